This is an optimization exercise on Yosys and OpenROAD, whose aim is small area, a short achievable clock period and few clock cycles per item, not a production implementation. Only simulation tests tie the RTL to the original design; equivalence was not proved. The runs stand in the order in which they began. Some may have run side by side, so a run need not build on the results above it, and the first need not be the original design. Not every run is shown, and edits may drop behaviour that the tests do not exercise.

[flow/run.sh]
#!/bin/bash
# synth_recipe.tcl (not shown) runs the flow's synth.tcl, then flattens the netlist and writes it again
# the make line also repeats each setting of config.mk as NAME=value (left out here)
make -C /OpenROAD-flow-scripts/flow DESIGN_CONFIG=/design/flow/config.mk WORK_HOME=/design/flow/orfs CLKGATE_MAP_FILE= SYNTH_SCRIPT=/design/flow/synth_recipe.tcl finish
[flow/config.mk]
export PLATFORM = sky130hd
export DESIGN_NAME = sensor_thp_compensation_top
export DESIGN_NICKNAME = sensor_thp_compensation_top
export VERILOG_FILES = /design/flow/design.v
export SDC_FILE = /design/flow/constraint.sdc
export NUM_CORES = 4
export LEC_CHECK = 0
export CAP_MARGIN = 40
export CORE_MARGIN = 2
export CORE_UTILIZATION = 30
export PLACE_DENSITY = 0.45
export SLEW_MARGIN = 40
[flow/constraint.sdc]
create_clock -name core_clock -period 20.0 [get_ports {clk}]
set_input_delay 4.0000 -clock core_clock [delete_from_list [all_inputs] [get_ports {clk}]]
set_output_delay 4.0000 -clock core_clock [all_outputs]
set_load 0.01 [all_outputs]
[flow/design.v]
package sthp_pkg;
	localparam int unsigned CmdW = 2;
	localparam int unsigned RawW = 20;
	localparam int unsigned OutW = 18;
	localparam int unsigned CfgIdxW = 3;
	localparam int unsigned CfgDataW = 64;
	localparam logic [CmdW-1:0] CMD_TEMP  = 2'd0;
	localparam logic [CmdW-1:0] CMD_PRESS = 2'd1;
	localparam logic [CmdW-1:0] CMD_HUMID = 2'd2;
	localparam logic [CfgIdxW-1:0] REG_TEMP     = 3'd0;
	localparam logic [CfgIdxW-1:0] REG_PRESS_LO = 3'd1;
	localparam logic [CfgIdxW-1:0] REG_PRESS_HI = 3'd2;
	localparam logic [CfgIdxW-1:0] REG_PRESS_P9 = 3'd3;
	localparam logic [CfgIdxW-1:0] REG_HUMID    = 3'd4;
	localparam logic signed [31:0] TEMP_MIN   = -32'sd4000;
	localparam logic signed [31:0] TEMP_MAX   = 32'sd8500;
	localparam logic [31:0]        PRESS_MIN  = 32'd30000;
	localparam logic [31:0]        PRESS_MAX  = 32'd110000;
	localparam logic signed [31:0] HUM_CAP    = 32'sd419430400;
	localparam logic signed [31:0] HUM_MAX    = 32'sd102400;
endpackage
import sthp_pkg::*;
module sthp_div (
	input  logic        clk,
	input  logic        arst_n,
	input  logic        start,
	input  logic [31:0] num,
	input  logic [31:0] den,
	output logic        done,
	output logic [31:0] quo
);
	logic [31:0] rem_q;
	logic [31:0] quo_q;
	logic [31:0] den_q;
	logic [5:0]  cnt_q;
	logic        busy_q;
	logic        done_q;
	logic [32:0] shifted;
	logic [32:0] diff;
	assign shifted = {rem_q, quo_q[31]};
	assign diff    = shifted - {1'b0, den_q};
	always_ff @(posedge clk or negedge arst_n) begin
		if (!arst_n) begin
			busy_q <= 1'b0;
			done_q <= 1'b0;
			cnt_q  <= '0;
		end else begin
			done_q <= 1'b0;
			if (start) begin
				busy_q <= 1'b1;
				cnt_q  <= 6'd0;
			end else if (busy_q) begin
				cnt_q <= cnt_q + 6'd1;
				if (cnt_q == 6'd31) begin
					busy_q <= 1'b0;
					done_q <= 1'b1;
				end
			end
		end
	end
	always_ff @(posedge clk) begin
		if (start) begin
			rem_q <= '0;
			quo_q <= num;
			den_q <= den;
		end else if (busy_q) begin
			if (!diff[32]) begin
				rem_q <= diff[31:0];
				quo_q <= {quo_q[30:0], 1'b1};
			end else begin
				rem_q <= shifted[31:0];
				quo_q <= {quo_q[30:0], 1'b0};
			end
		end
	end
	assign done = done_q;
	assign quo  = quo_q;
endmodule
import sthp_pkg::*;
module sensor_thp_compensation_top (
	input  logic                          clk,
	input  logic                          arst_n,
	input  logic                          s_tvalid,
	output logic                          s_tready,
	input  logic [23:0]                   s_tdata,   
	input  logic [sthp_pkg::CmdW-1:0]     s_tuser,   
	output logic                          m_tvalid,
	input  logic                          m_tready,
	output logic [23:0]                   m_tdata,   
	input  logic                          cfg_valid,
	output logic                          cfg_ready,
	input  logic [sthp_pkg::CfgIdxW-1:0]  cfg_index,
	input  logic [sthp_pkg::CfgDataW-1:0] cfg_data
);
	typedef enum logic [5:0] {
		ST_IDLE,
		ST_T0, ST_T1, ST_T2, ST_T3, ST_T4, ST_T5,
		ST_P0, ST_P1, ST_P2, ST_P3, ST_P4, ST_P5, ST_P6, ST_P7, ST_P8, ST_P9,
		ST_P10, ST_P11, ST_P12, ST_PDIV, ST_P14, ST_P15, ST_P16, ST_P17, ST_P18,
		ST_H0, ST_H1, ST_H2, ST_H3, ST_H4, ST_H5, ST_H6, ST_H7, ST_H8, ST_H9, ST_H10,
		ST_OUT
	} state_t;
	function automatic logic signed [31:0] sdiv(input logic signed [31:0] x,
		input int unsigned k);
		logic signed [31:0] bias;
		bias = x[31] ? ((32'sd1 <<< k) - 32'sd1) : 32'sd0;
		sdiv = (x + bias) >>> k;
	endfunction
	state_t state_q;
	logic [47:0] tcal_q;
	logic [63:0] pcal_lo_q, pcal_hi_q, hcal_q;
	logic [15:0] p9_q;
	logic signed [31:0] ft_q;
	logic signed [31:0] a_q, b_q, c_q, d_q, e_q;
	logic [31:0] p_q;
	logic [RawW-1:0] raw_q;
	logic hi_q;
	logic [OutW-1:0] res_q;
	logic m_tvalid_q;
	logic [OutW-1:0] m_data_q;
	logic signed [31:0] t1, t2, t3, p1, p2, p3, p4, p5, p6, p7, p8, p9;
	logic signed [31:0] h1, h2, h3, h4, h5, h6;
	logic signed [31:0] mul_a, mul_b, prod, tmp, hum;
	logic signed [31:0] adc;
	logic div_start, div_done;
	logic [31:0] div_num, div_quo;
	assign t1 = {16'd0, tcal_q[15:0]};
	assign t2 = {{16{tcal_q[31]}}, tcal_q[31:16]};
	assign t3 = {{16{tcal_q[47]}}, tcal_q[47:32]};
	assign p1 = {16'd0, pcal_lo_q[15:0]};
	assign p2 = {{16{pcal_lo_q[31]}}, pcal_lo_q[31:16]};
	assign p3 = {{16{pcal_lo_q[47]}}, pcal_lo_q[47:32]};
	assign p4 = {{16{pcal_lo_q[63]}}, pcal_lo_q[63:48]};
	assign p5 = {{16{pcal_hi_q[15]}}, pcal_hi_q[15:0]};
	assign p6 = {{16{pcal_hi_q[31]}}, pcal_hi_q[31:16]};
	assign p7 = {{16{pcal_hi_q[47]}}, pcal_hi_q[47:32]};
	assign p8 = {{16{pcal_hi_q[63]}}, pcal_hi_q[63:48]};
	assign p9 = {{16{p9_q[15]}}, p9_q};
	assign h1 = {24'd0, hcal_q[7:0]};
	assign h2 = {{16{hcal_q[23]}}, hcal_q[23:8]};
	assign h3 = {24'd0, hcal_q[31:24]};
	assign h4 = {{20{hcal_q[43]}}, hcal_q[43:32]};
	assign h5 = {{20{hcal_q[55]}}, hcal_q[55:44]};
	assign h6 = {{24{hcal_q[63]}}, hcal_q[63:56]};
	assign adc = {12'd0, raw_q};
	always_comb begin
		mul_a = '0;
		mul_b = '0;
		unique case (state_q)
			ST_T1:  begin mul_a = a_q; mul_b = t2; end
			ST_T2:  begin mul_a = b_q; mul_b = b_q; end
			ST_T3:  begin mul_a = b_q; mul_b = t3; end
			ST_T5:  begin mul_a = ft_q; mul_b = 32'sd5; end
			ST_P1:  begin mul_a = sdiv(a_q, 2); mul_b = sdiv(a_q, 2); end
			ST_P2:  begin mul_a = sdiv(c_q, 11); mul_b = p6; end
			ST_P3:  begin mul_a = a_q; mul_b = p5; end
			ST_P6:  begin mul_a = p3; mul_b = sdiv(c_q, 13); end
			ST_P7:  begin mul_a = p2; mul_b = a_q; end
			ST_P9:  begin mul_a = a_q + 32'sd32768; mul_b = p1; end
			ST_P11: begin mul_a = p_q; mul_b = 32'sd3125; end
			ST_P14: begin mul_a = {3'd0, p_q[31:3]}; mul_b = {3'd0, p_q[31:3]}; end
			ST_P15: begin mul_a = p9; mul_b = {13'd0, c_q[31:13]}; end
			ST_P16: begin mul_a = {2'd0, p_q[31:2]}; mul_b = p8; end
			ST_H1:  begin mul_a = h5; mul_b = a_q; end
			ST_H3:  begin mul_a = a_q; mul_b = h6; end
			ST_H4:  begin mul_a = a_q; mul_b = h3; end
			ST_H6:  begin mul_a = b_q; mul_b = c_q; end
			ST_H7:  begin mul_a = d_q; mul_b = h2; end
			ST_H8:  begin mul_a = e_q; mul_b = b_q; end
			ST_H9:  begin mul_a = sdiv(c_q, 15); mul_b = sdiv(c_q, 15); end
			ST_H10: begin mul_a = d_q; mul_b = h1; end
			default: begin mul_a = '0; mul_b = '0; end
		endcase
	end
	assign prod = mul_a * mul_b;
	always_comb begin
		tmp = sdiv(prod + 32'sd128, 8);
		hum = c_q - sdiv(prod, 4);
		if (hum < 0)
			hum = '0;
		if (hum > HUM_CAP)
			hum = HUM_CAP;
		hum = hum >>> 12;
		if (hum > HUM_MAX)
			hum = HUM_MAX;
	end
	assign div_start = (state_q == ST_P12);
	assign div_num = p_q[31] ? p_q : {p_q[30:0], 1'b0};
	sthp_div u_div (
		.clk    (clk),
		.arst_n (arst_n),
		.start  (div_start),
		.num    (div_num),
		.den    (a_q),
		.done   (div_done),
		.quo    (div_quo)
	);
	assign cfg_ready = 1'b1;
	always_ff @(posedge clk or negedge arst_n) begin
		if (!arst_n) begin
			tcal_q    <= '0;
			pcal_lo_q <= '0;
			pcal_hi_q <= '0;
			p9_q      <= '0;
			hcal_q    <= '0;
		end else if (cfg_valid) begin
			unique case (cfg_index)
				REG_TEMP:     tcal_q    <= cfg_data[47:0];
				REG_PRESS_LO: pcal_lo_q <= cfg_data;
				REG_PRESS_HI: pcal_hi_q <= cfg_data;
				REG_PRESS_P9: p9_q      <= cfg_data[15:0];
				REG_HUMID:    hcal_q    <= cfg_data;
				default:      ;
			endcase
		end
	end
	always_ff @(posedge clk or negedge arst_n) begin
		if (!arst_n) begin
			state_q    <= ST_IDLE;
			ft_q       <= '0;
			m_tvalid_q <= 1'b0;
			m_data_q   <= '0;
			res_q      <= '0;
			raw_q      <= '0;
			hi_q       <= 1'b0;
			a_q        <= '0;
			b_q        <= '0;
			c_q        <= '0;
			d_q        <= '0;
			e_q        <= '0;
			p_q        <= '0;
		end else begin
			if (m_tvalid_q && m_tready && state_q != ST_OUT)
				m_tvalid_q <= 1'b0;
			unique case (state_q)
				ST_IDLE: if (s_tvalid) begin
					raw_q <= s_tdata[RawW-1:0];
					unique case (s_tuser)
						CMD_TEMP:  state_q <= ST_T0;
						CMD_PRESS: state_q <= ST_P0;
						CMD_HUMID: state_q <= ST_H0;
						default: begin
							res_q   <= '0;
							state_q <= ST_OUT;
						end
					endcase
				end
				ST_T0: begin
					a_q <= {15'd0, adc[19:3]} - (t1 <<< 1);
					b_q <= {16'd0, adc[19:4]} - t1;
					state_q <= ST_T1;
				end
				ST_T1: begin a_q <= sdiv(prod, 11); state_q <= ST_T2; end
				ST_T2: begin b_q <= sdiv(prod, 12); state_q <= ST_T3; end
				ST_T3: begin b_q <= sdiv(prod, 14); state_q <= ST_T4; end
				ST_T4: begin ft_q <= a_q + b_q; state_q <= ST_T5; end
				ST_T5: begin
					if (tmp < TEMP_MIN)
						res_q <= TEMP_MIN[OutW-1:0];
					else if (tmp > TEMP_MAX)
						res_q <= TEMP_MAX[OutW-1:0];
					else
						res_q <= tmp[OutW-1:0];
					state_q <= ST_OUT;
				end
				ST_P0: begin a_q <= sdiv(ft_q, 1) - 32'sd64000; state_q <= ST_P1; end
				ST_P1: begin c_q <= prod; state_q <= ST_P2; end
				ST_P2: begin b_q <= prod; state_q <= ST_P3; end
				ST_P3: begin d_q <= prod; state_q <= ST_P4; end
				ST_P4: begin b_q <= b_q + (d_q <<< 1); state_q <= ST_P5; end
				ST_P5: begin b_q <= sdiv(b_q, 2) + (p4 <<< 16); state_q <= ST_P6; end
				ST_P6: begin e_q <= sdiv(prod, 3); state_q <= ST_P7; end
				ST_P7: begin d_q <= sdiv(prod, 1); state_q <= ST_P8; end
				ST_P8: begin a_q <= sdiv(e_q + d_q, 18); state_q <= ST_P9; end
				ST_P9: begin a_q <= sdiv(prod, 15); state_q <= ST_P10; end
				ST_P10: begin
					if (a_q == 0) begin
						res_q   <= PRESS_MIN[OutW-1:0];
						state_q <= ST_OUT;
					end else begin
						p_q     <= 32'd1048576 - {12'd0, raw_q} - sdiv(b_q, 12);
						state_q <= ST_P11;
					end
				end
				ST_P11: begin p_q <= prod; state_q <= ST_P12; end
				ST_P12: begin hi_q <= p_q[31]; state_q <= ST_PDIV; end
				ST_PDIV: if (div_done) begin
					p_q     <= hi_q ? {div_quo[30:0], 1'b0} : div_quo;
					state_q <= ST_P14;
				end
				ST_P14: begin c_q <= prod; state_q <= ST_P15; end
				ST_P15: begin a_q <= sdiv(prod, 12); state_q <= ST_P16; end
				ST_P16: begin b_q <= sdiv(prod, 13); state_q <= ST_P17; end
				ST_P17: begin c_q <= sdiv(a_q + b_q + p7, 4); state_q <= ST_P18; end
				ST_P18: begin
					p_q <= p_q + c_q;
					if (p_q + c_q < PRESS_MIN)
						res_q <= PRESS_MIN[OutW-1:0];
					else if (p_q + c_q > PRESS_MAX)
						res_q <= PRESS_MAX[OutW-1:0];
					else
						res_q <= p_q[OutW-1:0] + c_q[OutW-1:0];
					state_q <= ST_OUT;
				end
				ST_H0: begin a_q <= ft_q - 32'sd76800; state_q <= ST_H1; end
				ST_H1: begin
					d_q <= prod;
					b_q <= (adc <<< 14) - (h4 <<< 20);
					state_q <= ST_H2;
				end
				ST_H2: begin e_q <= sdiv(b_q - d_q + 32'sd16384, 15); state_q <= ST_H3; end
				ST_H3: begin b_q <= sdiv(prod, 10); state_q <= ST_H4; end
				ST_H4: begin c_q <= sdiv(prod, 11); state_q <= ST_H5; end
				ST_H5: begin c_q <= c_q + 32'sd32768; state_q <= ST_H6; end
				ST_H6: begin d_q <= sdiv(prod, 10) + 32'sd2097152; state_q <= ST_H7; end
				ST_H7: begin b_q <= sdiv(prod + 32'sd8192, 14); state_q <= ST_H8; end
				ST_H8: begin c_q <= prod; state_q <= ST_H9; end
				ST_H9: begin d_q <= sdiv(prod, 7); state_q <= ST_H10; end
				ST_H10: begin res_q <= hum[OutW-1:0]; state_q <= ST_OUT; end
				ST_OUT: if (!m_tvalid_q || m_tready) begin
					m_data_q   <= res_q;
					m_tvalid_q <= 1'b1;
					state_q    <= ST_IDLE;
				end
				default: state_q <= ST_IDLE;
			endcase
		end
	end
	assign s_tready = (state_q == ST_IDLE);
	assign m_tvalid = m_tvalid_q;
	assign m_tdata  = {{(24-OutW){1'b0}}, m_data_q};
endmodule
==> results of run 1 <==
## cells by family after synthesis
group,synth area share
simple gates,0.172
buf+inv,0.0675
mux,0.0577
xor+xnor,0.0961
flops,0.213
compound gates,0.189
fa+ha+maj,0.205
other cells,0.0000980
## worst max path at each step
stage          startpoint   endpoint  slack (ps)  cells after the start
2_1_floorplan     c_q[31]  res_q[10]        4300                     65
3_3_place_gp   state_q[0]   res_q[5]        2300                     65
3_5_place_dp   state_q[0]   res_q[5]        2380                     60
4_1_cts        state_q[0]   res_q[5]        2310                     60
5_1_grt        state_q[3]  res_q[14]        1370                     61
6_report       state_q[5]   res_q[5]        1900                     62
## cell usage in the layout (no fill, tap or decap), types with 57 or more instances in the layout
cell type	n
sky130_fd_sc_hd__a211oi_1	80
sky130_fd_sc_hd__a21o_1	99
sky130_fd_sc_hd__a21oi_1	467
sky130_fd_sc_hd__a221oi_1	103
sky130_fd_sc_hd__a222oi_1	84
sky130_fd_sc_hd__a22oi_1	167
sky130_fd_sc_hd__and3_1	83
sky130_fd_sc_hd__buf_4	507
sky130_fd_sc_hd__clkbuf_16	91
sky130_fd_sc_hd__clkdlybuf4s50_1	110
sky130_fd_sc_hd__dfrtp_1	536
sky130_fd_sc_hd__edfxtp_1	64
sky130_fd_sc_hd__fa_1	420
sky130_fd_sc_hd__ha_1	584
sky130_fd_sc_hd__inv_1	825
sky130_fd_sc_hd__mux2_2	300
sky130_fd_sc_hd__mux2i_1	102
sky130_fd_sc_hd__nand2_1	813
sky130_fd_sc_hd__nand2b_1	91
sky130_fd_sc_hd__nand3_1	195
sky130_fd_sc_hd__nand4_1	93
sky130_fd_sc_hd__nor2_1	862
sky130_fd_sc_hd__nor2b_1	68
sky130_fd_sc_hd__nor3_1	168
sky130_fd_sc_hd__o211ai_1	72
sky130_fd_sc_hd__o21a_1	75
sky130_fd_sc_hd__o21ai_0	428
sky130_fd_sc_hd__o221ai_1	58
sky130_fd_sc_hd__or2_2	69
sky130_fd_sc_hd__or3_1	57
sky130_fd_sc_hd__xnor2_1	567
sky130_fd_sc_hd__xor2_1	222
## sequential cells by signal, indices dropped and copies added, names as in the netlist, 48 cells and up
register,count
pcal_hi_q,64
hcal_q,64
tcal_q,48
pcal_lo_q,64
## final cells by class
cell class | instances | area (um^2)
clock buffer | 121 | 2570
fill | 26632 | 166000
inverter | 837 | 3140
clock inverter | 45 | 699
sequential | 645 | 16300
antenna | 34 | 85.1
timing repair buffer | 645 | 5240
multi-input combinational | 7174 | 56100
tap | 3366 | 4210
## worst register-to-register path: cells and delay by family (launching register included)
kind | cells | cell delay, ps
AO/OA/AOI/OAI | 18 | 3920
XOR/XNOR | 11 | 2870
adder cells (fa/ha/maj) | 9 | 4470
buffers and inverters | 12 | 2620
flip-flops | 1 | 680
AND/OR/NAND/NOR | 12 | 3370
## metrics by stage
| stage | setup WS (ps) | hold WS (ps) | util |
|---|---|---|---|
| floorplan | 4300 | 435 | - |
| global placement | 2300 | 456 | 0.332 |
| detailed placement | 2380 | 465 | 0.334 |
| CTS | 2310 | 481 | 0.347 |
| global route | 1370 | 511 | 0.347 |
| finish | 1900 | 473 | 0.348 |
## routing by layer
layer	vias to the layer above	global-route usage
met5	-	0.00128
met1	38972	0.443
met3	1260	0.137
met4	26	0.282
li1	32687	-
met2	4372	0.521
==> Implementation_results.wiki, run 1 <==
{| class="wikitable"
! Metric !! Value
|-
| Status || timing/DRC/antenna clean
|-
| Violation count after the first detailed-route iteration || ~9.6k
|-
| Max-capacitance violation count || 0
|-
| Synthesized cell area || 76600 um^2
|-
| Clock buffers created by TritonCTS || 89
|-
| Setup Total Neg Slack || 0 ps
|-
| GR Overflow Total || 0
|-
| Number of endpoints failing setup at the final stage || 0
|-
| Final hold vios || 0
|-
| Portion of the clock cycle consumed by the worst path in the final layout || 0.905
|-
| Fmax || 55.3 MHz
|-
| Worst Hold Depth || 1
|-
| Sink of the worst hold path || u_div.done_q
|-
| Horizontal die dimension || between 500 and 600 um
|-
| Amount of wire on met3 after detailed routing || 54400 um
|-
| Final period demand of the worst path || 18100 ps
|-
| Number of buffers added on ports || roughly 110
|-
| Half-perimeter wire length of the detailed placement result || 384000 um
|-
| Layout Cells excl Fill || ~13k
|-
| Synth cell count leaders || sky130_fd_sc_hd__nor2_1, sky130_fd_sc_hd__inv_1, sky130_fd_sc_hd__nand2_1, sky130_fd_sc_hd__xnor2_1, sky130_fd_sc_hd__ha_1
|-
| CP Data Arrival Time || approximately 19000 ps
|-
| Sequential fraction of the synthesis area || 0.213
|-
| Buffers & Inverters on Critical Path || 12
|-
| Synth area leaders || sky130_fd_sc_hd__dfrtp_1, sky130_fd_sc_hd__fa_1, sky130_fd_sc_hd__ha_1, sky130_fd_sc_hd__xnor2_1, sky130_fd_sc_hd__mux2_2
|-
| Critical-path cell with the highest stage delay || sky130_fd_sc_hd__or4b_1
|-
| Io pins || 125
|-
| Library cell with the highest instance count after synthesis || sky130_fd_sc_hd__nor2_1
|-
| Drt wl/cell || 37.6 um
|-
| Number of buffers between clock root and the deepest sink || 3
|-
| # DRC || 0
|-
| Clock root buffer || sky130_fd_sc_hd__clkbuf_16
|-
| Area leader, netlist || sky130_fd_sc_hd__dfrtp_1
|-
| Worst-skew pair later-pin latency || 820 ps
|-
| FF-to-FF setup slack || 1900 ps
|-
| Drt pass-1 iters || 11
|-
| Final weighted congestion in routability-driven placement || roughly 1.1
|-
| Number of cells produced by synthesis || 9165
|-
| Post-Layout Inst Area || 88400 um^2
|-
| Final Routed Wirelength || 484000 um
|-
| Length of routed met2 wiring || between 150000 and 200000 um
|-
| Delay of the slowest cell on the worst path || 980 ps
|-
| Number of cells upsized or downsized after cts || 0
|-
| Final #Nets || 10.5k
|-
| Top layer reached by signal wires || met5
|-
| Async set-reset flop share out of synthesis || 0.851
|-
| Fraction of layout cells with a size suffix above 1 || 0.134
|-
| Via count || 77.3k
|-
| Slew @ Worst Pin || 1060 ps
|-
| Effective utilization at floorplan || 0.302
|-
| Area of the die || 260000 um^2
|-
| CTS tree || done
|-
| Placeable core area || roughly 250000 um^2
|-
| Unrepaired setup endpoints after global routing || false
|-
| Htree depth || 3
|-
| Buffers inserted during post-CTS setup optimization || 0
|-
| Post-placement cell area || 84900 um^2
|-
| Number of slew-limit violations in the final report || 0
|-
| Post-Place Cells || roughly 13k
|-
| Hold Crit Class || reg -> reg
|-
| Post-CTS Hold Buffers || 0
|-
| Cell variety after synth || 114
|-
| DRT met1 WL || 188000 um
|-
| Standard-cell rows || around 190
|-
| Ys flop type || sky130_fd_sc_hd__dfrtp_1
|-
| Startpoint of the tightest hold check path || u_div.cnt_q[5]
|-
| Endpoint type of the worst setup path || flip-flop
|-
| Total routing usage reported by global routing || 0.365
|-
| Per-cell via count in the routed design || 6.01
|-
| Vias in the first global route || 74.9k
|-
| Crit start category || flip-flop
|-
| Clock-pin slew reported for the worst setup and hold paths after clock tree synthesis || 60 ps
|-
| Maximum net fanout on the critical path || 30
|-
| Worst path required time || between 20000 and 25000 ps
|-
| Warning count from the yosys run || 2
|-
| Worst path most repeated cell || sky130_fd_sc_hd__fa_1
|-
| Initial antenna violation count || between 60 and 70
|-
| Type of the worst setup path || reg -> reg
|-
| Die height || 509 um
|-
| First-pass GRT wire length || 649000 um
|-
| Count of cells along the worst register-to-register path || 62
|-
| Final clock skew || 78.5 ps
|-
| Pin count of the biggest net entering global routing || 137
|-
| Number of enable-type register cells in the synthesized netlist || 64
|-
| Area growth syn-to-layout || 15.3%
|-
| Clk sink count || 645
|-
| Fraction of synthesized cell area taken by the top area cell type || 0.179
|-
| Headroom to the max-slew limit || 0.290
|-
| R2R Path Start || state_q[5]
|-
| Seq cells post-synth || about 650
|-
| Destination of the worst register-to-register timing path || res_q[5]
|-
| Number of nets with antenna violations after routing || 0
|-
| Average size of a mapped cell || 8.36 um^2
|-
| Dominant delay contributor by cell family on the critical path || adder cells
|}
Testbench counts, summed over its fixed seeds: cycles 82,414, items 3,200.
Power of run 1 is left out: the tool's default activity adds up to more than one toggle a clock period on the data nets, which glitch-free logic cannot reach.
==> run 2: changes to the inputs <==
==> flow/design.v (replaced) <==
package sthp_pkg;
	localparam int unsigned CmdW = 2;
	localparam int unsigned RawW = 20;
	localparam int unsigned OutW = 18;
	localparam int unsigned CfgIdxW = 3;
	localparam int unsigned CfgDataW = 64;
	localparam logic [CmdW-1:0] CMD_TEMP  = 2'd0;
	localparam logic [CmdW-1:0] CMD_PRESS = 2'd1;
	localparam logic [CmdW-1:0] CMD_HUMID = 2'd2;
	localparam logic [CfgIdxW-1:0] REG_TEMP     = 3'd0;
	localparam logic [CfgIdxW-1:0] REG_PRESS_LO = 3'd1;
	localparam logic [CfgIdxW-1:0] REG_PRESS_HI = 3'd2;
	localparam logic [CfgIdxW-1:0] REG_PRESS_P9 = 3'd3;
	localparam logic [CfgIdxW-1:0] REG_HUMID    = 3'd4;
	localparam logic signed [31:0] TEMP_MIN   = -32'sd4000;
	localparam logic signed [31:0] TEMP_MAX   = 32'sd8500;
	localparam logic [31:0]        PRESS_MIN  = 32'd30000;
	localparam logic [31:0]        PRESS_MAX  = 32'd110000;
	localparam logic signed [31:0] HUM_CAP    = 32'sd419430400;
	localparam logic signed [31:0] HUM_MAX    = 32'sd102400;
endpackage
import sthp_pkg::*;
module sthp_div #(parameter int unsigned STEPS = 4) (
	input  logic [15:0] rem_i,
	input  logic [31:0] nq_i,
	input  logic [15:0] den_i,
	output logic [15:0] rem_o,
	output logic [31:0] nq_o
);
	always_comb begin
		logic [16:0] sh, diff;
		rem_o = rem_i;
		nq_o  = nq_i;
		for (int i = 0; i < STEPS; i++) begin
			sh   = {rem_o, nq_o[31]};
			diff = sh - {1'b0, den_i};
			if (!diff[16]) begin
				rem_o = diff[15:0];
				nq_o  = {nq_o[30:0], 1'b1};
			end else begin
				rem_o = sh[15:0];
				nq_o  = {nq_o[30:0], 1'b0};
			end
		end
	end
endmodule
import sthp_pkg::*;
module sensor_thp_compensation_top (
	input  logic                          clk,
	input  logic                          arst_n,
	input  logic                          s_tvalid,
	output logic                          s_tready,
	input  logic [23:0]                   s_tdata,   
	input  logic [sthp_pkg::CmdW-1:0]     s_tuser,   
	output logic                          m_tvalid,
	input  logic                          m_tready,
	output logic [23:0]                   m_tdata,   
	input  logic                          cfg_valid,
	output logic                          cfg_ready,
	input  logic [sthp_pkg::CfgIdxW-1:0]  cfg_index,
	input  logic [sthp_pkg::CfgDataW-1:0] cfg_data
);
	localparam int DIVK  = 8;              
	localparam int DIVS  = 4;              
	localparam int NST   = 8 + DIVK;       
	localparam int CAP   = NST + 2;        
	localparam int PW    = 5;               
	function automatic logic signed [31:0] sdiv(input logic signed [31:0] x,
		input int unsigned k);
		logic signed [31:0] bias;
		bias = x[31] ? ((32'sd1 <<< k) - 32'sd1) : 32'sd0;
		sdiv = (x + bias) >>> k;
	endfunction
	logic [47:0] tcal_q;
	logic [63:0] pcal_lo_q, pcal_hi_q, hcal_q;
	logic [15:0] p9_q;
	assign cfg_ready = 1'b1;
	always_ff @(posedge clk or negedge arst_n) begin
		if (!arst_n) begin
			tcal_q    <= '0;
			pcal_lo_q <= '0;
			pcal_hi_q <= '0;
			p9_q      <= '0;
			hcal_q    <= '0;
		end else if (cfg_valid) begin
			unique case (cfg_index)
				REG_TEMP:     tcal_q    <= cfg_data[47:0];
				REG_PRESS_LO: pcal_lo_q <= cfg_data;
				REG_PRESS_HI: pcal_hi_q <= cfg_data;
				REG_PRESS_P9: p9_q      <= cfg_data[15:0];
				REG_HUMID:    hcal_q    <= cfg_data;
				default:      ;
			endcase
		end
	end
	logic        [15:0] t1, p1;
	logic signed [15:0] t2, t3, p2, p3, p4, p5, p6, p7, p8, p9, h2;
	logic        [7:0]  h1, h3;
	logic signed [11:0] h4, h5;
	logic signed [7:0]  h6;
	assign t1 = tcal_q[15:0];
	assign t2 = tcal_q[31:16];
	assign t3 = tcal_q[47:32];
	assign p1 = pcal_lo_q[15:0];
	assign p2 = pcal_lo_q[31:16];
	assign p3 = pcal_lo_q[47:32];
	assign p4 = pcal_lo_q[63:48];
	assign p5 = pcal_hi_q[15:0];
	assign p6 = pcal_hi_q[31:16];
	assign p7 = pcal_hi_q[47:32];
	assign p8 = pcal_hi_q[63:48];
	assign p9 = p9_q;
	assign h1 = hcal_q[7:0];
	assign h2 = hcal_q[23:8];
	assign h3 = hcal_q[31:24];
	assign h4 = hcal_q[43:32];
	assign h5 = hcal_q[55:44];
	assign h6 = hcal_q[63:56];
	logic [NST-1:0] v_q;                   
	logic [1:0]     cmd_q [NST];           
	logic           s_tready_q;
	logic [PW:0]    cnt_q;                 
	logic           acc, del;
	assign acc = s_tvalid && s_tready_q;
	assign del = m_tvalid && m_tready;
	logic signed [21:0] ft_q;              
	logic               ft_we;
	logic signed [21:0] ft_new;
	logic [19:0]        raw0, raw1, raw2, raw3;
	logic signed [20:0] s1_a;              
	logic signed [19:0] s1_b;              
	logic signed [21:0] s2_ft;             
	logic [31:0]        s2_a, s2_b, s2_c;  
	logic [31:0]        s3_a, s3_b;        
	logic [31:0]        s3_x, s3_y;        
	logic [31:0]        s4_m;              
	logic [21:0]        s4_x;              
	logic [31:0]        s5_nq;             
	logic signed [16:0] s5_den;            
	logic               s5_hi;
	logic [15:0]        dv_rem [DIVK+1];
	logic [31:0]        dv_nq  [DIVK+1];
	logic [15:0]        dv_den [DIVK+1];
	logic               dv_hi  [DIVK+1];
	logic               dv_neg [DIVK+1];   
	logic               dv_zero[DIVK+1];   
	logic               dv_qn  [DIVK+1];
	logic [31:0]        e1_m, e1_x;        
	logic               e1_zero;
	logic [31:0]        e2_a, e2_b, e2_x;
	logic               e2_zero;
	logic signed [17:0] t_a0;
	logic signed [16:0] t_b0;
	logic signed [33:0] m1a;
	logic signed [33:0] m1b;
	logic signed [31:0] s1_an, s1_bn;
	always_comb begin
		t_a0 = signed'({1'b0, raw0[19:3]}) - signed'({1'b0, t1, 1'b0});
		t_b0 = signed'({1'b0, raw0[19:4]}) - signed'({1'b0, t1});
		m1a  = t_a0 * t2;
		m1b  = t_b0 * t_b0;
		s1_an = sdiv(m1a[31:0], 11);
		s1_bn = sdiv(m1b[31:0], 12);
	end
	logic signed [31:0] pa, pq, ha, ft32;
	logic signed [21:0] x2a, x2b, x2c;
	logic signed [18:0] y2a;
	logic signed [15:0] y2b, y2c;
	logic signed [40:0] m2a;
	logic signed [37:0] m2b, m2c;
	logic signed [31:0] m2t, ft_t;
	always_comb begin
		ft32 = ft_q;
		pa = sdiv(ft32, 1) - 32'sd64000;
		pq = sdiv(pa, 2);
		ha = ft32 - 32'sd76800;
		x2a = '0; y2a = '0; x2b = '0; y2b = '0; x2c = '0; y2c = '0;
		unique case (cmd_q[1])
			CMD_TEMP: begin
				x2b = s1_b; y2b = t3;
			end
			CMD_PRESS: begin
				x2a = pq[21:0]; y2a = pq[18:0];
				x2b = pa[21:0]; y2b = p5;
				x2c = pa[21:0]; y2c = p2;
			end
			default: begin
				x2a = ha[21:0]; y2a = h5;
				x2b = ha[21:0]; y2b = h6;
				x2c = ha[21:0]; y2c = {8'd0, h3};
			end
		endcase
		m2a = x2a * y2a;
		m2b = x2b * y2b;
		m2c = x2c * y2c;
		m2t = sdiv(m2b[31:0], 14);
		ft_t = s1_a;
		ft_t = ft_t + m2t;
		ft_new = ft_t[21:0];
		ft_we = v_q[1] && cmd_q[1] == CMD_TEMP;
	end
	logic signed [20:0] x3a;
	logic signed [18:0] y3a;
	logic signed [40:0] m3a;
	logic signed [34:0] m3b;
	logic signed [31:0] s13, t_tmp, h_e, s11, hb3, hc3, ft2_32, h4_32;
	logic signed [18:0] s13n;
	logic [17:0]        t_res;
	always_comb begin
		s13  = sdiv(s2_a, 13);
		s13n = s13[18:0];
		s11  = sdiv(s2_a, 11);
		hb3  = sdiv(s2_b, 10);
		hc3  = sdiv(s2_c, 11) + 32'sd32768;
		if (cmd_q[2] == CMD_PRESS) begin
			x3a = s11[20:0];
			y3a = p6;
		end else begin
			x3a = hb3[20:0];
			y3a = hc3[18:0];
		end
		m3a = x3a * y3a;
		m3b = p3 * s13n;
		ft2_32 = s2_ft;
		t_tmp = sdiv(ft2_32 * 32'sd5 + 32'sd128, 8);
		if (t_tmp < TEMP_MIN)
			t_res = TEMP_MIN[OutW-1:0];
		else if (t_tmp > TEMP_MAX)
			t_res = TEMP_MAX[OutW-1:0];
		else
			t_res = t_tmp[OutW-1:0];
		h4_32 = h4;
		h_e = sdiv((signed'({12'd0, raw2}) <<< 14) - (h4_32 <<< 20) - signed'(s2_a) + 32'sd16384, 15);
	end
	logic signed [31:0] p_b, p_a2, p_p0, p4_32;
	logic signed [31:0] x4;
	logic signed [16:0] y4;
	logic signed [48:0] m4;
	always_comb begin
		p4_32 = p4;
		p_b  = sdiv(signed'(s3_a) + (signed'(s3_x) <<< 1), 2) + (p4_32 <<< 16);
		p_p0 = 32'sd1048576 - signed'({12'd0, raw3}) - sdiv(p_b, 12);
		p_a2 = sdiv(sdiv(signed'(s3_b), 3) + sdiv(signed'(s3_y), 1), 18) + 32'sd32768;
		if (cmd_q[3] == CMD_PRESS) begin
			x4 = signed'({16'd0, p1});
			y4 = signed'({1'b0, p_a2[15:0]});
		end else begin
			x4 = sdiv(signed'(s3_a), 10) + 32'sd2097152;
			y4 = h2;
		end
		m4 = x4 * y4;
	end
	logic signed [31:0] p_a3, p_1v, h_b, p0_32;
	logic signed [21:0] p0_22;
	logic signed [16:0] he5;
	logic signed [17:0] hb5;
	logic signed [34:0] m5;
	logic [31:0]        p_num;
	always_comb begin
		p_a3  = sdiv(signed'(s4_m), 15);
		p0_22 = s4_x;
		p0_32 = p0_22;
		p_1v  = p0_32 * 32'sd3125;
		p_num = p_1v[31] ? p_1v : {p_1v[30:0], 1'b0};
		h_b   = sdiv(signed'(s4_m) + 32'sd8192, 14);
		he5   = s4_x[16:0];
		hb5   = h_b[17:0];
		m5    = he5 * hb5;
	end
	logic [15:0] dv_rem_n [DIVK];
	logic [31:0] dv_nq_n  [DIVK];
	genvar gi;
	generate
		for (gi = 0; gi < DIVK; gi++) begin : g_div
			sthp_div #(.STEPS(DIVS)) u_div (
				.rem_i (dv_rem[gi]),
				.nq_i  (dv_nq[gi]),
				.den_i (dv_den[gi]),
				.rem_o (dv_rem_n[gi]),
				.nq_o  (dv_nq_n[gi])
			);
		end
	endgenerate
	assign dv_nq[0]   = s5_nq;
	assign dv_rem[0]  = '0;
	assign dv_den[0]  = s5_den[15:0];
	assign dv_hi[0]   = s5_hi;
	assign dv_neg[0]  = s5_den[16];
	assign dv_zero[0] = s5_den == 0;
	assign dv_qn[0]   = neg_q;
	logic [16:0] neg_m;
	logic        neg_q;
	always_comb begin
		neg_m = 17'(-s5_den);
		neg_q = (~s5_nq) < {15'd0, neg_m};
	end
	logic [31:0]        p_2v, q_fin;
	logic [29:0]        xe1;
	logic [59:0]        me1;
	logic signed [31:0] h_s;
	logic signed [29:0] xe1s;
	always_comb begin
		q_fin = dv_neg[DIVK] ? {31'd0, dv_qn[DIVK]} : dv_nq[DIVK];
		p_2v  = dv_hi[DIVK] ? {q_fin[30:0], 1'b0} : q_fin;
		h_s   = sdiv(signed'(dv_nq[DIVK]), 15);
		xe1   = (cmd_q[5+DIVK] == CMD_PRESS) ? {1'b0, p_2v[31:3]} : h_s[29:0];
		xe1s  = xe1;
		me1   = xe1s * xe1s;
	end
	logic signed [24:0] xe2b;
	logic signed [15:0] ye2b;
	logic signed [46:0] me2a;
	logic signed [30:0] pe2;
	logic signed [31:0] hd2, pc2;
	logic signed [40:0] me2b;
	always_comb begin
		pe2  = {1'b0, e1_x[31:2]};
		me2a = pe2 * p8;
		pc2  = {13'd0, e1_m[31:13]};
		hd2  = sdiv(signed'(e1_m), 7);
		if (cmd_q[6+DIVK] == CMD_PRESS) begin
			xe2b = pc2[24:0];
			ye2b = p9;
		end else begin
			xe2b = hd2[24:0];
			ye2b = {8'd0, h1};
		end
		me2b = xe2b * ye2b;
	end
	logic signed [31:0] p_c, hum, p7_32;
	logic [31:0]        p_sum;
	logic [17:0]        res;
	always_comb begin
		p7_32 = p7;
		p_c   = sdiv(sdiv(signed'(e2_b), 12) + sdiv(signed'(e2_a), 13) + p7_32, 4);
		p_sum = e2_x + p_c;
		hum   = signed'(e2_x) - sdiv(signed'(e2_b), 4);
		if (hum < 0)
			hum = '0;
		if (hum > HUM_CAP)
			hum = HUM_CAP;
		hum = hum >>> 12;
		if (hum > HUM_MAX)
			hum = HUM_MAX;
		unique case (cmd_q[NST-1])
			CMD_PRESS: begin
				if (e2_zero || p_sum < PRESS_MIN)
					res = PRESS_MIN[OutW-1:0];
				else if (p_sum > PRESS_MAX)
					res = PRESS_MAX[OutW-1:0];
				else
					res = p_sum[OutW-1:0];
			end
			CMD_HUMID: res = hum[OutW-1:0];
			CMD_TEMP:  res = e2_x[OutW-1:0];
			default:   res = '0;
		endcase
	end
	always_ff @(posedge clk) begin
		raw0 <= s_tdata[RawW-1:0];
		raw1 <= raw0;
		s1_a <= s1_an[20:0];
		s1_b <= s1_bn[19:0];
		raw2  <= raw1;
		s2_ft <= ft_new;
		s2_a  <= m2a[31:0];
		s2_b  <= m2b[31:0];
		s2_c  <= m2c[31:0];
		raw3 <= raw2;
		s3_a <= m3a[31:0];
		s3_b <= m3b[31:0];
		unique case (cmd_q[2])
			CMD_PRESS: begin s3_x <= s2_b; s3_y <= s2_c; end
			CMD_HUMID: begin s3_x <= h_e;  s3_y <= s2_c; end
			default:   begin s3_x <= {14'd0, t_res}; s3_y <= s2_c; end
		endcase
		s4_m <= m4[31:0];
		s4_x <= (cmd_q[3] == CMD_PRESS) ? p_p0[21:0] : s3_x[21:0];
		s5_nq  <= (cmd_q[4] == CMD_PRESS) ? p_num :
		          (cmd_q[4] == CMD_HUMID) ? m5[31:0] : {14'd0, s4_x[17:0]};
		s5_den <= p_a3[16:0];
		s5_hi  <= p_1v[31];
		for (int i = 0; i < DIVK; i++) begin
			dv_rem[i+1]  <= dv_rem_n[i];
			dv_nq[i+1]   <= (cmd_q[5+i] == CMD_PRESS) ? dv_nq_n[i] : dv_nq[i];
			dv_den[i+1]  <= dv_den[i];
			dv_hi[i+1]   <= dv_hi[i];
			dv_neg[i+1]  <= dv_neg[i];
			dv_zero[i+1] <= dv_zero[i];
			dv_qn[i+1]   <= dv_qn[i];
		end
		e1_m    <= me1[31:0];
		e1_x    <= (cmd_q[5+DIVK] == CMD_PRESS) ? p_2v : dv_nq[DIVK];
		e1_zero <= dv_zero[DIVK];
		e2_a    <= me2a[31:0];
		e2_b    <= me2b[31:0];
		e2_x    <= e1_x;
		e2_zero <= e1_zero;
		for (int i = 0; i < NST; i++)
			cmd_q[i] <= (i == 0) ? s_tuser : cmd_q[i-1];
	end
	logic [OutW-1:0] fifo_q [CAP];
	logic [PW-1:0]   wp_q, rp_q;
	logic [PW:0]     fcnt_q;
	logic            m_tvalid_q;
	logic            wr;
	logic [PW:0]     fcnt_n, cnt_n;
	assign wr     = v_q[NST-1];
	assign fcnt_n = fcnt_q + (wr ? 1 : 0) - (del ? 1 : 0);
	assign cnt_n  = cnt_q + (acc ? 1 : 0) - (del ? 1 : 0);
	always_ff @(posedge clk) begin
		if (wr)
			fifo_q[wp_q] <= res;
	end
	always_ff @(posedge clk or negedge arst_n) begin
		if (!arst_n) begin
			v_q        <= '0;
			ft_q       <= '0;
			s_tready_q <= 1'b1;
			cnt_q      <= '0;
			fcnt_q     <= '0;
			wp_q       <= '0;
			rp_q       <= '0;
			m_tvalid_q <= 1'b0;
		end else begin
			v_q <= {v_q[NST-2:0], acc};
			if (ft_we)
				ft_q <= ft_new;
			cnt_q      <= cnt_n;
			s_tready_q <= cnt_n < CAP;
			fcnt_q     <= fcnt_n;
			m_tvalid_q <= fcnt_n != 0;
			if (wr)
				wp_q <= (wp_q == PW'(CAP - 1)) ? '0 : wp_q + 1'b1;
			if (del)
				rp_q <= (rp_q == PW'(CAP - 1)) ? '0 : rp_q + 1'b1;
		end
	end
	assign s_tready = s_tready_q;
	assign m_tvalid = m_tvalid_q;
	assign m_tdata  = {{(24-OutW){1'b0}}, fifo_q[rp_q]};
endmodule
==> Implementation_results.wiki, run 2 <==
{| class="wikitable"
! Metric !! Value
|-
| Final #Nets || 32.8k (+210%)
|-
| Sequential fraction of the synthesis area || 0.168 (-0.0451)
|-
| Post-CTS Hold Buffers || 0 (unchanged)
|-
| CP Data Arrival Time || 18110 ps (-650 ps)
|-
| FF-to-FF setup slack || 2740 ps (+840 ps)
|-
| Max-capacitance violation count || 0 (unchanged)
|-
| Number of nets with antenna violations after routing || 0 (unchanged)
|-
| Leading registers by flop count || fifo_q (324), dv_nq (256)
|-
| Status || timing/DRC/antenna clean
|-
| Final hold vios || 0 (unchanged)
|-
| Buffers inserted during post-CTS setup optimization || 0 (unchanged)
|-
| Drt pass-1 iters || 8 (-3)
|-
| Via count || 181k (+130%)
|-
| Clock root buffer || sky130_fd_sc_hd__clkbuf_16
|-
| Number of cells upsized or downsized after cts || 0 (unchanged)
|-
| Io pins || 125 (unchanged)
|-
| Area used by multi-input combinational logic || 185000 um^2 (+230%)
|-
| Fmax || 57.9 MHz (+4.9%)
|-
| Initial antenna violation count || 78 (+26%)
|-
| Synth area leaders || sky130_fd_sc_hd__fa_1, sky130_fd_sc_hd__ha_1, sky130_fd_sc_hd__dfxtp_1, sky130_fd_sc_hd__inv_1, sky130_fd_sc_hd__nand2_1
|-
| Maximum net fanout on the critical path || 11 (-63%)
|-
| Crit path from || ft_q[0]
|-
| # DRC || 0 (unchanged)
|-
| Fillcell total || 84.7k (+220%)
|-
| Portion of the clock cycle consumed by the worst path in the final layout || 0.863 (-0.0420)
|-
| Worst path required time || 20850 ps (+190 ps)
|-
| Crit start category || flip-flop
|-
| Warning count from the yosys run || 20 (+18)
|-
| Type of the worst setup path || reg -> reg
|-
| Delay of the slowest cell on the worst path || 650 ps (-330 ps)
|-
| Effective utilization at floorplan || 0.301 (-0.000549)
|-
| Biggest register || fifo_q
|-
| Half-perimeter wire length of the detailed placement result || 649000 um (+69%)
|-
| Slew @ Worst Pin || 949 ps (-116 ps)
|-
| Placeable core area || 817000 um^2 (+220%)
|-
| Synthesized cell area || 246000 um^2 (+220%)
|-
| Setup Total Neg Slack || 0 ps (unchanged)
|-
| Standard-cell rows || 332 (+79%)
|-
| Cell variety after synth || 102 (-11%)
|-
| Top library cells by usage in the layout, fill and taps aside || sky130_fd_sc_hd__inv_1, sky130_fd_sc_hd__fa_1, sky130_fd_sc_hd__nand2_1
|-
| Worst-skew pair later-pin latency || 1030 ps (+210 ps)
|-
| Ys flop type || sky130_fd_sc_hd__dfxtp_1
|-
| Final period demand of the worst path || 17260 ps (-840 ps)
|-
| Area leader, netlist || sky130_fd_sc_hd__fa_1
|-
| Clk sink count || 1817 (+180%)
|-
| Number of slew-limit violations in the final report || 0 (unchanged)
|-
| Number of buffers added on ports || 113 (unchanged)
|-
| Library cell with the highest instance count after synthesis || sky130_fd_sc_hd__inv_1
|-
| Seq cells post-synth || 1817 (+180%)
|-
| Final clock skew || 98.2 ps (+19.6 ps)
|-
| First-pass GRT wire length || 1210000 um (+87%)
|-
| Worst path most repeated cell || sky130_fd_sc_hd__o21ai_0
|-
| Per-cell via count in the routed design || 4.80 (-20%)
|-
| Drt wl/cell || 21.2 um (-44%)
|-
| Fraction of layout cells with a size suffix above 1 || 0.0763 (-0.0573)
|-
| Startpoint of the tightest hold check path || v_q[7]
|-
| Async set-reset flop share out of synthesis || 0.175 (-0.676)
|-
| Pin count of the biggest net entering global routing || 115 (-16%)
|-
| Clock-pin slew reported for the worst setup and hold paths after clock tree synthesis || 60 ps (about the same)
|-
| Horizontal die dimension || 909 um (+79%)
|-
| Clock buffers created by TritonCTS || 232 (+160%)
|-
| R2R Path Start || ft_q[0]
|-
| Endpoint type of the worst setup path || flip-flop
|-
| Number of flip-flops in the largest register || between 300 and 400
|-
| Violation count after the first detailed-route iteration || 10.9k (+13%)
|-
| Headroom to the max-slew limit || 0.367 (+0.0765)
|-
| Number of enable-type register cells in the synthesized netlist || 324 (+410%)
|-
| Area growth syn-to-layout || 9.89%
|-
| Unrepaired setup endpoints after global routing || false
|-
| GR Overflow Total || 0 (unchanged)
|-
| Area of the die || 827000 um^2 (+220%)
|-
| Number of cells produced by synthesis || 26.7k (+190%)
|-
| Synth cell count leaders || sky130_fd_sc_hd__inv_1, sky130_fd_sc_hd__fa_1, sky130_fd_sc_hd__nand2_1, sky130_fd_sc_hd__ha_1, sky130_fd_sc_hd__nor2_1
|-
| Hold Crit Class || reg -> reg
|-
| Final Routed Wirelength || 798000 um (+65%)
|-
| Register area || 41200 um^2 (+150%)
|-
| Vias in the first global route || 189k (+150%)
|-
| CTS tree || done
|-
| Fraction of synthesized cell area taken by the top area cell type || 0.306 (+0.126)
|-
| Number of buffers between clock root and the deepest sink || 4 (+1)
|-
| Critical-path cell with the highest stage delay || sky130_fd_sc_hd__o21bai_1
|-
| Number of endpoints failing setup at the final stage || 0 (unchanged)
|-
| Total routing usage reported by global routing || 0.192 (-0.173)
|-
| Commonest non-fill, non-tap cell in the layout || sky130_fd_sc_hd__inv_1
|-
| Htree depth || 4 (+1)
|-
| Average size of a mapped cell || 9.22 um^2 (+10%)
|-
| Final weighted congestion in routability-driven placement || 0.924 (-14%)
|-
| Die height || 909 um (+79%)
|}
## run 2: cell count changes after synthesis, sizes merged, moves of 571 or more
| cell | change |
|---|---|
| ha | +1740 |
| fa | +3335 |
| nor2 | +784 |
| dfxtp | +1143 |
| nand2 | +2435 |
| and2 | +571 |
| inv | +3905 |
## run 2: worst max-delay path, delay by kind of cell, from the launching register on
kind / cells / cell delay (ps)
AND/OR/NAND/NOR: 14 / 3490
adder cells (fa/ha/maj): 11 / 4550
flip-flops: 1 / 620
XOR/XNOR: 4 / 970
AO/OA/AOI/OAI: 30 / 6710
multiplexers: 1 / 270
buffers and inverters: 6 / 480
## run 2: worst paths after layout
path / cells after the start / to
max in group asynchronous: 3 / tcal_q[24]
min: 0 / v_q[8]
max: 66 / ft_q[20]
min reg2reg: 0 / v_q[8]
max reg2reg: 66 / ft_q[20]
min in group asynchronous: 1 / cnt_q[3]
## run 2: per-layer routing
metal | vias up | global-route usage | wire length [um]
met5 | - | 0 | 80
met4 | 10 | 0.0617 | 30200
met3 | 872 | 0.0207 | 36800
met2 | 3920 | 0.323 | 377000
met1 | 91790 | 0.259 | 355000
li1 | 84427 | - | -
## run 2: logic make-up after synthesis
group	after synthesis	synth area share
buf+inv	5636	0.0862
flops	1817	0.168
compound gates	3302	0.0847
simple gates	7289	0.134
mux	914	0.0454
other cells	2	0.0000305
xor+xnor	1633	0.0585
fa+ha+maj	6083	0.424
## run 2: area by class of cell
type,instances,share of cell area
timing repair buffer,587,0.0177
tap,10855,0.0502
clock buffer,294,0.0235
antenna,41,0.000380
clock inverter,136,0.00580
sequential,1817,0.153
multi-input combinational,19245,0.684
inverter,4744,0.0659
## run 2: metrics by stage
stage	utilization	hold slack (ps)	instances	cell area (um^2)	setup slack, ps
4_1_cts	0.330	287	37671	270000	2650
3_5_place_dp	0.321	312	37241	262000	2730
3_3_place_gp	0.320	312	37234	262000	2960
6_report	0.331	298	37719	270000	2740
5_1_grt	0.331	302	37701	270000	1640
2_1_floorplan	-	310	26698	246000	5710
Testbench counts for the RTL of run 2, summed over its fixed seeds: cycles 3,352, items 3,200.
Power of run 2 is left out for the same reason.
==> run 3: changes to the inputs <==
--- a/flow/design.v
+++ b/flow/design.v
@@ -45,4 +45,64 @@
 	end
 endmodule
+module sthp_mul #(parameter int NA = 16, parameter int NB = 16, parameter int W = 32) (
+	input  logic [NA-1:0] a,
+	input  logic [NB-1:0] b,
+	input  logic [W-1:0]  c,
+	output logic [W-1:0]  y
+);
+	logic [W-1:0] rows [NB+2];
+	always_comb begin
+		logic [W-1:0] k;
+		k = '0;
+		for (int j = 0; j <= NB + 1; j++)
+			rows[j] = '0;
+		for (int j = 0; j < NB; j++)
+			for (int i = 0; i < NA; i++)
+				if (i + j < W) begin
+					if ((i == NA - 1) != (j == NB - 1)) begin
+						rows[j][i+j] = ~(a[i] & b[j]);
+						k = k - (W'(1) << (i + j));
+					end else
+						rows[j][i+j] = a[i] & b[j];
+				end
+		rows[NB] = k;
+		rows[NB+1] = c;
+	end
+	always_comb begin
+		y = '0;
+		for (int j = 0; j <= NB + 1; j++)
+			y = y + rows[j];
+	end
+endmodule
+module sthp_sqr #(parameter int N = 17, parameter int W = 32) (
+	input  logic [N-1:0] x,
+	output logic [W-1:0] y
+);
+	logic [W-1:0] rows [N+1];
+	always_comb begin
+		logic [W-1:0] k;
+		k = '0;
+		for (int i = 0; i <= N; i++)
+			rows[i] = '0;
+		for (int i = 0; i < N; i++)
+			if (2 * i < W)
+				rows[N][2*i] = x[i];
+		for (int i = 0; i < N - 1; i++)
+			for (int j = i + 1; j < N; j++)
+				if (i + j + 1 < W) begin
+					if (j == N - 1) begin
+						rows[i][i+j+1] = ~(x[i] & x[j]);
+						k = k - (W'(1) << (i + j + 1));
+					end else
+						rows[i][i+j+1] = x[i] & x[j];
+				end
+		rows[N-1] = k;
+	end
+	always_comb begin
+		y = '0;
+		for (int i = 0; i <= N; i++)
+			y = y + rows[i];
+	end
+endmodule
 import sthp_pkg::*;
 module sensor_thp_compensation_top (
@@ -61,6 +121,5 @@
 	input  logic [sthp_pkg::CfgDataW-1:0] cfg_data
 );
-	localparam int DIVK  = 8;              
-	localparam int DIVS  = 4;              
+	localparam int DIVK  = 11;             
 	localparam int NST   = 8 + DIVK;       
 	localparam int CAP   = NST + 2;        
@@ -72,4 +131,10 @@
 		sdiv = (x + bias) >>> k;
 	endfunction
+	function automatic logic signed [31:0] sneg(input logic signed [31:0] x,
+		input int unsigned k);
+		logic [31:0] mask;
+		mask = (32'd1 << k) - 32'd1;
+		sneg = {31'd0, x[31] && ((x & mask) != 32'd0)};
+	endfunction
 	logic [47:0] tcal_q;
 	logic [63:0] pcal_lo_q, pcal_hi_q, hcal_q;
@@ -133,5 +198,5 @@
 	logic [31:0]        s2_a, s2_b, s2_c;  
 	logic [31:0]        s3_a, s3_b;        
-	logic [31:0]        s3_x, s3_y;        
+	logic [31:0]        s3_x;              
 	logic [31:0]        s4_m;              
 	logic [21:0]        s4_x;              
@@ -152,32 +217,32 @@
 	logic signed [17:0] t_a0;
 	logic signed [16:0] t_b0;
-	logic signed [33:0] m1a;
-	logic signed [33:0] m1b;
+	logic [31:0]        m1a, m1b;
 	logic signed [31:0] s1_an, s1_bn;
 	always_comb begin
 		t_a0 = signed'({1'b0, raw0[19:3]}) - signed'({1'b0, t1, 1'b0});
 		t_b0 = signed'({1'b0, raw0[19:4]}) - signed'({1'b0, t1});
-		m1a  = t_a0 * t2;
-		m1b  = t_b0 * t_b0;
-		s1_an = sdiv(m1a[31:0], 11);
-		s1_bn = sdiv(m1b[31:0], 12);
+		s1_an = sdiv(m1a, 11);
+		s1_bn = sdiv(m1b, 12);
 	end
-	logic signed [31:0] pa, pq, ha, ft32;
+	sthp_mul #(.NA(18), .NB(16)) u_m1a (.a(t_a0), .b(t2), .c('0), .y(m1a));
+	sthp_sqr #(.N(17))           u_m1b (.x(t_b0), .y(m1b));
+	logic signed [31:0] pa, pq, ha, ft32, h4_32, m2tx;
+	logic [31:0]        c2a;
+	logic signed [18:0] nh5;
 	logic signed [21:0] x2a, x2b, x2c;
 	logic signed [18:0] y2a;
 	logic signed [15:0] y2b, y2c;
-	logic signed [40:0] m2a;
-	logic signed [37:0] m2b, m2c;
+	logic [31:0]        m2a, m2b, m2c, m2tp;
 	logic signed [31:0] m2t, ft_t;
 	always_comb begin
 		ft32 = ft_q;
-		pa = sdiv(ft32, 1) - 32'sd64000;
+		pa = (ft32 >>> 1) + sneg(ft32, 1) - 32'sd64000;
 		pq = sdiv(pa, 2);
 		ha = ft32 - 32'sd76800;
-		x2a = '0; y2a = '0; x2b = '0; y2b = '0; x2c = '0; y2c = '0;
+		h4_32 = h4;
+		nh5 = h5;
+		nh5 = -nh5;
+		x2a = '0; y2a = '0; x2b = '0; y2b = '0; x2c = '0; y2c = '0; c2a = '0;
 		unique case (cmd_q[1])
-			CMD_TEMP: begin
-				x2b = s1_b; y2b = t3;
-			end
 			CMD_PRESS: begin
 				x2a = pq[21:0]; y2a = pq[18:0];
@@ -186,23 +251,26 @@
 			end
 			default: begin
-				x2a = ha[21:0]; y2a = h5;
+				x2a = ha[21:0]; y2a = nh5;
+				c2a = (signed'({12'd0, raw1}) <<< 14) - (h4_32 <<< 20) + 32'sd16384;
 				x2b = ha[21:0]; y2b = h6;
 				x2c = ha[21:0]; y2c = {8'd0, h3};
 			end
 		endcase
-		m2a = x2a * y2a;
-		m2b = x2b * y2b;
-		m2c = x2c * y2c;
-		m2t = sdiv(m2b[31:0], 14);
+		m2tx = m2tp;
 		ft_t = s1_a;
-		ft_t = ft_t + m2t;
+		ft_t = ft_t + (m2tx >>> 14) + sneg(m2tx, 14);
 		ft_new = ft_t[21:0];
 		ft_we = v_q[1] && cmd_q[1] == CMD_TEMP;
 	end
+	sthp_mul #(.NA(20), .NB(16)) u_m2t (.a(s1_b), .b(t3),  .c('0),  .y(m2tp));
+	sthp_mul #(.NA(22), .NB(19)) u_m2a (.a(x2a),  .b(y2a), .c(c2a), .y(m2a));
+	sthp_mul #(.NA(22), .NB(16)) u_m2b (.a(x2b),  .b(y2b), .c('0),  .y(m2b));
+	sthp_mul #(.NA(22), .NB(16)) u_m2c (.a(x2c),  .b(y2c), .c('0),  .y(m2c));
 	logic signed [20:0] x3a;
 	logic signed [18:0] y3a;
-	logic signed [40:0] m3a;
-	logic signed [34:0] m3b;
-	logic signed [31:0] s13, t_tmp, h_e, s11, hb3, hc3, ft2_32, h4_32;
+	logic [31:0]        m3a, m3b;
+	logic signed [31:0] p_ed, m3bx, s2cx;
+	logic [31:0]        c3a;
+	logic signed [31:0] s13, t_tmp, h_e, s11, hb3, hc3, ft2_32;
 	logic signed [18:0] s13n;
 	logic [17:0]        t_res;
@@ -216,10 +284,13 @@
 			x3a = s11[20:0];
 			y3a = p6;
+			c3a = {s2_b[30:0], 1'b0};
 		end else begin
 			x3a = hb3[20:0];
 			y3a = hc3[18:0];
+			c3a = '0;
 		end
-		m3a = x3a * y3a;
-		m3b = p3 * s13n;
+		m3bx = m3b;
+		s2cx = s2_c;
+		p_ed = (m3bx >>> 3) + sneg(m3bx, 3) + (s2cx >>> 1) + sneg(s2cx, 1);
 		ft2_32 = s2_ft;
 		t_tmp = sdiv(ft2_32 * 32'sd5 + 32'sd128, 8);
@@ -230,30 +301,36 @@
 		else
 			t_res = t_tmp[OutW-1:0];
-		h4_32 = h4;
-		h_e = sdiv((signed'({12'd0, raw2}) <<< 14) - (h4_32 <<< 20) - signed'(s2_a) + 32'sd16384, 15);
+		h_e = sdiv(s2_a, 15);
 	end
-	logic signed [31:0] p_b, p_a2, p_p0, p4_32;
+	sthp_mul #(.NA(21), .NB(19)) u_m3a (.a(x3a), .b(y3a),  .c(c3a), .y(m3a));
+	sthp_mul #(.NA(16), .NB(19)) u_m3b (.a(p3),  .b(s13n), .c('0),  .y(m3b));
+	logic signed [31:0] p_b, p_a2, p_p0, p4_32, s3ax, s3bx;
+	logic [31:0]        c4;
 	logic signed [31:0] x4;
 	logic signed [16:0] y4;
-	logic signed [48:0] m4;
+	logic [31:0]        m4;
 	always_comb begin
 		p4_32 = p4;
-		p_b  = sdiv(signed'(s3_a) + (signed'(s3_x) <<< 1), 2) + (p4_32 <<< 16);
-		p_p0 = 32'sd1048576 - signed'({12'd0, raw3}) - sdiv(p_b, 12);
-		p_a2 = sdiv(sdiv(signed'(s3_b), 3) + sdiv(signed'(s3_y), 1), 18) + 32'sd32768;
+		s3ax = s3_a;
+		s3bx = s3_b;
+		p_b  = (s3ax >>> 2) + sneg(s3ax, 2) + (p4_32 <<< 16);
+		p_p0 = 32'sd1048576 - signed'({12'd0, raw3}) - (p_b >>> 12) - sneg(p_b, 12);
+		p_a2 = (s3bx >>> 18) + sneg(s3bx, 18) + 32'sd32768;
 		if (cmd_q[3] == CMD_PRESS) begin
 			x4 = signed'({16'd0, p1});
 			y4 = signed'({1'b0, p_a2[15:0]});
+			c4 = '0;
 		end else begin
-			x4 = sdiv(signed'(s3_a), 10) + 32'sd2097152;
+			x4 = (s3ax >>> 10) + sneg(s3ax, 10) + 32'sd2097152;
 			y4 = h2;
+			c4 = 32'd8192;
 		end
-		m4 = x4 * y4;
 	end
+	sthp_mul #(.NA(32), .NB(17)) u_m4 (.a(x4), .b(y4), .c(c4), .y(m4));
 	logic signed [31:0] p_a3, p_1v, h_b, p0_32;
 	logic signed [21:0] p0_22;
 	logic signed [16:0] he5;
 	logic signed [17:0] hb5;
-	logic signed [34:0] m5;
+	logic [31:0]        m5;
 	logic [31:0]        p_num;
 	always_comb begin
@@ -263,9 +340,9 @@
 		p_1v  = p0_32 * 32'sd3125;
 		p_num = p_1v[31] ? p_1v : {p_1v[30:0], 1'b0};
-		h_b   = sdiv(signed'(s4_m) + 32'sd8192, 14);
+		h_b   = sdiv(signed'(s4_m), 14);
 		he5   = s4_x[16:0];
 		hb5   = h_b[17:0];
-		m5    = he5 * hb5;
 	end
+	sthp_mul #(.NA(17), .NB(18)) u_m5 (.a(he5), .b(hb5), .c('0), .y(m5));
 	logic [15:0] dv_rem_n [DIVK];
 	logic [31:0] dv_nq_n  [DIVK];
@@ -273,5 +350,5 @@
 	generate
 		for (gi = 0; gi < DIVK; gi++) begin : g_div
-			sthp_div #(.STEPS(DIVS)) u_div (
+			sthp_div #(.STEPS(gi == DIVK - 1 ? 2 : 3)) u_div (
 				.rem_i (dv_rem[gi]),
 				.nq_i  (dv_nq[gi]),
@@ -297,7 +374,6 @@
 	logic [31:0]        p_2v, q_fin;
 	logic [29:0]        xe1;
-	logic [59:0]        me1;
+	logic [31:0]        me1;
 	logic signed [31:0] h_s;
-	logic signed [29:0] xe1s;
 	always_comb begin
 		q_fin = dv_neg[DIVK] ? {31'd0, dv_qn[DIVK]} : dv_nq[DIVK];
@@ -305,16 +381,14 @@
 		h_s   = sdiv(signed'(dv_nq[DIVK]), 15);
 		xe1   = (cmd_q[5+DIVK] == CMD_PRESS) ? {1'b0, p_2v[31:3]} : h_s[29:0];
-		xe1s  = xe1;
-		me1   = xe1s * xe1s;
 	end
+	sthp_sqr #(.N(30)) u_me1 (.x(xe1), .y(me1));
 	logic signed [24:0] xe2b;
 	logic signed [15:0] ye2b;
-	logic signed [46:0] me2a;
+	logic [31:0]        me2a;
 	logic signed [30:0] pe2;
 	logic signed [31:0] hd2, pc2;
-	logic signed [40:0] me2b;
+	logic [31:0]        me2b;
 	always_comb begin
 		pe2  = {1'b0, e1_x[31:2]};
-		me2a = pe2 * p8;
 		pc2  = {13'd0, e1_m[31:13]};
 		hd2  = sdiv(signed'(e1_m), 7);
@@ -326,14 +400,18 @@
 			ye2b = {8'd0, h1};
 		end
-		me2b = xe2b * ye2b;
 	end
-	logic signed [31:0] p_c, hum, p7_32;
+	sthp_mul #(.NA(31), .NB(16)) u_me2a (.a(pe2),  .b(p8),   .c('0), .y(me2a));
+	sthp_mul #(.NA(25), .NB(16)) u_me2b (.a(xe2b), .b(ye2b), .c('0), .y(me2b));
+	logic signed [31:0] p_s3, hum, p7_32, e2ax, e2bx, e2xx;
 	logic [31:0]        p_sum;
 	logic [17:0]        res;
 	always_comb begin
 		p7_32 = p7;
-		p_c   = sdiv(sdiv(signed'(e2_b), 12) + sdiv(signed'(e2_a), 13) + p7_32, 4);
-		p_sum = e2_x + p_c;
-		hum   = signed'(e2_x) - sdiv(signed'(e2_b), 4);
+		e2ax  = e2_a;
+		e2bx  = e2_b;
+		e2xx  = e2_x;
+		p_s3  = (e2bx >>> 12) + sneg(e2bx, 12) + (e2ax >>> 13) + sneg(e2ax, 13) + p7_32;
+		p_sum = e2xx + (p_s3 >>> 4) + sneg(p_s3, 4);
+		hum   = e2xx - (e2bx >>> 4) - sneg(e2bx, 4);
 		if (hum < 0)
 			hum = '0;
@@ -364,19 +442,15 @@
 		raw2  <= raw1;
 		s2_ft <= ft_new;
-		s2_a  <= m2a[31:0];
-		s2_b  <= m2b[31:0];
-		s2_c  <= m2c[31:0];
+		s2_a  <= m2a;
+		s2_b  <= m2b;
+		s2_c  <= m2c;
 		raw3 <= raw2;
-		s3_a <= m3a[31:0];
-		s3_b <= m3b[31:0];
-		unique case (cmd_q[2])
-			CMD_PRESS: begin s3_x <= s2_b; s3_y <= s2_c; end
-			CMD_HUMID: begin s3_x <= h_e;  s3_y <= s2_c; end
-			default:   begin s3_x <= {14'd0, t_res}; s3_y <= s2_c; end
-		endcase
-		s4_m <= m4[31:0];
+		s3_a <= m3a;
+		s3_b <= p_ed;
+		s3_x <= (cmd_q[2] == CMD_HUMID) ? h_e : {14'd0, t_res};
+		s4_m <= m4;
 		s4_x <= (cmd_q[3] == CMD_PRESS) ? p_p0[21:0] : s3_x[21:0];
 		s5_nq  <= (cmd_q[4] == CMD_PRESS) ? p_num :
-		          (cmd_q[4] == CMD_HUMID) ? m5[31:0] : {14'd0, s4_x[17:0]};
+		          (cmd_q[4] == CMD_HUMID) ? m5 : {14'd0, s4_x[17:0]};
 		s5_den <= p_a3[16:0];
 		s5_hi  <= p_1v[31];
@@ -390,9 +464,9 @@
 			dv_qn[i+1]   <= dv_qn[i];
 		end
-		e1_m    <= me1[31:0];
+		e1_m    <= me1;
 		e1_x    <= (cmd_q[5+DIVK] == CMD_PRESS) ? p_2v : dv_nq[DIVK];
 		e1_zero <= dv_zero[DIVK];
-		e2_a    <= me2a[31:0];
-		e2_b    <= me2b[31:0];
+		e2_a    <= me2a;
+		e2_b    <= me2b;
 		e2_x    <= e1_x;
 		e2_zero <= e1_zero;
--- a/flow/config.mk
+++ b/flow/config.mk
@@ -8,5 +8,5 @@
 export CAP_MARGIN = 40
 export CORE_MARGIN = 2
-export CORE_UTILIZATION = 30
-export PLACE_DENSITY = 0.45
+export CORE_UTILIZATION = 45
+export PLACE_DENSITY = 0.55
 export SLEW_MARGIN = 40
==> Implementation_results.wiki, run 3 <==
{| class="wikitable"
! Metric !! Value
|-
| Die height || 731 um (-20%)
|-
| Library cell with the highest instance count after synthesis || sky130_fd_sc_hd__inv_1
|-
| Placeable core area || 528000 um^2 (-35%)
|-
| Pin count of the biggest net entering global routing || 94 (-18%)
|-
| Portion of netlist area occupied by mux cells || 0.0534 (+0.00808)
|-
| Area growth syn-to-layout || 8.36%
|-
| GRT met2 Usage || 0.418 (+0.0952)
|-
| Area of the die || 535000 um^2 (-35%)
|-
| Final period demand of the worst path || 14080 ps (-3180 ps)
|-
| Worst path required time || 20840 ps (about the same)
|-
| Leading registers by flop count || fifo_q (378), dv_nq (352)
|-
| Setup Total Neg Slack || 0 ps (unchanged)
|-
| Post-route worst setup slack || 5920 ps (+3180 ps)
|-
| Hold Crit Class || reg -> reg
|-
| Clock root buffer || sky130_fd_sc_hd__clkbuf_16
|-
| Crit start category || flip-flop
|-
| Max-capacitance violation count || 0 (unchanged)
|-
| Half-perimeter wire length of the detailed placement result || 570000 um (-12%)
|-
| Simple-gate portion of the synthesized area || 0.145 (+0.0108)
|-
| CTS tree || done
|-
| Horizontal die dimension || 731 um (-20%)
|-
| Combinational family with the most area after synthesis || adder cells
|-
| Number of flip-flops in the largest register || 378 (+17%)
|-
| Number of cells upsized or downsized after cts || 0 (unchanged)
|-
| Status || timing/DRC/antenna clean
|-
| Delay of the slowest cell on the worst path || 730 ps (+80 ps)
|-
| Clk sink count || 2040 (+12%)
|-
| Met1 usage || 0.363 (+0.104)
|-
| Place WS || 5770 ps (+3040 ps)
|-
| Commonest non-fill, non-tap cell in the layout || sky130_fd_sc_hd__inv_1
|-
| Ys flop type || sky130_fd_sc_hd__dfxtp_1
|-
| CP Data Arrival Time || 14920 ps (-3190 ps)
|-
| Drt wl/cell || 21.9 um (+3.4%)
|-
| Io pins || 125 (unchanged)
|-
| Top library cells by usage in the layout, fill and taps aside || sky130_fd_sc_hd__inv_1, sky130_fd_sc_hd__fa_1, sky130_fd_sc_hd__nand2_1
|-
| Final hold vios || 0 (unchanged)
|-
| Number of endpoints failing setup at the final stage || 0 (unchanged)
|-
| Unrepaired setup endpoints after global routing || false
|-
| Final Routed Wirelength || 710000 um (-11%)
|-
| Synthesized cell area || 238000 um^2 (-3.2%)
|-
| Final clock skew || 173 ps (+75.2 ps)
|-
| Headroom to the max-slew limit || 0.324 (-0.0427)
|-
| Critical-path cell with the highest stage delay || sky130_fd_sc_hd__o31ai_1
|-
| Effective utilization at floorplan || 0.451 (+0.150)
|-
| Post-placement cell area || 249000 um^2 (-5.0%)
|-
| Htree depth || 4 (unchanged)
|-
| Biggest register || fifo_q
|-
| Compound-cell area share of the yosys netlist || 0.0784 (-0.00624)
|-
| Slew @ Worst Pin || 1010 ps (+57.8 ps)
|-
| # DRC || 0 (unchanged)
|-
| Warning count from the yosys run || 45 (+130%)
|-
| Arithmetic-cell share of the synthesized area counting full adders, half adders and majority gates || 0.405 (-0.0189)
|-
| Synth cell count leaders || sky130_fd_sc_hd__inv_1, sky130_fd_sc_hd__fa_1, sky130_fd_sc_hd__nand2_1, sky130_fd_sc_hd__ha_1, sky130_fd_sc_hd__nor2_1
|-
| Post-CTS Hold Buffers || 0 (unchanged)
|-
| Clock-pin slew reported for the worst setup and hold paths after clock tree synthesis || 60 ps (about the same)
|-
| Vias in the first global route || 179k (-5.6%)
|-
| Number of cells produced by synthesis || 25.3k (-5.2%)
|-
| Number of enable-type register cells in the synthesized netlist || 378 (+17%)
|-
| Fmax || 71.0 MHz (+23%)
|-
| Clock buffers created by TritonCTS || 245 (+5.6%)
|-
| GR Overflow Total || 0 (unchanged)
|-
| Buffers & Inverters on Critical Path || 6 (unchanged)
|-
| Area leader, netlist || sky130_fd_sc_hd__fa_1
|-
| Met3 track utilization from global routing || 0.0611 (+0.0404)
|-
| Standard-cell rows || 267 (-20%)
|-
| Drt pass-1 iters || 6 (-2)
|-
| Async set-reset flop share out of synthesis || 0.157 (-0.0177)
|-
| Maximum net fanout on the critical path || 18 (+7)
|-
| Type of the worst setup path || reg -> reg
|-
| Initial antenna violation count || 74 (-5.1%)
|-
| Dominant delay contributor by cell family on the critical path || compound AO/OA/AOI/OAI gates
|-
| Final weighted congestion in routability-driven placement || 0.952 (+3.1%)
|-
| Via count || 175k (-3.3%)
|-
| First-pass GRT wire length || 1090000 um (-10%)
|-
| Per-cell via count in the routed design || 5.40 (+13%)
|-
| Number of nets with antenna violations after routing || 0 (unchanged)
|-
| Worst path most repeated cell || sky130_fd_sc_hd__fa_1
|-
| Synth area leaders || sky130_fd_sc_hd__fa_1, sky130_fd_sc_hd__ha_1, sky130_fd_sc_hd__dfxtp_1, sky130_fd_sc_hd__inv_1, sky130_fd_sc_hd__nand2_1
|-
| Violation count after the first detailed-route iteration || 11.7k (+8.0%)
|-
| Number of buffers added on ports || 113 (unchanged)
|-
| Sequential fraction of the synthesis area || 0.194 (+0.0267)
|-
| Post-Layout Inst Area || 258000 um^2 (-4.6%)
|-
| Fraction of layout cells with a size suffix above 1 || 0.0865 (+0.0103)
|-
| Cell variety after synth || 108 (+5.9%)
|-
| Number of buffers between clock root and the deepest sink || 4 (unchanged)
|-
| Portion of the clock cycle consumed by the worst path in the final layout || 0.704 (-0.159)
|-
| Fillcell total || 49.9k (-41%)
|-
| Total routing usage reported by global routing || 0.266 (+0.0741)
|-
| Final #Nets || 30.9k (-5.8%)
|-
| Fraction of synthesized cell area taken by the top area cell type || 0.288 (-0.0172)
|-
| Worst-skew pair later-pin latency || 1080 ps (+50 ps)
|-
| Number of slew-limit violations in the final report || 0 (unchanged)
|-
| Endpoint type of the worst setup path || flip-flop
|-
| Seq cells post-synth || 2040 (+12%)
|-
| Buffers inserted during post-CTS setup optimization || 0 (unchanged)
|-
| Average size of a mapped cell || 9.41 um^2 (+2.0%)
|-
| Synthesized-area fraction occupied by xor and xnor cells || 0.0502 (-0.00834)
|-
| Busiest grt layer || met2
|}
run 3: cell types whose count changed in the layout (fill, tap and decap cells not counted), sizes merged, moves of 99 or more:
cell   change
inv     -1027
fa       -326
xnor2    -174
dfxtp    +166
and2     +123
a21o     -106
ha       -106
o21ai    -103
xor2      -99
run 3: metrics by stage:
stage | utilization | cells | hold WS [ps]
3_3_place_gp | 0.470 | 31896 | 310
6_report | 0.489 | 32426 | 303
3_5_place_dp | 0.471 | 31901 | 312
4_1_cts | 0.488 | 32353 | 300
5_1_grt | 0.488 | 32375 | 307
2_1_floorplan | - | 25317 | 310
run 3: cell type report:
cell class,instances,area (um^2),area share
Sequential cell,2040,46300,0.179
Multi-Input combinational cell,18602,176000,0.682
Inverter,3723,14000,0.0542
Clock buffer,334,6960,0.0270
Timing Repair Buffer,550,4360,0.0169
Tap cell,6994,8750,0.0339
Clock inverter,118,1610,0.00625
Antenna cell,65,163,0.000631
run 3: metal layers:
metal	wire, um	share of wire	up-vias
li1	-	-	80910
met1	309000	0.43	88346
met2	316000	0.45	4823
met3	57600	0.081	979
met4	27400	0.039	18
met5	111	0.00016	-
run 3: final timing paths:
| path | startpoint | cells past startpoint | endpoint | slack [ps] |
|---|---|---|---|---|
| worst max-delay path | s2_a[31] | 52 | s3_b[30] | 5920 |
| worst min register to register | dv_zero[3] | 0 | dv_zero[4] | 300 |
| worst max register to register | s2_a[31] | 52 | s3_b[30] | 5920 |
| min in group asynchronous | arst_n | 1 | fcnt_q[4] | 2840 |
| worst min-delay path | dv_zero[3] | 0 | dv_zero[4] | 300 |
| max in group asynchronous | arst_n | 4 | tcal_q[29] | 14490 |
run 3: worst reg2reg max path: cells and delay by family, from the launching register on:
kind	cells	cell delay, ps
AOI/OAI and AO/OA	22	6720
adders and majority gates	11	3660
and+or+nand+nor	10	1330
xor gates and xnor gates	3	840
buffers and inverters	6	750
DFF	1	640
run 3: cell families after synthesis:
logic type | Yosys count
fa+ha+maj | 5649
flops | 2040
other cells | 2
compound gates | 2932
buf+inv | 4675
mux | 1038
simple gates | 7602
xor+xnor | 1357
Testbench counts for the RTL of run 3, summed over its fixed seeds: cycles 3,376, items 3,200.
Power of run 3 is left out for the same reason.
==> run 4: changes to the inputs <==
--- a/flow/design.v
+++ b/flow/design.v
@@ -49,39 +49,56 @@
 	input  logic [NB-1:0] b,
 	input  logic [W-1:0]  c,
+	input  logic [W-1:0]  d,
 	output logic [W-1:0]  y
 );
-	logic [W-1:0] rows [NB+2];
-	always_comb begin
-		logic [W-1:0] k;
-		k = '0;
-		for (int j = 0; j <= NB + 1; j++)
-			rows[j] = '0;
-		for (int j = 0; j < NB; j++)
-			for (int i = 0; i < NA; i++)
-				if (i + j < W) begin
-					if ((i == NA - 1) != (j == NB - 1)) begin
-						rows[j][i+j] = ~(a[i] & b[j]);
-						k = k - (W'(1) << (i + j));
-					end else
-						rows[j][i+j] = a[i] & b[j];
-				end
-		rows[NB] = k;
-		rows[NB+1] = c;
+	localparam int NBE = (NB + 1) / 2 * 2;         
+	localparam int ND  = NBE / 2;                  
+	logic [NBE:0]  bx;                             
+	logic [W-1:0]  rows [ND+3];
+	always_comb begin
+		logic [W-1:0]    k, negs;
+		logic            b0, b1, b2, one, two, neg;
+		logic [NA:0]     mag, r;
+		logic [W+NA+2:0] row;
+		bx   = {{(NBE - NB + 1){b[NB-1]}}, b, 1'b0};
+		k    = '0;
+		negs = '0;
+		for (int i = 0; i < ND; i++) begin
+			b0   = bx[2*i];
+			b1   = bx[2*i+1];
+			b2   = bx[2*i+2];
+			one  = b1 ^ b0;
+			two  = (b2 & ~b1 & ~b0) | (~b2 & b1 & b0);
+			neg  = b2;
+			mag  = one ? {a[NA-1], a} : (two ? {a, 1'b0} : '0);
+			r    = neg ? ~mag : mag;
+			row  = '0;
+			row[NA:0] = {~r[NA], r[NA-1:0]};
+			row  = row << (2 * i);
+			rows[i] = row[W-1:0];
+			if (2 * i < W)
+				negs[2*i] = neg;
+			k = k - (W'(1) << (NA + 2 * i));
+		end
+		rows[ND]   = k + negs;
+		rows[ND+1] = c;
+		rows[ND+2] = d;
 	end
 	always_comb begin
 		y = '0;
-		for (int j = 0; j <= NB + 1; j++)
-			y = y + rows[j];
+		for (int i = 0; i < ND + 3; i++)
+			y = y + rows[i];
 	end
 endmodule
 module sthp_sqr #(parameter int N = 17, parameter int W = 32) (
 	input  logic [N-1:0] x,
+	input  logic [W-1:0] c,
 	output logic [W-1:0] y
 );
-	logic [W-1:0] rows [N+1];
+	logic [W-1:0] rows [N+2];
 	always_comb begin
 		logic [W-1:0] k;
 		k = '0;
-		for (int i = 0; i <= N; i++)
+		for (int i = 0; i <= N + 1; i++)
 			rows[i] = '0;
 		for (int i = 0; i < N; i++)
@@ -98,8 +115,9 @@
 				end
 		rows[N-1] = k;
+		rows[N+1] = c;
 	end
 	always_comb begin
 		y = '0;
-		for (int i = 0; i <= N; i++)
+		for (int i = 0; i <= N + 1; i++)
 			y = y + rows[i];
 	end
@@ -193,6 +211,8 @@
 	logic signed [21:0] ft_new;
 	logic [19:0]        raw0, raw1, raw2, raw3;
-	logic signed [20:0] s1_a;              
-	logic signed [19:0] s1_b;              
+	logic signed [20:0] s1_ax;             
+	logic               s1_as;
+	logic signed [19:0] s1_bx;             
+	logic               s1_bs;
 	logic signed [21:0] s2_ft;             
 	logic [31:0]        s2_a, s2_b, s2_c;  
@@ -218,26 +238,22 @@
 	logic signed [16:0] t_b0;
 	logic [31:0]        m1a, m1b;
-	logic signed [31:0] s1_an, s1_bn;
 	always_comb begin
 		t_a0 = signed'({1'b0, raw0[19:3]}) - signed'({1'b0, t1, 1'b0});
 		t_b0 = signed'({1'b0, raw0[19:4]}) - signed'({1'b0, t1});
-		s1_an = sdiv(m1a, 11);
-		s1_bn = sdiv(m1b, 12);
 	end
-	sthp_mul #(.NA(18), .NB(16)) u_m1a (.a(t_a0), .b(t2), .c('0), .y(m1a));
-	sthp_sqr #(.N(17))           u_m1b (.x(t_b0), .y(m1b));
-	logic signed [31:0] pa, pq, ha, ft32, h4_32, m2tx;
-	logic [31:0]        c2a;
-	logic signed [18:0] nh5;
+	sthp_mul #(.NA(18), .NB(16)) u_m1a (.a(t_a0), .b(t2), .c('0), .d('0), .y(m1a));
+	sthp_sqr #(.N(17))           u_m1b (.x(t_b0), .c('0), .y(m1b));
+	logic signed [31:0] pa, pqx, ha, ft32, h4_32, m2tx, ft_t, t3_32, s1ax32;
+	logic               pqs;
 	logic signed [21:0] x2a, x2b, x2c;
-	logic signed [18:0] y2a;
+	logic signed [18:0] y2a, nh5;
 	logic signed [15:0] y2b, y2c;
-	logic [31:0]        m2a, m2b, m2c, m2tp;
-	logic signed [31:0] m2t, ft_t;
+	logic [31:0]        c2a, m2a, m2b, m2c, m2tp;
 	always_comb begin
 		ft32 = ft_q;
-		pa = (ft32 >>> 1) + sneg(ft32, 1) - 32'sd64000;
-		pq = sdiv(pa, 2);
-		ha = ft32 - 32'sd76800;
+		pa  = (ft32 >>> 1) + sneg(ft32, 1) - 32'sd64000;
+		pqx = pa >>> 2;
+		pqs = pa[31] && (pa[1:0] != 2'd0);
+		ha  = ft32 - 32'sd76800;
 		h4_32 = h4;
 		nh5 = h5;
@@ -246,5 +262,6 @@
 		unique case (cmd_q[1])
 			CMD_PRESS: begin
-				x2a = pq[21:0]; y2a = pq[18:0];
+				x2a = pqx[21:0]; y2a = pqx[18:0];
+				c2a = pqs ? {pqx[30:0], 1'b1} : '0;
 				x2b = pa[21:0]; y2b = p5;
 				x2c = pa[21:0]; y2c = p2;
@@ -257,39 +274,43 @@
 			end
 		endcase
-		m2tx = m2tp;
-		ft_t = s1_a;
-		ft_t = ft_t + (m2tx >>> 14) + sneg(m2tx, 14);
+		t3_32  = t3;
+		m2tx   = m2tp;
+		s1ax32 = s1_ax;
+		ft_t   = s1ax32 + signed'({31'd0, s1_as}) + (m2tx >>> 14) + sneg(m2tx, 14);
 		ft_new = ft_t[21:0];
-		ft_we = v_q[1] && cmd_q[1] == CMD_TEMP;
+		ft_we  = v_q[1] && cmd_q[1] == CMD_TEMP;
 	end
-	sthp_mul #(.NA(20), .NB(16)) u_m2t (.a(s1_b), .b(t3),  .c('0),  .y(m2tp));
-	sthp_mul #(.NA(22), .NB(19)) u_m2a (.a(x2a),  .b(y2a), .c(c2a), .y(m2a));
-	sthp_mul #(.NA(22), .NB(16)) u_m2b (.a(x2b),  .b(y2b), .c('0),  .y(m2b));
-	sthp_mul #(.NA(22), .NB(16)) u_m2c (.a(x2c),  .b(y2c), .c('0),  .y(m2c));
+	sthp_mul #(.NA(20), .NB(16)) u_m2t (.a(s1_bx), .b(t3), .c(s1_bs ? t3_32 : '0), .d('0), .y(m2tp));
+	sthp_mul #(.NA(22), .NB(19)) u_m2a (.a(x2a), .b(y2a), .c(c2a), .d('0), .y(m2a));
+	sthp_mul #(.NA(22), .NB(16)) u_m2b (.a(x2b), .b(y2b), .c('0),  .d('0), .y(m2b));
+	sthp_mul #(.NA(22), .NB(16)) u_m2c (.a(x2c), .b(y2c), .c('0),  .d('0), .y(m2c));
 	logic signed [20:0] x3a;
-	logic signed [18:0] y3a;
-	logic [31:0]        m3a, m3b;
-	logic signed [31:0] p_ed, m3bx, s2cx;
-	logic [31:0]        c3a;
-	logic signed [31:0] s13, t_tmp, h_e, s11, hb3, hc3, ft2_32;
-	logic signed [18:0] s13n;
+	logic signed [18:0] y3a, x13;
+	logic [31:0]        m3a, m3b, c3a, d3a, d3b;
+	logic signed [31:0] p_ed, m3bx, s2ax, s2cx, p6_32, p3_32;
+	logic signed [31:0] t_tmp, h_e, hb3, hc3, ft2_32, x11;
 	logic [17:0]        t_res;
 	always_comb begin
-		s13  = sdiv(s2_a, 13);
-		s13n = s13[18:0];
-		s11  = sdiv(s2_a, 11);
-		hb3  = sdiv(s2_b, 10);
-		hc3  = sdiv(s2_c, 11) + 32'sd32768;
+		s2ax  = s2_a;
+		s2cx  = s2_c;
+		p6_32 = p6;
+		p3_32 = p3;
+		x11   = s2ax >>> 11;
+		x13   = 19'(s2ax >>> 13);
+		d3b   = sneg(s2ax, 13) != 0 ? p3_32 : '0;
+		hb3   = sdiv(s2_b, 10);
+		hc3   = sdiv(s2_c, 11) + 32'sd32768;
 		if (cmd_q[2] == CMD_PRESS) begin
-			x3a = s11[20:0];
+			x3a = x11[20:0];
 			y3a = p6;
 			c3a = {s2_b[30:0], 1'b0};
+			d3a = sneg(s2ax, 11) != 0 ? p6_32 : '0;
 		end else begin
 			x3a = hb3[20:0];
 			y3a = hc3[18:0];
 			c3a = '0;
+			d3a = '0;
 		end
 		m3bx = m3b;
-		s2cx = s2_c;
 		p_ed = (m3bx >>> 3) + sneg(m3bx, 3) + (s2cx >>> 1) + sneg(s2cx, 1);
 		ft2_32 = s2_ft;
@@ -303,35 +324,37 @@
 		h_e = sdiv(s2_a, 15);
 	end
-	sthp_mul #(.NA(21), .NB(19)) u_m3a (.a(x3a), .b(y3a),  .c(c3a), .y(m3a));
-	sthp_mul #(.NA(16), .NB(19)) u_m3b (.a(p3),  .b(s13n), .c('0),  .y(m3b));
-	logic signed [31:0] p_b, p_a2, p_p0, p4_32, s3ax, s3bx;
-	logic [31:0]        c4;
-	logic signed [31:0] x4;
+	sthp_mul #(.NA(21), .NB(19)) u_m3a (.a(x3a), .b(y3a), .c(c3a), .d(d3a), .y(m3a));
+	sthp_mul #(.NA(19), .NB(16)) u_m3b (.a(x13), .b(p3),  .c('0),  .d(d3b), .y(m3b));
+	logic signed [31:0] p_b, p_p0, p4_32, s3ax, s3bx, a2x, h4x, h2_32;
+	logic [22:0]        x4;
 	logic signed [16:0] y4;
-	logic [31:0]        m4;
+	logic [31:0]        c4, d4, m4;
 	always_comb begin
 		p4_32 = p4;
+		h2_32 = h2;
 		s3ax = s3_a;
 		s3bx = s3_b;
 		p_b  = (s3ax >>> 2) + sneg(s3ax, 2) + (p4_32 <<< 16);
 		p_p0 = 32'sd1048576 - signed'({12'd0, raw3}) - (p_b >>> 12) - sneg(p_b, 12);
-		p_a2 = (s3bx >>> 18) + sneg(s3bx, 18) + 32'sd32768;
+		a2x  = s3bx >>> 18;
+		h4x  = s3ax >>> 10;
 		if (cmd_q[3] == CMD_PRESS) begin
-			x4 = signed'({16'd0, p1});
-			y4 = signed'({1'b0, p_a2[15:0]});
+			x4 = {7'd0, p1};
+			y4 = signed'({1'b0, ~a2x[15], a2x[14:0]});
 			c4 = '0;
+			d4 = sneg(s3bx, 18) != 0 ? {16'd0, p1} : '0;
 		end else begin
-			x4 = (s3ax >>> 10) + sneg(s3ax, 10) + 32'sd2097152;
+			x4 = {1'b0, ~h4x[21], h4x[20:0]};
 			y4 = h2;
 			c4 = 32'd8192;
+			d4 = sneg(s3ax, 10) != 0 ? h2_32 : '0;
 		end
 	end
-	sthp_mul #(.NA(32), .NB(17)) u_m4 (.a(x4), .b(y4), .c(c4), .y(m4));
-	logic signed [31:0] p_a3, p_1v, h_b, p0_32;
+	sthp_mul #(.NA(23), .NB(17)) u_m4 (.a(x4), .b(y4), .c(c4), .d(d4), .y(m4));
+	logic signed [31:0] p_a3, p_1v, p0_32, hbx, he32;
 	logic signed [21:0] p0_22;
 	logic signed [16:0] he5;
 	logic signed [17:0] hb5;
-	logic [31:0]        m5;
-	logic [31:0]        p_num;
+	logic [31:0]        p_num, m5;
 	always_comb begin
 		p_a3  = sdiv(signed'(s4_m), 15);
@@ -340,9 +363,11 @@
 		p_1v  = p0_32 * 32'sd3125;
 		p_num = p_1v[31] ? p_1v : {p_1v[30:0], 1'b0};
-		h_b   = sdiv(signed'(s4_m), 14);
 		he5   = s4_x[16:0];
-		hb5   = h_b[17:0];
+		he32  = he5;
+		hbx   = signed'(s4_m) >>> 14;
+		hb5   = hbx[17:0];
 	end
-	sthp_mul #(.NA(17), .NB(18)) u_m5 (.a(he5), .b(hb5), .c('0), .y(m5));
+	sthp_mul #(.NA(18), .NB(17)) u_m5 (.a(hb5), .b(he5), .c('0),
+		.d(sneg(s4_m, 14) != 0 ? he32 : '0), .y(m5));
 	logic [15:0] dv_rem_n [DIVK];
 	logic [31:0] dv_nq_n  [DIVK];
@@ -350,5 +375,5 @@
 	generate
 		for (gi = 0; gi < DIVK; gi++) begin : g_div
-			sthp_div #(.STEPS(gi == DIVK - 1 ? 2 : 3)) u_div (
+			sthp_div #(.STEPS(gi < 32 % DIVK ? 32 / DIVK + 1 : 32 / DIVK)) u_div (
 				.rem_i (dv_rem[gi]),
 				.nq_i  (dv_nq[gi]),
@@ -372,35 +397,45 @@
 		neg_q = (~s5_nq) < {15'd0, neg_m};
 	end
-	logic [31:0]        p_2v, q_fin;
+	logic [31:0]        p_2v, q_fin, ce1, me1;
 	logic [29:0]        xe1;
-	logic [31:0]        me1;
-	logic signed [31:0] h_s;
+	logic signed [31:0] hsx, dvx;
+	logic               hss;
 	always_comb begin
 		q_fin = dv_neg[DIVK] ? {31'd0, dv_qn[DIVK]} : dv_nq[DIVK];
 		p_2v  = dv_hi[DIVK] ? {q_fin[30:0], 1'b0} : q_fin;
-		h_s   = sdiv(signed'(dv_nq[DIVK]), 15);
-		xe1   = (cmd_q[5+DIVK] == CMD_PRESS) ? {1'b0, p_2v[31:3]} : h_s[29:0];
+		dvx   = dv_nq[DIVK];
+		hsx   = dvx >>> 15;
+		hss   = sneg(dvx, 15) != 0;
+		if (cmd_q[5+DIVK] == CMD_PRESS) begin
+			xe1 = {1'b0, p_2v[31:3]};
+			ce1 = '0;
+		end else begin
+			xe1 = hsx[29:0];
+			ce1 = hss ? {hsx[30:0], 1'b1} : '0;
+		end
 	end
-	sthp_sqr #(.N(30)) u_me1 (.x(xe1), .y(me1));
+	sthp_sqr #(.N(30)) u_me1 (.x(xe1), .c(ce1), .y(me1));
 	logic signed [24:0] xe2b;
 	logic signed [15:0] ye2b;
-	logic [31:0]        me2a;
+	logic [31:0]        me2a, me2b, de2b;
 	logic signed [30:0] pe2;
-	logic signed [31:0] hd2, pc2;
-	logic [31:0]        me2b;
+	logic signed [31:0] hd2, pc2, e1mx;
 	always_comb begin
 		pe2  = {1'b0, e1_x[31:2]};
 		pc2  = {13'd0, e1_m[31:13]};
-		hd2  = sdiv(signed'(e1_m), 7);
+		e1mx = e1_m;
+		hd2  = e1mx >>> 7;
 		if (cmd_q[6+DIVK] == CMD_PRESS) begin
 			xe2b = pc2[24:0];
 			ye2b = p9;
+			de2b = '0;
 		end else begin
 			xe2b = hd2[24:0];
 			ye2b = {8'd0, h1};
+			de2b = sneg(e1mx, 7) != 0 ? {24'd0, h1} : '0;
 		end
 	end
-	sthp_mul #(.NA(31), .NB(16)) u_me2a (.a(pe2),  .b(p8),   .c('0), .y(me2a));
-	sthp_mul #(.NA(25), .NB(16)) u_me2b (.a(xe2b), .b(ye2b), .c('0), .y(me2b));
+	sthp_mul #(.NA(31), .NB(16)) u_me2a (.a(pe2),  .b(p8),   .c('0), .d('0),  .y(me2a));
+	sthp_mul #(.NA(25), .NB(16)) u_me2b (.a(xe2b), .b(ye2b), .c('0), .d(de2b), .y(me2b));
 	logic signed [31:0] p_s3, hum, p7_32, e2ax, e2bx, e2xx;
 	logic [31:0]        p_sum;
@@ -437,7 +472,9 @@
 	always_ff @(posedge clk) begin
 		raw0 <= s_tdata[RawW-1:0];
-		raw1 <= raw0;
-		s1_a <= s1_an[20:0];
-		s1_b <= s1_bn[19:0];
+		raw1  <= raw0;
+		s1_ax <= 21'(signed'(m1a) >>> 11);
+		s1_as <= sneg(m1a, 11) != 0;
+		s1_bx <= 20'(signed'(m1b) >>> 12);
+		s1_bs <= sneg(m1b, 12) != 0;
 		raw2  <= raw1;
 		s2_ft <= ft_new;
--- a/flow/config.mk
+++ b/flow/config.mk
@@ -6,4 +6,5 @@
 export NUM_CORES = 4
 export LEC_CHECK = 0
+export ABC_AREA = 1
 export CAP_MARGIN = 40
 export CORE_MARGIN = 2
==> Implementation_results.wiki, run 4 <==
{| class="wikitable"
! Metric !! Value
|-
| Standard-cell rows || 258 (-3.4%)
|-
| Cell variety after synth || 91 (-16%)
|-
| Setup Total Neg Slack || 0 ps (unchanged)
|-
| Initial antenna violation count || 52 (-30%)
|-
| Synthesized cell area || 224000 um^2 (-6.0%)
|-
| Buffers inserted during post-CTS setup optimization || 0 (unchanged)
|-
| Final weighted congestion in routability-driven placement || 0.962 (+0.98%)
|-
| Number of buffers added on ports || 113 (unchanged)
|-
| Area growth syn-to-layout || 7.48%
|-
| Fillcell total || 48.8k (-2.1%)
|-
| Htree depth || 4 (unchanged)
|-
| Horizontal die dimension || 709 um (-3.0%)
|-
| Number of slew-limit violations in the final report || 0 (unchanged)
|-
| Final period demand of the worst path || 10660 ps (-3420 ps)
|-
| Effective utilization at floorplan || 0.452 (+0.00160)
|-
| Number of buffers between clock root and the deepest sink || 4 (unchanged)
|-
| Via count || 190k (+8.5%)
|-
| Number of flip-flops in the largest register || 378 (unchanged)
|-
| Sequential fraction of the synthesis area || 0.207 (+0.0127)
|-
| Biggest register || fifo_q
|-
| Busiest grt layer || met2
|-
| Seq cells post-synth || 2043 (+0.15%)
|-
| Commonest non-fill, non-tap cell in the layout || sky130_fd_sc_hd__nand2_1
|-
| Number of cells produced by synthesis || 28.2k (+11%)
|-
| Fmax || 93.8 MHz (+32%)
|-
| Drt pass-1 iters || 8 (+2)
|-
| Hold Crit Class || reg -> reg
|-
| Worst path most repeated cell || sky130_fd_sc_hd__nand2_1
|-
| Clock-pin slew reported for the worst setup and hold paths after clock tree synthesis || 70 ps (about the same)
|-
| Clock root buffer || sky130_fd_sc_hd__clkbuf_16
|-
| GR Overflow Total || 0 (unchanged)
|-
| Max-capacitance violation count || 0 (unchanged)
|-
| Unrepaired setup endpoints after global routing || false
|-
| Type of the worst setup path || reg -> reg
|-
| Final #Nets || 32.0k (+3.4%)
|-
| Met1 usage || 0.400 (+0.0378)
|-
| Clock buffers created by TritonCTS || 239 (-2.4%)
|-
| Area of the die || 503000 um^2 (-6.0%)
|-
| GRT met2 Usage || 0.451 (+0.0326)
|-
| Die height || 709 um (-3.0%)
|-
| CTS tree || done
|-
| Synth area leaders || sky130_fd_sc_hd__fa_1, sky130_fd_sc_hd__ha_1, sky130_fd_sc_hd__dfxtp_1, sky130_fd_sc_hd__xor2_1, sky130_fd_sc_hd__nand2_1
|-
| Endpoint type of the worst setup path || flip-flop
|-
| Crit start category || flip-flop
|-
| Fraction of layout cells with a size suffix above 1 || 0.0457 (-0.0409)
|-
| Per-cell via count in the routed design || 5.49 (+1.6%)
|-
| Fraction of synthesized cell area taken by the top area cell type || 0.175 (-0.113)
|-
| Io pins || 125 (unchanged)
|-
| Number of cells upsized or downsized after cts || 0 (unchanged)
|-
| Async set-reset flop share out of synthesis || 0.157 (-0.000231)
|-
| Number of enable-type register cells in the synthesized netlist || 378 (unchanged)
|-
| Warning count from the yosys run || 45 (unchanged)
|-
| # DRC || 0 (unchanged)
|-
| Ys flop type || sky130_fd_sc_hd__dfxtp_1
|-
| Violation count after the first detailed-route iteration || 15.7k (+34%)
|-
| Leading registers by flop count || fifo_q (378), dv_nq (352)
|-
| Library cell with the highest instance count after synthesis || sky130_fd_sc_hd__nand2_1
|-
| Met3 track utilization from global routing || 0.0453 (-0.0158)
|-
| Area leader, netlist || sky130_fd_sc_hd__fa_1
|-
| Number of endpoints failing setup at the final stage || 0 (unchanged)
|-
| Top library cells by usage in the layout, fill and taps aside || sky130_fd_sc_hd__nand2_1, sky130_fd_sc_hd__inv_1, sky130_fd_sc_hd__xor2_1
|-
| Synth cell count leaders || sky130_fd_sc_hd__nand2_1, sky130_fd_sc_hd__inv_1, sky130_fd_sc_hd__xor2_1, sky130_fd_sc_hd__ha_1, sky130_fd_sc_hd__o21ai_0
|-
| Drt wl/cell || 21.3 um (-2.9%)
|-
| Portion of the clock cycle consumed by the worst path in the final layout || 0.533 (-0.171)
|-
| Final hold vios || 0 (unchanged)
|-
| Number of nets with antenna violations after routing || 0 (unchanged)
|-
| Placeable core area || 494000 um^2 (-6.4%)
|-
| Maximum net fanout on the critical path || 22 (+4)
|-
| Total routing usage reported by global routing || 0.289 (+0.0224)
|-
| Critical-path cell with the highest stage delay || sky130_fd_sc_hd__nand2_1
|-
| Pin count of the biggest net entering global routing || 110 (+17%)
|-
| Core utilization of the finished layout || 0.486 (-0.00224)
|-
| Half-perimeter wire length of the detailed placement result || 571000 um (+0.23%)
|-
| Worst path required time || 20780 ps (-60 ps)
|-
| CP Data Arrival Time || 11450 ps (-3470 ps)
|-
| Worst-skew pair later-pin latency || 1000 ps (-80 ps)
|-
| Vias in the first global route || 186k (+3.9%)
|-
| Post-CTS Hold Buffers || 0 (unchanged)
|-
| Delay of the slowest cell on the worst path || 610 ps (-120 ps)
|-
| Slew @ Worst Pin || 962 ps (-44.7 ps)
|-
| Headroom to the max-slew limit || 0.358 (+0.0338)
|-
| Clk sink count || 2043 (+0.15%)
|-
| First-pass GRT wire length || 1120000 um (+3.4%)
|-
| Final clock skew || 106 ps (-67.3 ps)
|-
| Average size of a mapped cell || 7.93 um^2 (-16%)
|-
| Final Routed Wirelength || 736000 um (+3.6%)
|-
| Status || timing/DRC/antenna clean
|}
## run 4: cell types whose count changed after synthesis, moves of 760 or more
cell | previous run | this run
sky130_fd_sc_hd__nand2_1 | 3317 | 5173
sky130_fd_sc_hd__xor2_1 | 417 | 2401
sky130_fd_sc_hd__o22ai_1 | 45 | 1310
sky130_fd_sc_hd__a21oi_1 | 813 | 1573
sky130_fd_sc_hd__mux2_2 | 774 | 11
sky130_fd_sc_hd__fa_1 | 3429 | 1955
sky130_fd_sc_hd__o21ai_0 | 709 | 2028
## run 4: per-layer routing
metal / vias up / routed length, um
li1: 91010 / -
met1: 91444 / 330000
met2: 6214 / 322000
met3: 1199 / 52800
met4: 12 / 31500
met5: - / 92
## run 4: cells by family (layout without fill, tap and decap cells)
logic type,after synthesis,in the layout,share of synthesized area
AOI/OAI and AO/OA,5953,5953,0.151
xor gates and xnor gates,2784,2784,0.109
adders and majority gates,4115,4115,0.296
buffers and inverters,5496,5227,0.0938
DFF,2043,2043,0.207
muxes,19,19,0.000912
other,2,43,0.0000336
and+or+nand+nor,7790,7790,0.142
## run 4: layout make-up
type	instances	area [um^2]	area share
sequential	2043	46300	0.193
timing repair buffer	492	4140	0.0172
clock inverter	121	1530	0.00635
inverter	4290	16100	0.0671
antenna	29	72.6	0.000302
tap	6630	8300	0.0345
multi-input combinational	20675	157000	0.653
clock buffer	324	6850	0.0285
## run 4: worst paths after layout
check                           start         end  slack (ps)  cells after the start
min in group asynchronous      arst_n  hcal_q[62]        2900                      1
setup reg to reg           tcal_q[37]    ft_q[20]        9340                     41
max in group asynchronous      arst_n     rp_q[0]       15310                      3
setup / recovery           tcal_q[37]    ft_q[20]        9340                     41
hold reg to reg                v_q[8]      v_q[9]         290                      0
hold / removal                 v_q[8]      v_q[9]         290                      0
## run 4: per-stage QoR
stage          hold WS (ps)  std cells  worst slack (ps)  cell area (um^2)
4_1_cts                 266      34563              9330            240000
2_1_floorplan           310      28214             11470            224000
6_report                289      34604              9340            240000
3_5_place_dp            312      34118              9310            232000
5_1_grt                 274      34588              8660            240000
3_3_place_gp            312      34113              9330            231000
## run 4: critical path, delay by kind of cell, from the launching register on
| family | cells | cell delay, ps |
|---|---|---|
| fa+ha+maj | 10 | 3500 |
| flops | 1 | 310 |
| compound gates | 14 | 3350 |
| buf+inv | 5 | 1130 |
| simple gates | 10 | 1570 |
| xor+xnor | 2 | 620 |
Testbench counts for the RTL of run 4, summed over its fixed seeds: cycles 3,376, items 3,200.
Power of run 4 is left out for the same reason.
==> run 5: changes to the inputs <==
--- a/flow/design.v
+++ b/flow/design.v
@@ -50,4 +50,6 @@
 	input  logic [W-1:0]  c,
 	input  logic [W-1:0]  d,
+	input  logic [W-1:0]  e,
+	input  logic [W-1:0]  f,
 	output logic [W-1:0]  y
 );
@@ -55,5 +57,5 @@
 	localparam int ND  = NBE / 2;                  
 	logic [NBE:0]  bx;                             
-	logic [W-1:0]  rows [ND+3];
+	logic [W-1:0]  rows [ND+5];
 	always_comb begin
 		logic [W-1:0]    k, negs;
@@ -84,8 +86,10 @@
 		rows[ND+1] = c;
 		rows[ND+2] = d;
+		rows[ND+3] = e;
+		rows[ND+4] = f;
 	end
 	always_comb begin
 		y = '0;
-		for (int i = 0; i < ND + 3; i++)
+		for (int i = 0; i < ND + 5; i++)
 			y = y + rows[i];
 	end
@@ -140,5 +144,6 @@
 );
 	localparam int DIVK  = 11;             
-	localparam int NST   = 8 + DIVK;       
+	localparam int DS    = 7;              
+	localparam int NST   = DS + DIVK + 3;  
 	localparam int CAP   = NST + 2;        
 	localparam int PW    = 5;               
@@ -207,21 +212,32 @@
 	assign acc = s_tvalid && s_tready_q;
 	assign del = m_tvalid && m_tready;
-	logic signed [21:0] ft_q;              
+	logic signed [20:0] pa_q;
+	logic signed [18:0] pqx_q;
+	logic               pqs_q;
+	logic signed [21:0] ha_q;
 	logic               ft_we;
 	logic signed [21:0] ft_new;
-	logic [19:0]        raw0, raw1, raw2, raw3;
-	logic signed [20:0] s1_ax;             
-	logic               s1_as;
+	logic signed [31:0] pa_n, ha_n;
+	logic [19:0]        raw0, raw1, raw2, raw3, raw4;
+	logic signed [17:0] s0_ta;             
+	logic signed [16:0] s0_tb;             
+	logic signed [20:0] s1_ax, s2_ax;      
+	logic               s1_as, s2_as;
 	logic signed [19:0] s1_bx;             
 	logic               s1_bs;
-	logic signed [21:0] s2_ft;             
-	logic [31:0]        s2_a, s2_b, s2_c;  
-	logic [31:0]        s3_a, s3_b;        
-	logic [31:0]        s3_x;              
-	logic [31:0]        s4_m;              
-	logic [21:0]        s4_x;              
-	logic [31:0]        s5_nq;             
-	logic signed [16:0] s5_den;            
-	logic               s5_hi;
+	logic [31:0]        s2_t;              
+	logic signed [21:0] s3_ft;             
+	logic [31:0]        s3_a, s3_b, s3_c;  
+	logic [31:0]        s4_a, s4_b, s4_d;  
+	logic [17:0]        s4_r;              
+	logic [15:0]        s5_ax;             
+	logic               s5_as;             
+	logic [21:0]        s5_x;              
+	logic [21:0]        s5_hx;             
+	logic [31:0]        s6_m;              
+	logic [21:0]        s6_x;              
+	logic [31:0]        s7_nq;             
+	logic signed [16:0] s7_den;            
+	logic               s7_hi;
 	logic [15:0]        dv_rem [DIVK+1];
 	logic [31:0]        dv_nq  [DIVK+1];
@@ -237,83 +253,93 @@
 	logic signed [17:0] t_a0;
 	logic signed [16:0] t_b0;
-	logic [31:0]        m1a, m1b;
 	always_comb begin
-		t_a0 = signed'({1'b0, raw0[19:3]}) - signed'({1'b0, t1, 1'b0});
-		t_b0 = signed'({1'b0, raw0[19:4]}) - signed'({1'b0, t1});
+		t_a0 = signed'({1'b0, s_tdata[19:3]}) - signed'({1'b0, t1, 1'b0});
+		t_b0 = signed'({1'b0, s_tdata[19:4]}) - signed'({1'b0, t1});
 	end
-	sthp_mul #(.NA(18), .NB(16)) u_m1a (.a(t_a0), .b(t2), .c('0), .d('0), .y(m1a));
-	sthp_sqr #(.N(17))           u_m1b (.x(t_b0), .c('0), .y(m1b));
-	logic signed [31:0] pa, pqx, ha, ft32, h4_32, m2tx, ft_t, t3_32, s1ax32;
+	logic [31:0]        m1a, m1b;
+	sthp_mul #(.NA(18), .NB(16)) u_m1a (.a(s0_ta), .b(t2), .c('0), .d('0), .e('0), .f('0), .y(m1a));
+	sthp_sqr #(.N(17))           u_m1b (.x(s0_tb), .c('0), .y(m1b));
+	logic signed [31:0] t3_32;
+	logic [31:0]        m2t;
+	assign t3_32 = t3;
+	sthp_mul #(.NA(20), .NB(16)) u_m2t (.a(s1_bx), .b(t3), .c(s1_bs ? t3_32 : '0), .d('0), .e('0), .f('0), .y(m2t));
+	logic signed [31:0] pa, pqx, ha, ft32, h4_32, s2tx, ft_t, s2ax32;
 	logic               pqs;
-	logic signed [21:0] x2a, x2b, x2c;
-	logic signed [18:0] y2a, nh5;
-	logic signed [15:0] y2b, y2c;
-	logic [31:0]        c2a, m2a, m2b, m2c, m2tp;
-	always_comb begin
-		ft32 = ft_q;
-		pa  = (ft32 >>> 1) + sneg(ft32, 1) - 32'sd64000;
-		pqx = pa >>> 2;
-		pqs = pa[31] && (pa[1:0] != 2'd0);
-		ha  = ft32 - 32'sd76800;
+	logic signed [21:0] x3a, x3b, x3c;
+	logic signed [18:0] y3a, nh5;
+	logic signed [15:0] y3b, y3c;
+	logic [31:0]        c3a, m3a, m3b, m3c;
+	always_comb begin
+		pa  = pa_q;
+		pqx = pqx_q;
+		pqs = pqs_q;
+		ha  = ha_q;
 		h4_32 = h4;
 		nh5 = h5;
 		nh5 = -nh5;
-		x2a = '0; y2a = '0; x2b = '0; y2b = '0; x2c = '0; y2c = '0; c2a = '0;
-		unique case (cmd_q[1])
+		x3a = '0; y3a = '0; x3b = '0; y3b = '0; x3c = '0; y3c = '0; c3a = '0;
+		unique case (cmd_q[2])
 			CMD_PRESS: begin
-				x2a = pqx[21:0]; y2a = pqx[18:0];
-				c2a = pqs ? {pqx[30:0], 1'b1} : '0;
-				x2b = pa[21:0]; y2b = p5;
-				x2c = pa[21:0]; y2c = p2;
+				x3a = pqx[21:0]; y3a = pqx[18:0];
+				c3a = pqs ? {pqx[30:0], 1'b1} : '0;
+				x3b = pa[21:0]; y3b = p5;
+				x3c = pa[21:0]; y3c = p2;
 			end
 			default: begin
-				x2a = ha[21:0]; y2a = nh5;
-				c2a = (signed'({12'd0, raw1}) <<< 14) - (h4_32 <<< 20) + 32'sd16384;
-				x2b = ha[21:0]; y2b = h6;
-				x2c = ha[21:0]; y2c = {8'd0, h3};
+				x3a = ha[21:0]; y3a = nh5;
+				c3a = (signed'({12'd0, raw2}) <<< 14) - (h4_32 <<< 20) + 32'sd16384;
+				x3b = ha[21:0]; y3b = h6;
+				x3c = ha[21:0]; y3c = {8'd0, h3};
 			end
 		endcase
-		t3_32  = t3;
-		m2tx   = m2tp;
-		s1ax32 = s1_ax;
-		ft_t   = s1ax32 + signed'({31'd0, s1_as}) + (m2tx >>> 14) + sneg(m2tx, 14);
+		s2tx   = s2_t;
+		s2ax32 = s2_ax;
+		ft_t   = s2ax32 + signed'({31'd0, s2_as}) + (s2tx >>> 14) + sneg(s2tx, 14);
 		ft_new = ft_t[21:0];
-		ft_we  = v_q[1] && cmd_q[1] == CMD_TEMP;
-	end
-	sthp_mul #(.NA(20), .NB(16)) u_m2t (.a(s1_bx), .b(t3), .c(s1_bs ? t3_32 : '0), .d('0), .y(m2tp));
-	sthp_mul #(.NA(22), .NB(19)) u_m2a (.a(x2a), .b(y2a), .c(c2a), .d('0), .y(m2a));
-	sthp_mul #(.NA(22), .NB(16)) u_m2b (.a(x2b), .b(y2b), .c('0),  .d('0), .y(m2b));
-	sthp_mul #(.NA(22), .NB(16)) u_m2c (.a(x2c), .b(y2c), .c('0),  .d('0), .y(m2c));
-	logic signed [20:0] x3a;
-	logic signed [18:0] y3a, x13;
-	logic [31:0]        m3a, m3b, c3a, d3a, d3b;
-	logic signed [31:0] p_ed, m3bx, s2ax, s2cx, p6_32, p3_32;
-	logic signed [31:0] t_tmp, h_e, hb3, hc3, ft2_32, x11;
+		ft32   = ft_new;
+		pa_n   = (ft32 >>> 1) + sneg(ft32, 1) - 32'sd64000;
+		ha_n   = ft32 - 32'sd76800;
+		ft_we  = v_q[2] && cmd_q[2] == CMD_TEMP;
+	end
+	sthp_mul #(.NA(22), .NB(19)) u_m3a (.a(x3a), .b(y3a), .c(c3a), .d('0), .e('0), .f('0), .y(m3a));
+	sthp_mul #(.NA(22), .NB(16)) u_m3b (.a(x3b), .b(y3b), .c('0),  .d('0), .e('0), .f('0), .y(m3b));
+	sthp_mul #(.NA(22), .NB(16)) u_m3c (.a(x3c), .b(y3c), .c('0),  .d('0), .e('0), .f('0), .y(m3c));
+	logic signed [20:0] x4a;
+	logic signed [18:0] y4a, x13;
+	logic [31:0]        m4a, m4b, c4a, d4a, e4a, f4a, d4b;
+	logic signed [31:0] s3bx, s3cx, hx1, hx2;
+	logic               hs1, hs2;
+	logic signed [31:0] s3ax, p6_32, p3_32, t_tmp, ft3_32, x11;
 	logic [17:0]        t_res;
 	always_comb begin
-		s2ax  = s2_a;
-		s2cx  = s2_c;
+		s3ax  = s3_a;
 		p6_32 = p6;
 		p3_32 = p3;
-		x11   = s2ax >>> 11;
-		x13   = 19'(s2ax >>> 13);
-		d3b   = sneg(s2ax, 13) != 0 ? p3_32 : '0;
-		hb3   = sdiv(s2_b, 10);
-		hc3   = sdiv(s2_c, 11) + 32'sd32768;
-		if (cmd_q[2] == CMD_PRESS) begin
-			x3a = x11[20:0];
-			y3a = p6;
-			c3a = {s2_b[30:0], 1'b0};
-			d3a = sneg(s2ax, 11) != 0 ? p6_32 : '0;
+		x11   = s3ax >>> 11;
+		x13   = 19'(s3ax >>> 13);
+		d4b   = sneg(s3ax, 13) != 0 ? p3_32 : '0;
+		s3bx  = s3_b;
+		s3cx  = s3_c;
+		hx1   = s3bx >>> 10;
+		hs1   = sneg(s3bx, 10) != 0;
+		hx2   = s3cx >>> 11;
+		hs2   = sneg(s3cx, 11) != 0;
+		if (cmd_q[3] == CMD_PRESS) begin
+			x4a = x11[20:0];
+			y4a = p6;
+			c4a = {s3_b[30:0], 1'b0};
+			d4a = sneg(s3ax, 11) != 0 ? p6_32 : '0;
+			e4a = '0;
+			f4a = '0;
 		end else begin
-			x3a = hb3[20:0];
-			y3a = hc3[18:0];
-			c3a = '0;
-			d3a = '0;
+			x4a = hx1[20:0];
+			y4a = hx2[18:0];
+			c4a = hx1 <<< 15;
+			d4a = hs2 ? hx1 : '0;
+			e4a = hs1 ? hx2 : '0;
+			f4a = {16'd0, hs1, 14'd0, hs1 & hs2};
 		end
-		m3bx = m3b;
-		p_ed = (m3bx >>> 3) + sneg(m3bx, 3) + (s2cx >>> 1) + sneg(s2cx, 1);
-		ft2_32 = s2_ft;
-		t_tmp = sdiv(ft2_32 * 32'sd5 + 32'sd128, 8);
+		ft3_32 = s3_ft;
+		t_tmp = sdiv(ft3_32 * 32'sd5 + 32'sd128, 8);
 		if (t_tmp < TEMP_MIN)
 			t_res = TEMP_MIN[OutW-1:0];
@@ -322,52 +348,57 @@
 		else
 			t_res = t_tmp[OutW-1:0];
-		h_e = sdiv(s2_a, 15);
 	end
-	sthp_mul #(.NA(21), .NB(19)) u_m3a (.a(x3a), .b(y3a), .c(c3a), .d(d3a), .y(m3a));
-	sthp_mul #(.NA(19), .NB(16)) u_m3b (.a(x13), .b(p3),  .c('0),  .d(d3b), .y(m3b));
-	logic signed [31:0] p_b, p_p0, p4_32, s3ax, s3bx, a2x, h4x, h2_32;
-	logic [22:0]        x4;
-	logic signed [16:0] y4;
-	logic [31:0]        c4, d4, m4;
+	sthp_mul #(.NA(21), .NB(19)) u_m4a (.a(x4a), .b(y4a), .c(c4a), .d(d4a), .e(e4a), .f(f4a), .y(m4a));
+	sthp_mul #(.NA(19), .NB(16)) u_m4b (.a(x13), .b(p3),  .c('0),  .d(d4b), .e('0), .f('0), .y(m4b));
+	logic signed [31:0] p_ed, p_b, p_p0, p4_32, s4ax, s4bx, s4dx, a2x, h4x, h_e;
 	always_comb begin
 		p4_32 = p4;
+		s4ax = s4_a;
+		s4bx = s4_b;
+		s4dx = s4_d;
+		p_ed = (s4bx >>> 3) + sneg(s4bx, 3) + (s4dx >>> 1) + sneg(s4dx, 1);
+		a2x  = p_ed >>> 18;
+		p_b  = (s4ax >>> 2) + sneg(s4ax, 2) + (p4_32 <<< 16);
+		p_p0 = 32'sd1048576 - signed'({12'd0, raw4}) - (p_b >>> 12) - sneg(p_b, 12);
+		h4x  = s4ax >>> 10;
+		h_e  = sdiv(s4_d, 15);
+	end
+	logic [22:0]        x6;
+	logic signed [16:0] y6;
+	logic signed [31:0] h2_32;
+	logic [31:0]        c6, d6, m6;
+	always_comb begin
 		h2_32 = h2;
-		s3ax = s3_a;
-		s3bx = s3_b;
-		p_b  = (s3ax >>> 2) + sneg(s3ax, 2) + (p4_32 <<< 16);
-		p_p0 = 32'sd1048576 - signed'({12'd0, raw3}) - (p_b >>> 12) - sneg(p_b, 12);
-		a2x  = s3bx >>> 18;
-		h4x  = s3ax >>> 10;
-		if (cmd_q[3] == CMD_PRESS) begin
-			x4 = {7'd0, p1};
-			y4 = signed'({1'b0, ~a2x[15], a2x[14:0]});
-			c4 = '0;
-			d4 = sneg(s3bx, 18) != 0 ? {16'd0, p1} : '0;
+		if (cmd_q[5] == CMD_PRESS) begin
+			x6 = {7'd0, p1};
+			y6 = signed'({1'b0, s5_ax});
+			c6 = '0;
+			d6 = s5_as ? {16'd0, p1} : '0;
 		end else begin
-			x4 = {1'b0, ~h4x[21], h4x[20:0]};
-			y4 = h2;
-			c4 = 32'd8192;
-			d4 = sneg(s3ax, 10) != 0 ? h2_32 : '0;
+			x6 = {1'b0, s5_hx};
+			y6 = h2;
+			c6 = 32'd8192;
+			d6 = s5_as ? h2_32 : '0;
 		end
 	end
-	sthp_mul #(.NA(23), .NB(17)) u_m4 (.a(x4), .b(y4), .c(c4), .d(d4), .y(m4));
+	sthp_mul #(.NA(23), .NB(17)) u_m6 (.a(x6), .b(y6), .c(c6), .d(d6), .e('0), .f('0), .y(m6));
 	logic signed [31:0] p_a3, p_1v, p0_32, hbx, he32;
 	logic signed [21:0] p0_22;
-	logic signed [16:0] he5;
-	logic signed [17:0] hb5;
-	logic [31:0]        p_num, m5;
+	logic signed [16:0] he7;
+	logic signed [17:0] hb7;
+	logic [31:0]        p_num, m7;
 	always_comb begin
-		p_a3  = sdiv(signed'(s4_m), 15);
-		p0_22 = s4_x;
+		p_a3  = sdiv(signed'(s6_m), 15);
+		p0_22 = s6_x;
 		p0_32 = p0_22;
 		p_1v  = p0_32 * 32'sd3125;
 		p_num = p_1v[31] ? p_1v : {p_1v[30:0], 1'b0};
-		he5   = s4_x[16:0];
-		he32  = he5;
-		hbx   = signed'(s4_m) >>> 14;
-		hb5   = hbx[17:0];
+		he7   = s6_x[16:0];
+		he32  = he7;
+		hbx   = signed'(s6_m) >>> 14;
+		hb7   = hbx[17:0];
 	end
-	sthp_mul #(.NA(18), .NB(17)) u_m5 (.a(hb5), .b(he5), .c('0),
-		.d(sneg(s4_m, 14) != 0 ? he32 : '0), .y(m5));
+	sthp_mul #(.NA(18), .NB(17)) u_m7 (.a(hb7), .b(he7), .c('0),
+		.d(sneg(s6_m, 14) != 0 ? he32 : '0), .e('0), .f('0), .y(m7));
 	logic [15:0] dv_rem_n [DIVK];
 	logic [31:0] dv_nq_n  [DIVK];
@@ -384,16 +415,16 @@
 		end
 	endgenerate
-	assign dv_nq[0]   = s5_nq;
+	assign dv_nq[0]   = s7_nq;
 	assign dv_rem[0]  = '0;
-	assign dv_den[0]  = s5_den[15:0];
-	assign dv_hi[0]   = s5_hi;
-	assign dv_neg[0]  = s5_den[16];
-	assign dv_zero[0] = s5_den == 0;
+	assign dv_den[0]  = s7_den[15:0];
+	assign dv_hi[0]   = s7_hi;
+	assign dv_neg[0]  = s7_den[16];
+	assign dv_zero[0] = s7_den == 0;
 	assign dv_qn[0]   = neg_q;
 	logic [16:0] neg_m;
 	logic        neg_q;
 	always_comb begin
-		neg_m = 17'(-s5_den);
-		neg_q = (~s5_nq) < {15'd0, neg_m};
+		neg_m = 17'(-s7_den);
+		neg_q = (~s7_nq) < {15'd0, neg_m};
 	end
 	logic [31:0]        p_2v, q_fin, ce1, me1;
@@ -407,5 +438,5 @@
 		hsx   = dvx >>> 15;
 		hss   = sneg(dvx, 15) != 0;
-		if (cmd_q[5+DIVK] == CMD_PRESS) begin
+		if (cmd_q[DS+DIVK] == CMD_PRESS) begin
 			xe1 = {1'b0, p_2v[31:3]};
 			ce1 = '0;
@@ -426,5 +457,5 @@
 		e1mx = e1_m;
 		hd2  = e1mx >>> 7;
-		if (cmd_q[6+DIVK] == CMD_PRESS) begin
+		if (cmd_q[DS+DIVK+1] == CMD_PRESS) begin
 			xe2b = pc2[24:0];
 			ye2b = p9;
@@ -436,6 +467,6 @@
 		end
 	end
-	sthp_mul #(.NA(31), .NB(16)) u_me2a (.a(pe2),  .b(p8),   .c('0), .d('0),  .y(me2a));
-	sthp_mul #(.NA(25), .NB(16)) u_me2b (.a(xe2b), .b(ye2b), .c('0), .d(de2b), .y(me2b));
+	sthp_mul #(.NA(31), .NB(16)) u_me2a (.a(pe2),  .b(p8),   .c('0), .d('0),  .e('0), .f('0), .y(me2a));
+	sthp_mul #(.NA(25), .NB(16)) u_me2b (.a(xe2b), .b(ye2b), .c('0), .d(de2b), .e('0), .f('0), .y(me2b));
 	logic signed [31:0] p_s3, hum, p7_32, e2ax, e2bx, e2xx;
 	logic [31:0]        p_sum;
@@ -471,5 +502,7 @@
 	end
 	always_ff @(posedge clk) begin
-		raw0 <= s_tdata[RawW-1:0];
+		raw0  <= s_tdata[RawW-1:0];
+		s0_ta <= t_a0;
+		s0_tb <= t_b0;
 		raw1  <= raw0;
 		s1_ax <= 21'(signed'(m1a) >>> 11);
@@ -478,21 +511,31 @@
 		s1_bs <= sneg(m1b, 12) != 0;
 		raw2  <= raw1;
-		s2_ft <= ft_new;
-		s2_a  <= m2a;
-		s2_b  <= m2b;
-		s2_c  <= m2c;
-		raw3 <= raw2;
-		s3_a <= m3a;
-		s3_b <= p_ed;
-		s3_x <= (cmd_q[2] == CMD_HUMID) ? h_e : {14'd0, t_res};
-		s4_m <= m4;
-		s4_x <= (cmd_q[3] == CMD_PRESS) ? p_p0[21:0] : s3_x[21:0];
-		s5_nq  <= (cmd_q[4] == CMD_PRESS) ? p_num :
-		          (cmd_q[4] == CMD_HUMID) ? m5 : {14'd0, s4_x[17:0]};
-		s5_den <= p_a3[16:0];
-		s5_hi  <= p_1v[31];
+		s2_t  <= m2t;
+		s2_ax <= s1_ax;
+		s2_as <= s1_as;
+		raw3  <= raw2;
+		s3_ft <= ft_new;
+		s3_a  <= m3a;
+		s3_b  <= m3b;
+		s3_c  <= m3c;
+		raw4 <= raw3;
+		s4_a <= m4a;
+		s4_b <= m4b;
+		s4_d <= (cmd_q[3] == CMD_PRESS) ? s3_c : s3_a;
+		s4_r <= t_res;
+		s5_ax <= {~a2x[15], a2x[14:0]};
+		s5_as <= (cmd_q[4] == CMD_PRESS) ? sneg(p_ed, 18) != 0 : sneg(s4ax, 10) != 0;
+		s5_hx <= {~h4x[21], h4x[20:0]};
+		s5_x  <= (cmd_q[4] == CMD_PRESS) ? p_p0[21:0] :
+		         (cmd_q[4] == CMD_HUMID) ? h_e[21:0] : {4'd0, s4_r};
+		s6_m <= m6;
+		s6_x <= s5_x;
+		s7_nq  <= (cmd_q[6] == CMD_PRESS) ? p_num :
+		          (cmd_q[6] == CMD_HUMID) ? m7 : {14'd0, s6_x[17:0]};
+		s7_den <= p_a3[16:0];
+		s7_hi  <= p_1v[31];
 		for (int i = 0; i < DIVK; i++) begin
 			dv_rem[i+1]  <= dv_rem_n[i];
-			dv_nq[i+1]   <= (cmd_q[5+i] == CMD_PRESS) ? dv_nq_n[i] : dv_nq[i];
+			dv_nq[i+1]   <= (cmd_q[DS+i] == CMD_PRESS) ? dv_nq_n[i] : dv_nq[i];
 			dv_den[i+1]  <= dv_den[i];
 			dv_hi[i+1]   <= dv_hi[i];
@@ -502,5 +545,5 @@
 		end
 		e1_m    <= me1;
-		e1_x    <= (cmd_q[5+DIVK] == CMD_PRESS) ? p_2v : dv_nq[DIVK];
+		e1_x    <= (cmd_q[DS+DIVK] == CMD_PRESS) ? p_2v : dv_nq[DIVK];
 		e1_zero <= dv_zero[DIVK];
 		e2_a    <= me2a;
@@ -527,5 +570,8 @@
 		if (!arst_n) begin
 			v_q        <= '0;
-			ft_q       <= '0;
+			pa_q       <= -21'sd64000;
+			pqx_q      <= -19'sd16000;
+			pqs_q      <= 1'b0;
+			ha_q       <= -22'sd76800;
 			s_tready_q <= 1'b1;
 			cnt_q      <= '0;
@@ -536,6 +582,10 @@
 		end else begin
 			v_q <= {v_q[NST-2:0], acc};
-			if (ft_we)
-				ft_q <= ft_new;
+			if (ft_we) begin
+				pa_q  <= pa_n[20:0];
+				pqx_q <= pa_n[20:2];
+				pqs_q <= pa_n[31] && (pa_n[1:0] != 2'd0);
+				ha_q  <= ha_n[21:0];
+			end
 			cnt_q      <= cnt_n;
 			s_tready_q <= cnt_n < CAP;
==> Implementation_results.wiki, run 5 <==
{| class="wikitable"
! Metric !! Value
|-
| Portion of the clock cycle consumed by the worst path in the final layout || 0.485 (-0.0478)
|-
| GR Overflow Total || 0 (unchanged)
|-
| Half-perimeter wire length of the detailed placement result || 592000 um (+3.6%)
|-
| Clock root buffer || sky130_fd_sc_hd__clkbuf_16
|-
| Seq cells post-synth || 2289 (+12%)
|-
| Leading registers by flop count || fifo_q (414), dv_nq (352)
|-
| Pin count of the biggest net entering global routing || 114 (+3.6%)
|-
| Setup Total Neg Slack || 0 ps (unchanged)
|-
| Number of cells produced by synthesis || 29.1k (+3.1%)
|-
| Worst hold margin || 268 ps (-20.7 ps)
|-
| Post-route worst setup slack || 10290 ps (+955 ps)
|-
| Worst-skew pair later-pin latency || 960 ps (-40 ps)
|-
| Final clock skew || 74.4 ps (-31.6 ps)
|-
| Final period demand of the worst path || 9710 ps (-955 ps)
|-
| Hold Crit Class || reg -> reg
|-
| Endpoint type of the worst setup path || flip-flop
|-
| Async set-reset flop share out of synthesis || 0.151 (-0.00640)
|-
| Final weighted congestion in routability-driven placement || 0.961 (about the same)
|-
| CTS tree || done
|-
| Warning count from the yosys run || 45 (unchanged)
|-
| Post-CTS Hold Buffers || 0 (unchanged)
|-
| Number of flip-flops in the largest register || 414 (+9.5%)
|-
| Standard-cell rows || 263 (+1.9%)
|-
| R2R Path Start || cmd_q[2][0]
|-
| Drt wl/cell || 21.3 um (about the same)
|-
| Area of the die || 521000 um^2 (+3.7%)
|-
| Area leader, netlist || sky130_fd_sc_hd__fa_1
|-
| Commonest non-fill, non-tap cell in the layout || sky130_fd_sc_hd__nand2_1
|-
| Top library cells by usage in the layout, fill and taps aside || sky130_fd_sc_hd__nand2_1, sky130_fd_sc_hd__inv_1, sky130_fd_sc_hd__o21ai_0
|-
| Delay of the slowest cell on the worst path || 560 ps (-50 ps)
|-
| Final hold vios || 0 (unchanged)
|-
| Number of buffers between clock root and the deepest sink || 4 (unchanged)
|-
| Via count || 196k (+3.0%)
|-
| Core utilization of the finished layout || 0.487 (+0.000816)
|-
| Sequential fraction of the synthesis area || 0.223 (+0.0159)
|-
| Register area || 51700 um^2 (+12%)
|-
| Horizontal die dimension || 722 um (+1.8%)
|-
| Crit start category || flip-flop
|-
| Placeable core area || 513000 um^2 (+3.9%)
|-
| Library cell with the highest instance count after synthesis || sky130_fd_sc_hd__nand2_1
|-
| Clock-pin slew reported for the worst setup and hold paths after clock tree synthesis || 60 ps (about the same)
|-
| Headroom to the max-slew limit || 0.347 (-0.0107)
|-
| Area growth syn-to-layout || 7.80%
|-
| Slew @ Worst Pin || 978 ps (+16.1 ps)
|-
| Clk sink count || 2289 (+12%)
|-
| Effective utilization at floorplan || 0.452 (-0.000552)
|-
| Max-capacitance violation count || 0 (unchanged)
|-
| Unrepaired setup endpoints after global routing || false
|-
| Final Routed Wirelength || 758000 um (+3.0%)
|-
| Count of cells along the worst register-to-register path || 38 (-7.3%)
|-
| Place WS || 10460 ps (+1150 ps)
|-
| Synth cell count leaders || sky130_fd_sc_hd__nand2_1, sky130_fd_sc_hd__inv_1, sky130_fd_sc_hd__o21ai_0, sky130_fd_sc_hd__xor2_1, sky130_fd_sc_hd__ha_1
|-
| Cell variety after synth || 81 (-11%)
|-
| Drt pass-1 iters || 8 (unchanged)
|-
| Final #Nets || 32.8k (+2.8%)
|-
| Violation count after the first detailed-route iteration || 16.6k (+5.7%)
|-
| Destination of the worst register-to-register timing path || s3_a[31]
|-
| Number of nets with antenna violations after routing || 0 (unchanged)
|-
| Clock buffers created by TritonCTS || 279 (+17%)
|-
| Number of slew-limit violations in the final report || 0 (unchanged)
|-
| CP Data Arrival Time || 10550 ps (-900 ps)
|-
| Number of enable-type register cells in the synthesized netlist || 414 (+9.5%)
|-
| Synth area leaders || sky130_fd_sc_hd__fa_1, sky130_fd_sc_hd__dfxtp_1, sky130_fd_sc_hd__ha_1, sky130_fd_sc_hd__xor2_1, sky130_fd_sc_hd__nand2_1
|-
| Critical-path cell with the highest stage delay || sky130_fd_sc_hd__fa_1
|-
| Maximum net fanout on the critical path || 40 (+82%)
|-
| Ys flop type || sky130_fd_sc_hd__dfxtp_1
|-
| Total routing usage reported by global routing || 0.284 (-0.00414)
|-
| Number of endpoints failing setup at the final stage || 0 (unchanged)
|-
| Type of the worst setup path || reg -> reg
|-
| Synthesized cell area || 232000 um^2 (+3.7%)
|-
| Worst Setup EP || s3_a[31]
|-
| First-pass GRT wire length || 1150000 um (+2.5%)
|-
| Average size of a mapped cell || 7.98 um^2 (+0.64%)
|-
| Per-cell via count in the routed design || 5.49 (about the same)
|-
| Vias in the first global route || 190k (+2.2%)
|-
| Fmax || 103 MHz (+9.8%)
|-
| Worst path required time || 20840 ps (+60 ps)
|-
| Area used by multi-input combinational logic || 160000 um^2 (+1.6%)
|-
| Die height || 722 um (+1.8%)
|-
| Status || timing/DRC/antenna clean
|-
| Io pins || 125 (unchanged)
|-
| # DRC || 0 (unchanged)
|-
| Worst path most repeated cell || sky130_fd_sc_hd__nand2_1
|-
| Fraction of synthesized cell area taken by the top area cell type || 0.171 (-0.00450)
|-
| Initial antenna violation count || 57 (+9.6%)
|-
| Fraction of layout cells with a size suffix above 1 || 0.0473 (+0.00167)
|-
| Number of buffers added on ports || 113 (unchanged)
|-
| Htree depth || 5 (+1)
|-
| Biggest register || fifo_q
|-
| Fillcell total || 50.5k (+3.3%)
|-
| Buffers inserted during post-CTS setup optimization || 0 (unchanged)
|-
| Crit path from || cmd_q[2][0]
|-
| FF-to-FF setup slack || 10290 ps (+960 ps)
|-
| Number of cells upsized or downsized after cts || 0 (unchanged)
|}
-- run 5: cell types whose count changed after synthesis, sizes merged, moves of 29 or more --
cell / previous run / this run
a211oi: 62 / 96
a21oi: 1576 / 1871
a31oi: 115 / 144
clkbuf: 901 / 945
dfxtp: 1344 / 1530
edfxtp: 378 / 414
nand2: 5225 / 5314
nand3: 705 / 663
nor3: 196 / 161
o211ai: 159 / 275
o21ai: 2236 / 2746
o22ai: 1310 / 882
xor2: 2403 / 2336
-- run 5: how the worst min path moves through the flow --
stage	startpoint	endpoint	slack, ps	depth (start not counted)
floorplan	cmd_q[0][0]	cmd_q[1][0]	310	0
global route	dv_zero[9]	dv_zero[10]	310	0
global placement	cmd_q[1][0]	cmd_q[2][0]	310	0
detailed placement	dv_qn[10]	dv_qn[11]	310	0
finish	dv_zero[9]	dv_zero[10]	270	0
CTS	dv_zero[9]	dv_zero[10]	270	0
-- run 5: metrics by stage --
step           std cells  area [um^2]
6_report           35625       250000
5_1_grt            35583       250000
4_1_cts            35569       250000
3_5_place_dp       35064       240000
3_3_place_gp       35054       240000
2_1_floorplan      29082       232000
-- run 5: layer usage --
| layer | share of wire | vias up | track usage |
|---|---|---|---|
| li1 | - | 93798 | - |
| met1 | 0.44 | 93649 | 0.388 |
| met2 | 0.44 | 6794 | 0.447 |
| met3 | 0.075 | 1379 | 0.0505 |
| met4 | 0.044 | 40 | 0.112 |
| met5 | 0.00033 | - | 0 |
-- run 5: cell type report --
class	count	area share
well taps	6757	0.0338
inverters	4318	0.0649
flip-flops and latches	2289	0.207
clock buffers	371	0.0318
multi-input cells	21210	0.638
diodes	51	0.000510
repair buffers	495	0.0165
clock inverters	134	0.00739
-- run 5: cell families (layout without fill, tap and decap cells) --
logic type                 after synthesis  after routing  synth area share
xor gates and xnor gates              2743           2743             0.104
other                                    2             65         0.0000324
adders and majority gates             4142           4142             0.287
buffers and inverters                 5583           5318            0.0922
and+or+nand+nor                       7789           7789             0.136
DFF                                   2289           2289             0.223
muxes                                   10             10          0.000442
AOI/OAI and AO/OA                     6512           6512             0.157
-- run 5: critical path, delay by kind of cell, from the launching register on --
kind | cells | cell delay, ps
xor+xnor | 2 | 360
fa+ha+maj | 7 | 2600
flops | 1 | 340
buf+inv | 11 | 2710
compound gates | 8 | 1950
simple gates | 10 | 1520
Testbench counts for the RTL of run 5, summed over its fixed seeds: cycles 3,392, items 3,200.
Power of run 5 is left out for the same reason.
==> run 6: changes to the inputs <==
--- a/flow/design.v
+++ b/flow/design.v
@@ -240,7 +240,5 @@
 	logic signed [16:0] s7_den;            
 	logic               s7_hi;
-	logic [15:0]        dv_rem [DIVK+1];
-	logic [31:0]        dv_nq  [DIVK+1];
-	logic [15:0]        dv_den [DIVK+1];
+	logic [31:0]        dv_nq  [DIVK+1];   
 	logic               dv_hi  [DIVK+1];
 	logic               dv_neg [DIVK+1];   
@@ -251,17 +249,37 @@
 	logic [31:0]        e2_a, e2_b, e2_x;
 	logic               e2_zero;
+	logic               hold_v;            
+	logic [1:0]         hold_cmd;
+	logic [19:0]        hold_raw;
+	logic [1:0]         in_cmd;
+	logic [19:0]        in_raw;
+	logic               cand, clash, issue;
 	logic signed [17:0] t_a0;
 	logic signed [16:0] t_b0;
 	always_comb begin
-		t_a0 = signed'({1'b0, s_tdata[19:3]}) - signed'({1'b0, t1, 1'b0});
-		t_b0 = signed'({1'b0, s_tdata[19:4]}) - signed'({1'b0, t1});
+		in_cmd = hold_v ? hold_cmd : s_tuser;
+		in_raw = hold_v ? hold_raw : s_tdata[RawW-1:0];
+		cand   = hold_v || acc;
+		clash  = v_q[0] && cmd_q[0] == in_cmd && (in_cmd == CMD_TEMP || in_cmd == CMD_PRESS);
+		issue  = cand && !clash;
+		t_a0 = signed'({1'b0, in_raw[19:3]}) - signed'({1'b0, t1, 1'b0});
+		t_b0 = signed'({1'b0, in_raw[19:4]}) - signed'({1'b0, t1});
 	end
-	logic [31:0]        m1a, m1b;
-	sthp_mul #(.NA(18), .NB(16)) u_m1a (.a(s0_ta), .b(t2), .c('0), .d('0), .e('0), .f('0), .y(m1a));
-	sthp_sqr #(.N(17))           u_m1b (.x(s0_tb), .c('0), .y(m1b));
 	logic signed [31:0] t3_32;
-	logic [31:0]        m2t;
-	assign t3_32 = t3;
-	sthp_mul #(.NA(20), .NB(16)) u_m2t (.a(s1_bx), .b(t3), .c(s1_bs ? t3_32 : '0), .d('0), .e('0), .f('0), .y(m2t));
+	logic               sel_t3;
+	logic signed [19:0] xt;
+	logic signed [15:0] yt;
+	logic [31:0]        ct, mt, m1a, m1b, m2t;
+	always_comb begin
+		t3_32  = t3;
+		sel_t3 = v_q[1] && cmd_q[1] == CMD_TEMP;
+		xt     = sel_t3 ? s1_bx : 20'(s0_ta);
+		yt     = sel_t3 ? t3 : t2;
+		ct     = (sel_t3 && s1_bs) ? t3_32 : '0;
+	end
+	sthp_mul #(.NA(20), .NB(16)) u_mt (.a(xt), .b(yt), .c(ct), .d('0), .e('0), .f('0), .y(mt));
+	assign m1a = mt;
+	assign m2t = mt;
+	sthp_sqr #(.N(17))           u_m1b (.x(s0_tb), .c('0), .y(m1b));
 	logic signed [31:0] pa, pqx, ha, ft32, h4_32, s2tx, ft_t, s2ax32;
 	logic               pqs;
@@ -401,21 +419,44 @@
 	sthp_mul #(.NA(18), .NB(17)) u_m7 (.a(hb7), .b(he7), .c('0),
 		.d(sneg(s6_m, 14) != 0 ? he32 : '0), .e('0), .f('0), .y(m7));
-	logic [15:0] dv_rem_n [DIVK];
-	logic [31:0] dv_nq_n  [DIVK];
+	localparam int DIVU = (DIVK + 1) / 2;
+	logic [15:0] lrem_q [DIVU];
+	logic [31:0] lnq_q  [DIVU];
+	logic [15:0] lden_q [DIVU];
+	logic [15:0] lrem_n [DIVU];
+	logic [31:0] lnq_n  [DIVU];
+	logic [DIVU-1:0] lload;                 
 	genvar gi;
 	generate
-		for (gi = 0; gi < DIVK; gi++) begin : g_div
-			sthp_div #(.STEPS(gi < 32 % DIVK ? 32 / DIVK + 1 : 32 / DIVK)) u_div (
-				.rem_i (dv_rem[gi]),
-				.nq_i  (dv_nq[gi]),
-				.den_i (dv_den[gi]),
-				.rem_o (dv_rem_n[gi]),
-				.nq_o  (dv_nq_n[gi])
+		for (gi = 0; gi < DIVU; gi++) begin : g_div
+			sthp_div #(.STEPS(2 * gi < 32 % DIVK ? 32 / DIVK + 1 : 32 / DIVK)) u_div (
+				.rem_i (lrem_q[gi]),
+				.nq_i  (lnq_q[gi]),
+				.den_i (lden_q[gi]),
+				.rem_o (lrem_n[gi]),
+				.nq_o  (lnq_n[gi])
 			);
+			if (gi == 0) begin : g_first
+				assign lload[gi] = v_q[DS-1] && cmd_q[DS-1] == CMD_PRESS;
+			end else begin : g_next
+				assign lload[gi] = v_q[DS+2*gi-1] && cmd_q[DS+2*gi-1] == CMD_PRESS;
+			end
 		end
 	endgenerate
+	always_ff @(posedge clk) begin
+		for (int j = 0; j < DIVU; j++) begin
+			if (j == 0) begin
+				lrem_q[j] <= lload[j] ? 16'd0 : lrem_n[j];
+				lnq_q[j]  <= lload[j] ? p_num : lnq_n[j];
+				if (lload[j])
+					lden_q[j] <= p_a3[15:0];
+			end else begin
+				lrem_q[j] <= lload[j] ? lrem_n[j-1] : lrem_n[j];
+				lnq_q[j]  <= lload[j] ? lnq_n[j-1] : lnq_n[j];
+				if (lload[j])
+					lden_q[j] <= lden_q[j-1];
+			end
+		end
+	end
 	assign dv_nq[0]   = s7_nq;
-	assign dv_rem[0]  = '0;
-	assign dv_den[0]  = s7_den[15:0];
 	assign dv_hi[0]   = s7_hi;
 	assign dv_neg[0]  = s7_den[16];
@@ -502,5 +543,5 @@
 	end
 	always_ff @(posedge clk) begin
-		raw0  <= s_tdata[RawW-1:0];
+		raw0  <= in_raw;
 		s0_ta <= t_a0;
 		s0_tb <= t_b0;
@@ -536,7 +577,8 @@
 		s7_hi  <= p_1v[31];
 		for (int i = 0; i < DIVK; i++) begin
-			dv_rem[i+1]  <= dv_rem_n[i];
-			dv_nq[i+1]   <= (cmd_q[DS+i] == CMD_PRESS) ? dv_nq_n[i] : dv_nq[i];
-			dv_den[i+1]  <= dv_den[i];
+			if (i == DIVK - 1)
+				dv_nq[i+1] <= (cmd_q[DS+i] == CMD_PRESS) ? lnq_n[DIVU-1] : dv_nq[i];
+			else
+				dv_nq[i+1] <= dv_nq[i];
 			dv_hi[i+1]   <= dv_hi[i];
 			dv_neg[i+1]  <= dv_neg[i];
@@ -552,5 +594,5 @@
 		e2_zero <= e1_zero;
 		for (int i = 0; i < NST; i++)
-			cmd_q[i] <= (i == 0) ? s_tuser : cmd_q[i-1];
+			cmd_q[i] <= (i == 0) ? in_cmd : cmd_q[i-1];
 	end
 	logic [OutW-1:0] fifo_q [CAP];
@@ -560,14 +602,21 @@
 	logic            wr;
 	logic [PW:0]     fcnt_n, cnt_n;
+	logic [PW-1:0]   rp_n;
+	logic [OutW-1:0] out_q;                
 	assign wr     = v_q[NST-1];
 	assign fcnt_n = fcnt_q + (wr ? 1 : 0) - (del ? 1 : 0);
 	assign cnt_n  = cnt_q + (acc ? 1 : 0) - (del ? 1 : 0);
+	assign rp_n   = !del ? rp_q : (rp_q == PW'(CAP - 1)) ? '0 : rp_q + 1'b1;
 	always_ff @(posedge clk) begin
 		if (wr)
 			fifo_q[wp_q] <= res;
+		out_q <= (wr && wp_q == rp_n) ? res : fifo_q[rp_n];
 	end
 	always_ff @(posedge clk or negedge arst_n) begin
 		if (!arst_n) begin
 			v_q        <= '0;
+			hold_v     <= 1'b0;
+			hold_cmd   <= '0;
+			hold_raw   <= '0;
 			pa_q       <= -21'sd64000;
 			pqx_q      <= -19'sd16000;
@@ -581,5 +630,10 @@
 			m_tvalid_q <= 1'b0;
 		end else begin
-			v_q <= {v_q[NST-2:0], acc};
+			v_q <= {v_q[NST-2:0], issue};
+			hold_v <= cand && clash;
+			if (!hold_v) begin
+				hold_cmd <= s_tuser;
+				hold_raw <= s_tdata[RawW-1:0];
+			end
 			if (ft_we) begin
 				pa_q  <= pa_n[20:0];
@@ -589,15 +643,14 @@
 			end
 			cnt_q      <= cnt_n;
-			s_tready_q <= cnt_n < CAP;
+			s_tready_q <= cnt_n < CAP && !(cand && clash);
 			fcnt_q     <= fcnt_n;
 			m_tvalid_q <= fcnt_n != 0;
 			if (wr)
 				wp_q <= (wp_q == PW'(CAP - 1)) ? '0 : wp_q + 1'b1;
-			if (del)
-				rp_q <= (rp_q == PW'(CAP - 1)) ? '0 : rp_q + 1'b1;
+			rp_q <= rp_n;
 		end
 	end
 	assign s_tready = s_tready_q;
 	assign m_tvalid = m_tvalid_q;
-	assign m_tdata  = {{(24-OutW){1'b0}}, fifo_q[rp_q]};
+	assign m_tdata  = {{(24-OutW){1'b0}}, out_q};
 endmodule
==> Implementation_results.wiki, run 6 <==
{| class="wikitable"
! Metric !! Value
|-
| Post-placement cell area || 224000 um^2 (-6.9%)
|-
| CTS tree || done
|-
| Area growth syn-to-layout || 8.34%
|-
| Fraction of synthesized cell area taken by the top area cell type || 0.175 (+0.00439)
|-
| Post-Layout Inst Area || 233000 um^2 (-6.8%)
|-
| Max-capacitance violation count || 0 (unchanged)
|-
| CP Data Arrival Time || 10790 ps (+240 ps)
|-
| Type of the worst setup path || reg -> reg
|-
| Die height || 696 um (-3.7%)
|-
| Synth cell count leaders || sky130_fd_sc_hd__nand2_1, sky130_fd_sc_hd__inv_1, sky130_fd_sc_hd__xor2_1, sky130_fd_sc_hd__o21ai_0, sky130_fd_sc_hd__fa_1
|-
| Vias in the first global route || 173k (-8.6%)
|-
| Htree depth || 5 (unchanged)
|-
| Final weighted congestion in routability-driven placement || 0.954 (-0.72%)
|-
| Destination of the worst register-to-register timing path || s4_a[30]
|-
| Post-Place Cells || 31.8k (-9.4%)
|-
| Number of nets with antenna violations after routing || 0 (unchanged)
|-
| Worst-skew pair later-pin latency || 970 ps (about the same)
|-
| Library cell with the highest instance count after synthesis || sky130_fd_sc_hd__nand2_1
|-
| Area of the die || 484000 um^2 (-7.2%)
|-
| Number of buffers between clock root and the deepest sink || 4 (unchanged)
|-
| Final Routed Wirelength || 716000 um (-5.5%)
|-
| Via count || 178k (-9.2%)
|-
| Horizontal die dimension || 696 um (-3.7%)
|-
| Endpoint type of the worst setup path || flip-flop
|-
| GR Overflow Total || 0 (unchanged)
|-
| Fmax || 101 MHz (-2.0%)
|-
| Fraction of layout cells with a size suffix above 1 || 0.0512 (+0.00387)
|-
| FF-to-FF setup slack || 10100 ps (-200 ps)
|-
| Violation count after the first detailed-route iteration || 16.7k (+0.52%)
|-
| Number of cells produced by synthesis || 26.0k (-10%)
|-
| Number of slew-limit violations in the final report || 0 (unchanged)
|-
| Standard-cell rows || 253 (-3.8%)
|-
| Average size of a mapped cell || 8.27 um^2 (+3.6%)
|-
| Buffers inserted during post-CTS setup optimization || 0 (unchanged)
|-
| Per-cell via count in the routed design || 5.50 (about the same)
|-
| Total routing usage reported by global routing || 0.292 (+0.00782)
|-
| Number of flip-flops in the largest register || 414 (unchanged)
|-
| Maximum net fanout on the critical path || 81 (+100%)
|-
| Area leader, netlist || sky130_fd_sc_hd__fa_1
|-
| Crit path from || cmd_q[3][1]
|-
| Final period demand of the worst path || 9900 ps (+197 ps)
|-
| Worst path required time || 20890 ps (+50 ps)
|-
| Cell variety after synth || 90 (+11%)
|-
| Initial antenna violation count || 67 (+18%)
|-
| Number of endpoints failing setup at the final stage || 0 (unchanged)
|-
| Number of buffers added on ports || 113 (unchanged)
|-
| Effective utilization at floorplan || 0.453 (+0.000646)
|-
| Clk sink count || 2360 (+3.1%)
|-
| Biggest register || fifo_q
|-
| Commonest non-fill, non-tap cell in the layout || sky130_fd_sc_hd__nand2_1
|-
| Unrepaired setup endpoints after global routing || false
|-
| Io pins || 125 (unchanged)
|-
| Portion of the clock cycle consumed by the worst path in the final layout || 0.495 (+0.00983)
|-
| Slew @ Worst Pin || 987 ps (+8.83 ps)
|-
| Number of cells upsized or downsized after cts || 0 (unchanged)
|-
| Post-CTS Hold Buffers || 0 (unchanged)
|-
| First-pass GRT wire length || 1080000 um (-6.0%)
|-
| Sequential fraction of the synthesis area || 0.252 (+0.0290)
|-
| Drt pass-1 iters || 8 (unchanged)
|-
| Number of enable-type register cells in the synthesized netlist || 510 (+23%)
|-
| Startpoint of the tightest hold check path || raw3[15]
|-
| Count of cells along the worst register-to-register path || 36 (-5.3%)
|-
| Clock buffers created by TritonCTS || 272 (-2.5%)
|-
| Layout Cells excl Fill || 32.3k (-9.3%)
|-
| Ys flop type || sky130_fd_sc_hd__dfxtp_1
|-
| Clock-pin slew reported for the worst setup and hold paths after clock tree synthesis || 70 ps (about the same)
|-
| Final #Nets || 29.5k (-10%)
|-
| Headroom to the max-slew limit || 0.335 (-0.0120)
|-
| Worst path most repeated cell || sky130_fd_sc_hd__fa_1
|-
| Clock root buffer || sky130_fd_sc_hd__clkbuf_16
|-
| Critical-path cell with the highest stage delay || sky130_fd_sc_hd__nor2_4
|-
| # DRC || 0 (unchanged)
|-
| Top library cells by usage in the layout, fill and taps aside || sky130_fd_sc_hd__nand2_1, sky130_fd_sc_hd__inv_1, sky130_fd_sc_hd__xor2_1
|-
| Delay of the slowest cell on the worst path || 530 ps (-30 ps)
|-
| Final hold vios || 0 (unchanged)
|-
| Async set-reset flop share out of synthesis || 0.156 (+0.00521)
|-
| R2R Path Start || cmd_q[3][1]
|-
| Synth area leaders || sky130_fd_sc_hd__fa_1, sky130_fd_sc_hd__dfxtp_1, sky130_fd_sc_hd__ha_1, sky130_fd_sc_hd__xor2_1, sky130_fd_sc_hd__nand2_1
|-
| Drt wl/cell || 22.1 um (+4.1%)
|-
| Final clock skew || 97.1 ps (+22.7 ps)
|-
| Setup Total Neg Slack || 0 ps (unchanged)
|-
| Hold Crit Class || reg -> reg
|-
| Worst Hold Depth || 0 (unchanged)
|-
| Synthesized cell area || 215000 um^2 (-7.2%)
|-
| Seq cells post-synth || 2360 (+3.1%)
|-
| Pin count of the biggest net entering global routing || 107 (-6.1%)
|-
| Status || timing/DRC/antenna clean
|-
| Half-perimeter wire length of the detailed placement result || 553000 um (-6.7%)
|-
| Warning count from the yosys run || 45 (unchanged)
|-
| Placeable core area || 475000 um^2 (-7.4%)
|-
| Crit start category || flip-flop
|-
| Leading registers by flop count || fifo_q (414), dv_nq (352), lnq_q (192)
|-
| Sink of the worst hold path || raw4[15]
|}
[run 6: changes by cell type after synthesis, moves of 50 or more]
| cell | previous run | this run |
|---|---|---|
| sky130_fd_sc_hd__nand2_1 | 5275 | 4515 |
| sky130_fd_sc_hd__o21ai_0 | 2491 | 2013 |
| sky130_fd_sc_hd__inv_1 | 4203 | 3765 |
| sky130_fd_sc_hd__ha_1 | 2166 | 1860 |
| sky130_fd_sc_hd__a21oi_1 | 1863 | 1565 |
| sky130_fd_sc_hd__xor2_1 | 2333 | 2107 |
| sky130_fd_sc_hd__nor2_1 | 1266 | 1139 |
| sky130_fd_sc_hd__edfxtp_1 | 414 | 510 |
| sky130_fd_sc_hd__fa_1 | 1976 | 1880 |
| sky130_fd_sc_hd__o211ai_1 | 269 | 183 |
| sky130_fd_sc_hd__xnor2_1 | 406 | 320 |
| sky130_fd_sc_hd__nand3_1 | 656 | 722 |
| sky130_fd_sc_hd__o21bai_1 | 113 | 51 |
| sky130_fd_sc_hd__clkbuf_1 | 940 | 890 |
[run 6: layout make-up]
cell class	count	area (um^2)
clock buffers	369	7700
multi-input cells	18612	142000
inverters	3899	14600
repair buffers	532	4540
diodes	56	140
fillers	46444	242000
clock inverters	124	1570
well taps	6375	7980
flip-flops and latches	2360	54200
[run 6: routing by layer]
metal / vias to the layer above / wire length, um / GRT usage
met5: - / 119 / 0.00230
met4: 18 / 25400 / 0.100
met3: 1101 / 61200 / 0.0536
met2: 6910 / 310000 / 0.446
met1: 85683 / 319000 / 0.415
li1: 84008 / - / -
[run 6: cells by family after synthesis]
family	share of synthesized area
xor gates and xnor gates	0.0994
and+or+nand+nor	0.131
other	0.0000349
AOI/OAI and AO/OA	0.144
buffers and inverters	0.0900
muxes	0.000564
DFF	0.252
adders and majority gates	0.283
[run 6: worst max-delay path: cells and delay by family, from the launching register on]
kind | cells | cell delay [ps]
compound gates | 7 | 870
xor+xnor | 2 | 400
fa+ha+maj | 7 | 3290
buf+inv | 9 | 2090
flops | 1 | 360
simple gates | 11 | 2620
[run 6: worst max-delay path by stage]
stage / endpoint / slack [ps]
2_1_floorplan: s4_a[30] / 12940
3_3_place_gp: s4_a[30] / 9990
3_5_place_dp: s3_a[31] / 10190
4_1_cts: s4_a[30] / 10200
5_1_grt: s4_a[30] / 9590
6_report: s4_a[30] / 10100
[run 6: per-stage QoR]
stage / setup WS, ps / hold WS [ps] / util
2_1_floorplan: 12940 / 310 / -
3_3_place_gp: 9990 / 310 / 0.469
3_5_place_dp: 10190 / 312 / 0.470
4_1_cts: 10200 / 245 / 0.490
5_1_grt: 9590 / 265 / 0.490
6_report: 10100 / 271 / 0.490
Testbench counts for the RTL of run 6, summed over its fixed seeds: cycles 3,392, items 3,200.
Power of run 6 is left out for the same reason.
==> run 7: changes to the inputs <==
--- a/flow/design.v
+++ b/flow/design.v
@@ -45,7 +45,25 @@
 	end
 endmodule
-module sthp_mul #(parameter int NA = 16, parameter int NB = 16, parameter int W = 32) (
-	input  logic [NA-1:0] a,
+module sthp_benc #(parameter int NB = 16, parameter int ND = (NB + 1) / 2) (
 	input  logic [NB-1:0] b,
+	output logic [ND-1:0] one,
+	output logic [ND-1:0] two,
+	output logic [ND-1:0] neg
+);
+	logic [2*ND:0] bx;                             
+	always_comb begin
+		bx = {{(2 * ND - NB + 1){b[NB-1]}}, b, 1'b0};
+		for (int i = 0; i < ND; i++) begin
+			one[i] = bx[2*i+1] ^ bx[2*i];
+			two[i] = (bx[2*i+2] & ~bx[2*i+1] & ~bx[2*i]) | (~bx[2*i+2] & bx[2*i+1] & bx[2*i]);
+			neg[i] = bx[2*i+2];
+		end
+	end
+endmodule
+module sthp_mulp #(parameter int NA = 16, parameter int ND = 8, parameter int W = 32) (
+	input  logic [NA-1:0] a,
+	input  logic [ND-1:0] one,
+	input  logic [ND-1:0] two,
+	input  logic [ND-1:0] neg,
 	input  logic [W-1:0]  c,
 	input  logic [W-1:0]  d,
@@ -54,25 +72,14 @@
 	output logic [W-1:0]  y
 );
-	localparam int NBE = (NB + 1) / 2 * 2;         
-	localparam int ND  = NBE / 2;                  
-	logic [NBE:0]  bx;                             
-	logic [W-1:0]  rows [ND+5];
+	logic [W-1:0] rows [ND+5];
 	always_comb begin
 		logic [W-1:0]    k, negs;
-		logic            b0, b1, b2, one, two, neg;
 		logic [NA:0]     mag, r;
 		logic [W+NA+2:0] row;
-		bx   = {{(NBE - NB + 1){b[NB-1]}}, b, 1'b0};
 		k    = '0;
 		negs = '0;
 		for (int i = 0; i < ND; i++) begin
-			b0   = bx[2*i];
-			b1   = bx[2*i+1];
-			b2   = bx[2*i+2];
-			one  = b1 ^ b0;
-			two  = (b2 & ~b1 & ~b0) | (~b2 & b1 & b0);
-			neg  = b2;
-			mag  = one ? {a[NA-1], a} : (two ? {a, 1'b0} : '0);
-			r    = neg ? ~mag : mag;
+			mag  = one[i] ? {a[NA-1], a} : (two[i] ? {a, 1'b0} : '0);
+			r    = neg[i] ? ~mag : mag;
 			row  = '0;
 			row[NA:0] = {~r[NA], r[NA-1:0]};
@@ -80,5 +87,5 @@
 			rows[i] = row[W-1:0];
 			if (2 * i < W)
-				negs[2*i] = neg;
+				negs[2*i] = neg[i];
 			k = k - (W'(1) << (NA + 2 * i));
 		end
@@ -95,4 +102,19 @@
 	end
 endmodule
+module sthp_mul #(parameter int NA = 16, parameter int NB = 16, parameter int W = 32) (
+	input  logic [NA-1:0] a,
+	input  logic [NB-1:0] b,
+	input  logic [W-1:0]  c,
+	input  logic [W-1:0]  d,
+	input  logic [W-1:0]  e,
+	input  logic [W-1:0]  f,
+	output logic [W-1:0]  y
+);
+	localparam int ND = (NB + 1) / 2;
+	logic [ND-1:0] one, two, neg;
+	sthp_benc #(.NB(NB)) u_enc (.b(b), .one(one), .two(two), .neg(neg));
+	sthp_mulp #(.NA(NA), .ND(ND), .W(W)) u_mul (.a(a), .one(one), .two(two), .neg(neg),
+		.c(c), .d(d), .e(e), .f(f), .y(y));
+endmodule
 module sthp_sqr #(parameter int N = 17, parameter int W = 32) (
 	input  logic [N-1:0] x,
@@ -205,4 +227,41 @@
 	assign h5 = hcal_q[55:44];
 	assign h6 = hcal_q[63:56];
+	logic signed [18:0] nh5c, p6c, h5x;
+	logic signed [16:0] p1c, h2c;
+	logic signed [15:0] h6c, h3c, h1c;
+	assign h5x  = h5;
+	assign nh5c = -h5x;
+	assign p6c  = p6;
+	assign p1c  = {1'b0, p1};
+	assign h2c  = h2;
+	assign h6c  = h6;
+	assign h3c  = {8'd0, h3};
+	assign h1c  = {8'd0, h1};
+	logic [7:0] t2_o, t2_t, t2_n, t3_o, t3_t, t3_n, p5_o, p5_t, p5_n, h6_o, h6_t, h6_n;
+	logic [7:0] p2_o, p2_t, p2_n, h3_o, h3_t, h3_n, p3_o, p3_t, p3_n, p8_o, p8_t, p8_n;
+	logic [7:0] p9_o, p9_t, p9_n, h1_o, h1_t, h1_n;
+	logic [9:0] nh5_o, nh5_t, nh5_n, p6_o, p6_t, p6_n;
+	logic [8:0] p1_o, p1_t, p1_n, h2_o, h2_t, h2_n;
+	sthp_benc #(.NB(16)) u_et2  (.b(t2),   .one(t2_o),  .two(t2_t),  .neg(t2_n));
+	sthp_benc #(.NB(16)) u_et3  (.b(t3),   .one(t3_o),  .two(t3_t),  .neg(t3_n));
+	sthp_benc #(.NB(16)) u_ep5  (.b(p5),   .one(p5_o),  .two(p5_t),  .neg(p5_n));
+	sthp_benc #(.NB(16)) u_eh6  (.b(h6c),  .one(h6_o),  .two(h6_t),  .neg(h6_n));
+	sthp_benc #(.NB(16)) u_ep2  (.b(p2),   .one(p2_o),  .two(p2_t),  .neg(p2_n));
+	sthp_benc #(.NB(16)) u_eh3  (.b(h3c),  .one(h3_o),  .two(h3_t),  .neg(h3_n));
+	sthp_benc #(.NB(16)) u_ep3  (.b(p3),   .one(p3_o),  .two(p3_t),  .neg(p3_n));
+	sthp_benc #(.NB(16)) u_ep8  (.b(p8),   .one(p8_o),  .two(p8_t),  .neg(p8_n));
+	sthp_benc #(.NB(16)) u_ep9  (.b(p9),   .one(p9_o),  .two(p9_t),  .neg(p9_n));
+	sthp_benc #(.NB(16)) u_eh1  (.b(h1c),  .one(h1_o),  .two(h1_t),  .neg(h1_n));
+	sthp_benc #(.NB(19)) u_eh5  (.b(nh5c), .one(nh5_o), .two(nh5_t), .neg(nh5_n));
+	sthp_benc #(.NB(19)) u_ep6  (.b(p6c),  .one(p6_o),  .two(p6_t),  .neg(p6_n));
+	sthp_benc #(.NB(17)) u_ep1  (.b(p1c),  .one(p1_o),  .two(p1_t),  .neg(p1_n));
+	sthp_benc #(.NB(17)) u_eh2  (.b(h2c),  .one(h2_o),  .two(h2_t),  .neg(h2_n));
+	logic [7:0] p3_oq, p3_tq, p8_oq, p8_tq;
+	logic [9:0] p6_oq, p6_tq;
+	always_ff @(posedge clk) begin
+		p3_oq  <= p3_o;  p3_tq  <= p3_t;
+		p8_oq  <= p8_o;  p8_tq  <= p8_t;
+		p6_oq  <= p6_o;  p6_tq  <= p6_t;
+	end
 	logic [NST-1:0] v_q;                   
 	logic [1:0]     cmd_q [NST];           
@@ -214,4 +273,5 @@
 	logic signed [20:0] pa_q;
 	logic signed [18:0] pqx_q;
+	logic [9:0]         pq_o, pq_t, pq_n;
 	logic               pqs_q;
 	logic signed [21:0] ha_q;
@@ -220,10 +280,7 @@
 	logic signed [31:0] pa_n, ha_n;
 	logic [19:0]        raw0, raw1, raw2, raw3, raw4;
-	logic signed [17:0] s0_ta;             
 	logic signed [16:0] s0_tb;             
 	logic signed [20:0] s1_ax, s2_ax;      
 	logic               s1_as, s2_as;
-	logic signed [19:0] s1_bx;             
-	logic               s1_bs;
 	logic [31:0]        s2_t;              
 	logic signed [21:0] s3_ft;             
@@ -231,10 +288,8 @@
 	logic [31:0]        s4_a, s4_b, s4_d;  
 	logic [17:0]        s4_r;              
-	logic [15:0]        s5_ax;             
-	logic               s5_as;             
 	logic [21:0]        s5_x;              
-	logic [21:0]        s5_hx;             
 	logic [31:0]        s6_m;              
 	logic [21:0]        s6_x;              
+	logic [8:0]         s6_eo, s6_et, s6_en;  
 	logic [31:0]        s7_nq;             
 	logic signed [16:0] s7_den;            
@@ -268,47 +323,37 @@
 	logic signed [31:0] t3_32;
 	logic               sel_t3;
-	logic signed [19:0] xt;
-	logic signed [15:0] yt;
+	logic signed [19:0] tx_q;
+	logic [7:0]         tb_oq, tb_tq, tb_nq;
+	logic               tc_q;
+	logic signed [31:0] m1bx, m1bs;
+	logic signed [19:0] ta20;
 	logic [31:0]        ct, mt, m1a, m1b, m2t;
 	always_comb begin
 		t3_32  = t3;
-		sel_t3 = v_q[1] && cmd_q[1] == CMD_TEMP;
-		xt     = sel_t3 ? s1_bx : 20'(s0_ta);
-		yt     = sel_t3 ? t3 : t2;
-		ct     = (sel_t3 && s1_bs) ? t3_32 : '0;
+		sel_t3 = v_q[0] && cmd_q[0] == CMD_TEMP;    
+		m1bx   = m1b;
+		m1bs   = m1bx >>> 12;
+		ta20   = t_a0;
+		ct     = tc_q ? t3_32 : '0;
+	end
+	always_ff @(posedge clk) begin
+		tx_q  <= sel_t3 ? m1bs[19:0] : ta20;
+		tb_oq <= sel_t3 ? t3_o : t2_o;
+		tb_tq <= sel_t3 ? t3_t : t2_t;
+		tb_nq <= sel_t3 ? t3_n : t2_n;
+		tc_q  <= sel_t3 && sneg(m1bx, 12) != 0;
 	end
-	sthp_mul #(.NA(20), .NB(16)) u_mt (.a(xt), .b(yt), .c(ct), .d('0), .e('0), .f('0), .y(mt));
+	sthp_mulp #(.NA(20), .ND(8)) u_mt (.a(tx_q), .one(tb_oq), .two(tb_tq), .neg(tb_nq),
+		.c(ct), .d('0), .e('0), .f('0), .y(mt));
 	assign m1a = mt;
 	assign m2t = mt;
 	sthp_sqr #(.N(17))           u_m1b (.x(s0_tb), .c('0), .y(m1b));
-	logic signed [31:0] pa, pqx, ha, ft32, h4_32, s2tx, ft_t, s2ax32;
-	logic               pqs;
-	logic signed [21:0] x3a, x3b, x3c;
-	logic signed [18:0] y3a, nh5;
-	logic signed [15:0] y3b, y3c;
-	logic [31:0]        c3a, m3a, m3b, m3c;
-	always_comb begin
-		pa  = pa_q;
-		pqx = pqx_q;
-		pqs = pqs_q;
-		ha  = ha_q;
-		h4_32 = h4;
-		nh5 = h5;
-		nh5 = -nh5;
-		x3a = '0; y3a = '0; x3b = '0; y3b = '0; x3c = '0; y3c = '0; c3a = '0;
-		unique case (cmd_q[2])
-			CMD_PRESS: begin
-				x3a = pqx[21:0]; y3a = pqx[18:0];
-				c3a = pqs ? {pqx[30:0], 1'b1} : '0;
-				x3b = pa[21:0]; y3b = p5;
-				x3c = pa[21:0]; y3c = p2;
-			end
-			default: begin
-				x3a = ha[21:0]; y3a = nh5;
-				c3a = (signed'({12'd0, raw2}) <<< 14) - (h4_32 <<< 20) + 32'sd16384;
-				x3b = ha[21:0]; y3b = h6;
-				x3c = ha[21:0]; y3c = {8'd0, h3};
-			end
-		endcase
+	logic signed [31:0] h4_32, s2tx, ft_t, s2ax32, ft32, bpa, bpqx, bha, paq32, pqxq32, haq32;
+	logic               bpqs, isp1;
+	logic signed [21:0] o3_xa, o3_xb;
+	logic [9:0]         o3_ao, o3_at, o3_an;
+	logic [7:0]         o3_bo, o3_bt, o3_bn, o3_co, o3_ct, o3_cn;
+	logic [31:0]        o3_c, m3a, m3b, m3c;
+	always_comb begin
 		s2tx   = s2_t;
 		s2ax32 = s2_ax;
@@ -319,8 +364,38 @@
 		ha_n   = ft32 - 32'sd76800;
 		ft_we  = v_q[2] && cmd_q[2] == CMD_TEMP;
+		paq32  = pa_q;
+		pqxq32 = pqx_q;
+		haq32  = ha_q;
+		bpa    = ft_we ? pa_n : paq32;
+		bpqx   = ft_we ? (pa_n >>> 2) : pqxq32;
+		bpqs   = ft_we ? (pa_n[31] && (pa_n[1:0] != 2'd0)) : pqs_q;
+		bha    = ft_we ? ha_n : haq32;
+		h4_32  = h4;
+		isp1   = cmd_q[1] == CMD_PRESS;
 	end
-	sthp_mul #(.NA(22), .NB(19)) u_m3a (.a(x3a), .b(y3a), .c(c3a), .d('0), .e('0), .f('0), .y(m3a));
-	sthp_mul #(.NA(22), .NB(16)) u_m3b (.a(x3b), .b(y3b), .c('0),  .d('0), .e('0), .f('0), .y(m3b));
-	sthp_mul #(.NA(22), .NB(16)) u_m3c (.a(x3c), .b(y3c), .c('0),  .d('0), .e('0), .f('0), .y(m3c));
+	sthp_benc #(.NB(19)) u_epq (.b(bpqx[18:0]), .one(pq_o), .two(pq_t), .neg(pq_n));
+	always_ff @(posedge clk) begin
+		if (isp1) begin
+			o3_xa <= bpqx[21:0];
+			o3_ao <= pq_o;  o3_at <= pq_t;  o3_an <= pq_n;
+			o3_c  <= bpqs ? {bpqx[30:0], 1'b1} : '0;
+			o3_xb <= bpa[21:0];
+			o3_bo <= p5_o;  o3_bt <= p5_t;  o3_bn <= p5_n;
+			o3_co <= p2_o;  o3_ct <= p2_t;  o3_cn <= p2_n;
+		end else begin
+			o3_xa <= bha[21:0];
+			o3_ao <= nh5_o; o3_at <= nh5_t; o3_an <= nh5_n;
+			o3_c  <= (signed'({12'd0, raw1}) <<< 14) - (h4_32 <<< 20) + 32'sd16384;
+			o3_xb <= bha[21:0];
+			o3_bo <= h6_o;  o3_bt <= h6_t;  o3_bn <= h6_n;
+			o3_co <= h3_o;  o3_ct <= h3_t;  o3_cn <= h3_n;
+		end
+	end
+	sthp_mulp #(.NA(22), .ND(10)) u_m3a (.a(o3_xa), .one(o3_ao), .two(o3_at), .neg(o3_an),
+		.c(o3_c), .d('0), .e('0), .f('0), .y(m3a));
+	sthp_mulp #(.NA(22), .ND(8))  u_m3b (.a(o3_xb), .one(o3_bo), .two(o3_bt), .neg(o3_bn),
+		.c('0),   .d('0), .e('0), .f('0), .y(m3b));
+	sthp_mulp #(.NA(22), .ND(8))  u_m3c (.a(o3_xb), .one(o3_co), .two(o3_ct), .neg(o3_cn),
+		.c('0),   .d('0), .e('0), .f('0), .y(m3c));
 	logic signed [20:0] x4a;
 	logic signed [18:0] y4a, x13;
@@ -367,6 +442,17 @@
 			t_res = t_tmp[OutW-1:0];
 	end
-	sthp_mul #(.NA(21), .NB(19)) u_m4a (.a(x4a), .b(y4a), .c(c4a), .d(d4a), .e(e4a), .f(f4a), .y(m4a));
-	sthp_mul #(.NA(19), .NB(16)) u_m4b (.a(x13), .b(p3),  .c('0),  .d(d4b), .e('0), .f('0), .y(m4b));
+	logic       isp4;
+	logic [9:0] hx2_o, hx2_t, hx2_n, y4a_o, y4a_t, y4a_n;
+	sthp_benc #(.NB(19)) u_ehx2 (.b(hx2[18:0]), .one(hx2_o), .two(hx2_t), .neg(hx2_n));
+	always_comb begin
+		isp4  = cmd_q[3] == CMD_PRESS;
+		y4a_o = isp4 ? p6_oq : hx2_o;
+		y4a_t = isp4 ? p6_tq : hx2_t;
+		y4a_n = isp4 ? p6_n  : hx2_n;
+	end
+	sthp_mulp #(.NA(21), .ND(10)) u_m4a (.a(x4a), .one(y4a_o), .two(y4a_t), .neg(y4a_n),
+		.c(c4a), .d(d4a), .e(e4a), .f(f4a), .y(m4a));
+	sthp_mulp #(.NA(19), .ND(8))  u_m4b (.a(x13), .one(p3_oq), .two(p3_tq), .neg(p3_n),
+		.c('0),  .d(d4b), .e('0), .f('0), .y(m4b));
 	logic signed [31:0] p_ed, p_b, p_p0, p4_32, s4ax, s4bx, s4dx, a2x, h4x, h_e;
 	always_comb begin
@@ -382,23 +468,30 @@
 		h_e  = sdiv(s4_d, 15);
 	end
-	logic [22:0]        x6;
-	logic signed [16:0] y6;
-	logic signed [31:0] h2_32;
-	logic [31:0]        c6, d6, m6;
-	always_comb begin
-		h2_32 = h2;
-		if (cmd_q[5] == CMD_PRESS) begin
-			x6 = {7'd0, p1};
-			y6 = signed'({1'b0, s5_ax});
-			c6 = '0;
-			d6 = s5_as ? {16'd0, p1} : '0;
+	logic [22:0]        o6_x;
+	logic [8:0]         o6_o, o6_t, o6_n;
+	logic               o6_h;
+	logic signed [16:0] o6_d;
+	logic signed [31:0] d6;
+	logic [31:0]        m6;
+	logic               isp5, s5s;
+	always_comb begin
+		isp5 = cmd_q[4] == CMD_PRESS;
+		s5s  = isp5 ? sneg(p_ed, 18) != 0 : sneg(s4ax, 10) != 0;
+		d6   = o6_d;
+	end
+	always_ff @(posedge clk) begin
+		if (isp5) begin
+			o6_x <= {7'd0, ~a2x[15], a2x[14:0]};
+			o6_o <= p1_o; o6_t <= p1_t; o6_n <= p1_n;
+			o6_d <= s5s ? {1'b0, p1} : '0;
 		end else begin
-			x6 = {1'b0, s5_hx};
-			y6 = h2;
-			c6 = 32'd8192;
-			d6 = s5_as ? h2_32 : '0;
+			o6_x <= {1'b0, ~h4x[21], h4x[20:0]};
+			o6_o <= h2_o; o6_t <= h2_t; o6_n <= h2_n;
+			o6_d <= s5s ? h2c : '0;
 		end
+		o6_h <= !isp5;
 	end
-	sthp_mul #(.NA(23), .NB(17)) u_m6 (.a(x6), .b(y6), .c(c6), .d(d6), .e('0), .f('0), .y(m6));
+	sthp_mulp #(.NA(23), .ND(9)) u_m6 (.a(o6_x), .one(o6_o), .two(o6_t), .neg(o6_n),
+		.c(o6_h ? 32'd8192 : 32'd0), .d(d6), .e('0), .f('0), .y(m6));
 	logic signed [31:0] p_a3, p_1v, p0_32, hbx, he32;
 	logic signed [21:0] p0_22;
@@ -417,5 +510,7 @@
 		hb7   = hbx[17:0];
 	end
-	sthp_mul #(.NA(18), .NB(17)) u_m7 (.a(hb7), .b(he7), .c('0),
+	logic [8:0] e5_o, e5_t, e5_n;
+	sthp_benc #(.NB(17)) u_ee (.b(s5_x[16:0]), .one(e5_o), .two(e5_t), .neg(e5_n));
+	sthp_mulp #(.NA(18), .ND(9)) u_m7 (.a(hb7), .one(s6_eo), .two(s6_et), .neg(s6_en), .c('0),
 		.d(sneg(s6_m, 14) != 0 ? he32 : '0), .e('0), .f('0), .y(m7));
 	localparam int DIVU = (DIVK + 1) / 2;
@@ -508,6 +603,16 @@
 		end
 	end
-	sthp_mul #(.NA(31), .NB(16)) u_me2a (.a(pe2),  .b(p8),   .c('0), .d('0),  .e('0), .f('0), .y(me2a));
-	sthp_mul #(.NA(25), .NB(16)) u_me2b (.a(xe2b), .b(ye2b), .c('0), .d(de2b), .e('0), .f('0), .y(me2b));
+	logic [7:0] ye2b_o, ye2b_t, ye2b_n;    
+	always_ff @(posedge clk) begin
+		if (cmd_q[DS+DIVK] == CMD_PRESS) begin
+			ye2b_o <= p9_o; ye2b_t <= p9_t; ye2b_n <= p9_n;
+		end else begin
+			ye2b_o <= h1_o; ye2b_t <= h1_t; ye2b_n <= h1_n;
+		end
+	end
+	sthp_mulp #(.NA(31), .ND(8)) u_me2a (.a(pe2),  .one(p8_oq),  .two(p8_tq),  .neg(p8_n),
+		.c('0), .d('0),  .e('0), .f('0), .y(me2a));
+	sthp_mulp #(.NA(25), .ND(8)) u_me2b (.a(xe2b), .one(ye2b_o), .two(ye2b_t), .neg(ye2b_n),
+		.c('0), .d(de2b), .e('0), .f('0), .y(me2b));
 	logic signed [31:0] p_s3, hum, p7_32, e2ax, e2bx, e2xx;
 	logic [31:0]        p_sum;
@@ -544,11 +649,8 @@
 	always_ff @(posedge clk) begin
 		raw0  <= in_raw;
-		s0_ta <= t_a0;
 		s0_tb <= t_b0;
 		raw1  <= raw0;
 		s1_ax <= 21'(signed'(m1a) >>> 11);
 		s1_as <= sneg(m1a, 11) != 0;
-		s1_bx <= 20'(signed'(m1b) >>> 12);
-		s1_bs <= sneg(m1b, 12) != 0;
 		raw2  <= raw1;
 		s2_t  <= m2t;
@@ -565,11 +667,11 @@
 		s4_d <= (cmd_q[3] == CMD_PRESS) ? s3_c : s3_a;
 		s4_r <= t_res;
-		s5_ax <= {~a2x[15], a2x[14:0]};
-		s5_as <= (cmd_q[4] == CMD_PRESS) ? sneg(p_ed, 18) != 0 : sneg(s4ax, 10) != 0;
-		s5_hx <= {~h4x[21], h4x[20:0]};
 		s5_x  <= (cmd_q[4] == CMD_PRESS) ? p_p0[21:0] :
 		         (cmd_q[4] == CMD_HUMID) ? h_e[21:0] : {4'd0, s4_r};
 		s6_m <= m6;
 		s6_x <= s5_x;
+		s6_eo <= e5_o;
+		s6_et <= e5_t;
+		s6_en <= e5_n;
 		s7_nq  <= (cmd_q[6] == CMD_PRESS) ? p_num :
 		          (cmd_q[6] == CMD_HUMID) ? m7 : {14'd0, s6_x[17:0]};
==> Implementation_results.wiki, run 7 <==
{| class="wikitable"
! Metric !! Value
|-
| Synthesized cell area || 224000 um^2 (+3.9%)
|-
| Warning count from the yosys run || 48 (+6.7%)
|-
| R2R Path Start || lden_q[3][1]
|-
| Horizontal die dimension || 709 um (+1.9%)
|-
| Fmax || 111 MHz (+9.5%)
|-
| Max-capacitance violation count || 0 (unchanged)
|-
| Delay of the slowest cell on the worst path || 650 ps (+120 ps)
|-
| GR Overflow Total || 0 (unchanged)
|-
| Final Routed Wirelength || 760000 um (+6.1%)
|-
| Worst-skew pair later-pin latency || 1000 ps (+30 ps)
|-
| Status || timing/DRC/antenna clean
|-
| Setup Total Neg Slack || 0 ps (unchanged)
|-
| Final weighted congestion in routability-driven placement || 0.965 (+1.1%)
|-
| Number of endpoints failing setup at the final stage || 0 (unchanged)
|-
| Number of slew-limit violations in the final report || 0 (unchanged)
|-
| Via count || 183k (+2.8%)
|-
| Io pins || 125 (unchanged)
|-
| Drt pass-1 iters || 9 (+1)
|-
| Number of enable-type register cells in the synthesized netlist || 510 (unchanged)
|-
| Number of buffers added on ports || 113 (unchanged)
|-
| Crit start category || flip-flop
|-
| Top library cells by usage in the layout, fill and taps aside || sky130_fd_sc_hd__nand2_1, sky130_fd_sc_hd__inv_1, sky130_fd_sc_hd__o21ai_0
|-
| Half-perimeter wire length of the detailed placement result || 588000 um (+6.4%)
|-
| Critical-path cell with the highest stage delay || sky130_fd_sc_hd__o21ai_0
|-
| Total routing usage reported by global routing || 0.298 (+0.00583)
|-
| Type of the worst setup path || reg -> reg
|-
| Worst path most repeated cell || sky130_fd_sc_hd__nand2_1
|-
| Clock buffers created by TritonCTS || 299 (+9.9%)
|-
| Effective utilization at floorplan || 0.453 (about the same)
|-
| Place WS || 11030 ps (+844 ps)
|-
| Violation count after the first detailed-route iteration || 16.4k (-1.4%)
|-
| Post-CTS Hold Buffers || 0 (unchanged)
|-
| Commonest non-fill, non-tap cell in the layout || sky130_fd_sc_hd__nand2_1
|-
| Standard-cell rows || 258 (+2.0%)
|-
| Hold Crit Class || reg -> reg
|-
| Initial antenna violation count || 102 (+52%)
|-
| Dominant delay contributor by cell family on the critical path || compound AO/OA/AOI/OAI gates
|-
| Synth cell count leaders || sky130_fd_sc_hd__nand2_1, sky130_fd_sc_hd__inv_1, sky130_fd_sc_hd__o21ai_0, sky130_fd_sc_hd__xor2_1, sky130_fd_sc_hd__ha_1
|-
| Final period demand of the worst path || 9040 ps (-862 ps)
|-
| Pin count of the biggest net entering global routing || 112 (+4.7%)
|-
| Number of cells upsized or downsized after cts || 0 (unchanged)
|-
| Sequential fraction of the synthesis area || 0.269 (+0.0167)
|-
| Maximum net fanout on the critical path || 25 (-69%)
|-
| FF-to-FF setup slack || 10960 ps (+860 ps)
|-
| Portion of the clock cycle consumed by the worst path in the final layout || 0.452 (-0.0431)
|-
| Clock-pin slew reported for the worst setup and hold paths after clock tree synthesis || 60 ps (about the same)
|-
| Post-Layout Inst Area || 242000 um^2 (+4.0%)
|-
| Number of nets with antenna violations after routing || 0 (unchanged)
|-
| Die height || 709 um (+1.9%)
|-
| Per-cell via count in the routed design || 5.46 (-0.73%)
|-
| Drt wl/cell || 22.7 um (+2.5%)
|-
| Startpoint of the tightest hold check path || dv_nq[9][14]
|-
| Post-route worst setup slack || 10960 ps (+862 ps)
|-
| Post-placement cell area || 232000 um^2 (+3.7%)
|-
| Library cell with the highest instance count after synthesis || sky130_fd_sc_hd__nand2_1
|-
| Area growth syn-to-layout || 8.41% (about the same)
|-
| Async set-reset flop share out of synthesis || 0.139 (-0.0172)
|-
| Clock root buffer || sky130_fd_sc_hd__clkbuf_16
|-
| CP Data Arrival Time || 9880 ps (-910 ps)
|-
| Clk sink count || 2653 (+12%)
|-
| Htree depth || 5 (unchanged)
|-
| Buffers inserted during post-CTS setup optimization || 0 (unchanged)
|-
| First-pass GRT wire length || 1140000 um (+4.9%)
|-
| Fraction of synthesized cell area taken by the top area cell type || 0.164 (-0.0105)
|-
| Average size of a mapped cell || 8.30 um^2 (+0.36%)
|-
| Placeable core area || 494000 um^2 (+3.9%)
|-
| Worst path required time || 20840 ps (-50 ps)
|-
| Area leader, netlist || sky130_fd_sc_hd__fa_1
|-
| # DRC || 0 (unchanged)
|-
| Area of the die || 503000 um^2 (+3.9%)
|-
| Endpoint type of the worst setup path || flip-flop
|-
| Final clock skew || 92.7 ps (-4.38 ps)
|-
| Cell variety after synth || 83 (-7.8%)
|-
| Leading registers by flop count || fifo_q (414), dv_nq (352), lnq_q (192)
|-
| Final hold vios || 0 (unchanged)
|-
| Fraction of layout cells with a size suffix above 1 || 0.0473 (-0.00392)
|-
| Buffers & Inverters on Critical Path || 6 (-3)
|-
| Crit path from || lden_q[3][1]
|-
| Ys flop type || sky130_fd_sc_hd__dfxtp_1
|-
| Unrepaired setup endpoints after global routing || false
|-
| Slew @ Worst Pin || 978 ps (-9.42 ps)
|-
| Final #Nets || 30.3k (+2.7%)
|-
| Headroom to the max-slew limit || 0.341 (+0.00635)
|-
| Number of cells produced by synthesis || 27.0k (+3.6%)
|-
| Vias in the first global route || 179k (+3.1%)
|-
| Number of flip-flops in the largest register || 414 (unchanged)
|-
| CTS tree || done
|-
| Synth area leaders || sky130_fd_sc_hd__fa_1, sky130_fd_sc_hd__dfxtp_1, sky130_fd_sc_hd__ha_1, sky130_fd_sc_hd__xor2_1, sky130_fd_sc_hd__nand2_1
|-
| Seq cells post-synth || 2653 (+12%)
|-
| Number of buffers between clock root and the deepest sink || 4 (unchanged)
|-
| Biggest register || fifo_q
|}
[run 7: cell count changes after synthesis, sizes merged, moves of 43 or more]
cell and change:
a21oi -424, buf -69, clkbuf +91, dfxtp +293, fa -43, inv +282, nand2 -205, o211ai -106
o21ai +916, o22ai -46, xor2 +197
[run 7: worst reg2reg max path: cells and delay by family (launching register included)]
family / cells / cell delay (ps)
flops: 1 / 460
compound gates: 12 / 3050
simple gates: 18 / 2970
fa+ha+maj: 3 / 1220
buf+inv: 6 / 1230
[run 7: stage by stage]
step / hold WS [ps] / std cells / utilization
after detailed placement: 312 / 32863 / 0.469
final: 276 / 33472 / 0.491
after global placement: 310 / 32849 / 0.468
after CTS: 280 / 33417 / 0.490
after global routing: 295 / 33445 / 0.490
after floorplan: 310 / 26958 / -
[run 7: cell families after synthesis]
family / Yosys count / synth area share
AO/OA/AOI/OAI: 5814 / 0.143
XOR/XNOR: 2670 / 0.105
adder cells (fa/ha/maj): 3683 / 0.268
buffers and inverters: 5380 / 0.0911
flip-flops: 2653 / 0.269
multiplexers: 37 / 0.00171
other: 2 / 0.0000336
AND/OR/NAND/NOR: 6714 / 0.123
[run 7: path summary, 6_finish.rpt]
check                      cells past startpoint             to
setup / recovery                              39   lrem_q[4][4]
hold / removal                                 0  dv_nq[10][14]
setup reg to reg                              39   lrem_q[4][4]
hold reg to reg                                0  dv_nq[10][14]
max in group asynchronous                      4      hcal_q[2]
min in group asynchronous                      1     tcal_q[47]
[run 7: metal layers]
layer / up-vias / share of wire / global-route usage
met2: 6552 / 0.44 / 0.467
li1: 86526 / - / -
met4: 44 / 0.043 / 0.115
met5: - / 0.00038 / 0
met3: 1326 / 0.074 / 0.0448
met1: 88217 / 0.44 / 0.415
[run 7: final cells by class]
cell class,instances,area [um^2]
clock inverters,161,2040
well taps,6630,8300
clock buffers,393,8410
fillers,48162,252000
multi-input cells,18925,144000
diodes,48,120
flip-flops and latches,2653,60100
repair buffers,463,3990
inverters,4199,15800
Testbench counts for the RTL of run 7, summed over its fixed seeds: cycles 3,392, items 3,200.
Power of run 7 is left out for the same reason.
==> run 8: changes to the inputs <==
--- a/flow/design.v
+++ b/flow/design.v
@@ -258,9 +258,7 @@
 	sthp_benc #(.NB(17)) u_eh2  (.b(h2c),  .one(h2_o),  .two(h2_t),  .neg(h2_n));
 	logic [7:0] p3_oq, p3_tq, p8_oq, p8_tq;
-	logic [9:0] p6_oq, p6_tq;
 	always_ff @(posedge clk) begin
 		p3_oq  <= p3_o;  p3_tq  <= p3_t;
 		p8_oq  <= p8_o;  p8_tq  <= p8_t;
-		p6_oq  <= p6_o;  p6_tq  <= p6_t;
 	end
 	logic [NST-1:0] v_q;                   
@@ -285,5 +283,5 @@
 	logic [31:0]        s2_t;              
 	logic signed [21:0] s3_ft;             
-	logic [31:0]        s3_a, s3_b, s3_c;  
+	logic [31:0]        s3_a, s3_c;        
 	logic [31:0]        s4_a, s4_b, s4_d;  
 	logic [17:0]        s4_r;              
@@ -398,39 +396,50 @@
 	sthp_mulp #(.NA(22), .ND(8))  u_m3c (.a(o3_xb), .one(o3_co), .two(o3_ct), .neg(o3_cn),
 		.c('0),   .d('0), .e('0), .f('0), .y(m3c));
-	logic signed [20:0] x4a;
-	logic signed [18:0] y4a, x13;
-	logic [31:0]        m4a, m4b, c4a, d4a, e4a, f4a, d4b;
-	logic signed [31:0] s3bx, s3cx, hx1, hx2;
+	logic signed [20:0] o4_x;
+	logic [9:0]         o4_o, o4_t, o4_n;
+	logic [31:0]        o4_c, o4_d;
+	logic signed [18:0] o4_e;
+	logic [1:0]         o4_f;
+	logic signed [31:0] m3ax, m3bx, m3cx, hx1, hx2, p6_32, p3_32, s3ax, o4_e32;
 	logic               hs1, hs2;
-	logic signed [31:0] s3ax, p6_32, p3_32, t_tmp, ft3_32, x11;
+	logic [9:0]         hx2_o, hx2_t, hx2_n;
+	logic signed [18:0] x13;
+	logic [31:0]        m4a, m4b, d4b;
+	logic signed [31:0] t_tmp, ft3_32;
 	logic [17:0]        t_res;
 	always_comb begin
-		s3ax  = s3_a;
+		m3ax  = m3a;
+		m3bx  = m3b;
+		m3cx  = m3c;
 		p6_32 = p6;
 		p3_32 = p3;
-		x11   = s3ax >>> 11;
-		x13   = 19'(s3ax >>> 13);
-		d4b   = sneg(s3ax, 13) != 0 ? p3_32 : '0;
-		s3bx  = s3_b;
-		s3cx  = s3_c;
-		hx1   = s3bx >>> 10;
-		hs1   = sneg(s3bx, 10) != 0;
-		hx2   = s3cx >>> 11;
-		hs2   = sneg(s3cx, 11) != 0;
-		if (cmd_q[3] == CMD_PRESS) begin
-			x4a = x11[20:0];
-			y4a = p6;
-			c4a = {s3_b[30:0], 1'b0};
-			d4a = sneg(s3ax, 11) != 0 ? p6_32 : '0;
-			e4a = '0;
-			f4a = '0;
+		hx1   = m3bx >>> 10;
+		hs1   = sneg(m3bx, 10) != 0;
+		hx2   = m3cx >>> 11;
+		hs2   = sneg(m3cx, 11) != 0;
+	end
+	sthp_benc #(.NB(19)) u_ehx2 (.b(hx2[18:0]), .one(hx2_o), .two(hx2_t), .neg(hx2_n));
+	always_ff @(posedge clk) begin
+		if (cmd_q[2] == CMD_PRESS) begin
+			o4_x <= 21'(m3ax >>> 11);
+			o4_o <= p6_o; o4_t <= p6_t; o4_n <= p6_n;
+			o4_c <= {m3b[30:0], 1'b0};
+			o4_d <= sneg(m3ax, 11) != 0 ? p6_32 : '0;
+			o4_e <= '0;
+			o4_f <= '0;
 		end else begin
-			x4a = hx1[20:0];
-			y4a = hx2[18:0];
-			c4a = hx1 <<< 15;
-			d4a = hs2 ? hx1 : '0;
-			e4a = hs1 ? hx2 : '0;
-			f4a = {16'd0, hs1, 14'd0, hs1 & hs2};
+			o4_x <= hx1[20:0];
+			o4_o <= hx2_o; o4_t <= hx2_t; o4_n <= hx2_n;
+			o4_c <= hx1 <<< 15;
+			o4_d <= hs2 ? hx1 : '0;
+			o4_e <= hs1 ? hx2[18:0] : '0;
+			o4_f <= {hs1, hs1 & hs2};
 		end
+	end
+	always_comb begin
+		o4_e32 = o4_e;
+		s3ax   = s3_a;
+		x13    = 19'(s3ax >>> 13);
+		d4b    = sneg(s3ax, 13) != 0 ? p3_32 : '0;
 		ft3_32 = s3_ft;
 		t_tmp = sdiv(ft3_32 * 32'sd5 + 32'sd128, 8);
@@ -442,15 +451,6 @@
 			t_res = t_tmp[OutW-1:0];
 	end
-	logic       isp4;
-	logic [9:0] hx2_o, hx2_t, hx2_n, y4a_o, y4a_t, y4a_n;
-	sthp_benc #(.NB(19)) u_ehx2 (.b(hx2[18:0]), .one(hx2_o), .two(hx2_t), .neg(hx2_n));
-	always_comb begin
-		isp4  = cmd_q[3] == CMD_PRESS;
-		y4a_o = isp4 ? p6_oq : hx2_o;
-		y4a_t = isp4 ? p6_tq : hx2_t;
-		y4a_n = isp4 ? p6_n  : hx2_n;
-	end
-	sthp_mulp #(.NA(21), .ND(10)) u_m4a (.a(x4a), .one(y4a_o), .two(y4a_t), .neg(y4a_n),
-		.c(c4a), .d(d4a), .e(e4a), .f(f4a), .y(m4a));
+	sthp_mulp #(.NA(21), .ND(10)) u_m4a (.a(o4_x), .one(o4_o), .two(o4_t), .neg(o4_n),
+		.c(o4_c), .d(o4_d), .e(o4_e32), .f({16'd0, o4_f[1], 14'd0, o4_f[0]}), .y(m4a));
 	sthp_mulp #(.NA(19), .ND(8))  u_m4b (.a(x13), .one(p3_oq), .two(p3_tq), .neg(p3_n),
 		.c('0),  .d(d4b), .e('0), .f('0), .y(m4b));
@@ -564,23 +564,25 @@
 		neg_q = (~s7_nq) < {15'd0, neg_m};
 	end
-	logic [31:0]        p_2v, q_fin, ce1, me1;
-	logic [29:0]        xe1;
-	logic signed [31:0] hsx, dvx;
-	logic               hss;
-	always_comb begin
-		q_fin = dv_neg[DIVK] ? {31'd0, dv_qn[DIVK]} : dv_nq[DIVK];
-		p_2v  = dv_hi[DIVK] ? {q_fin[30:0], 1'b0} : q_fin;
-		dvx   = dv_nq[DIVK];
-		hsx   = dvx >>> 15;
-		hss   = sneg(dvx, 15) != 0;
-		if (cmd_q[DS+DIVK] == CMD_PRESS) begin
-			xe1 = {1'b0, p_2v[31:3]};
-			ce1 = '0;
-		end else begin
-			xe1 = hsx[29:0];
-			ce1 = hss ? {hsx[30:0], 1'b1} : '0;
-		end
+	logic [31:0]        p_2v, q_div, q_fin, ce1, me1;
+	logic [29:0]        xe1_q;
+	logic               hss_q;
+	logic signed [31:0] hsx, dvx, xe1x;
+	logic               hss, islast;
+	always_comb begin
+		islast = cmd_q[DS+DIVK-1] == CMD_PRESS;
+		q_div  = lnq_n[DIVU-1];
+		q_fin  = dv_neg[DIVK-1] ? {31'd0, dv_qn[DIVK-1]} : q_div;
+		p_2v   = dv_hi[DIVK-1] ? {q_fin[30:0], 1'b0} : q_fin;
+		dvx    = dv_nq[DIVK-1];
+		hsx    = dvx >>> 15;
+		hss    = sneg(dvx, 15) != 0;
+		xe1x   = signed'(xe1_q);
+		ce1    = hss_q ? {xe1x[30:0], 1'b1} : '0;
+	end
+	always_ff @(posedge clk) begin
+		xe1_q <= islast ? {1'b0, p_2v[31:3]} : hsx[29:0];
+		hss_q <= !islast && hss;
 	end
-	sthp_sqr #(.N(30)) u_me1 (.x(xe1), .c(ce1), .y(me1));
+	sthp_sqr #(.N(30)) u_me1 (.x(xe1_q), .c(ce1), .y(me1));
 	logic signed [24:0] xe2b;
 	logic signed [15:0] ye2b;
@@ -660,5 +662,4 @@
 		s3_ft <= ft_new;
 		s3_a  <= m3a;
-		s3_b  <= m3b;
 		s3_c  <= m3c;
 		raw4 <= raw3;
@@ -680,5 +681,5 @@
 		for (int i = 0; i < DIVK; i++) begin
 			if (i == DIVK - 1)
-				dv_nq[i+1] <= (cmd_q[DS+i] == CMD_PRESS) ? lnq_n[DIVU-1] : dv_nq[i];
+				dv_nq[i+1] <= islast ? p_2v : dv_nq[i];
 			else
 				dv_nq[i+1] <= dv_nq[i];
@@ -689,5 +690,5 @@
 		end
 		e1_m    <= me1;
-		e1_x    <= (cmd_q[DS+DIVK] == CMD_PRESS) ? p_2v : dv_nq[DIVK];
+		e1_x    <= dv_nq[DIVK];
 		e1_zero <= dv_zero[DIVK];
 		e2_a    <= me2a;
--- a/flow/config.mk
+++ b/flow/config.mk
@@ -9,5 +9,5 @@
 export CAP_MARGIN = 40
 export CORE_MARGIN = 2
-export CORE_UTILIZATION = 45
-export PLACE_DENSITY = 0.55
+export CORE_UTILIZATION = 55
+export PLACE_DENSITY = 0.65
 export SLEW_MARGIN = 40
==> Implementation_results.wiki, run 8 <==
{| class="wikitable"
! Metric !! Value
|-
| Final clock skew || 111 ps (+18.5 ps)
|-
| Violation count after the first detailed-route iteration || 17.1k (+4.4%)
|-
| Library cell with the highest instance count after synthesis || sky130_fd_sc_hd__inv_1
|-
| Htree depth || 5 (unchanged)
|-
| Final weighted congestion in routability-driven placement || 0.989 (+2.5%)
|-
| Top library cells by usage in the layout, fill and taps aside || sky130_fd_sc_hd__nand2_1, sky130_fd_sc_hd__inv_1, sky130_fd_sc_hd__o21ai_0
|-
| Cell variety after synth || 83 (unchanged)
|-
| Maximum net fanout on the critical path || 29 (+16%)
|-
| Area used by multi-input combinational logic || 143000 um^2 (-0.82%)
|-
| Headroom to the max-slew limit || 0.311 (-0.0299)
|-
| Synth cell count leaders || sky130_fd_sc_hd__inv_1, sky130_fd_sc_hd__nand2_1, sky130_fd_sc_hd__o21ai_0, sky130_fd_sc_hd__xor2_1, sky130_fd_sc_hd__dfxtp_1
|-
| Drt wl/cell || 21.6 um (-4.8%)
|-
| Pin count of the biggest net entering global routing || 142 (+27%)
|-
| Final Routed Wirelength || 697000 um (-8.3%)
|-
| Horizontal die dimension || 644 um (-9.2%)
|-
| Ys flop type || sky130_fd_sc_hd__dfxtp_1
|-
| Worst path most repeated cell || sky130_fd_sc_hd__nand2_1
|-
| R2R Path Start || lden_q[1][0]
|-
| Area of the die || 415000 um^2 (-17%)
|-
| Final period demand of the worst path || 8840 ps (-200 ps)
|-
| Type of the worst setup path || reg -> reg
|-
| Sequential fraction of the synthesis area || 0.276 (+0.00709)
|-
| Clock buffers created by TritonCTS || 296 (-1.0%)
|-
| Io pins || 125 (unchanged)
|-
| DRT met1 WL || 292000 um (-13%)
|-
| Fillcell total || 36.8k (-24%)
|-
| Number of flip-flops in the largest register || 414 (unchanged)
|-
| Number of buffers added on ports || 113 (unchanged)
|-
| CP Data Arrival Time || 9660 ps (-220 ps)
|-
| Average size of a mapped cell || 8.35 um^2 (+0.66%)
|-
| Destination of the worst register-to-register timing path || lrem_q[1][12]
|-
| Effective utilization at floorplan || 0.551 (+0.0987)
|-
| Drt pass-1 iters || 8 (-1)
|-
| Critical-path cell with the highest stage delay || sky130_fd_sc_hd__clkinv_1
|-
| Delay of the slowest cell on the worst path || 520 ps (-130 ps)
|-
| Async set-reset flop share out of synthesis || 0.134 (-0.00514)
|-
| Crit start category || flip-flop
|-
| CTS tree || done
|-
| Die height || 644 um (-9.2%)
|-
| Synth area leaders || sky130_fd_sc_hd__dfxtp_1, sky130_fd_sc_hd__fa_1, sky130_fd_sc_hd__ha_1, sky130_fd_sc_hd__xor2_1, sky130_fd_sc_hd__inv_1
|-
| Max-capacitance violation count || 0 (unchanged)
|-
| Unrepaired setup endpoints after global routing || false
|-
| Setup Total Neg Slack || 0 ps (unchanged)
|-
| GR Overflow Total || 0 (unchanged)
|-
| Per-cell via count in the routed design || 5.67 (+3.8%)
|-
| Placeable core area || 409000 um^2 (-17%)
|-
| Synthesized cell area || 225000 um^2 (+0.74%)
|-
| Post-CTS Hold Buffers || 0 (unchanged)
|-
| Hold Crit Class || reg -> reg
|-
| Vias in the first global route || 178k (-0.31%)
|-
| Final #Nets || 30.3k (-0.14%)
|-
| Worst-skew pair later-pin latency || 960 ps (-40 ps)
|-
| Count of cells along the worst register-to-register path || 43 (+10%)
|-
| Number of enable-type register cells in the synthesized netlist || 510 (unchanged)
|-
| Worst path required time || 20820 ps (-20 ps)
|-
| Leading registers by flop count || fifo_q (414), dv_nq (351), lnq_q (192)
|-
| Seq cells post-synth || 2755 (+3.8%)
|-
| Clock-pin slew reported for the worst setup and hold paths after clock tree synthesis || 60 ps (about the same)
|-
| Portion of the clock cycle consumed by the worst path in the final layout || 0.442 (-0.00999)
|-
| Half-perimeter wire length of the detailed placement result || 539000 um (-8.3%)
|-
| Number of nets with antenna violations after routing || 0 (unchanged)
|-
| Number of slew-limit violations in the final report || 0 (unchanged)
|-
| Number of endpoints failing setup at the final stage || 0 (unchanged)
|-
| # DRC || 0 (unchanged)
|-
| Area leader, netlist || sky130_fd_sc_hd__dfxtp_1
|-
| Worst Setup EP || lrem_q[1][12]
|-
| Warning count from the yosys run || 48 (unchanged)
|-
| Final hold vios || 0 (unchanged)
|-
| Area growth syn-to-layout || 7.27%
|-
| First-pass GRT wire length || 1060000 um (-6.5%)
|-
| FF-to-FF setup slack || 11160 ps (+200 ps)
|-
| Total routing usage reported by global routing || 0.332 (+0.0337)
|-
| Amount of wire on met3 after detailed routing || 68600 um (+23%)
|-
| Register area || 62100 um^2 (+3.4%)
|-
| Clk sink count || 2755 (+3.8%)
|-
| Fraction of layout cells with a size suffix above 1 || 0.0470 (-0.000286)
|-
| Buffers inserted during post-CTS setup optimization || 0 (unchanged)
|-
| Fraction of synthesized cell area taken by the top area cell type || 0.167 (+0.00235)
|-
| Number of cells produced by synthesis || 27.0k (+0.078%)
|-
| Number of buffers between clock root and the deepest sink || 4 (unchanged)
|-
| Slew @ Worst Pin || 1030 ps (+47.8 ps)
|-
| Commonest non-fill, non-tap cell in the layout || sky130_fd_sc_hd__nand2_1
|-
| Crit path from || lden_q[1][0]
|-
| Number of cells upsized or downsized after cts || 0 (unchanged)
|-
| Biggest register || fifo_q
|-
| Endpoint type of the worst setup path || flip-flop
|-
| Via count || 183k (+0.035%)
|-
| Length of routed met2 wiring || 302000 um (-9.9%)
|-
| Standard-cell rows || 235 (-8.9%)
|-
| Status || timing/DRC/antenna clean
|-
| Top layer reached by signal wires || met5
|-
| Clock root buffer || sky130_fd_sc_hd__clkbuf_16
|-
| Initial antenna violation count || 66 (-35%)
|-
| Fmax || 113 MHz (+2.3%)
|}
run 8: changes by cell type after synthesis, sizes merged, moves of 15 or more:
cell | before | now
nor2 | 1154 | 1099
mux2i | 27 | 12
a21oi | 1148 | 1093
o21bai | 72 | 57
o21a | 83 | 63
nand2 | 4348 | 4291
xor2 | 2308 | 2332
o21ai | 3142 | 3053
nand4 | 123 | 97
o22ai | 841 | 859
dfxtp | 1775 | 1877
mux2 | 10 | 31
inv | 4135 | 4350
run 8: metrics by stage:
step / utilization / instance area [um^2] / instances / hold slack [ps] / setup WS (ps)
final: 0.591 / 242000 / 32249 / 284 / 11160
after global routing: 0.591 / 242000 / 32206 / 269 / 10260
after CTS: 0.591 / 241000 / 32188 / 261 / 10920
after detailed placement: 0.566 / 231000 / 31642 / 312 / 10940
after global placement: 0.565 / 231000 / 31633 / 310 / 10930
after floorplan: - / 225000 / 26979 / 310 / 13440
run 8: final cells by class:
cell class                 instances  area share
multi-input combinational      18634       0.590
sequential                      2755       0.257
inverter                        4412      0.0685
clock buffer                     393      0.0346
tap                             5451      0.0282
timing repair buffer             397      0.0142
clock inverter                   153     0.00698
antenna                           54    0.000559
run 8: logic make-up (layout without fill, tap and decap cells):
group / count (synthesis) / in the layout / synth area share
and+or+nand+nor: 6560 / 6560 / 0.119
AOI/OAI and AO/OA: 5644 / 5644 / 0.138
buffers and inverters: 5590 / 5355 / 0.0938
adders and majority gates: 3686 / 3686 / 0.266
DFF: 2755 / 2755 / 0.276
xor gates and xnor gates: 2694 / 2694 / 0.105
muxes: 43 / 43 / 0.00208
other: 2 / 61 / 0.0000333
run 8: worst min path at each step:
stage / startpoint / endpoint / slack (ps) / cells past startpoint
2_1_floorplan: cmd_q[9][0] / cmd_q[10][0] / 310 / 0
3_3_place_gp: raw0[15] / raw1[15] / 310 / 0
3_5_place_dp: cmd_q[7][0] / cmd_q[8][0] / 310 / 0
4_1_cts: dv_nq[6][13] / dv_nq[7][13] / 260 / 0
5_1_grt: dv_nq[6][13] / dv_nq[7][13] / 270 / 0
6_report: raw1[18] / raw2[18] / 280 / 0
run 8: layer usage:
layer / GRT usage / vias to the layer above
met5: 0.00289 / -
met4: 0.147 / 18
met3: 0.0779 / 1596
met2: 0.508 / 7741
met1: 0.447 / 87415
li1: - / 85959
run 8: worst max-delay path: cells and delay by family (launching register included):
family / cells / cell delay [ps]
flops: 1 / 460
simple gates: 21 / 2720
fa+ha+maj: 4 / 1260
compound gates: 12 / 3110
buf+inv: 6 / 1220
Testbench counts for the RTL of run 8, summed over its fixed seeds: cycles 3,392, items 3,200.
Power of run 8 is left out for the same reason.
==> run 9: changes to the inputs <==
--- a/flow/design.v
+++ b/flow/design.v
@@ -165,8 +165,8 @@
 	input  logic [sthp_pkg::CfgDataW-1:0] cfg_data
 );
-	localparam int DIVK  = 11;             
+	localparam int DIVK  = 16;             
 	localparam int DS    = 7;              
 	localparam int NST   = DS + DIVK + 3;  
-	localparam int CAP   = NST + 2;        
+	localparam int CAP   = NST + 3;        
 	localparam int PW    = 5;               
 	function automatic logic signed [31:0] sdiv(input logic signed [31:0] x,
@@ -288,4 +288,5 @@
 	logic [21:0]        s5_x;              
 	logic [31:0]        s6_m;              
+	logic               s6_s;              
 	logic [21:0]        s6_x;              
 	logic [8:0]         s6_eo, s6_et, s6_en;  
@@ -298,5 +299,5 @@
 	logic               dv_zero[DIVK+1];   
 	logic               dv_qn  [DIVK+1];
-	logic [31:0]        e1_m, e1_x;        
+	logic [31:0]        e1_x;              
 	logic               e1_zero;
 	logic [31:0]        e2_a, e2_b, e2_x;
@@ -513,5 +514,5 @@
 	sthp_benc #(.NB(17)) u_ee (.b(s5_x[16:0]), .one(e5_o), .two(e5_t), .neg(e5_n));
 	sthp_mulp #(.NA(18), .ND(9)) u_m7 (.a(hb7), .one(s6_eo), .two(s6_et), .neg(s6_en), .c('0),
-		.d(sneg(s6_m, 14) != 0 ? he32 : '0), .e('0), .f('0), .y(m7));
+		.d(s6_s ? he32 : '0), .e('0), .f('0), .y(m7));
 	localparam int DIVU = (DIVK + 1) / 2;
 	logic [15:0] lrem_q [DIVU];
@@ -585,29 +586,24 @@
 	end
 	sthp_sqr #(.N(30)) u_me1 (.x(xe1_q), .c(ce1), .y(me1));
-	logic signed [24:0] xe2b;
-	logic signed [15:0] ye2b;
+	logic signed [24:0] xe2b_q;
+	logic               hs7_q;
+	logic [7:0]         ye2b_o, ye2b_t, ye2b_n;
 	logic [31:0]        me2a, me2b, de2b;
 	logic signed [30:0] pe2;
-	logic signed [31:0] hd2, pc2, e1mx;
+	logic signed [31:0] me1x, hd1;
 	always_comb begin
 		pe2  = {1'b0, e1_x[31:2]};
-		pc2  = {13'd0, e1_m[31:13]};
-		e1mx = e1_m;
-		hd2  = e1mx >>> 7;
-		if (cmd_q[DS+DIVK+1] == CMD_PRESS) begin
-			xe2b = pc2[24:0];
-			ye2b = p9;
-			de2b = '0;
-		end else begin
-			xe2b = hd2[24:0];
-			ye2b = {8'd0, h1};
-			de2b = sneg(e1mx, 7) != 0 ? {24'd0, h1} : '0;
-		end
+		me1x = me1;
+		hd1  = me1x >>> 7;
+		de2b = hs7_q ? {24'd0, h1} : '0;
 	end
-	logic [7:0] ye2b_o, ye2b_t, ye2b_n;    
 	always_ff @(posedge clk) begin
 		if (cmd_q[DS+DIVK] == CMD_PRESS) begin
+			xe2b_q <= {6'd0, me1[31:13]};
+			hs7_q  <= 1'b0;
 			ye2b_o <= p9_o; ye2b_t <= p9_t; ye2b_n <= p9_n;
 		end else begin
+			xe2b_q <= hd1[24:0];
+			hs7_q  <= sneg(me1x, 7) != 0;
 			ye2b_o <= h1_o; ye2b_t <= h1_t; ye2b_n <= h1_n;
 		end
@@ -615,5 +611,5 @@
 	sthp_mulp #(.NA(31), .ND(8)) u_me2a (.a(pe2),  .one(p8_oq),  .two(p8_tq),  .neg(p8_n),
 		.c('0), .d('0),  .e('0), .f('0), .y(me2a));
-	sthp_mulp #(.NA(25), .ND(8)) u_me2b (.a(xe2b), .one(ye2b_o), .two(ye2b_t), .neg(ye2b_n),
+	sthp_mulp #(.NA(25), .ND(8)) u_me2b (.a(xe2b_q), .one(ye2b_o), .two(ye2b_t), .neg(ye2b_n),
 		.c('0), .d(de2b), .e('0), .f('0), .y(me2b));
 	logic signed [31:0] p_s3, hum, p7_32, e2ax, e2bx, e2xx;
@@ -671,4 +667,5 @@
 		         (cmd_q[4] == CMD_HUMID) ? h_e[21:0] : {4'd0, s4_r};
 		s6_m <= m6;
+		s6_s <= sneg(m6, 14) != 0;
 		s6_x <= s5_x;
 		s6_eo <= e5_o;
@@ -689,5 +686,4 @@
 			dv_qn[i+1]   <= dv_qn[i];
 		end
-		e1_m    <= me1;
 		e1_x    <= dv_nq[DIVK];
 		e1_zero <= dv_zero[DIVK];
@@ -699,5 +695,7 @@
 			cmd_q[i] <= (i == 0) ? in_cmd : cmd_q[i-1];
 	end
-	logic [OutW-1:0] fifo_q [CAP];
+	logic [CAP*OutW-1:0] fifo_q;           
+	logic [OutW-1:0] res_q;                
+	logic            wr_q;
 	logic [PW-1:0]   wp_q, rp_q;
 	logic [PW:0]     fcnt_q;
@@ -707,16 +705,19 @@
 	logic [PW-1:0]   rp_n;
 	logic [OutW-1:0] out_q;                
-	assign wr     = v_q[NST-1];
+	assign wr     = wr_q;
 	assign fcnt_n = fcnt_q + (wr ? 1 : 0) - (del ? 1 : 0);
 	assign cnt_n  = cnt_q + (acc ? 1 : 0) - (del ? 1 : 0);
 	assign rp_n   = !del ? rp_q : (rp_q == PW'(CAP - 1)) ? '0 : rp_q + 1'b1;
 	always_ff @(posedge clk) begin
-		if (wr)
-			fifo_q[wp_q] <= res;
-		out_q <= (wr && wp_q == rp_n) ? res : fifo_q[rp_n];
+		res_q <= res;
+		for (int i = 0; i < CAP; i++)
+			if (wr && wp_q == PW'(i))
+				fifo_q[i*OutW +: OutW] <= res_q;
+		out_q <= (wr && wp_q == rp_n) ? res_q : fifo_q[rp_n*OutW +: OutW];
 	end
 	always_ff @(posedge clk or negedge arst_n) begin
 		if (!arst_n) begin
 			v_q        <= '0;
+			wr_q       <= 1'b0;
 			hold_v     <= 1'b0;
 			hold_cmd   <= '0;
@@ -734,4 +735,5 @@
 		end else begin
 			v_q <= {v_q[NST-2:0], issue};
+			wr_q <= v_q[NST-1];
 			hold_v <= cand && clash;
 			if (!hold_v) begin
--- a/flow/config.mk
+++ b/flow/config.mk
@@ -9,5 +9,5 @@
 export CAP_MARGIN = 40
 export CORE_MARGIN = 2
-export CORE_UTILIZATION = 55
-export PLACE_DENSITY = 0.65
+export CORE_UTILIZATION = 45
+export PLACE_DENSITY = 0.55
 export SLEW_MARGIN = 40
==> Implementation_results.wiki, run 9 <==
{| class="wikitable"
! Metric !! Value
|-
| Critical-path cell with the highest stage delay || sky130_fd_sc_hd__nand2_1
|-
| Post-CTS Hold Buffers || 0 (unchanged)
|-
| Dominant delay contributor by cell family on the critical path || simple AND/OR/NAND/NOR gates
|-
| Drt wl/cell || 21.6 um (about the same)
|-
| Sequential fraction of the synthesis area || 0.304 (+0.0281)
|-
| Clk sink count || 3214 (+17%)
|-
| # DRC || 0 (unchanged)
|-
| Max-capacitance violation count || 0 (unchanged)
|-
| CP Data Arrival Time || 9200 ps (-460 ps)
|-
| Portion of the clock cycle consumed by the worst path in the final layout || 0.420 (-0.0217)
|-
| First-pass GRT wire length || 1150000 um (+8.4%)
|-
| Horizontal die dimension || 733 um (+14%)
|-
| Leading registers by flop count || fifo_q (522), dv_nq (511), lnq_q (256)
|-
| Clock root buffer || sky130_fd_sc_hd__clkbuf_16
|-
| Ys flop type || sky130_fd_sc_hd__dfxtp_1
|-
| GR Overflow Total || 0 (unchanged)
|-
| Final period demand of the worst path || 8410 ps (-434 ps)
|-
| Fraction of layout cells with a size suffix above 1 || 0.0506 (+0.00361)
|-
| Vias in the first global route || 187k (+5.0%)
|-
| Die height || 733 um (+14%)
|-
| Number of nets with antenna violations after routing || 0 (unchanged)
|-
| Worst-skew pair later-pin latency || 1000 ps (+40 ps)
|-
| Placeable core area || 529000 um^2 (+29%)
|-
| Hold Crit Class || reg -> reg
|-
| CTS tree || done
|-
| Biggest register || fifo_q
|-
| Number of enable-type register cells in the synthesized netlist || 650 (+27%)
|-
| Area of the die || 538000 um^2 (+30%)
|-
| Buffers inserted during post-CTS setup optimization || 0 (unchanged)
|-
| Clock-pin slew reported for the worst setup and hold paths after clock tree synthesis || 60 ps (about the same)
|-
| Met1 usage || 0.368 (-0.0787)
|-
| Number of cells upsized or downsized after cts || 0 (unchanged)
|-
| Final Routed Wirelength || 760000 um (+9.0%)
|-
| Worst path required time || 20790 ps (-30 ps)
|-
| Number of buffers added on ports || 113 (unchanged)
|-
| Number of cells produced by synthesis || 28.2k (+4.7%)
|-
| Violation count after the first detailed-route iteration || 15.9k (-7.5%)
|-
| Standard-cell rows || 267 (+14%)
|-
| Commonest non-fill, non-tap cell in the layout || sky130_fd_sc_hd__inv_1
|-
| Half-perimeter wire length of the detailed placement result || 586000 um (+8.7%)
|-
| Post-Layout Inst Area || 260000 um^2 (+7.6%)
|-
| Htree depth || 5 (unchanged)
|-
| Final hold vios || 0 (unchanged)
|-
| Crit start category || flip-flop
|-
| Worst hold margin || 286 ps (+2.37 ps)
|-
| Setup Total Neg Slack || 0 ps (unchanged)
|-
| Number of flip-flops in the largest register || 522 (+26%)
|-
| Synth cell count leaders || sky130_fd_sc_hd__inv_1, sky130_fd_sc_hd__nand2_1, sky130_fd_sc_hd__o21ai_0, sky130_fd_sc_hd__xor2_1, sky130_fd_sc_hd__dfxtp_1
|-
| Maximum net fanout on the critical path || 20 (-31%)
|-
| Seq cells post-synth || 3214 (+17%)
|-
| Slew @ Worst Pin || 1020 ps (-3.02 ps)
|-
| Unrepaired setup endpoints after global routing || false
|-
| Post-placement cell area || 248000 um^2 (+7.0%)
|-
| Final weighted congestion in routability-driven placement || 0.949 (-4.0%)
|-
| Drt pass-1 iters || 9 (+1)
|-
| Number of buffers between clock root and the deepest sink || 4 (unchanged)
|-
| Endpoint type of the worst setup path || flip-flop
|-
| GRT met2 Usage || 0.447 (-0.0605)
|-
| FF-to-FF setup slack || 11590 ps (+430 ps)
|-
| Status || timing/DRC/antenna clean
|-
| Total routing usage reported by global routing || 0.278 (-0.0542)
|-
| Final #Nets || 31.5k (+4.2%)
|-
| Type of the worst setup path || reg -> reg
|-
| Buffers & Inverters on Critical Path || 3 (-3)
|-
| Io pins || 125 (unchanged)
|-
| Synth area leaders || sky130_fd_sc_hd__dfxtp_1, sky130_fd_sc_hd__fa_1, sky130_fd_sc_hd__ha_1, sky130_fd_sc_hd__xor2_1, sky130_fd_sc_hd__edfxtp_1
|-
| Top library cells by usage in the layout, fill and taps aside || sky130_fd_sc_hd__inv_1, sky130_fd_sc_hd__nand2_1, sky130_fd_sc_hd__o21ai_0
|-
| Async set-reset flop share out of synthesis || 0.116 (-0.0172)
|-
| Initial antenna violation count || 66 (unchanged)
|-
| Final clock skew || 81.7 ps (-29.5 ps)
|-
| Clock buffers created by TritonCTS || 355 (+20%)
|-
| Fmax || 119 MHz (+5.2%)
|-
| Met3 track utilization from global routing || 0.0484 (-0.0295)
|-
| Cell variety after synth || 85 (+2.4%)
|-
| Pin count of the biggest net entering global routing || 143 (+0.70%)
|-
| Headroom to the max-slew limit || 0.318 (+0.00692)
|-
| Number of slew-limit violations in the final report || 0 (unchanged)
|-
| Effective utilization at floorplan || 0.452 (-0.0989)
|-
| Via count || 189k (+3.7%)
|-
| Warning count from the yosys run || 47 (-2.1%)
|-
| Fraction of synthesized cell area taken by the top area cell type || 0.183 (+0.0164)
|-
| Worst path most repeated cell || sky130_fd_sc_hd__nand2_1
|-
| Delay of the slowest cell on the worst path || 740 ps (+220 ps)
|-
| Per-cell via count in the routed design || 5.39 (-4.9%)
|-
| Area leader, netlist || sky130_fd_sc_hd__dfxtp_1
|-
| Area growth syn-to-layout || 8.59%
|-
| Average size of a mapped cell || 8.48 um^2 (+1.5%)
|-
| Synthesized cell area || 239000 um^2 (+6.3%)
|-
| Library cell with the highest instance count after synthesis || sky130_fd_sc_hd__inv_1
|-
| Busiest grt layer || met2
|-
| Number of endpoints failing setup at the final stage || 0 (unchanged)
|}
## run 9: cell count changes in the layout (fill, tap and decap cells not counted), moves of 130 or more
cell	delta
sky130_fd_sc_hd__dfxtp_1	+306
sky130_fd_sc_hd__o21ai_0	+339
sky130_fd_sc_hd__nand3_1	+131
sky130_fd_sc_hd__inv_1	+130
sky130_fd_sc_hd__nor2_1	+144
sky130_fd_sc_hd__edfxtp_1	+140
## run 9: layout make-up
cell class	count	area, um^2
diodes	70	175
clock buffers	495	10200
clock inverters	167	1840
fillers	51187	269000
inverters	4525	17000
multi-input cells	19259	145000
flip-flops and latches	3214	72800
well taps	6994	8750
repair buffers	419	3720
## run 9: metal layers
metal / share of wire / wire length (um)
met5: 0.00012 / 90
met4: 0.045 / 34600
met3: 0.074 / 55900
met2: 0.45 / 344000
met1: 0.43 / 326000
## run 9: final timing paths
kind                        startpoint             to  cells past startpoint
max                           o3_ao[6]       o4_d[30]                     26
min                        dv_nq[6][3]    dv_nq[7][3]                      0
max reg2reg                   o3_ao[6]       o4_d[30]                     26
min reg2reg                dv_nq[6][3]    dv_nq[7][3]                      0
max in group asynchronous       arst_n  pcal_hi_q[35]                      4
min in group asynchronous       arst_n     tcal_q[11]                      1
## run 9: stage by stage
step / utilization / std cells / setup slack [ps]
detailed placement: 0.468 / 34400 / 11150
finish: 0.491 / 35143 / 11590
CTS: 0.491 / 35062 / 11730
global placement: 0.467 / 34384 / 11010
floorplan: - / 28253 / 13510
global route: 0.491 / 35100 / 11220
## run 9: worst reg2reg max path: cells and delay by family, from the launching register on
family,cells,cell delay [ps]
AOI/OAI and AO/OA,3,610
xor gates and xnor gates,1,200
adders and majority gates,6,2950
buffers and inverters,3,860
DFF,1,320
and+or+nand+nor,13,3320
## run 9: logic make-up after synthesis
logic type,synth area share
adder cells (fa/ha/maj),0.250
flip-flops,0.304
buffers and inverters,0.0910
AO/OA/AOI/OAI,0.137
AND/OR/NAND/NOR,0.121
other,0.0000314
XOR/XNOR,0.0966
multiplexers,0.00168
Testbench counts for the RTL of run 9, summed over its fixed seeds: cycles 3,440, items 3,200.
Power of run 9 is left out for the same reason.
==> run 10: changes to the inputs <==
--- a/flow/config.mk
+++ b/flow/config.mk
@@ -7,7 +7,8 @@
 export LEC_CHECK = 0
 export ABC_AREA = 1
-export CAP_MARGIN = 40
+export CAP_MARGIN = 60
 export CORE_MARGIN = 2
 export CORE_UTILIZATION = 45
+export CTS_CLUSTER_SIZE = 30
 export PLACE_DENSITY = 0.55
-export SLEW_MARGIN = 40
+export SLEW_MARGIN = 70
==> Implementation_results.wiki, run 10 <==
{| class="wikitable"
! Metric !! Value
|-
| Area of the die || 538000 um^2 (unchanged)
|-
| Worst Hold Depth || 0 (unchanged)
|-
| Number of flip-flops in the largest register || 522 (unchanged)
|-
| Portion of netlist area occupied by mux cells || 0.00168 (unchanged)
|-
| Busiest grt layer || met2
|-
| Unrepaired setup endpoints after global routing || false
|-
| Average size of a mapped cell || 8.48 um^2 (unchanged)
|-
| Placeable core area || 529000 um^2 (unchanged)
|-
| GR Overflow Total || 0 (unchanged)
|-
| Portion of the clock cycle consumed by the worst path in the final layout || 0.389 (-0.0312)
|-
| Worst-skew pair later-pin latency || 1060 ps (+60 ps)
|-
| Met1 usage || 0.372 (+0.00358)
|-
| Count of cells along the worst register-to-register path || 34 (+31%)
|-
| Final hold vios || 0 (unchanged)
|-
| Clock buffers created by TritonCTS || 353 (-0.56%)
|-
| Number of endpoints failing setup at the final stage || 0 (unchanged)
|-
| Core utilization of the finished layout || 0.498 (+0.00638)
|-
| Vias in the first global route || 187k (+0.15%)
|-
| Synthesized-area fraction occupied by xor and xnor cells || 0.0966 (unchanged)
|-
| Per-cell via count in the routed design || 5.40 (+0.18%)
|-
| Number of enable-type register cells in the synthesized netlist || 650 (unchanged)
|-
| Delay of the slowest cell on the worst path || 540 ps (-200 ps)
|-
| Pin count of the biggest net entering global routing || 78 (-45%)
|-
| Buffers inserted during post-CTS setup optimization || 0 (unchanged)
|-
| Biggest register || fifo_q
|-
| Max-capacitance violation count || 0 (unchanged)
|-
| Clock-pin slew reported for the worst setup and hold paths after clock tree synthesis || 60 ps (about the same)
|-
| Slew @ Worst Pin || 524 ps (-498 ps)
|-
| Fillcell total || 50.9k (-0.63%)
|-
| Htree depth || 5 (unchanged)
|-
| Type of the worst setup path || reg -> reg
|-
| Setup Total Neg Slack || 0 ps (unchanged)
|-
| Half-perimeter wire length of the detailed placement result || 590000 um (+0.67%)
|-
| Final period demand of the worst path || 7780 ps (-625 ps)
|-
| Status || timing/DRC/antenna clean
|-
| Number of cells produced by synthesis || 28.2k (unchanged)
|-
| Met3 track utilization from global routing || 0.0450 (-0.00342)
|-
| Top library cells by usage in the layout, fill and taps aside || sky130_fd_sc_hd__nand2_1, sky130_fd_sc_hd__inv_1, sky130_fd_sc_hd__o21ai_0
|-
| Cell variety after synth || 85 (unchanged)
|-
| Ys flop type || sky130_fd_sc_hd__dfxtp_1
|-
| Critical-path cell with the highest stage delay || sky130_fd_sc_hd__fa_1
|-
| Number of nets with antenna violations after routing || 0 (unchanged)
|-
| Final #Nets || 31.6k (+0.20%)
|-
| Io pins || 125 (unchanged)
|-
| Clk sink count || 3214 (unchanged)
|-
| CTS tree || done
|-
| Library cell with the highest instance count after synthesis || sky130_fd_sc_hd__inv_1
|-
| Final weighted congestion in routability-driven placement || 0.949 (unchanged)
|-
| Commonest non-fill, non-tap cell in the layout || sky130_fd_sc_hd__nand2_1
|-
| GRT met2 Usage || 0.449 (+0.00152)
|-
| Leading registers by flop count || fifo_q (522), dv_nq (511), lnq_q (256)
|-
| Initial antenna violation count || 68 (+3.0%)
|-
| Post-CTS Hold Buffers || 0 (unchanged)
|-
| Clock root buffer || sky130_fd_sc_hd__clkbuf_16
|-
| Drt wl/cell || 21.6 um (about the same)
|-
| Hold Crit Class || reg -> reg
|-
| Total routing usage reported by global routing || 0.278 (about the same)
|-
| Final Routed Wirelength || 761000 um (+0.13%)
|-
| Simple-gate portion of the synthesized area || 0.121 (unchanged)
|-
| Number of cells upsized or downsized after cts || 0 (unchanged)
|-
| Fraction of synthesized cell area taken by the top area cell type || 0.183 (unchanged)
|-
| Worst path required time || 20840 ps (+50 ps)
|-
| Maximum net fanout on the critical path || 16 (-20%)
|-
| Seq cells post-synth || 3214 (unchanged)
|-
| Async set-reset flop share out of synthesis || 0.116 (unchanged)
|-
| Drt pass-1 iters || 7 (-2)
|-
| Crit start category || flip-flop
|-
| Endpoint type of the worst setup path || flip-flop
|-
| Worst path most repeated cell || sky130_fd_sc_hd__nor2_1
|-
| Synth area leaders || sky130_fd_sc_hd__dfxtp_1, sky130_fd_sc_hd__fa_1, sky130_fd_sc_hd__ha_1, sky130_fd_sc_hd__xor2_1, sky130_fd_sc_hd__edfxtp_1
|-
| Area growth syn-to-layout || 10.0%
|-
| Horizontal die dimension || 733 um (unchanged)
|-
| # DRC || 0 (unchanged)
|-
| Via count || 190k (+0.31%)
|-
| Sequential fraction of the synthesis area || 0.304 (unchanged)
|-
| Synthesized cell area || 239000 um^2 (unchanged)
|-
| Effective utilization at floorplan || 0.452 (unchanged)
|-
| Final clock skew || 134 ps (+52.3 ps)
|-
| Headroom to the max-slew limit || 0.651 (+0.332)
|-
| Number of buffers added on ports || 113 (unchanged)
|-
| Combinational family with the most area after synthesis || adder cells
|-
| Arithmetic-cell share of the synthesized area counting full adders, half adders and majority gates || 0.250 (unchanged)
|-
| Number of slew-limit violations in the final report || 0 (unchanged)
|-
| Area leader, netlist || sky130_fd_sc_hd__dfxtp_1
|-
| Fmax || 129 MHz (+8.0%)
|-
| First-pass GRT wire length || 1150000 um (about the same)
|-
| CP Data Arrival Time || 8620 ps (-580 ps)
|-
| Number of buffers between clock root and the deepest sink || 4 (unchanged)
|-
| Warning count from the yosys run || 47 (unchanged)
|-
| Die height || 733 um (unchanged)
|-
| Violation count after the first detailed-route iteration || 16.0k (+0.84%)
|-
| Synth cell count leaders || sky130_fd_sc_hd__inv_1, sky130_fd_sc_hd__nand2_1, sky130_fd_sc_hd__o21ai_0, sky130_fd_sc_hd__xor2_1, sky130_fd_sc_hd__dfxtp_1
|-
| Compound-cell area share of the yosys netlist || 0.137 (unchanged)
|-
| Standard-cell rows || 267 (unchanged)
|-
| Fraction of layout cells with a size suffix above 1 || 0.0721 (+0.0215)
|}
run 10: cell types whose count changed in the layout (fill, tap and decap cells not counted), sizes merged:
cell,change
clkdlybuf4s18,+3
buf,+56
clkinvlp,+2
clkinv,+7
diode,-13
inv,-21
clkbuf,+7
bufinv,+1
clkdlybuf4s50,+3
run 10: path summary, 6_finish.rpt:
check | startpoint | end | slack [ps]
max | e2_b[5] | res_q[13] | 12220
min | dv_nq[6][3] | dv_nq[7][3] | 230
max reg2reg | e2_b[5] | res_q[13] | 12220
min reg2reg | dv_nq[6][3] | dv_nq[7][3] | 230
max in group asynchronous | arst_n | p9_q[9] | 15430
min in group asynchronous | arst_n | tcal_q[15] | 2910
run 10: per-stage QoR:
stage / instance area, um^2 / hold slack, ps / setup slack (ps) / cells
floorplan: 239000 / 310 / 13510 / 28253
CTS: 263000 / 231 / 12260 / 35116
finish: 263000 / 230 / 12220 / 35188
global route: 263000 / 253 / 11720 / 35153
detailed placement: 250000 / 312 / 11840 / 34462
global placement: 247000 / 310 / 11010 / 34384
run 10: final cells by class:
cell class / count / area [um^2] / share of cell area
clock buffers: 498 / 10300 / 0.0390
diodes: 57 / 143 / 0.000542
repair buffers: 485 / 4970 / 0.0189
multi-input cells: 19259 / 147000 / 0.558
well taps: 6994 / 8750 / 0.0332
inverters: 4525 / 17400 / 0.0661
flip-flops and latches: 3214 / 73000 / 0.277
clock inverters: 156 / 1850 / 0.00702
run 10: cells by family after synthesis:
| group | after synthesis |
|---|---|
| other | 2 |
| AND/OR/NAND/NOR | 6983 |
| AO/OA/AOI/OAI | 5931 |
| adder cells (fa/ha/maj) | 3670 |
| multiplexers | 37 |
| flip-flops | 3214 |
| buffers and inverters | 5780 |
| XOR/XNOR | 2631 |
run 10: layer usage:
metal  up-vias  part of all wire
li1      90415                 -
met1     91571              0.43
met2      6621              0.45
met3      1437             0.072
met4        12             0.045
met5         -           0.00010
run 10: critical path: cells and delay by family, from the launching register on:
kind / cells / cell delay, ps
buffers and inverters: 1 / 50
DFF: 1 / 360
and+or+nand+nor: 21 / 3330
adders and majority gates: 4 / 1770
xor gates and xnor gates: 1 / 200
AOI/OAI and AO/OA: 7 / 1930
Power of run 10 is left out for the same reason.

[static timing again, ports no longer ideal]
The flow's constraints put no driver on any port. The routed layouts listed below were extracted and timed again, unchanged, in two steps.
Step 1: set_driving_cell puts a clkbuf_16 on clk and a buf_2 on each other input, an assumption about the parent block.
Step 2 also shifts input and output timing later by t, the mid clock arrival at the registers, as if the neighbouring blocks saw the same clock.
a / b / c = no drivers / after step 1 / after step 2; a / b = the first two.
run	t (ns)	setup slack, ns	hold WS [ns]	worst setup path after step 2	latest minus earliest clock arrival (ns)
run 1	0.871	1.901 / 1.901 / 1.901	0.473 / 0.473 / 0.473	register to register	0.079 / 0.079
run 2	1.124	2.741 / 2.741 / 2.741	0.298 / 0.298 / 0.298	register to register	0.105 / 0.106
run 3	1.108	5.923 / 5.923 / 5.923	0.303 / 0.303 / 0.303	register to register	0.178 / 0.178
run 4	1.059	9.339 / 9.339 / 9.339	0.289 / 0.289 / 0.289	register to register	0.111 / 0.111
run 5	1.063	10.294 / 10.294 / 10.294	0.268 / 0.268 / 0.268	register to register	0.084 / 0.084
run 6	1.046	10.098 / 10.098 / 10.098	0.271 / 0.271 / 0.271	register to register	0.101 / 0.101
run 7	1.074	10.960 / 10.960 / 10.960	0.276 / 0.276 / 0.276	register to register	0.100 / 0.100
run 8	1.020	11.160 / 11.104 / 11.160	0.284 / 0.284 / 0.284	register to register	0.115 / 0.115
run 9	1.071	11.593 / 11.593 / 11.164	0.286 / 0.286 / 0.286	input to register	0.089 / 0.089
run 10	1.109	12.218 / 12.218 / 11.827	0.230 / 0.230 / 0.230	input to register	0.148 / 0.148
After both steps every run listed still meets setup and hold. The setup slack of run 9, which loses most, moves by 0.000 ns with the drivers and by -0.429 ns with both steps.
